Source: an optimization exercise on an open RTL-to-GDS flow (aim: small area, a short achievable clock period and few clock cycles per item). Production flows keep margins and buffers that such runs may drop.
Function was checked by simulation only, so behaviour that the tests miss may differ from the original.
Runs are listed by start time; runs that overlapped did not see each other's results, and the first one shown may already differ from the original design.
The series may have gaps, and a smaller design here may also do less where the tests do not look.
Power is estimated from default activity; no workload was simulated.

===== design/flow/config.mk =====
export PLATFORM = sky130hd
export DESIGN_NAME = lru_page_order_queue
export DESIGN_NICKNAME = lru_page_order_queue
export VERILOG_FILES = /design/flow/design.v
export SDC_FILE = /design/flow/constraint.sdc
export NUM_CORES = 4
export LEC_CHECK = 0
export CAP_MARGIN = 20
export CORE_MARGIN = 2
export CORE_UTILIZATION = 40
export SLEW_MARGIN = 20

===== design/flow/constraint.sdc =====
create_clock -name core_clock -period 5.0 [get_ports {clk}]
set_input_delay 1.0000 -clock core_clock [delete_from_list [all_inputs] [get_ports {clk}]]
set_output_delay 1.0000 -clock core_clock [all_outputs]
set_load 0.01 [all_outputs]

===== design/flow/design.v =====
`default_nettype none
package lpoq_pkg;
  localparam int DEPTH  = 16;
  localparam int ADDR_W = (DEPTH > 1) ? $clog2(DEPTH) : 1;
  localparam int OCC_W  = $clog2(DEPTH + 1);
  localparam int PAGE_W = 32;
  localparam int PID_W  = 16;
  localparam int KEY_W  = PAGE_W + PID_W;
  localparam int CAP_W = 5;
  localparam logic [CAP_W-1:0] CAP_RESET = 5'd16;
  typedef enum logic {
    OP_INSERT = 1'b0,
    OP_TOUCH  = 1'b1
  } op_t;
  typedef struct packed {
    logic [PAGE_W-1:0] page;
    logic [PID_W-1:0]  pid;
  } key_t;
  typedef enum logic [6:0] {
    ST_IDLE   = 7'b0000001,
    ST_EV_RD  = 7'b0000010,
    ST_EV_CAP = 7'b0000100,
    ST_SEARCH = 7'b0001000,
    ST_SHIFT  = 7'b0010000,
    ST_APPEND = 7'b0100000,
    ST_DONE   = 7'b1000000
  } state_t;
endpackage
`default_nettype wire
`default_nettype none
module lpoq_ram #(
  parameter int WIDTH  = 48,
  parameter int DEPTH  = 16,
  parameter int ADDR_W = 4
) (
  input  wire logic              clk,
  input  wire logic              we,
  input  wire logic [ADDR_W-1:0] waddr,
  input  wire logic [WIDTH-1:0]  wdata,
  input  wire logic [ADDR_W-1:0] raddr,
  output logic      [WIDTH-1:0]  rdata
);
  logic [WIDTH-1:0] mem [DEPTH];
  always_ff @(posedge clk) begin
    if (we) begin
      mem[waddr] <= wdata;
    end
  end
  always_ff @(posedge clk) begin
    rdata <= mem[raddr];
  end
endmodule
`default_nettype wire
`default_nettype none
module lru_page_order_queue (
  input  wire logic                          clk,
  input  wire logic                          rst,
  input  wire logic                          req_valid,
  output      logic                          req_ready,
  input  wire logic                          req_operation,
  input  wire logic [lpoq_pkg::PAGE_W-1:0]   req_page_number,
  input  wire logic [lpoq_pkg::PID_W-1:0]    req_process_id,
  output      logic                          rsp_valid,
  input  wire logic                          rsp_ready,
  output      logic                          rsp_evicted,
  output      logic [lpoq_pkg::PAGE_W-1:0]   rsp_evicted_page,
  output      logic [lpoq_pkg::PID_W-1:0]    rsp_evicted_pid,
  output      logic                          rsp_hit,
  input  wire logic                          cfg_write_en,
  input  wire logic [lpoq_pkg::CAP_W-1:0]    cfg_write_data
);
  localparam int AW = lpoq_pkg::ADDR_W;
  localparam int OW = lpoq_pkg::OCC_W;
  lpoq_pkg::state_t state;
  logic [lpoq_pkg::CAP_W-1:0] capacity;
  logic [OW-1:0]              occ;     
  logic [OW-1:0]              ridx;    
  logic                       rd_v;    
  logic [AW-1:0]              rd_addr;
  lpoq_pkg::key_t             key_q;
  logic                       ev_q;
  lpoq_pkg::key_t             ev_key;
  logic                       hit_q;
  logic                         ram_we;
  logic [AW-1:0]                ram_waddr;
  logic [lpoq_pkg::KEY_W-1:0]   ram_wdata;
  logic [AW-1:0]                ram_raddr;
  logic [lpoq_pkg::KEY_W-1:0]   ram_rdata;
  lpoq_pkg::key_t               rd_key;
  logic                         rd_issue;
  logic                         match;
  logic                         evict_now;
  logic [15:0]                  cap_eff;
  logic                         out_free;
  lpoq_ram #(
    .WIDTH  (lpoq_pkg::KEY_W),
    .DEPTH  (lpoq_pkg::DEPTH),
    .ADDR_W (AW)
  ) u_ram (
    .clk   (clk),
    .we    (ram_we),
    .waddr (ram_waddr),
    .wdata (ram_wdata),
    .raddr (ram_raddr),
    .rdata (ram_rdata)
  );
  assign rd_key    = lpoq_pkg::key_t'(ram_rdata);
  assign match     = (rd_key == key_q);
  assign req_ready = (state == lpoq_pkg::ST_IDLE);
  assign out_free  = !rsp_valid || rsp_ready;
  always_comb begin
    if (capacity == '0) begin
      cap_eff = 16'd1;
    end else if (16'(capacity) > 16'(lpoq_pkg::DEPTH)) begin
      cap_eff = 16'(lpoq_pkg::DEPTH);
    end else begin
      cap_eff = 16'(capacity);
    end
  end
  assign evict_now = (occ != '0) && (16'(occ) >= cap_eff);
  always_comb begin
    ram_we    = 1'b0;
    ram_waddr = '0;
    ram_wdata = key_q;
    ram_raddr = '0;
    rd_issue  = 1'b0;
    case (state)
      lpoq_pkg::ST_SEARCH: begin
        if (!(rd_v && match) && (ridx < occ)) begin
          rd_issue  = 1'b1;
          ram_raddr = ridx[AW-1:0];
        end
      end
      lpoq_pkg::ST_SHIFT: begin
        if (rd_v) begin
          ram_we    = 1'b1;
          ram_waddr = rd_addr - AW'(1);
          ram_wdata = ram_rdata;
        end
        if (ridx < occ) begin
          rd_issue  = 1'b1;
          ram_raddr = ridx[AW-1:0];
        end
      end
      lpoq_pkg::ST_APPEND: begin
        if (occ < OW'(lpoq_pkg::DEPTH)) begin
          ram_we    = 1'b1;
          ram_waddr = occ[AW-1:0];
        end
      end
      default: begin
        ram_raddr = '0;    
      end
    endcase
  end
  always_ff @(posedge clk) begin
    if (rst) begin
      state     <= lpoq_pkg::ST_IDLE;
      occ       <= '0;
      capacity  <= lpoq_pkg::CAP_RESET;
      rd_v      <= 1'b0;
      rsp_valid <= 1'b0;
    end else begin
      if (cfg_write_en) begin
        capacity <= cfg_write_data;
      end
      if (rsp_valid && rsp_ready && (state != lpoq_pkg::ST_DONE)) begin
        rsp_valid <= 1'b0;
      end
      rd_v    <= rd_issue;
      rd_addr <= ram_raddr;
      case (state)
        lpoq_pkg::ST_IDLE: begin
          if (req_valid) begin
            key_q  <= {req_page_number, req_process_id};
            ev_q   <= 1'b0;
            ev_key <= '0;
            hit_q  <= 1'b0;
            ridx   <= '0;
            if (req_operation == lpoq_pkg::OP_TOUCH) begin
              state <= lpoq_pkg::ST_SEARCH;
            end else if (evict_now) begin
              state <= lpoq_pkg::ST_EV_RD;
            end else begin
              state <= lpoq_pkg::ST_APPEND;
            end
          end
        end
        lpoq_pkg::ST_EV_RD: begin
          state <= lpoq_pkg::ST_EV_CAP;
        end
        lpoq_pkg::ST_EV_CAP: begin
          ev_q   <= 1'b1;
          ev_key <= rd_key;
          ridx   <= OW'(1);
          state  <= lpoq_pkg::ST_SHIFT;
        end
        lpoq_pkg::ST_SEARCH: begin
          if (rd_v && match) begin
            hit_q <= 1'b1;
            ridx  <= OW'(rd_addr) + OW'(1);
            state <= lpoq_pkg::ST_SHIFT;
          end else if (!rd_v && (ridx >= occ)) begin
            state <= lpoq_pkg::ST_DONE;
          end else if (rd_issue) begin
            ridx <= ridx + OW'(1);
          end
        end
        lpoq_pkg::ST_SHIFT: begin
          if (rd_issue) begin
            ridx <= ridx + OW'(1);
          end
          if (!rd_v && (ridx >= occ)) begin
            occ   <= occ - OW'(1);
            state <= lpoq_pkg::ST_APPEND;
          end
        end
        lpoq_pkg::ST_APPEND: begin
          if (occ < OW'(lpoq_pkg::DEPTH)) begin
            occ <= occ + OW'(1);
          end
          state <= lpoq_pkg::ST_DONE;
        end
        lpoq_pkg::ST_DONE: begin
          if (out_free) begin
            rsp_valid        <= 1'b1;
            rsp_evicted      <= ev_q;
            rsp_evicted_page <= ev_key.page;
            rsp_evicted_pid  <= ev_key.pid;
            rsp_hit          <= hit_q;
            state            <= lpoq_pkg::ST_IDLE;
          end
        end
        default: begin
          state <= lpoq_pkg::ST_IDLE;
        end
      endcase
    end
  end
endmodule
`default_nettype wire

===== design/flow/run.sh =====
#!/bin/bash
# synth_recipe.tcl (not shown) runs the flow's synth.tcl, then flattens the netlist and writes it again
# the make line also repeats each setting of config.mk as NAME=value (left out here)
make -C /OpenROAD-flow-scripts/flow DESIGN_CONFIG=/design/flow/config.mk WORK_HOME=/design/flow/orfs CLKGATE_MAP_FILE= SYNTH_SCRIPT=/design/flow/synth_recipe.tcl finish

==> impl_metrics.py, run 1 <==
metrics = {
    "outcome": {
        "status": "timing/DRC/antenna clean",
    },
    "setup_path": {
        "crit_family": "simple AND/OR/NAND/NOR gates",
        "r2r_start": "key_q[33]",
        "cpPeakStageDelay_ns": 0.72,
        "worstPathMaxFanout": 55,
        "required_ns": 5.59,
        "crit_path_end_kind": "flop",
        "cp-start-kind": "flop",
        "r2r_end": "u_ram.rdata[22]",
        "critical_path_buf_inv_count": 1,
        "crit_chain": "xnor2_1, nand4_1, nor3_1, nand4_4, nand3_2, buf_4, o21ai_0, o21ai_1",
        "reg2regPathDepth": 8,
        "setup.worst_path.class": "reg -> reg",
        "arrival_ns": 4.55,
        "crit_slowest_cell": "buf_4",
        "r2r_setup_slack_ns": 1.04,
    },
    "sta": {
        "fin_tns_setup_ns": 0,
        "setup_viol_count_final": 0,
        "final-hold-violation-count": 0,
        "worstMarginPinSlew_ns": 1.031,
        "relSlewSlack": 0.3099,
        "rsz0062_at_grt": "no",
        "fin_crit_sh": 0.7920,
        "max_freq_mhz": 252.5,
        "period_minus_slack_ns": 3.960,
        "fin_skew_ns": 0.02255,
        "finalMaxSlewViolations": 0,
    },
    "synth": {
        "synth_area_per_cell_sq_um": 17.22,
        "async_reset_ff_frac": 0,
        "synthMuxAreaShare": 0.09586,
        "yosysTopAreaCellShare": 0.7110,
        "synth_xor_area_frac": 0.01300,
        "ys.flop_type": "edfxtp_1",
        "synth-seq-area-share": 0.7453,
        "synth.largest_area_cell": "edfxtp_1",
        "synth.yosys.warnings": 2,
        "synth_seq_cells": 992,
        "synth_nets": 2346,
        "synth_edf_count": 925,
        "synth_compound_area_frac": 0.07011,
        "synthAdderAreaFrac": 0.005957,
        "yosysUniqueCellTypes": 64,
        "synth_comb_area_leader": "multiplexers",
        "synthSimpleGateAreaFrac": 0.05176,
        "synth_area_sq_um": 39070,
        "syn_inst": 2269,
        "ys_top_cells_by_area": "edfxtp_1 (71%), mux4_2 (5.5%), dfxtp_1 (3.4%)",
    },
    "clock_network": {
        "cts_tree": "built",
        "cts-buffers-inserted": 103,
        "clk_latency_ns": 0.68,
        "cts.sinks": 992,
        "clkTransAtPathRegs_ns": 0.06,
        "root_buffer": "clkbuf_16",
        "hold_buffers": 0,
        "cts_resized": 0,
        "post-cts-setup-buffers": 0,
        "clockBufferDepth": 3,
        "htreeDepth": 3,
    },
    "hold_path": {
        "hold_path_end": "rsp_evicted_pid[10]",
        "hp-class": "reg -> reg",
        "min_delay_path_depth": 0,
        "hold_start": "ev_key[10]",
    },
    "global_routing": {
        "grt_pass1_vias": 21930,
        "overflow": 0,
        "grt_util_all_layers": 0.2119,
        "antenna_found_initial": 1,
        "grt_pass1_wl_um": 153300,
        "grt_max_degree": 110,
    },
    "final_layout": {
        "layout_common_cells": "edfxtp_1 (925), o21ai_0 (111), clkdlybuf4s50_1 (110)",
        "n_antenna_cell": 0,
        "drive_gt1_frac": 0.1632,
        "area_growth_pct": 15.85,
        "layout_commonest_cell": "edfxtp_1",
        "n_fill_cell": 8146,
        "nets": 2478,
    },
    "pwr": {
        "ir_worst_vdd_uv": 264.9,
        "p_per_area_nw_per_um2": 392.8,
        "leakagePower_nw": 14.38,
        "power_mw": 17.78,
    },
    "floorplan": {
        "die_y_um": 316.5,
        "die_area_sq_um": 100200,
        "pin_count": 111,
        "num_rows": 114,
        "fp.dieW_um": 316.5,
        "core_area_sq_um": 96710,
        "initial_core_util": 0.4040,
    },
    "place": {
        "post-dp-hpwl_um": 57280,
        "gp_congestion": 0.8102,
        "portBuffers": 110,
    },
    "detailed_routing": {
        "drt-initial-drc-count": 2330,
        "drt_wl_total_um": 106100,
        "routed_via_density": 5.798,
        "drtPass1Iterations": 6,
        "avgRoutedWirePerCell_um": 28.20,
        "drtAntennaViolNets": 0,
        "vias": 21820,
        "drcViolationCount": 0,
    },
    "job": {
        "drv_cap": 0,
    },
}
[stage by stage]
stage / instances / area (sq um) / setup WS (ns) / hold WS (ns) / util
6_report: 3764 / 45260 / 1.040 / 0.4118 / 0.4680
5_1_grt: 3764 / 45260 / 0.8784 / 0.4220 / 0.4680
4_1_cts: 3763 / 45230 / 1.059 / 0.4087 / 0.4677
3_5_place_dp: 3571 / 41930 / 1.107 / 0.4045 / 0.4336
3_3_place_gp: 3571 / 41930 / 1.171 / 0.4006 / 0.4336
2_1_floorplan: 2269 / 39070 / 0.8050 / 0.4003 / -
[layer usage]
layer | GRT usage | vias to the layer above | share of wire
li1 | - | 9310 | -
met4 | 0.06561 | 0 | 0.026
met5 | 0 | - | 0
met2 | 0.3364 | 999 | 0.47
met3 | 0.03309 | 154 | 0.080
met1 | 0.3020 | 11360 | 0.43
[worst reg2reg max path, cell delays in order, from the launching register on]
cell	delay (ns)
edfxtp_1	0.40
xnor2_1	0.57
nand4_1	0.42
nor3_1	0.60
nand4_4	0.45
nand3_2	0.23
buf_4	0.72
o21ai_0	0.28
o21ai_1	0.21
[final cells by class]
type | count | area (sq um) | share of cell area
inverter | 21 | 80.08 | 0.001769
timing repair buffer | 170 | 1722 | 0.03804
clock inverter | 39 | 365.4 | 0.008072
sequential | 992 | 29120 | 0.6434
tap | 1276 | 1597 | 0.03527
multi-input combinational | 1113 | 9440 | 0.2086
clock buffer | 153 | 2938 | 0.06491
[registers in the layout (all words and copies together), names as in the netlist, 4 cells and up]
register,count
u_ram.mem,768
ev_key,48
key_q,48
u_ram.rdata,48
rsp_evicted_page,32
rsp_evicted_pid,16
state,7
capacity,5
occ,5
ridx,5
rd_addr,4
[power breakdown]
part | internal [mW] | leakage (nW) | switching (mW) | total [mW]
registers | 9.21 | 8.93 | 0.0817 | 9.29
logic | 0.376 | 3.85 | 0.667 | 1.04
clock network | 4.32 | 1.61 | 3.12 | 7.44
[Yosys cell counts (all sizes together) (15+ instances only)]
master / number
a211oi: 65
a21oi: 92
a311oi: 15
and2: 86
buf: 55
clkbuf: 88
dfxtp: 67
edfxtp: 925
ha: 17
inv: 21
mux2: 57
mux2i: 94
mux4: 96
nand2: 47
nand3: 27
nand4: 26
nor2: 71
nor3: 60
nor4: 16
o211ai: 26
o21ai: 126
o22ai: 17
or4: 15
xnor2: 45
[cell families after synthesis]
| kind of cell | count (synthesis) |
|---|---|
| AOI/OAI and AO/OA | 419 |
| xor gates and xnor gates | 58 |
| buffers and inverters | 164 |
| and+or+nand+nor | 371 |
| DFF | 992 |
| muxes | 247 |
| adders and majority gates | 18 |
[how the worst max path moves through the flow]
stage / slack [ns] / from / end / cells past startpoint
2_1_floorplan: 0.80 / state[0] / u_ram.mem[14][0] / 8
3_3_place_gp: 1.17 / key_q[33] / u_ram.rdata[16] / 8
3_5_place_dp: 1.11 / key_q[33] / u_ram.rdata[9] / 8
4_1_cts: 1.06 / key_q[33] / u_ram.rdata[22] / 8
5_1_grt: 0.88 / key_q[33] / u_ram.rdata[22] / 8
6_report: 1.04 / key_q[33] / u_ram.rdata[22] / 8
Testbench counts, summed over its fixed seeds: cycles 64,945, items 3,200.
==> inputs of run 2 (changes only) <==
==> design/flow/design.v (replaced) <==
`default_nettype none
package lpoq_pkg;
  localparam int DEPTH  = 16;
  localparam int ADDR_W = (DEPTH > 1) ? $clog2(DEPTH) : 1;
  localparam int OCC_W  = $clog2(DEPTH + 1);
  localparam int PAGE_W = 32;
  localparam int PID_W  = 16;
  localparam int KEY_W  = PAGE_W + PID_W;
  localparam int CAP_W = 5;
  localparam logic [CAP_W-1:0] CAP_RESET = 5'd16;
  typedef enum logic {
    OP_INSERT = 1'b0,
    OP_TOUCH  = 1'b1
  } op_t;
  typedef struct packed {
    logic [PAGE_W-1:0] page;
    logic [PID_W-1:0]  pid;
  } key_t;
  typedef enum logic [6:0] {
    ST_IDLE   = 7'b0000001,
    ST_EV_RD  = 7'b0000010,
    ST_EV_CAP = 7'b0000100,
    ST_SEARCH = 7'b0001000,
    ST_SHIFT  = 7'b0010000,
    ST_APPEND = 7'b0100000,
    ST_DONE   = 7'b1000000
  } state_t;
endpackage
`default_nettype wire
`default_nettype none
module lpoq_ram #(
  parameter int WIDTH  = 48,
  parameter int DEPTH  = 16,
  parameter int ADDR_W = 4
) (
  input  wire logic              clk,
  input  wire logic              we,
  input  wire logic [ADDR_W-1:0] waddr,
  input  wire logic [WIDTH-1:0]  wdata,
  input  wire logic [ADDR_W-1:0] raddr,
  output logic      [WIDTH-1:0]  rdata
);
  logic [WIDTH-1:0] mem [DEPTH];
  always_ff @(posedge clk) begin
    if (we) begin
      mem[waddr] <= wdata;
    end
  end
  always_ff @(posedge clk) begin
    rdata <= mem[raddr];
  end
endmodule
`default_nettype wire
`default_nettype none
module lru_page_order_queue (
  input  wire logic                          clk,
  input  wire logic                          rst,
  input  wire logic                          req_valid,
  output      logic                          req_ready,
  input  wire logic                          req_operation,
  input  wire logic [lpoq_pkg::PAGE_W-1:0]   req_page_number,
  input  wire logic [lpoq_pkg::PID_W-1:0]    req_process_id,
  output      logic                          rsp_valid,
  input  wire logic                          rsp_ready,
  output      logic                          rsp_evicted,
  output      logic [lpoq_pkg::PAGE_W-1:0]   rsp_evicted_page,
  output      logic [lpoq_pkg::PID_W-1:0]    rsp_evicted_pid,
  output      logic                          rsp_hit,
  input  wire logic                          cfg_write_en,
  input  wire logic [lpoq_pkg::CAP_W-1:0]    cfg_write_data
);
  localparam int N  = lpoq_pkg::DEPTH;
  localparam int KW = lpoq_pkg::KEY_W;
  localparam int RW = KW + 2;             
  logic [KW-1:0]              key_mem [N];
  logic [N-1:0]               valid;       
  logic [N-1:0]               older [N];   
  logic [N-1:0]               lru;         
  logic [lpoq_pkg::CAP_W-1:0] capacity;
  logic                       s2_v;
  logic                       s2_touch;
  logic [KW-1:0]              s2_key;
  logic [N-1:0]               s2_match;    
  logic [N-1:0]               s2_wlast;    
  logic                       s2_eqp;      
  logic [1:0]                 ocnt;
  logic [RW-1:0]              ohead, otail;
  logic [KW-1:0] in_key;
  logic [N-1:0]  in_match;
  logic          in_eqp;
  logic          take;
  logic          proc;
  assign in_key = {req_page_number, req_process_id};
  always_comb begin
    for (int i = 0; i < N; i++) in_match[i] = (in_key == key_mem[i]);
  end
  assign in_eqp = (in_key == s2_key);
  assign proc      = s2_v && !ocnt[1];
  assign req_ready = !s2_v || !ocnt[1];
  assign take      = req_valid && req_ready;
  logic [N-1:0] m_eff, cand, first, app, ins_slot, we, lru2, s;
  logic         evict, hit, lru_hit, adv;
  logic [KW-1:0] ev_key;
  assign m_eff = (s2_match & ~s2_wlast) | (s2_wlast & {N{s2_eqp}});
  assign cand  = m_eff & valid;
  logic [N-1:0] ol [N];
  always_comb begin
    for (int i = 0; i < N; i++)
      for (int j = 0; j < N; j++)
        if (i < j)      ol[i][j] = older[i][j];
        else if (i > j) ol[i][j] = !older[j][i];
        else            ol[i][j] = 1'b1;
  end
  always_comb begin
    for (int i = 0; i < N; i++) begin
      first[i] = cand[i];
      for (int j = 0; j < N; j++)
        if (j != i && cand[j] && !ol[i][j]) first[i] = 1'b0;
    end
  end
  always_comb begin
    logic [N-1:0] rest;
    rest = valid & ~lru;
    for (int i = 0; i < N; i++) begin
      lru2[i] = rest[i];
      for (int j = 0; j < N; j++)
        if (j != i && rest[j] && !ol[i][j]) lru2[i] = 1'b0;
    end
  end
  always_comb begin
    if (capacity == '0)        evict = valid[0];
    else if (capacity >= 5'd16) evict = valid[N-1];
    else                       evict = valid[capacity - 5'd1];
  end
  assign app      = valid ^ {valid[N-2:0], 1'b1};    
  assign ins_slot = evict ? lru : app;
  assign we       = (proc && !s2_touch) ? ins_slot : '0;
  assign s        = s2_touch ? first : ins_slot;
  assign hit      = s2_touch && (|cand);
  assign lru_hit  = |(m_eff & lru);
  assign adv      = s2_touch ? lru_hit : evict;
  always_comb begin
    ev_key = '0;
    for (int i = 0; i < N; i++) if (lru[i]) ev_key = ev_key | key_mem[i];
    if (s2_touch || !evict) ev_key = '0;
  end
  logic [RW-1:0] rsp_new;
  assign rsp_new = {(!s2_touch && evict), ev_key, hit};
  always_ff @(posedge clk) begin
    for (int i = 0; i < N; i++) if (we[i]) key_mem[i] <= s2_key;
    if (proc) begin
      for (int i = 0; i < N; i++)
        for (int j = i + 1; j < N; j++)
          older[i][j] <= s[j] | (older[i][j] & !s[i]);
      if (valid == '0) lru <= app;
      else if (adv && (lru2 != '0)) lru <= lru2;
    end
    if (take) begin
      s2_touch <= req_operation;
      s2_key   <= in_key;
      s2_match <= in_match;
      s2_wlast <= we;
      s2_eqp   <= in_eqp;
    end
  end
  always_ff @(posedge clk) begin
    if (rst) begin
      valid    <= '0;
      capacity <= lpoq_pkg::CAP_RESET;
      s2_v     <= 1'b0;
      ocnt     <= 2'd0;
    end else begin
      if (cfg_write_en) capacity <= cfg_write_data;
      if (proc && !s2_touch && !evict) valid <= {valid[N-2:0], 1'b1};
      if (take) s2_v <= 1'b1;
      else if (proc) s2_v <= 1'b0;
      case (ocnt)
        2'd0: if (proc) ocnt <= 2'd1;
        2'd1: if (proc && !rsp_ready) ocnt <= 2'd2;
              else if (!proc && rsp_ready) ocnt <= 2'd0;
        default: if (rsp_ready) ocnt <= 2'd1;
      endcase
    end
  end
  always_ff @(posedge clk) begin
    case (ocnt)
      2'd0: if (proc) ohead <= rsp_new;
      2'd1: begin
        if (proc && rsp_ready) ohead <= rsp_new;
        if (proc && !rsp_ready) otail <= rsp_new;
      end
      default: if (rsp_ready) ohead <= otail;
    endcase
  end
  assign rsp_valid        = (ocnt != 2'd0);
  assign rsp_evicted      = ohead[RW-1];
  assign rsp_evicted_page = ohead[RW-2 -: lpoq_pkg::PAGE_W];
  assign rsp_evicted_pid  = ohead[lpoq_pkg::PID_W:1];
  assign rsp_hit          = ohead[0];
endmodule
`default_nettype wire
==> impl_metrics.py, run 2 <==
metrics = {
    "hold_path": {
        "hold_start": "otail[49]",
        "hp-class": "reg -> reg",
    },
    "setup_path": {
        "crit_path_end_kind": "flop",
        "cp-start-kind": "flop",
        "worstPathMaxFanout": 33,
        "setup.worst_path.class": "reg -> reg",
        "arrival_ns": 4.56,
        "r2r_start": "capacity[0]",
        "required_ns": 5.53,
        "startpoint": "capacity[0]",
    },
    "global_routing": {
        "overflow": 0,
        "grt_pass1_wl_um": 393100,
        "grt_util_all_layers": 0.4382,
        "antenna_found_initial": 64,
        "grt_pass1_vias": 38440,
        "grt_max_degree": 69,
    },
    "pwr": {
        "p_int_mw": 16.37,
        "p_comb_frac": 0.101,
        "p_per_area_nw_per_um2": 359.5,
        "ir_worst_vdd_uv": 423.8,
        "power_mw": 22.57,
        "power_frac_clock": 0.419,
        "p_switching_mw": 6.197,
        "seqPwrFrac": 0.480,
        "leakagePower_nw": 21.70,
        "swShare": 0.2746,
    },
    "final_layout": {
        "largest_register": "key_mem",
        "largest_registers": "key_mem x768, older x120",
        "final_cell_count_no_fill": 6048,
        "area_growth_pct": 16.56,
        "drive_gt1_frac": 0.1492,
        "layout_commonest_cell": "edfxtp_1",
        "layout_common_cells": "edfxtp_1 (1,086), xor2_1 (817), buf_4 (232)",
        "largest_register_ff_count": 768,
        "nets": 4230,
    },
    "sta": {
        "setup_viol_count_final": 0,
        "rsz0062_at_grt": "no",
        "worstMarginPinSlew_ns": 1.310,
        "max_freq_mhz": 248.0,
        "period_minus_slack_ns": 4.033,
        "fin_skew_ns": 0.02838,
        "finalMaxSlewViolations": 0,
        "relSlewSlack": 0.1235,
        "fin_crit_sh": 0.8066,
        "fin_tns_setup_ns": 0,
        "holdWs_ns": 0.5324,
        "final-hold-violation-count": 0,
    },
    "clock_network": {
        "hold_buffers": 0,
        "cts-buffers-inserted": 130,
        "cts.sinks": 1110,
        "cts_tree": "built",
        "clkTransAtPathRegs_ns": 0.06,
        "root_buffer": "clkbuf_16",
        "clk_latency_ns": 0.78,
        "post-cts-setup-buffers": 0,
        "clockBufferDepth": 3,
        "cts_resized": 0,
        "htreeDepth": 4,
    },
    "floorplan": {
        "fp.dieW_um": 370.9,
        "initial_core_util": 0.4035,
        "die_y_um": 370.9,
        "die_area_sq_um": 137600,
        "core_area_sq_um": 133500,
        "pin_count": 111,
        "num_rows": 134,
    },
    "place": {
        "portBuffers": 110,
        "post-dp-hpwl_um": 218900,
        "gp_congestion": 1.046,
        "dp_cells": 5795,
    },
    "synth": {
        "syn_inst": 3927,
        "yosys-top-cells-count": "edfxtp_1 (1,086), xor2_1 (818), clkbuf_1 (233)",
        "yosysMostFrequentCell": "edfxtp_1",
        "synth.largest_area_cell": "edfxtp_1",
        "yosysTopAreaCellShare": 0.6056,
        "synth_area_per_cell_sq_um": 13.71,
        "synth_seq_cells": 1110,
        "synth_edf_count": 1086,
        "synth-seq-area-share": 0.6145,
        "yosysUniqueCellTypes": 75,
        "synth.yosys.warnings": 4,
        "ys.flop_type": "edfxtp_1",
        "ys_top_cells_by_area": "edfxtp_1 (61%), xor2_1 (13%), a221oi_1 (2.7%)",
        "async_reset_ff_frac": 0,
        "synth_area_sq_um": 53850,
        "synth_nets": 3997,
    },
    "detailed_routing": {
        "avgRoutedWirePerCell_um": 50.59,
        "vias": 42570,
        "drt-initial-drc-count": 8956,
        "drcViolationCount": 0,
        "drt_wl_total_um": 305900,
        "routed_via_density": 7.038,
        "drtAntennaViolNets": 0,
        "drtPass1Iterations": 6,
    },
    "outcome": {
        "status": "timing/DRC/antenna clean",
    },
    "job": {
        "drv_cap": 0,
    },
}
run 2: changes by cell type in the layout (fill, tap and decap cells not counted), sizes merged, moves of 94 or more:
| cell | before | now |
|---|---|---|
| a221oi | 2 | 163 |
| a22o | 5 | 155 |
| a22oi | 0 | 106 |
| buf | 60 | 269 |
| edfxtp | 925 | 1086 |
| mux4 | 96 | 2 |
| nor4 | 16 | 228 |
| xor2 | 13 | 818 |
run 2: kinds of logic after synthesis:
kind of cell / after synthesis / share of synthesized area
AND/OR/NAND/NOR: 739 / 0.08288
AO/OA/AOI/OAI: 812 / 0.1209
multiplexers: 91 / 0.01924
XOR/XNOR: 824 / 0.1340
buffers and inverters: 340 / 0.02586
adder cells (fa/ha/maj): 11 / 0.002556
flip-flops: 1110 / 0.6145
run 2: critical path: stages, from the launching register on:
cell and delay, ns:
dfxtp_1 0.61, inv_1 0.09, ha_1 0.39, mux4_2 0.30, or2_1 0.25, nand4b_2 0.13, o311ai_4 0.12, buf_12 0.21
nand2_2 0.61, buf_4 0.44, a31oi_1 0.13, buf_4 0.21, mux2_2 0.25
run 2: metrics by stage:
| step | utilization | instance area (sq um) | worst slack [ns] |
|---|---|---|---|
| CTS | 0.4699 | 62710 | 1.061 |
| finish | 0.4703 | 62770 | 0.9672 |
| global route | 0.4700 | 62730 | 0.8894 |
| global placement | 0.4391 | 58600 | 0.7842 |
| floorplan | - | 53850 | -0.03542 |
| detailed placement | 0.4393 | 58620 | 0.9004 |
run 2: worst paths after layout:
path                to  slack [ns]  cells after the start
max          ohead[16]        0.97                     12
min          ohead[49]        0.53                      2
max reg2reg  ohead[16]        0.97                     12
min reg2reg  ohead[49]        0.53                      2
run 2: final cells by class:
class | count | area, sq um
antenna | 17 | 42.54
multi-input combinational | 2477 | 19580
inverter | 63 | 240.2
clock buffer | 154 | 3427
timing repair buffer | 378 | 3513
fill | 11890 | 70690
clock inverter | 81 | 656.9
tap | 1768 | 2212
sequential | 1110 | 33100
run 2: power by group through the flow:
| stage | clock network, mW | logic [mW] | registers, mW |
|---|---|---|---|
| after CTS | 9.47 | 2.17 | 10.8 |
| after floorplan | 0 | 0.894 | 10.8 |
| after detailed placement | 0 | 2.16 | 11.0 |
| after global placement | 0 | 2.16 | 11.0 |
| final | 9.45 | 2.29 | 10.8 |
| after global routing | 9.79 | 2.25 | 10.8 |
run 2: routing by layer:
layer,vias to the layer above,global-route usage,share of wire
li1,15880,-,-
met3,662,0.1878,0.16
met4,64,0.1703,0.047
met5,-,0,0.0016
met2,3799,0.5821,0.39
met1,22170,0.6233,0.40
Testbench counts for the RTL of run 2, summed over its fixed seeds: cycles 3,216, items 3,200.
==> inputs of run 3 (changes only) <==
--- a/design/flow/design.v
+++ b/design/flow/design.v
@@ -99,7 +99,7 @@
   assign req_ready = !s2_v || !ocnt[1];
   assign take      = req_valid && req_ready;
   logic [N-1:0] m_eff, cand, first, app, ins_slot, we, lru2, s;
-  logic         evict, hit, lru_hit, adv;
+  logic         evict, hit, lru_hit, adv;    
   logic [KW-1:0] ev_key;
   assign m_eff = (s2_match & ~s2_wlast) | (s2_wlast & {N{s2_eqp}});
   assign cand  = m_eff & valid;
@@ -127,11 +127,14 @@
         if (j != i && rest[j] && !ol[i][j]) lru2[i] = 1'b0;
     end
   end
-  always_comb begin
-    if (capacity == '0)        evict = valid[0];
-    else if (capacity >= 5'd16) evict = valid[N-1];
-    else                       evict = valid[capacity - 5'd1];
-  end
+  logic [N-1:0] lim_oh, valid_nx;
+  always_comb begin
+    lim_oh = '0;
+    if (capacity == '0)         lim_oh[0]   = 1'b1;
+    else if (capacity >= 5'd16) lim_oh[N-1] = 1'b1;
+    else                        lim_oh[capacity - 5'd1] = 1'b1;
+  end
+  assign valid_nx = (proc && !s2_touch && !evict) ? {valid[N-2:0], 1'b1} : valid;
   assign app      = valid ^ {valid[N-2:0], 1'b1};    
   assign ins_slot = evict ? lru : app;
   assign we       = (proc && !s2_touch) ? ins_slot : '0;
@@ -166,12 +169,14 @@
   always_ff @(posedge clk) begin
     if (rst) begin
       valid    <= '0;
+      evict    <= 1'b0;
       capacity <= lpoq_pkg::CAP_RESET;
       s2_v     <= 1'b0;
       ocnt     <= 2'd0;
     end else begin
       if (cfg_write_en) capacity <= cfg_write_data;
-      if (proc && !s2_touch && !evict) valid <= {valid[N-2:0], 1'b1};
+      valid <= valid_nx;
+      evict <= |(valid_nx & lim_oh);
       if (take) s2_v <= 1'b1;
       else if (proc) s2_v <= 1'b0;
       case (ocnt)
--- a/design/flow/config.mk
+++ b/design/flow/config.mk
@@ -5,7 +5,10 @@
 export SDC_FILE = /design/flow/constraint.sdc
 export NUM_CORES = 4
 export LEC_CHECK = 0
+export ABC_CLOCK_PERIOD_IN_PS = 2000
 export CAP_MARGIN = 20
 export CORE_MARGIN = 2
 export CORE_UTILIZATION = 40
+export SETUP_SLACK_MARGIN = 2.8
 export SLEW_MARGIN = 20
+export TNS_END_PERCENT = 100
==> impl_metrics.py, run 3 <==
metrics = {
    "global_routing": {
        "grt_util_all_layers": 0.4754,
        "grt_pass1_vias": 40840,
        "overflow": 0,
        "grt_max_degree": 82,
        "grt_pass1_wl_um": 422500,
        "antenna_found_initial": 33,
    },
    "job": {
        "drv_cap": 0,
    },
    "detailed_routing": {
        "drt-initial-drc-count": 9020,
        "drtPass1Iterations": 6,
        "routed_via_density": 7.037,
        "avgRoutedWirePerCell_um": 51.78,
        "vias": 46260,
        "drtAntennaViolNets": 0,
        "drt_wl_total_um": 340400,
        "drcViolationCount": 0,
    },
    "clock_network": {
        "cts-buffers-inserted": 131,
        "clk_latency_ns": 0.81,
        "clockBufferDepth": 3,
        "clkTransAtPathRegs_ns": 0.06,
        "cts.sinks": 1111,
        "htreeDepth": 4,
        "root_buffer": "clkbuf_16",
        "cts_tree": "built",
    },
    "final_layout": {
        "largest_register_ff_count": 768,
        "final_cell_count_no_fill": 6574,
        "layout_common_cells": "edfxtp_1 (1,086), xor2_1 (749), buf_4 (395)",
        "drive_gt1_frac": 0.3199,
        "nets": 4755,
        "layout_commonest_cell": "edfxtp_1",
        "final_core_util": 0.5388,
        "largest_register": "key_mem",
        "n_fill_cell": 11200,
        "largest_registers": "key_mem x768, older x120",
        "area_growth_pct": 33.56,
    },
    "pwr": {
        "p_per_area_nw_per_um2": 323.0,
        "leakagePower_nw": 24.96,
        "ir_worst_vdd_uv": 345.2,
    },
    "sta": {
        "finalMaxSlewViolations": 0,
        "fin_tns_setup_ns": 0,
        "fin_crit_sh": 0.5366,
        "rsz0062_at_grt": "yes",
        "setup_viol_count_final": 0,
        "final-hold-violation-count": 0,
        "relSlewSlack": 0.1261,
        "period_minus_slack_ns": 2.683,
        "holdWs_ns": 0.4723,
        "fin_skew_ns": 0.04623,
        "max_freq_mhz": 372.7,
        "setup_slack_ns": 2.317,
        "worstMarginPinSlew_ns": 1.306,
    },
    "place": {
        "post-dp-hpwl_um": 227300,
        "dp_cells": 5925,
        "place_ws_ns": 0.7453,
        "portBuffers": 110,
        "gp_congestion": 1.097,
    },
    "synth": {
        "synth-seq-area-share": 0.6150,
        "yosysTopAreaCellShare": 0.6057,
        "synth.yosys.warnings": 4,
        "ys_top_cells_by_area": "edfxtp_1 (61%), xor2_1 (13%), a22oi_1 (3.6%)",
        "ys.flop_type": "edfxtp_1",
        "synth_area_per_cell_sq_um": 13.18,
        "synth_area_sq_um": 53840,
        "yosys-top-cells-count": "edfxtp_1 (1,086), xor2_1 (820), a22oi_1 (256)",
        "syn_inst": 4084,
        "async_reset_ff_frac": 0,
        "synth_edf_count": 1086,
        "yosysUniqueCellTypes": 74,
        "synth.largest_area_cell": "edfxtp_1",
        "yosysMostFrequentCell": "edfxtp_1",
        "synth_seq_cells": 1111,
        "synth_nets": 4158,
    },
    "setup_path": {
        "r2r_start": "lru[11]",
        "arrival_ns": 3.19,
        "r2r_end": "lru[3]",
        "r2r_setup_slack_ns": 2.32,
        "required_ns": 5.51,
        "cp-start-kind": "flop",
        "setup.worst_path.class": "reg -> reg",
        "worstPathMaxFanout": 8,
        "crit_path_end_kind": "flop",
        "reg2regPathDepth": 9,
        "startpoint": "lru[11]",
    },
    "floorplan": {
        "core_area_sq_um": 133500,
        "die_area_sq_um": 137600,
        "die_y_um": 370.9,
        "pin_count": 111,
        "initial_core_util": 0.4034,
        "num_rows": 134,
        "fp.dieW_um": 370.9,
    },
    "hold_path": {
        "hp-class": "reg -> reg",
        "min_delay_path_depth": 2,
        "hold_path_end": "valid[8]",
        "hold_start": "valid[7]",
    },
    "outcome": {
        "status": "timing/DRC/antenna clean",
    },
}
[run 3: changes by cell type after synthesis, sizes merged, moves of 40 or more]
cell / change
inv: +53
mux2: -41
a22oi: +150
nor2: +47
and3: -41
a22o: -71
o22ai: +40
nand3: +43
a21o: -68
a221oi: -51
o21ai: +49
[run 3: critical path, stage by stage (launching register included)]
cell and delay, ns:
edfxtp_1 0.44, buf_12 0.18, buf_12 0.15, nor3b_1 0.07
a2111oi_2 0.55, and4_4 0.38, nor4_4 0.06, nand2_2 0.09
o31a_1 0.26, clkbuf_16 0.21
[run 3: power breakdown]
part	switching, mW	internal [mW]	leakage (nW)
Combinational	1.94	0.834	12.8
Clock	4.28	5.47	2.05
Sequential	0.276	10.4	10.2
Total	6.49	16.7	25.0
[run 3: worst max path at each step]
stage | end | depth (start not counted)
after global placement | s2_match[15] | 5
after global routing | lru[2] | 11
after detailed placement | s2_eqp | 6
after CTS | older[0][5] | 10
final | lru[3] | 9
after floorplan | key_mem[0][0] | 6
[run 3: cell type report]
type	instances	area [sq um]	area share
clock buffer	162	3490	0.04853
multi-input combinational	2572	23620	0.3285
sequential	1111	33170	0.4612
tap	1768	2212	0.03076
inverter	116	442.9	0.006159
timing repair buffer	749	8175	0.1137
antenna	23	57.56	0.0008004
clock inverter	73	743.2	0.01034
[run 3: stage by stage]
| stage | area (sq um) | power (mW) |
|---|---|---|
| global placement | 58490 | 12.91 |
| global route | 71860 | 23.45 |
| detailed placement | 58580 | 12.91 |
| floorplan | 54010 | 11.61 |
| finish | 71910 | 23.23 |
| CTS | 68570 | 22.78 |
[run 3: timing repair]
item | in CTS | in global routing
gates cloned | 30 | 18
setup buffers | 195 | 148
resized for setup | 1023 | 367
pin swaps | 127 | 139
setup endpoints to repair | 1351 | 560
hold buffers | 0 | 0
[run 3: cell families (layout without fill, tap and decap cells)]
| logic type | Yosys count | count (layout) | share of synthesized area |
|---|---|---|---|
| adder cells (fa/ha/maj) | 15 | 15 | 0.003486 |
| AND/OR/NAND/NOR | 809 | 816 | 0.08506 |
| XOR/XNOR | 827 | 827 | 0.1348 |
| multiplexers | 56 | 56 | 0.01132 |
| other | 0 | 23 | 0 |
| buffers and inverters | 412 | 1100 | 0.03040 |
| flip-flops | 1111 | 1111 | 0.6150 |
| AO/OA/AOI/OAI | 854 | 858 | 0.1200 |
[run 3: metal layers]
| metal | routed length (um) | GRT usage |
|---|---|---|
| met3 | 52760 | 0.1947 |
| met1 | 121900 | 0.6079 |
| met2 | 132400 | 0.6510 |
| met4 | 32580 | 0.3275 |
| met5 | 776 | 0.009091 |
Testbench counts for the RTL of run 3, summed over its fixed seeds: cycles 3,216, items 3,200.
==> inputs of run 4 (changes only) <==
--- a/design/flow/config.mk
+++ b/design/flow/config.mk
@@ -5,10 +5,10 @@
 export SDC_FILE = /design/flow/constraint.sdc
 export NUM_CORES = 4
 export LEC_CHECK = 0
-export ABC_CLOCK_PERIOD_IN_PS = 2000
+export ABC_CLOCK_PERIOD_IN_PS = 1500
 export CAP_MARGIN = 20
 export CORE_MARGIN = 2
 export CORE_UTILIZATION = 40
-export SETUP_SLACK_MARGIN = 2.8
+export SETUP_SLACK_MARGIN = 3.3
 export SLEW_MARGIN = 20
 export TNS_END_PERCENT = 100
==> impl_metrics.py, run 4 <==
metrics = {
    "outcome": {
        "status": "failed layout checks",
        "so.violations": "max-capacitance violations, max-slew violations",
    },
    "final_layout": {
        "n_fill_cell": 9675,
        "largest_register_ff_count": 768,
        "layout_commonest_cell": "edfxtp_1",
        "nets": 5279,
        "largest_registers": "key_mem x768, older x120",
        "multi_input_area_sq_um": 26280,
        "layout_common_cells": "edfxtp_1 (1,086), xor2_1 (651), buf_4 (484)",
        "area_growth_pct": 56.25,
        "largest_register": "key_mem",
        "regArea_sq_um": 33180,
        "drive_gt1_frac": 0.4466,
        "final_cell_count_no_fill": 7107,
    },
    "pwr": {
        "leakagePower_nw": 29.83,
        "ir_worst_vdd_uv": 351.5,
        "p_per_area_nw_per_um2": 287.1,
    },
    "detailed_routing": {
        "drtPass1Iterations": 9,
        "drtAntennaViolNets": 0,
        "drt-initial-drc-count": 11350,
        "routed_via_density": 7.409,
        "drcViolationCount": 0,
        "avgRoutedWirePerCell_um": 55.63,
        "drt_wl_total_um": 395400,
        "vias": 52660,
    },
    "place": {
        "gp_congestion": 1.097,
        "dp_cells": 5925,
        "post-dp-hpwl_um": 227300,
        "portBuffers": 110,
    },
    "hold_path": {
        "min_delay_path_depth": 1,
        "hold_start": "req_process_id[3]",
        "hold_path_end": "s2_key[3]",
        "hp-class": "in -> reg",
    },
    "setup_path": {
        "reg2regPathDepth": 8,
        "cp-start-kind": "flop",
        "r2r_setup_slack_ns": 2.32,
        "r2r_end": "lru[9]",
        "worstPathMaxFanout": 16,
        "startpoint": "lru[13]",
        "crit_path_end_kind": "flop",
        "arrival_ns": 3.22,
        "setup.worst_path.class": "reg -> reg",
        "required_ns": 5.54,
        "r2r_start": "lru[13]",
    },
    "floorplan": {
        "fp.dieW_um": 370.9,
        "die_y_um": 370.9,
        "pin_count": 111,
        "core_area_sq_um": 133500,
        "die_area_sq_um": 137600,
        "num_rows": 134,
        "initial_core_util": 0.4034,
    },
    "sta": {
        "worstMarginPinSlew_ns": 1.626,
        "finalMaxSlewViolations": 4,
        "setup_viol_count_final": 0,
        "relSlewSlack": -0.08786,
        "fin_skew_ns": 0.04268,
        "holdWs_ns": 0.4351,
        "rsz0062_at_grt": "yes",
        "fin_crit_sh": 0.5353,
        "max_freq_mhz": 373.6,
        "final-hold-violation-count": 0,
        "period_minus_slack_ns": 2.676,
    },
    "synth": {
        "yosys-top-cells-count": "edfxtp_1 (1,086), xor2_1 (820), a22oi_1 (256)",
        "async_reset_ff_frac": 0,
        "syn_inst": 4084,
        "yosysTopAreaCellShare": 0.6057,
        "synth_nets": 4158,
        "ys_top_cells_by_area": "edfxtp_1 (61%), xor2_1 (13%), a22oi_1 (3.6%)",
        "yosysMostFrequentCell": "edfxtp_1",
        "synth_seq_cells": 1111,
        "ys.flop_type": "edfxtp_1",
        "synth_area_per_cell_sq_um": 13.18,
        "synth.largest_area_cell": "edfxtp_1",
        "synth-seq-area-share": 0.6150,
        "synth_area_sq_um": 53840,
        "yosysUniqueCellTypes": 74,
        "synth_edf_count": 1086,
        "synth.yosys.warnings": 4,
    },
    "global_routing": {
        "grt_pass1_vias": 45540,
        "grt_pass1_wl_um": 483000,
        "antenna_found_initial": 60,
        "grt_max_degree": 82,
        "overflow": 0,
        "grt_util_all_layers": 0.5501,
    },
    "clock_network": {
        "clockBufferDepth": 3,
        "root_buffer": "clkbuf_16",
        "clkTransAtPathRegs_ns": 0.07,
        "cts-buffers-inserted": 131,
        "htreeDepth": 4,
        "cts_tree": "built",
        "clk_latency_ns": 0.81,
        "hold_buffers": 0,
        "cts.sinks": 1111,
    },
    "job": {
        "drv_cap": 2,
    },
}
## run 4: worst max-delay path: stages, from the launching register on
cell and delay (ns):
edfxtp_1 0.47, buf_4 0.19, nand2b_2 0.29, o2111ai_1 0.36, nor4_4 0.13, nor4_4 0.33
nand4_1 0.15, o31a_1 0.31, buf_12 0.18
## run 4: kinds of logic (layout without fill, tap and decap cells)
logic type | Yosys count | after routing | synth area share
adders and majority gates | 15 | 15 | 0.003486
DFF | 1111 | 1111 | 0.6150
other | 0 | 32 | 0
AOI/OAI and AO/OA | 854 | 858 | 0.1200
buffers and inverters | 412 | 1622 | 0.03040
muxes | 56 | 56 | 0.01132
xor gates and xnor gates | 827 | 827 | 0.1348
and+or+nand+nor | 809 | 818 | 0.08506
## run 4: how the worst max path moves through the flow
stage                    end  slack [ns]  cells after the start
3_3_place_gp    s2_match[15]       -0.51                      5
4_1_cts          older[0][5]        2.37                     10
5_1_grt              lru[15]        2.32                      8
3_5_place_dp          s2_eqp        0.75                      6
6_report              lru[9]        2.32                      8
2_1_floorplan  key_mem[0][0]        0.75                      6
## run 4: metal layers
metal / up-vias / routed length (um) / GRT usage
met1: 26160 / 129700 / 0.6407
li1: 18080 / - / -
met3: 2083 / 71910 / 0.3280
met4: 50 / 45200 / 0.4523
met2: 6284 / 146700 / 0.7118
met5: - / 1861 / 0.03671
## run 4: layout make-up
type / count / area share
multi-input cells: 2574 / 0.3123
well taps: 1768 / 0.02630
diodes: 32 / 0.0009519
inverters: 116 / 0.005518
clock inverters: 73 / 0.008834
flip-flops and latches: 1111 / 0.3944
clock buffers: 162 / 0.04148
repair buffers: 1271 / 0.2102
## run 4: what timing repair did
action	CTS	global route
setup buffers	514	220
endpoints found under the setup margin	1429	1332
pin swaps	350	249
gates resized for setup	2017	443
gates cloned	154	27
## run 4: metrics by stage
stage                 util  total power [mW]  worst slack [ns]  TNS [ns]  instance area [sq um]
finish              0.6304             24.15             2.324         0                  84130
global route        0.6299             24.25             2.316         0                  84070
CTS                 0.5917             23.38             2.367         0                  78970
detailed placement  0.4389             12.91            0.7453         0                  58580
global placement    0.4383             12.91           -0.5114   -0.5114                  58490
floorplan                -             11.61            0.7506         0                  54010
## run 4: power by group
group	total (mW)	switching, mW	internal, mW
combinational	3.66	2.37	1.30
clock	9.82	4.35	5.48
sequential	10.7	0.243	10.4
total	24.1	6.96	17.2
==> inputs of run 5 (changes only) <==
--- a/design/flow/design.v
+++ b/design/flow/design.v
@@ -75,7 +75,6 @@
   logic [KW-1:0]              key_mem [N];
   logic [N-1:0]               valid;       
   logic [N-1:0]               older [N];   
-  logic [N-1:0]               lru;         
   logic [lpoq_pkg::CAP_W-1:0] capacity;
   logic                       s2_v;
   logic                       s2_touch;
@@ -84,6 +83,8 @@
   logic [N-1:0]               s2_wlast;    
   logic                       s2_eqp;      
   logic [1:0]                 ocnt;
+  logic                       rdy_q;       
+  logic                       rv_q;        
   logic [RW-1:0]              ohead, otail;
   logic [KW-1:0] in_key;
   logic [N-1:0]  in_match;
@@ -96,10 +97,10 @@
   end
   assign in_eqp = (in_key == s2_key);
   assign proc      = s2_v && !ocnt[1];
-  assign req_ready = !s2_v || !ocnt[1];
+  assign req_ready = rdy_q;    
   assign take      = req_valid && req_ready;
-  logic [N-1:0] m_eff, cand, first, app, ins_slot, we, lru2, s;
-  logic         evict, hit, lru_hit, adv;    
+  logic [N-1:0] m_eff, cand, first, lru, app, ins_slot, we, s;
+  logic         evict, hit;    
   logic [KW-1:0] ev_key;
   assign m_eff = (s2_match & ~s2_wlast) | (s2_wlast & {N{s2_eqp}});
   assign cand  = m_eff & valid;
@@ -119,12 +120,10 @@
     end
   end
   always_comb begin
-    logic [N-1:0] rest;
-    rest = valid & ~lru;
     for (int i = 0; i < N; i++) begin
-      lru2[i] = rest[i];
+      lru[i] = valid[i];
       for (int j = 0; j < N; j++)
-        if (j != i && rest[j] && !ol[i][j]) lru2[i] = 1'b0;
+        if (j != i && valid[j] && !ol[i][j]) lru[i] = 1'b0;
     end
   end
   logic [N-1:0] lim_oh, valid_nx;
@@ -138,10 +137,8 @@
   assign app      = valid ^ {valid[N-2:0], 1'b1};    
   assign ins_slot = evict ? lru : app;
   assign we       = (proc && !s2_touch) ? ins_slot : '0;
-  assign s        = s2_touch ? first : ins_slot;
+  assign s        = !proc ? '0 : s2_touch ? first : ins_slot;
   assign hit      = s2_touch && (|cand);
-  assign lru_hit  = |(m_eff & lru);
-  assign adv      = s2_touch ? lru_hit : evict;
   always_comb begin
     ev_key = '0;
     for (int i = 0; i < N; i++) if (lru[i]) ev_key = ev_key | key_mem[i];
@@ -149,15 +146,23 @@
   end
   logic [RW-1:0] rsp_new;
   assign rsp_new = {(!s2_touch && evict), ev_key, hit};
+  logic       s2_v_nx;
+  logic [1:0] ocnt_nx;
+  assign s2_v_nx = take || (s2_v && !proc);
+  always_comb begin
+    ocnt_nx = ocnt;
+    case (ocnt)
+      2'd0: if (proc) ocnt_nx = 2'd1;
+      2'd1: if (proc && !rsp_ready) ocnt_nx = 2'd2;
+            else if (!proc && rsp_ready) ocnt_nx = 2'd0;
+      default: if (rsp_ready) ocnt_nx = 2'd1;
+    endcase
+  end
   always_ff @(posedge clk) begin
     for (int i = 0; i < N; i++) if (we[i]) key_mem[i] <= s2_key;
-    if (proc) begin
-      for (int i = 0; i < N; i++)
-        for (int j = i + 1; j < N; j++)
-          older[i][j] <= s[j] | (older[i][j] & !s[i]);
-      if (valid == '0) lru <= app;
-      else if (adv && (lru2 != '0)) lru <= lru2;
-    end
+    for (int i = 0; i < N; i++)
+      for (int j = i + 1; j < N; j++)
+        older[i][j] <= s[j] | (older[i][j] & !s[i]);
     if (take) begin
       s2_touch <= req_operation;
       s2_key   <= in_key;
@@ -173,18 +178,16 @@
       capacity <= lpoq_pkg::CAP_RESET;
       s2_v     <= 1'b0;
       ocnt     <= 2'd0;
+      rdy_q    <= 1'b1;
+      rv_q     <= 1'b0;
     end else begin
       if (cfg_write_en) capacity <= cfg_write_data;
       valid <= valid_nx;
       evict <= |(valid_nx & lim_oh);
-      if (take) s2_v <= 1'b1;
-      else if (proc) s2_v <= 1'b0;
-      case (ocnt)
-        2'd0: if (proc) ocnt <= 2'd1;
-        2'd1: if (proc && !rsp_ready) ocnt <= 2'd2;
-              else if (!proc && rsp_ready) ocnt <= 2'd0;
-        default: if (rsp_ready) ocnt <= 2'd1;
-      endcase
+      s2_v  <= s2_v_nx;
+      ocnt  <= ocnt_nx;
+      rdy_q <= !(s2_v_nx && ocnt_nx[1]);
+      rv_q  <= (ocnt_nx != 2'd0);
     end
   end
   always_ff @(posedge clk) begin
@@ -197,7 +200,7 @@
       default: if (rsp_ready) ohead <= otail;
     endcase
   end
-  assign rsp_valid        = (ocnt != 2'd0);
+  assign rsp_valid        = rv_q;    
   assign rsp_evicted      = ohead[RW-1];
   assign rsp_evicted_page = ohead[RW-2 -: lpoq_pkg::PAGE_W];
   assign rsp_evicted_pid  = ohead[lpoq_pkg::PID_W:1];
--- a/design/flow/config.mk
+++ b/design/flow/config.mk
@@ -5,10 +5,10 @@
 export SDC_FILE = /design/flow/constraint.sdc
 export NUM_CORES = 4
 export LEC_CHECK = 0
-export ABC_CLOCK_PERIOD_IN_PS = 1500
+export ABC_CLOCK_PERIOD_IN_PS = 2000
 export CAP_MARGIN = 20
 export CORE_MARGIN = 2
 export CORE_UTILIZATION = 40
-export SETUP_SLACK_MARGIN = 3.3
+export SETUP_SLACK_MARGIN = 2.5
 export SLEW_MARGIN = 20
 export TNS_END_PERCENT = 100
==> impl_metrics.py, run 5 <==
metrics = {
    "floorplan": {
        "num_rows": 131,
        "pin_count": 111,
        "fp.dieW_um": 362.4,
        "initial_core_util": 0.4030,
        "core_area_sq_um": 127500,
        "die_area_sq_um": 131400,
        "die_y_um": 362.4,
    },
    "hold_path": {
        "min_delay_path_depth": 0,
        "hold_path_end": "key_mem[13][47]",
        "hold_start": "s2_key[47]",
        "hp-class": "reg -> reg",
    },
    "sta": {
        "period_minus_slack_ns": 2.823,
        "setup_viol_count_final": 0,
        "fin_crit_sh": 0.5645,
        "rsz0062_at_grt": "yes",
        "final-hold-violation-count": 0,
        "fin_skew_ns": 0.04752,
        "fin_tns_setup_ns": 0,
        "max_freq_mhz": 354.3,
        "relSlewSlack": 0.08733,
        "worstMarginPinSlew_ns": 1.364,
        "setup_slack_ns": 2.177,
        "finalMaxSlewViolations": 0,
        "holdWs_ns": 0.4492,
    },
    "detailed_routing": {
        "vias": 46820,
        "avgRoutedWirePerCell_um": 55.99,
        "drcViolationCount": 0,
        "drt-initial-drc-count": 9890,
        "drtAntennaViolNets": 0,
        "wirelength_met1_um": 126100,
        "routed_via_density": 7.207,
        "drt_wl_total_um": 363800,
        "met3_length_um": 61420,
        "wl_met2_um": 136300,
        "drtPass1Iterations": 8,
        "topRoutingLayerUsed": "met5",
    },
    "synth": {
        "synth_area_sq_um": 51390,
        "yosysTopAreaCellShare": 0.5551,
        "ys_top_cells_by_area": "edfxtp_1 (56%), xor2_1 (14%), dfxtp_1 (5.7%)",
        "synth.largest_area_cell": "edfxtp_1",
        "yosysMostFrequentCell": "edfxtp_1",
        "yosys-top-cells-count": "edfxtp_1 (950), xor2_1 (818), nor4_1 (210)",
        "ys.flop_type": "edfxtp_1",
        "synth_seq_cells": 1097,
        "yosysUniqueCellTypes": 71,
        "syn_inst": 3886,
        "synth_edf_count": 950,
        "synth.yosys.warnings": 4,
        "async_reset_ff_frac": 0,
        "synth_area_per_cell_sq_um": 13.22,
        "synth_nets": 3950,
        "synth-seq-area-share": 0.6124,
    },
    "setup_path": {
        "setup.worst_path.class": "reg -> reg",
        "crit_path_end_kind": "flop",
        "required_ns": 5.53,
        "worstPathMaxFanout": 7,
        "r2r_setup_slack_ns": 2.18,
        "arrival_ns": 3.35,
        "r2r_start": "valid[12]",
        "r2r_end": "ohead[32]",
        "reg2regPathDepth": 11,
        "cp-start-kind": "flop",
    },
    "clock_network": {
        "hold_buffers": 0,
        "htreeDepth": 4,
        "clk_latency_ns": 0.82,
        "cts.sinks": 1097,
        "clockBufferDepth": 3,
        "cts_tree": "built",
        "root_buffer": "clkbuf_16",
        "cts-buffers-inserted": 130,
        "clkTransAtPathRegs_ns": 0.06,
    },
    "pwr": {
        "p_comb_frac": 0.090,
        "p_per_area_nw_per_um2": 305.1,
        "power_frac_clock": 0.443,
        "ir_worst_vdd_uv": 330.2,
        "seqPwrFrac": 0.467,
        "p_switching_mw": 6.080,
        "p_int_mw": 16.52,
        "swShare": 0.2690,
        "power_mw": 22.60,
        "leakagePower_nw": 26.81,
    },
    "place": {
        "place_ws_ns": 0.5824,
        "placed_cell_area_sq_um": 56980,
        "post-dp-hpwl_um": 220000,
        "portBuffers": 110,
        "dp_cells": 5696,
        "gp_congestion": 1.078,
    },
    "outcome": {
        "status": "timing/DRC/antenna clean",
    },
    "final_layout": {
        "final_core_util": 0.5808,
        "largest_register_ff_count": 768,
        "layout_commonest_cell": "edfxtp_1",
        "layout_common_cells": "edfxtp_1 (950), xor2_1 (779), buf_4 (378)",
        "area_growth_pct": 44.13,
        "design_area_sq_um": 74070,
        "final_cell_count_no_fill": 6497,
        "largest_registers": "key_mem x768, older x120",
        "drive_gt1_frac": 0.3540,
        "nets": 4761,
        "largest_register": "key_mem",
    },
    "global_routing": {
        "overflow": 0,
        "grt_max_degree": 51,
        "grt_pass1_wl_um": 441600,
        "antenna_found_initial": 47,
        "grt_pass1_vias": 40480,
        "grt_util_all_layers": 0.5284,
    },
    "job": {
        "drv_cap": 0,
    },
}
## run 5: cell types whose count changed after synthesis, sizes merged, moves of 66 or more
| cell | previous run | this run |
|---|---|---|
| a22oi | 256 | 64 |
| edfxtp | 1086 | 950 |
| dfxtp | 25 | 147 |
| a22o | 84 | 199 |
| a221oi | 112 | 202 |
| nand2 | 102 | 172 |
| nand2b | 16 | 82 |
## run 5: critical path, stage by stage, from the launching register on
cell      delay [ns]
dfxtp_4         0.43
clkinv_4        0.09
buf_12          0.17
o221ai_4        0.27
nor4_4          0.08
buf_6           0.15
buf_12          0.17
buf_16          0.17
buf_12          0.16
a221oi_1        0.40
and4_4          0.35
o21ai_0         0.10
## run 5: routing by layer
metal | up-vias | track usage
met5 | - | 0.01221
met4 | 30 | 0.4114
met3 | 1545 | 0.2628
met2 | 5092 | 0.7022
met1 | 23460 | 0.6443
li1 | 16690 | -
## run 5: timing repair
| action | 4_1_cts | 5_1_grt |
|---|---|---|
| setup buffers | 264 | 135 |
| gates resized for setup | 866 | 413 |
| setup endpoints to repair | 1072 | 840 |
| pin swaps | 148 | 117 |
| gates cloned | 96 | 34 |
## run 5: how the worst max path moves through the flow
stage	slack, ns	cells past startpoint	from	to
6_report	2.18	11	valid[12]	ohead[32]
5_1_grt	2.22	12	valid[12]	ohead[12]
4_1_cts	2.28	12	valid[11]	ohead[14]
3_5_place_dp	0.58	7	req_page_number[9]	s2_match[4]
3_3_place_gp	0.17	5	req_page_number[0]	s2_match[12]
2_1_floorplan	2.11	2	rsp_ready	otail[0]
## run 5: cells by family (layout without fill, tap and decap cells)
kind of cell,after synthesis,in the layout,synth area share
AND/OR/NAND/NOR,754,760,0.08368
flip-flops,1097,1097,0.6124
XOR/XNOR,835,835,0.1426
adder cells (fa/ha/maj),5,5,0.001217
other,0,36,0
buffers and inverters,353,1260,0.02973
AO/OA/AOI/OAI,813,813,0.1241
multiplexers,29,29,0.006306
## run 5: power groups by stage
stage	registers (mW)	logic [mW]	clock network, mW
3_5_place_dp	10.7	1.62	0
5_1_grt	10.5	1.96	10.3
6_report	10.6	2.03	10.0
3_3_place_gp	10.7	1.62	0
2_1_floorplan	10.5	0.650	0
4_1_cts	10.5	1.76	9.93
## run 5: final cells by class
class | instances | area, sq um
clock inverters | 70 | 809.5
repair buffers | 945 | 13150
diodes | 36 | 90.09
clock buffers | 164 | 3517
multi-input cells | 2442 | 22510
fillers | 10210 | 53450
flip-flops and latches | 1097 | 31570
well taps | 1662 | 2079
inverters | 81 | 340.3
Testbench counts for the RTL of run 5, summed over its fixed seeds: cycles 3,216, items 3,200.
==> inputs of run 6 (changes only) <==
--- a/design/flow/design.v
+++ b/design/flow/design.v
@@ -75,6 +75,7 @@
   logic [KW-1:0]              key_mem [N];
   logic [N-1:0]               valid;       
   logic [N-1:0]               older [N];   
+  logic [N-1:0]               lru;         
   logic [lpoq_pkg::CAP_W-1:0] capacity;
   logic                       s2_v;
   logic                       s2_touch;
@@ -99,8 +100,8 @@
   assign proc      = s2_v && !ocnt[1];
   assign req_ready = rdy_q;    
   assign take      = req_valid && req_ready;
-  logic [N-1:0] m_eff, cand, first, lru, app, ins_slot, we, s;
-  logic         evict, hit;    
+  logic [N-1:0] m_eff, cand, first, lru2, app, ins_slot, we, s;
+  logic         evict, hit, adv;    
   logic [KW-1:0] ev_key;
   assign m_eff = (s2_match & ~s2_wlast) | (s2_wlast & {N{s2_eqp}});
   assign cand  = m_eff & valid;
@@ -120,10 +121,12 @@
     end
   end
   always_comb begin
+    logic [N-1:0] rest;
+    rest = valid & ~lru;
     for (int i = 0; i < N; i++) begin
-      lru[i] = valid[i];
+      lru2[i] = rest[i];
       for (int j = 0; j < N; j++)
-        if (j != i && valid[j] && !ol[i][j]) lru[i] = 1'b0;
+        if (j != i && rest[j] && !ol[i][j]) lru2[i] = 1'b0;
     end
   end
   logic [N-1:0] lim_oh, valid_nx;
@@ -139,6 +142,7 @@
   assign we       = (proc && !s2_touch) ? ins_slot : '0;
   assign s        = !proc ? '0 : s2_touch ? first : ins_slot;
   assign hit      = s2_touch && (|cand);
+  assign adv      = s2_touch ? |(m_eff & lru) : evict;
   always_comb begin
     ev_key = '0;
     for (int i = 0; i < N; i++) if (lru[i]) ev_key = ev_key | key_mem[i];
@@ -163,6 +167,10 @@
     for (int i = 0; i < N; i++)
       for (int j = i + 1; j < N; j++)
         older[i][j] <= s[j] | (older[i][j] & !s[i]);
+    if (proc) begin
+      if (!valid[0]) lru <= {{(N-1){1'b0}}, 1'b1};    
+      else if (adv && valid[1]) lru <= lru2;          
+    end
     if (take) begin
       s2_touch <= req_operation;
       s2_key   <= in_key;
--- a/design/flow/config.mk
+++ b/design/flow/config.mk
@@ -9,6 +9,6 @@
 export CAP_MARGIN = 20
 export CORE_MARGIN = 2
 export CORE_UTILIZATION = 40
-export SETUP_SLACK_MARGIN = 2.5
+export SETUP_SLACK_MARGIN = 2.3
 export SLEW_MARGIN = 20
 export TNS_END_PERCENT = 100
==> impl_metrics.py, run 6 <==
metrics = {
    "synth": {
        "synth-seq-area-share": 0.6154,
        "yosys-top-cells-count": "edfxtp_1 (966), xor2_1 (818), clkbuf_1 (251)",
        "synthSimpleGateAreaFrac": 0.06683,
        "async_reset_ff_frac": 0,
        "yosysMostFrequentCell": "edfxtp_1",
        "ys.flop_type": "edfxtp_1",
        "synth_compound_area_frac": 0.1279,
        "yosysUniqueCellTypes": 76,
        "yosysTopAreaCellShare": 0.5587,
        "synthAdderAreaFrac": 0.001205,
        "synth_seq_cells": 1113,
        "ys_top_cells_by_area": "edfxtp_1 (56%), xor2_1 (14%), dfxtp_1 (5.7%)",
        "synth_area_sq_um": 51920,
        "synth.yosys.warnings": 4,
        "synthMuxAreaShare": 0.01728,
        "syn_inst": 3908,
        "synth.largest_area_cell": "edfxtp_1",
        "synth_area_per_cell_sq_um": 13.29,
        "synth_edf_count": 966,
        "synth_xor_area_frac": 0.1414,
        "synth_nets": 3972,
        "synth_comb_area_leader": "XOR/XNOR gates",
    },
    "sta": {
        "final-hold-violation-count": 0,
        "relSlewSlack": 0.1481,
        "period_minus_slack_ns": 2.880,
        "finalMaxSlewViolations": 0,
        "fin_skew_ns": 0.03421,
        "setup_viol_count_final": 0,
        "max_freq_mhz": 347.2,
        "rsz0062_at_grt": "yes",
        "fin_crit_sh": 0.5760,
        "fin_tns_setup_ns": 0,
        "worstMarginPinSlew_ns": 1.274,
    },
    "place": {
        "post-dp-hpwl_um": 216800,
        "dp_cells": 5693,
        "portBuffers": 110,
        "gp_congestion": 1.107,
    },
    "outcome": {
        "status": "timing/DRC/antenna clean",
    },
    "floorplan": {
        "core_area_sq_um": 129200,
        "die_y_um": 364.3,
        "num_rows": 132,
        "die_area_sq_um": 132700,
        "pin_count": 111,
        "initial_core_util": 0.4020,
        "fp.dieW_um": 364.3,
    },
    "clock_network": {
        "cts-buffers-inserted": 130,
        "hold_buffers": 0,
        "clockBufferDepth": 3,
        "cts.sinks": 1113,
        "htreeDepth": 4,
        "cts_tree": "built",
        "root_buffer": "clkbuf_16",
        "clkTransAtPathRegs_ns": 0.06,
        "clk_latency_ns": 0.80,
    },
    "setup_path": {
        "cp-start-kind": "flop",
        "crit_path_end_kind": "flop",
        "arrival_ns": 3.41,
        "startpoint": "lru[13]",
        "r2r_start": "lru[13]",
        "required_ns": 5.53,
        "setup.worst_path.class": "reg -> reg",
        "worstPathMaxFanout": 28,
    },
    "final_layout": {
        "layout_commonest_cell": "edfxtp_1",
        "largest_register_ff_count": 768,
        "area_growth_pct": 19.34,
        "layout_common_cells": "edfxtp_1 (966), xor2_1 (807), buf_4 (251)",
        "nets": 4212,
        "largest_registers": "key_mem x768, older x120",
        "n_fill_cell": 11510,
        "largest_register": "key_mem",
        "final_cell_count_no_fill": 6004,
        "drive_gt1_frac": 0.1825,
    },
    "detailed_routing": {
        "drt_wl_total_um": 300200,
        "drt-initial-drc-count": 7912,
        "vias": 41140,
        "avgRoutedWirePerCell_um": 50.01,
        "drcViolationCount": 0,
        "drtPass1Iterations": 6,
        "routed_via_density": 6.853,
        "drtAntennaViolNets": 0,
    },
    "pwr": {
        "leakagePower_nw": 22.09,
        "ir_worst_vdd_uv": 337.9,
        "p_per_area_nw_per_um2": 363.1,
        "power_mw": 22.50,
    },
    "hold_path": {
        "hp-class": "reg -> reg",
        "hold_start": "older[1][5]",
    },
    "global_routing": {
        "grt_pass1_wl_um": 383700,
        "grt_util_all_layers": 0.4454,
        "grt_pass1_vias": 37280,
        "overflow": 0,
        "grt_max_degree": 53,
        "antenna_found_initial": 32,
    },
    "job": {
        "drv_cap": 0,
    },
}
## run 6: changes by cell type after synthesis, moves of 45 or more
cell | before | now
and4_1 | 50 | 5
buf_2 | 84 | 17
and3_1 | 0 | 51
clkbuf_1 | 164 | 251
nand2b_1 | 82 | 20
nand2_1 | 171 | 58
a22o_1 | 199 | 149
o22ai_1 | 35 | 107
mux2_2 | 10 | 65
a22oi_1 | 64 | 143
a31oi_1 | 4 | 54
## run 6: through the flow
stage	setup slack, ns	area, sq um	hold WS (ns)	util
finish	2.120	61960	0.5386	0.4797
detailed placement	0.6830	56240	0.5223	0.4355
CTS	2.286	61560	0.5318	0.4767
floorplan	2.273	52070	0.4762	-
global route	2.233	61940	0.5545	0.4796
global placement	-0.1915	56120	0.5160	0.4345
## run 6: final cells by class
| cell class | instances | area, sq um | share of cell area |
|---|---|---|---|
| antenna | 9 | 22.52 | 0.0003635 |
| clock buffer | 161 | 3485 | 0.05624 |
| clock inverter | 76 | 670.6 | 0.01082 |
| inverter | 95 | 360.3 | 0.005816 |
| multi-input combinational | 2403 | 19610 | 0.3164 |
| sequential | 1113 | 31960 | 0.5158 |
| tap | 1742 | 2180 | 0.03518 |
| timing repair buffer | 405 | 3677 | 0.05935 |
## run 6: report_power, final
part           internal, mW  leakage (nW)  switching (mW)
Sequential             10.4          10.0           0.519
Combinational         0.543          10.0            1.51
Clock                  5.40          2.03            4.17
Total                  16.3          22.1            6.20
## run 6: timing repair
| item | in CTS | in global routing |
|---|---|---|
| cloned | 0 | 2 |
| setup buffers | 51 | 12 |
| pin swaps | 11 | 9 |
| endpoints found under the setup margin | 729 | 174 |
| gates resized for setup | 199 | 71 |
## run 6: cell families after synthesis
| logic type | after synthesis |
|---|---|
| AO/OA/AOI/OAI | 880 |
| XOR/XNOR | 835 |
| adder cells (fa/ha/maj) | 5 |
| buffers and inverters | 394 |
| flip-flops | 1113 |
| multiplexers | 79 |
| AND/OR/NAND/NOR | 602 |
## run 6: layer usage
layer	up-vias	share of wire	global-route usage
li1	15620	-	-
met1	21020	0.38	0.5928
met2	3730	0.41	0.6365
met3	741	0.13	0.1429
met4	28	0.072	0.2577
met5	-	0.00064	0
## run 6: worst paths after layout
check,end,slack [ns],depth (start not counted)
hold / removal,older[1][5],0.54,2
setup reg to reg,lru[2],2.12,6
setup / recovery,lru[2],2.12,6
hold reg to reg,older[1][5],0.54,2
## run 6: critical path, stage by stage (launching register included)
cell and delay [ns]:
edfxtp_1 0.73, buf_6 0.51, nor2b_1 0.28, buf_4 0.25, a22oi_1 0.29, o2111ai_1 0.15, nor4_1 0.38
Testbench counts for the RTL of run 6, summed over its fixed seeds: cycles 3,216, items 3,200.
==> inputs of run 7 (changes only) <==
--- a/design/flow/config.mk
+++ b/design/flow/config.mk
@@ -8,7 +8,7 @@
 export ABC_CLOCK_PERIOD_IN_PS = 2000
 export CAP_MARGIN = 20
 export CORE_MARGIN = 2
-export CORE_UTILIZATION = 40
+export CORE_UTILIZATION = 55
 export SETUP_SLACK_MARGIN = 2.3
 export SLEW_MARGIN = 20
 export TNS_END_PERCENT = 100
==> impl_metrics.py, run 7 <==
metrics = {
    "pwr": {
        "p_per_area_nw_per_um2": 358.5,
        "ir_worst_vdd_uv": 308.2,
        "leakagePower_nw": 21.71,
    },
    "synth": {
        "syn_inst": 3908,
        "yosys-top-cells-count": "edfxtp_1 (966), xor2_1 (818), clkbuf_1 (251)",
        "synth_area_per_cell_sq_um": 13.29,
        "synth_seq_cells": 1113,
        "ys_top_cells_by_area": "edfxtp_1 (56%), xor2_1 (14%), dfxtp_1 (5.7%)",
        "synth_edf_count": 966,
        "synth-seq-area-share": 0.6154,
        "async_reset_ff_frac": 0,
        "synth.largest_area_cell": "edfxtp_1",
        "ys.flop_type": "edfxtp_1",
        "synth_nets": 3972,
        "yosysUniqueCellTypes": 76,
        "yosysTopAreaCellShare": 0.5587,
        "synth_area_sq_um": 51920,
        "yosysMostFrequentCell": "edfxtp_1",
        "synth.yosys.warnings": 4,
    },
    "hold_path": {
        "hp-class": "reg -> reg",
    },
    "final_layout": {
        "largest_register": "key_mem",
        "design_area_sq_um": 60880,
        "final_cell_count_no_fill": 5476,
        "area_growth_pct": 17.26,
        "layout_common_cells": "edfxtp_1 (966), xor2_1 (806), buf_4 (210)",
        "largest_register_ff_count": 768,
        "n_fill_cell": 6644,
        "largest_registers": "key_mem x768, older x120",
        "layout_commonest_cell": "edfxtp_1",
        "nets": 4161,
        "regArea_sq_um": 31960,
        "drive_gt1_frac": 0.1706,
        "multi_input_area_sq_um": 19590,
    },
    "detailed_routing": {
        "drt-initial-drc-count": 10360,
        "routed_via_density": 7.962,
        "vias": 43600,
        "avgRoutedWirePerCell_um": 50.44,
        "drtAntennaViolNets": 0,
        "drtPass1Iterations": 10,
        "drcViolationCount": 0,
        "drt_wl_total_um": 276200,
    },
    "place": {
        "portBuffers": 110,
        "dp_cells": 5177,
        "post-dp-hpwl_um": 193600,
        "placed_cell_area_sq_um": 55360,
        "place_ws_ns": 0.9473,
        "gp_congestion": 1.193,
    },
    "floorplan": {
        "initial_core_util": 0.5555,
        "pin_count": 111,
        "die_area_sq_um": 96870,
        "core_area_sq_um": 93470,
        "fp.dieW_um": 311.2,
        "num_rows": 112,
        "die_y_um": 311.2,
    },
    "sta": {
        "fin_crit_sh": 0.5793,
        "period_minus_slack_ns": 2.896,
        "relSlewSlack": 0.1141,
        "rsz0062_at_grt": "yes",
        "fin_skew_ns": 0.03342,
        "final-hold-violation-count": 0,
        "setup_slack_ns": 2.104,
        "holdWs_ns": 0.5217,
        "worstMarginPinSlew_ns": 1.324,
        "setup_viol_count_final": 0,
        "max_freq_mhz": 345.3,
        "finalMaxSlewViolations": 0,
        "fin_tns_setup_ns": 0,
    },
    "setup_path": {
        "cp-start-kind": "primary input",
        "crit_slowest_cell": "nor4_1",
        "worstPathMaxFanout": 12,
        "crit_chain": "clkdlybuf4s15_2, buf_4, xor2_1, nor4_1, nand4_1, nor3_1",
        "required_ns": 5.59,
        "cpPeakStageDelay_ns": 0.91,
        "crit_path_end_kind": "flop",
        "setup.worst_path.class": "in -> reg",
        "arrival_ns": 3.49,
    },
    "global_routing": {
        "grt_pass1_vias": 39670,
        "grt_util_all_layers": 0.5609,
        "antenna_found_initial": 45,
        "overflow": 0,
        "grt_pass1_wl_um": 363400,
        "grt_max_degree": 61,
    },
    "clock_network": {
        "htreeDepth": 3,
        "clkTransAtPathRegs_ns": 0.06,
        "cts.sinks": 1113,
        "root_buffer": "clkbuf_16",
        "cts_tree": "built",
        "clockBufferDepth": 3,
        "cts-buffers-inserted": 114,
        "hold_buffers": 0,
        "clk_latency_ns": 0.77,
    },
    "outcome": {
        "status": "timing/DRC/antenna clean",
    },
    "job": {
        "drv_cap": 0,
    },
}
run 7: cell counts after synthesis:
Identical to the previous run, type by type.
run 7: critical path, delay by kind of cell:
family | cells | cell delay (ns)
xor+xnor | 1 | 0.30
simple gates | 3 | 1.30
buf+inv | 2 | 0.85
run 7: power by group:
part / switching, mW / total (mW) / internal, mW
Combinational: 1.43 / 1.97 / 0.535
Clock: 3.89 / 8.95 / 5.06
Sequential: 0.548 / 10.9 / 10.4
Total: 5.87 / 21.8 / 16.0
run 7: path summary, 6_finish.rpt:
path                                    startpoint            to  slack (ns)  cells after the start
worst max-delay path            req_process_id[14]  s2_match[14]        2.10                      6
worst min register to register           valid[13]     valid[13]        0.52                      2
worst max register to register             lru[11]      ohead[1]        2.15                      6
worst min-delay path                     valid[13]     valid[13]        0.52                      2
run 7: metal layers:
layer | share of wire | global-route usage | routed length (um) | up-vias
met4 | 0.13 | 0.5090 | 35590 | 32
met1 | 0.30 | 0.6350 | 82360 | 20880
li1 | - | - | - | 15520
met5 | 0.0015 | 0.01779 | 408 | -
met3 | 0.18 | 0.2928 | 50490 | 1708
met2 | 0.39 | 0.7615 | 107400 | 5455
run 7: area by class of cell:
class / count / area share
well taps: 1254 / 0.02577
diodes: 26 / 0.001069
clock inverters: 73 / 0.01393
flip-flops and latches: 1113 / 0.5250
multi-input cells: 2402 / 0.3218
inverters: 95 / 0.005919
clock buffers: 142 / 0.04887
repair buffers: 371 / 0.05767
run 7: stage by stage:
stage	total power, mW	util
final	21.82	0.6513
after CTS	21.46	0.6456
after global routing	21.97	0.6507
after global placement	12.72	0.5910
after detailed placement	12.74	0.5923
after floorplan	11.60	-
run 7: cell families after synthesis:
group | synth area share
xor+xnor | 0.1414
flops | 0.6154
fa+ha+maj | 0.001205
compound gates | 0.1279
buf+inv | 0.02993
mux | 0.01728
simple gates | 0.06683
run 7: timing repair:
item | in CTS | in global routing
setup buffers | 50 | 5
gates cloned | 0 | 1
pin swaps | 8 | 8
setup endpoints to repair | 623 | 220
resized for setup | 168 | 81
==> inputs of run 8 (changes only) <==
--- a/design/flow/config.mk
+++ b/design/flow/config.mk
@@ -8,7 +8,7 @@
 export ABC_CLOCK_PERIOD_IN_PS = 2000
 export CAP_MARGIN = 20
 export CORE_MARGIN = 2
-export CORE_UTILIZATION = 55
-export SETUP_SLACK_MARGIN = 2.3
+export CORE_UTILIZATION = 40
+export SETUP_SLACK_MARGIN = 2.6
 export SLEW_MARGIN = 20
 export TNS_END_PERCENT = 100
==> impl_metrics.py, run 8 <==
metrics = {
    "outcome": {
        "status": "timing/DRC/antenna clean",
    },
    "setup_path": {
        "r2r_start": "s2_eqp",
        "cpPeakStageDelay_ns": 0.64,
        "r2r_setup_slack_ns": 2.41,
        "worstPathMaxFanout": 13,
        "r2r_end": "ohead[0]",
        "reg2regPathDepth": 7,
        "crit_path_end_kind": "flop",
        "critical_path_buf_inv_count": 2,
        "crit_end": "s2_match[1]",
        "crit_slowest_cell": "nor4_2",
        "crit_chain": "clkdlybuf4s15_2, xor2_2, nor4_2, nand4_1, nor3_2, buf_4",
        "startpoint": "req_process_id[3]",
        "crit_family": "simple AND/OR/NAND/NOR gates",
        "setup.worst_path.class": "in -> reg",
        "cp-start-kind": "primary input",
        "required_ns": 5.66,
        "worstSetupPathDepth": 6,
        "arrival_ns": 3.37,
    },
    "sta": {
        "fin_skew_ns": 0.03261,
        "relSlewSlack": 0.1749,
        "fin_crit_sh": 0.5404,
        "final-hold-violation-count": 0,
        "period_minus_slack_ns": 2.702,
        "max_freq_mhz": 370.1,
        "rsz0062_at_grt": "yes",
        "setup_viol_count_final": 0,
        "finalMaxSlewViolations": 0,
        "setup_slack_ns": 2.298,
        "worstMarginPinSlew_ns": 1.233,
        "fin_tns_setup_ns": 0,
    },
    "pwr": {
        "p_per_area_nw_per_um2": 359.1,
        "ir_worst_vdd_uv": 337.2,
        "leakagePower_nw": 23.02,
    },
    "synth": {
        "yosysTopAreaCellShare": 0.5587,
        "synth_nets": 3972,
        "synth.largest_area_cell": "edfxtp_1",
        "syn_inst": 3908,
        "synth_seq_cells": 1113,
        "synth_area_per_cell_sq_um": 13.29,
        "synth.yosys.warnings": 4,
        "yosysUniqueCellTypes": 76,
        "yosys-top-cells-count": "edfxtp_1 (966), xor2_1 (818), clkbuf_1 (251)",
        "async_reset_ff_frac": 0,
        "synth-seq-area-share": 0.6154,
        "ys_top_cells_by_area": "edfxtp_1 (56%), xor2_1 (14%), dfxtp_1 (5.7%)",
        "synth_area_sq_um": 51920,
        "synth_edf_count": 966,
        "yosysMostFrequentCell": "edfxtp_1",
        "ys.flop_type": "edfxtp_1",
    },
    "job": {
        "drv_cap": 0,
    },
    "global_routing": {
        "grt_pass1_wl_um": 388600,
        "grt_util_all_layers": 0.4518,
        "overflow": 0,
        "grt_max_degree": 53,
        "grt_pass1_vias": 37910,
        "antenna_found_initial": 36,
    },
    "final_layout": {
        "layout_commonest_cell": "edfxtp_1",
        "largest_register_ff_count": 768,
        "nets": 4315,
        "largest_registers": "key_mem x768, older x120",
        "largest_register": "key_mem",
        "drive_gt1_frac": 0.2434,
        "layout_common_cells": "edfxtp_1 (966), xor2_1 (791), buf_4 (286)",
        "area_growth_pct": 24.16,
    },
    "clock_network": {
        "root_buffer": "clkbuf_16",
        "clkTransAtPathRegs_ns": 0.06,
        "cts-buffers-inserted": 130,
        "clk_latency_ns": 0.81,
        "cts_tree": "built",
        "clockBufferDepth": 3,
        "cts.sinks": 1113,
        "hold_buffers": 0,
        "htreeDepth": 4,
    },
    "detailed_routing": {
        "drt-initial-drc-count": 8674,
        "routed_via_density": 6.872,
        "drt_wl_total_um": 308000,
        "drtPass1Iterations": 7,
        "avgRoutedWirePerCell_um": 50.46,
        "drcViolationCount": 0,
        "drtAntennaViolNets": 0,
        "vias": 41960,
    },
    "place": {
        "post-dp-hpwl_um": 216700,
        "portBuffers": 110,
        "gp_congestion": 1.115,
        "place_ws_ns": 0.5659,
    },
    "floorplan": {
        "die_area_sq_um": 132700,
        "pin_count": 111,
        "initial_core_util": 0.4020,
        "core_area_sq_um": 129200,
        "die_y_um": 364.3,
        "num_rows": 132,
        "fp.dieW_um": 364.3,
    },
    "hold_path": {
        "hp-class": "reg -> reg",
    },
}
==> run 8: cell types whose count changed in the layout (fill, tap and decap cells not counted), moves of 14 or more <==
cell / before / now
buf_4: 210 / 286
clkdlybuf4s50_1: 73 / 16
buf_2: 5 / 55
o21ai_0: 83 / 43
o21ai_1: 0 / 40
a221oi_1: 165 / 137
buf_12: 30 / 55
clkbuf_16: 114 / 139
buf_6: 9 / 33
a221oi_2: 1 / 23
nor4_1: 166 / 146
xor2_1: 806 / 791
xor2_2: 12 / 27
diode_2: 26 / 12
==> run 8: cell type report <==
class / instances / area [sq um]
tap: 1742 / 2180
sequential: 1113 / 31990
fill: 11360 / 64690
inverter: 95 / 360.3
clock buffer: 161 / 3475
multi-input combinational: 2407 / 20700
timing repair buffer: 504 / 4861
antenna: 12 / 30.03
clock inverter: 71 / 865.8
==> run 8: per-layer routing <==
| layer | wire length [um] | vias to the layer above | global-route usage |
|---|---|---|---|
| li1 | - | 15850 | - |
| met1 | 115600 | 21470 | 0.6014 |
| met2 | 126200 | 3753 | 0.6403 |
| met3 | 42660 | 857 | 0.1493 |
| met4 | 23370 | 30 | 0.2642 |
| met5 | 185 | - | 0 |
==> run 8: timing repair <==
| item | 4_1_cts | 5_1_grt |
|---|---|---|
| gates resized for setup | 590 | 173 |
| setup endpoints to repair | 1005 | 217 |
| pin swaps | 36 | 42 |
| cloned | 8 | 7 |
| setup buffers | 96 | 57 |
==> run 8: tightest hold or removal path, cell delays in order (launching register included) <==
cell and delay [ns]:
edfxtp_1 0.32, nand2_1 0.05, o21ai_0 0.06
==> run 8: worst min path at each step <==
stage	start	endpoint	slack, ns	depth (start not counted)
floorplan	older[3][10]	older[3][10]	0.47	2
global placement	otail[49]	ohead[49]	0.52	2
detailed placement	otail[11]	ohead[11]	0.53	1
CTS	older[1][5]	older[1][5]	0.55	2
global route	otail[32]	ohead[32]	0.56	1
finish	otail[49]	ohead[49]	0.54	2
==> run 8: stage by stage <==
step / utilization / instances / area (sq um) / hold WS (ns) / total power, mW
3_5_place_dp: 0.4372 / 5693 / 56460 / 0.5325 / 12.94
5_1_grt: 0.4989 / 6093 / 64430 / 0.5568 / 23.45
2_1_floorplan: - / 3908 / 52380 / 0.4688 / 11.62
6_report: 0.4991 / 6105 / 64460 / 0.5417 / 23.15
3_3_place_gp: 0.4365 / 5690 / 56370 / 0.5158 / 12.96
4_1_cts: 0.4894 / 6029 / 63200 / 0.5455 / 22.89
==> run 8: where the power goes <==
group | total (mW) | switching (mW) | internal (mW)
clock | 10.0 | 4.16 | 5.88
sequential | 10.9 | 0.546 | 10.4
combinational | 2.21 | 1.59 | 0.620
total | 23.1 | 6.30 | 16.9
==> run 8: logic make-up (layout without fill, tap and decap cells) <==
logic type	count (synthesis)	in the layout	share of synthesized area
multiplexers	79	79	0.01728
other	0	12	0
AO/OA/AOI/OAI	880	886	0.1279
flip-flops	1113	1113	0.6154
AND/OR/NAND/NOR	602	602	0.06683
buffers and inverters	394	831	0.02993
XOR/XNOR	835	835	0.1414
adder cells (fa/ha/maj)	5	5	0.001205
==> inputs of run 9 (changes only) <==
--- a/design/flow/config.mk
+++ b/design/flow/config.mk
@@ -9,6 +9,7 @@
 export CAP_MARGIN = 20
 export CORE_MARGIN = 2
 export CORE_UTILIZATION = 40
+export CTS_BUF_LIST = sky130_fd_sc_hd__clkbuf_8
 export SETUP_SLACK_MARGIN = 2.6
 export SLEW_MARGIN = 20
 export TNS_END_PERCENT = 100
==> impl_metrics.py, run 9 <==
metrics = {
    "outcome": {
        "status": "timing/DRC/antenna clean",
    },
    "setup_path": {
        "setup.worst_path.class": "reg -> out",
        "worstPathMaxFanout": 1,
        "crit_slowest_cell": "edfxtp_1",
        "required_ns": 4.00,
        "r2r_end": "key_mem[3][3]",
        "crit_end": "rsp_evicted_pid[14]",
        "crit_family": "flip-flops",
        "critical_path_buf_inv_count": 1,
        "reg2regPathDepth": 5,
        "startpoint": "ohead[15]",
        "worstSetupPathDepth": 1,
        "cpPeakStageDelay_ns": 0.51,
        "r2r_start": "s2_touch",
        "crit_path_end_kind": "output pin",
        "arrival_ns": 1.67,
        "crit_chain": "buf_2",
        "cp-start-kind": "flop",
        "r2r_setup_slack_ns": 2.39,
    },
    "synth": {
        "synth.yosys.warnings": 4,
        "syn_inst": 3908,
        "synth_xor_area_frac": 0.1414,
        "ys_top_cells_by_area": "edfxtp_1 (56%), xor2_1 (14%), dfxtp_1 (5.7%)",
        "yosys-top-cells-count": "edfxtp_1 (966), xor2_1 (818), clkbuf_1 (251)",
        "synth.largest_area_cell": "edfxtp_1",
        "yosysMostFrequentCell": "edfxtp_1",
        "synth_nets": 3972,
        "synth_compound_area_frac": 0.1279,
        "synthAdderAreaFrac": 0.001205,
        "synthSimpleGateAreaFrac": 0.06683,
        "synth_comb_area_leader": "XOR/XNOR gates",
        "synth_seq_cells": 1113,
        "synth_area_per_cell_sq_um": 13.29,
        "ys.flop_type": "edfxtp_1",
        "synth_edf_count": 966,
        "yosysTopAreaCellShare": 0.5587,
        "synth-seq-area-share": 0.6154,
        "yosysUniqueCellTypes": 76,
        "synth_area_sq_um": 51920,
        "synthMuxAreaShare": 0.01728,
        "async_reset_ff_frac": 0,
    },
    "sta": {
        "fin_tns_setup_ns": 0,
        "max_freq_mhz": 374.7,
        "final-hold-violation-count": 0,
        "finalMaxSlewViolations": 0,
        "holdWs_ns": 0.4753,
        "fin_crit_sh": 0.5338,
        "relSlewSlack": 0.1582,
        "period_minus_slack_ns": 2.669,
        "setup_slack_ns": 2.331,
        "setup_viol_count_final": 0,
        "rsz0062_at_grt": "yes",
        "worstMarginPinSlew_ns": 1.258,
        "fin_skew_ns": 0.05494,
    },
    "pwr": {
        "swShare": 0.2879,
        "p_comb_frac": 0.101,
        "p_switching_mw": 6.376,
        "p_int_mw": 15.77,
        "ir_worst_vdd_uv": 256.8,
        "p_per_area_nw_per_um2": 343.1,
        "leakagePower_nw": 23.29,
        "power_frac_clock": 0.406,
        "seqPwrFrac": 0.493,
    },
    "clock_network": {
        "clk_latency_ns": 0.98,
        "cts.sinks": 1113,
        "clockBufferDepth": 3,
        "htreeDepth": 4,
        "root_buffer": "clkbuf_8",
        "cts-buffers-inserted": 192,
        "cts_tree": "built",
        "clkTransAtPathRegs_ns": 0.06,
        "hold_buffers": 0,
    },
    "final_layout": {
        "multi_input_area_sq_um": 20850,
        "nets": 4387,
        "area_growth_pct": 24.33,
        "n_fill_cell": 11530,
        "layout_common_cells": "edfxtp_1 (966), xor2_1 (808), buf_4 (269)",
        "largest_registers": "key_mem x768, older x120",
        "layout_commonest_cell": "edfxtp_1",
        "final_core_util": 0.4998,
        "largest_register": "key_mem",
        "regArea_sq_um": 31990,
        "drive_gt1_frac": 0.2613,
        "largest_register_ff_count": 768,
        "final_cell_count_no_fill": 6230,
    },
    "job": {
        "drv_cap": 0,
    },
    "hold_path": {
        "hp-class": "in -> reg",
    },
    "detailed_routing": {
        "routed_via_density": 6.782,
        "vias": 42250,
        "drcViolationCount": 0,
        "drt_wl_total_um": 309300,
        "avgRoutedWirePerCell_um": 49.65,
        "drtAntennaViolNets": 0,
        "drt-initial-drc-count": 7938,
        "drtPass1Iterations": 8,
    },
    "global_routing": {
        "overflow": 0,
        "antenna_found_initial": 29,
        "grt_pass1_wl_um": 389400,
        "grt_pass1_vias": 38590,
        "grt_max_degree": 53,
        "grt_util_all_layers": 0.4517,
    },
    "floorplan": {
        "initial_core_util": 0.4020,
        "die_area_sq_um": 132700,
        "core_area_sq_um": 129200,
        "die_y_um": 364.3,
        "pin_count": 111,
        "num_rows": 132,
        "fp.dieW_um": 364.3,
    },
    "place": {
        "place_ws_ns": 0.5659,
        "gp_congestion": 1.115,
        "dp_cells": 5693,
        "portBuffers": 110,
        "post-dp-hpwl_um": 216700,
    },
}
[run 9: per-stage QoR]
| step | cell area (sq um) | total power, mW |
|---|---|---|
| 2_1_floorplan | 52380 | 11.62 |
| 3_3_place_gp | 56370 | 12.96 |
| 3_5_place_dp | 56460 | 12.94 |
| 4_1_cts | 62590 | 21.85 |
| 5_1_grt | 64540 | 22.50 |
| 6_report | 64550 | 22.15 |
[run 9: cells by family (layout without fill, tap and decap cells)]
logic type / count (synthesis) / after routing
other: 0 / 7
AOI/OAI and AO/OA: 880 / 884
adders and majority gates: 5 / 5
xor gates and xnor gates: 835 / 835
DFF: 1113 / 1113
buffers and inverters: 394 / 962
and+or+nand+nor: 602 / 603
muxes: 79 / 79
[run 9: how the worst min path moves through the flow]
stage                           start            to  slack (ns)  cells after the start
CTS                       older[2][6]   older[2][6]        0.54                      2
global placement            otail[49]     ohead[49]        0.52                      2
finish              req_process_id[6]     s2_key[6]        0.48                      1
floorplan                older[3][10]  older[3][10]        0.47                      2
global route        req_process_id[6]     s2_key[6]        0.47                      1
detailed placement          otail[11]     ohead[11]        0.53                      1
[run 9: layout make-up]
cell class                 count  area share
tap                         1742     0.03377
antenna                        7   0.0002714
clock inverter               142     0.01727
clock buffer                 210     0.04478
inverter                      95    0.005582
multi-input combinational   2406      0.3230
sequential                  1113      0.4956
timing repair buffer         515     0.07976
[run 9: per-layer routing]
metal	vias to the layer above	global-route usage	routed length (um)
met5	-	0	235
met4	36	0.2555	24140
met3	907	0.1570	43910
met2	3750	0.6456	126100
met1	21540	0.5950	115000
li1	16020	-	-
[run 9: power by group through the flow]
stage | Sequential [mW] | Clock, mW | Combinational, mW
CTS | 10.8 | 9.01 | 2.00
floorplan | 10.8 | 0 | 0.850
global placement | 11.1 | 0 | 1.90
global route | 10.9 | 9.40 | 2.21
finish | 10.9 | 8.99 | 2.24
detailed placement | 11.0 | 0 | 1.89
[run 9: timing repair]
item	4_1_cts	5_1_grt
gates cloned	6	15
setup endpoints to repair	993	241
pin swaps	33	85
setup buffers	92	65
gates resized for setup	535	290
==> inputs of run 10 (changes only) <==
--- a/design/flow/config.mk
+++ b/design/flow/config.mk
@@ -9,7 +9,6 @@
 export CAP_MARGIN = 20
 export CORE_MARGIN = 2
 export CORE_UTILIZATION = 40
-export CTS_BUF_LIST = sky130_fd_sc_hd__clkbuf_8
-export SETUP_SLACK_MARGIN = 2.6
+export SETUP_SLACK_MARGIN = 2.85
 export SLEW_MARGIN = 20
 export TNS_END_PERCENT = 100
==> impl_metrics.py, run 10 <==
metrics = {
    "synth": {
        "synthMuxAreaShare": 0.01728,
        "synth.yosys.warnings": 4,
        "synth_nets": 3972,
        "synthAdderAreaFrac": 0.001205,
        "synth-seq-area-share": 0.6154,
        "yosys-top-cells-count": "edfxtp_1 (966), xor2_1 (818), clkbuf_1 (251)",
        "synth_comb_area_leader": "XOR/XNOR gates",
        "synth_area_sq_um": 51920,
        "synth_xor_area_frac": 0.1414,
        "syn_inst": 3908,
        "yosysUniqueCellTypes": 76,
        "yosysTopAreaCellShare": 0.5587,
        "synth_area_per_cell_sq_um": 13.29,
        "ys_top_cells_by_area": "edfxtp_1 (56%), xor2_1 (14%), dfxtp_1 (5.7%)",
        "synth_seq_cells": 1113,
        "ys.flop_type": "edfxtp_1",
        "synth_compound_area_frac": 0.1279,
        "async_reset_ff_frac": 0,
        "yosysMostFrequentCell": "edfxtp_1",
        "synth_edf_count": 966,
        "synth.largest_area_cell": "edfxtp_1",
        "synthSimpleGateAreaFrac": 0.06683,
    },
    "sta": {
        "max_freq_mhz": 374.4,
        "holdWs_ns": 0.5360,
        "relSlewSlack": 0.1876,
        "period_minus_slack_ns": 2.671,
        "fin_skew_ns": 0.05905,
        "final-hold-violation-count": 0,
        "setup_viol_count_final": 0,
        "fin_crit_sh": 0.5341,
        "worstMarginPinSlew_ns": 1.215,
        "rsz0062_at_grt": "yes",
        "finalMaxSlewViolations": 0,
    },
    "clock_network": {
        "cts-buffers-inserted": 120,
        "htreeDepth": 3,
        "cts.sinks": 1113,
        "clk_latency_ns": 0.82,
        "clkTransAtPathRegs_ns": 0.07,
        "root_buffer": "clkbuf_16",
        "cts_tree": "built",
        "clockBufferDepth": 3,
    },
    "pwr": {
        "ir_worst_vdd_uv": 292.1,
        "seqPwrFrac": 0.464,
        "p_per_area_nw_per_um2": 331.4,
        "p_switching_mw": 6.528,
        "p_int_mw": 16.95,
        "p_comb_frac": 0.111,
        "swShare": 0.2780,
        "leakagePower_nw": 25.40,
        "power_frac_clock": 0.426,
        "power_mw": 23.48,
    },
    "final_layout": {
        "largest_register_ff_count": 768,
        "largest_register": "key_mem",
        "final_cell_count_no_fill": 6364,
        "layout_commonest_cell": "edfxtp_1",
        "design_area_sq_um": 70860,
        "n_fill_cell": 10580,
        "drive_gt1_frac": 0.3515,
        "largest_registers": "key_mem x768, older x120",
        "nets": 4562,
        "layout_common_cells": "edfxtp_1 (966), xor2_1 (765), buf_4 (385)",
        "area_growth_pct": 36.47,
    },
    "place": {
        "placed_cell_area_sq_um": 56400,
        "post-dp-hpwl_um": 206900,
        "portBuffers": 110,
        "dp_cells": 5685,
        "gp_congestion": 1.104,
    },
    "setup_path": {
        "r2r_start": "valid[9]",
        "r2r_setup_slack_ns": 2.33,
        "arrival_ns": 3.36,
        "crit_path_end_kind": "flop",
        "worstPathMaxFanout": 50,
        "setup.worst_path.class": "reg -> reg",
        "reg2regPathDepth": 9,
        "required_ns": 5.69,
        "r2r_end": "older[8][9]",
        "cp-start-kind": "flop",
    },
    "outcome": {
        "status": "timing/DRC/antenna clean",
    },
    "detailed_routing": {
        "topRoutingLayerUsed": "met5",
        "avgRoutedWirePerCell_um": 51.61,
        "drt_wl_total_um": 328400,
        "wl_met2_um": 128500,
        "routed_via_density": 7.014,
        "drtPass1Iterations": 7,
        "wirelength_met1_um": 113600,
        "vias": 44640,
        "drcViolationCount": 0,
        "drt-initial-drc-count": 8273,
        "drtAntennaViolNets": 0,
        "met3_length_um": 50440,
    },
    "job": {
        "drv_cap": 0,
    },
    "floorplan": {
        "die_y_um": 364.3,
        "die_area_sq_um": 132700,
        "num_rows": 132,
        "initial_core_util": 0.4020,
        "fp.dieW_um": 364.3,
        "core_area_sq_um": 129200,
        "pin_count": 111,
    },
    "hold_path": {
        "hold_start": "otail[49]",
        "min_delay_path_depth": 2,
        "hp-class": "reg -> reg",
        "hold_path_end": "ohead[49]",
    },
    "global_routing": {
        "grt_util_all_layers": 0.4794,
        "antenna_found_initial": 34,
        "grt_pass1_vias": 40180,
        "overflow": 0,
        "grt_max_degree": 52,
        "grt_pass1_wl_um": 412100,
    },
}
## run 10: cell counts after synthesis
Identical to the previous run, type by type.
## run 10: cell families (layout without fill, tap and decap cells)
group | Yosys count | after routing
flip-flops | 1113 | 1113
AO/OA/AOI/OAI | 880 | 883
XOR/XNOR | 835 | 835
AND/OR/NAND/NOR | 602 | 608
buffers and inverters | 394 | 1080
multiplexers | 79 | 79
adder cells (fa/ha/maj) | 5 | 5
other | 0 | 19
## run 10: worst max path at each step
stage               slack [ns]            to  depth (start not counted)                 from
finish                    2.33   older[8][9]                          9             valid[9]
CTS                       2.55   older[0][7]                          7               s2_eqp
global placement         -0.10  s2_match[13]                          5  req_page_number[11]
global route              2.50   older[0][1]                          7               s2_eqp
detailed placement        0.57   s2_match[9]                          5  req_page_number[12]
floorplan                 2.39      otail[0]                          1            rsp_ready
## run 10: area by class of cell
cell class | instances | area, sq um | area share
Antenna cell | 19 | 47.55 | 0.0006710
Clock buffer | 142 | 3177 | 0.04483
Clock inverter | 85 | 1162 | 0.01640
Inverter | 95 | 360.3 | 0.005086
Multi-Input combinational cell | 2410 | 23310 | 0.3290
Sequential cell | 1113 | 31990 | 0.4515
Tap cell | 1742 | 2180 | 0.03076
Timing Repair Buffer | 757 | 8620 | 0.1216
Timing Repair inverter | 1 | 7.507 | 0.0001060
## run 10: timing repair
item,4_1_cts,5_1_grt
cloned,47,15
gates resized for setup,1112,274
setup endpoints to repair,1213,578
setup buffers,264,105
hold buffers,0,0
pin swaps,167,163
## run 10: stage by stage
stage	setup WS (ns)	TNS (ns)	util
global placement	-0.1010	-0.1010	0.4362
floorplan	2.390	0	-
global route	2.495	0	0.5483
CTS	2.552	0	0.5283
detailed placement	0.5680	0	0.4367
finish	2.329	0	0.5486
## run 10: power groups by stage
stage / Combinational, mW / Clock [mW] / Sequential (mW)
5_1_grt: 2.55 / 10.3 / 10.9
3_5_place_dp: 1.83 / 0 / 11.0
3_3_place_gp: 1.84 / 0 / 11.0
6_report: 2.60 / 10.0 / 10.9
2_1_floorplan: 0.932 / 0 / 10.8
4_1_cts: 2.28 / 9.97 / 10.8
## run 10: routing by layer
metal  GRT usage  vias up
met5           0        -
met4      0.3772       28
met3      0.2076     1306
met2      0.6591     4546
met1      0.5855    22410
li1            -    16350
## run 10: critical path, cell delays in order (launching register included)
cell and delay [ns]:
dfxtp_1 0.39, buf_4 0.26, xnor2_1 0.15, nor2_1 0.06, a21oi_1 0.22, nor2_4 0.07, buf_12 0.19, a21oi_4 0.44
clkbuf_16 0.24, a21bo_2 0.22
==> inputs of run 11 (changes only) <==
--- a/design/flow/design.v
+++ b/design/flow/design.v
@@ -83,10 +83,8 @@
   logic [N-1:0]               s2_match;    
   logic [N-1:0]               s2_wlast;    
   logic                       s2_eqp;      
-  logic [1:0]                 ocnt;
-  logic                       rdy_q;       
   logic                       rv_q;        
-  logic [RW-1:0]              ohead, otail;
+  logic [RW-1:0]              ohead;
   logic [KW-1:0] in_key;
   logic [N-1:0]  in_match;
   logic          in_eqp;
@@ -97,8 +95,8 @@
     for (int i = 0; i < N; i++) in_match[i] = (in_key == key_mem[i]);
   end
   assign in_eqp = (in_key == s2_key);
-  assign proc      = s2_v && !ocnt[1];
-  assign req_ready = rdy_q;    
+  assign proc      = s2_v && (!rv_q || rsp_ready);
+  assign req_ready = !s2_v || !rv_q || rsp_ready;
   assign take      = req_valid && req_ready;
   logic [N-1:0] m_eff, cand, first, lru2, app, ins_slot, we, s;
   logic         evict, hit, adv;    
@@ -150,18 +148,8 @@
   end
   logic [RW-1:0] rsp_new;
   assign rsp_new = {(!s2_touch && evict), ev_key, hit};
-  logic       s2_v_nx;
-  logic [1:0] ocnt_nx;
+  logic s2_v_nx;
   assign s2_v_nx = take || (s2_v && !proc);
-  always_comb begin
-    ocnt_nx = ocnt;
-    case (ocnt)
-      2'd0: if (proc) ocnt_nx = 2'd1;
-      2'd1: if (proc && !rsp_ready) ocnt_nx = 2'd2;
-            else if (!proc && rsp_ready) ocnt_nx = 2'd0;
-      default: if (rsp_ready) ocnt_nx = 2'd1;
-    endcase
-  end
   always_ff @(posedge clk) begin
     for (int i = 0; i < N; i++) if (we[i]) key_mem[i] <= s2_key;
     for (int i = 0; i < N; i++)
@@ -185,30 +173,20 @@
       evict    <= 1'b0;
       capacity <= lpoq_pkg::CAP_RESET;
       s2_v     <= 1'b0;
-      ocnt     <= 2'd0;
-      rdy_q    <= 1'b1;
       rv_q     <= 1'b0;
     end else begin
       if (cfg_write_en) capacity <= cfg_write_data;
       valid <= valid_nx;
       evict <= |(valid_nx & lim_oh);
       s2_v  <= s2_v_nx;
-      ocnt  <= ocnt_nx;
-      rdy_q <= !(s2_v_nx && ocnt_nx[1]);
-      rv_q  <= (ocnt_nx != 2'd0);
+      if (proc) rv_q <= 1'b1;
+      else if (rsp_ready) rv_q <= 1'b0;
     end
   end
   always_ff @(posedge clk) begin
-    case (ocnt)
-      2'd0: if (proc) ohead <= rsp_new;
-      2'd1: begin
-        if (proc && rsp_ready) ohead <= rsp_new;
-        if (proc && !rsp_ready) otail <= rsp_new;
-      end
-      default: if (rsp_ready) ohead <= otail;
-    endcase
+    if (proc) ohead <= rsp_new;
   end
-  assign rsp_valid        = rv_q;    
+  assign rsp_valid        = rv_q;
   assign rsp_evicted      = ohead[RW-1];
   assign rsp_evicted_page = ohead[RW-2 -: lpoq_pkg::PAGE_W];
   assign rsp_evicted_pid  = ohead[lpoq_pkg::PID_W:1];
--- a/design/flow/config.mk
+++ b/design/flow/config.mk
@@ -9,6 +9,6 @@
 export CAP_MARGIN = 20
 export CORE_MARGIN = 2
 export CORE_UTILIZATION = 40
-export SETUP_SLACK_MARGIN = 2.85
+export SETUP_SLACK_MARGIN = 2.6
 export SLEW_MARGIN = 20
 export TNS_END_PERCENT = 100
==> impl_metrics.py, run 11 <==
metrics = {
    "outcome": {
        "status": "timing/DRC/antenna clean",
    },
    "synth": {
        "synthMuxAreaShare": 0.006029,
        "yosysTopAreaCellShare": 0.5545,
        "ys_top_cells_by_area": "edfxtp_1 (55%), xor2_1 (14%), dfxtp_1 (5.8%)",
        "synthAdderAreaFrac": 0.001261,
        "yosysMostFrequentCell": "edfxtp_1",
        "synth_seq_cells": 1060,
        "async_reset_ff_frac": 0,
        "synth_area_per_cell_sq_um": 13.21,
        "synth_xor_area_frac": 0.1478,
        "synthSimpleGateAreaFrac": 0.06412,
        "synth_nets": 3818,
        "synth_edf_count": 916,
        "synth_compound_area_frac": 0.1381,
        "synth.largest_area_cell": "edfxtp_1",
        "syn_inst": 3754,
        "synth-seq-area-share": 0.6126,
        "synth_comb_area_leader": "XOR/XNOR gates",
        "yosys-top-cells-count": "edfxtp_1 (916), xor2_1 (818), clkbuf_1 (233)",
        "ys.flop_type": "edfxtp_1",
        "yosysUniqueCellTypes": 69,
        "synth_area_sq_um": 49600,
        "synth.yosys.warnings": 4,
    },
    "sta": {
        "fin_skew_ns": 0.06183,
        "final-hold-violation-count": 0,
        "finalMaxSlewViolations": 0,
        "max_freq_mhz": 386.5,
        "fin_crit_sh": 0.5175,
        "setup_slack_ns": 2.413,
        "worstMarginPinSlew_ns": 1.235,
        "rsz0062_at_grt": "yes",
        "fin_tns_setup_ns": 0,
        "relSlewSlack": 0.1739,
        "period_minus_slack_ns": 2.587,
        "setup_viol_count_final": 0,
    },
    "clock_network": {
        "cts-buffers-inserted": 117,
        "cts.sinks": 1060,
        "clkTransAtPathRegs_ns": 0.06,
        "cts_tree": "built",
        "htreeDepth": 3,
        "clockBufferDepth": 3,
        "root_buffer": "clkbuf_16",
        "clk_latency_ns": 0.80,
        "hold_buffers": 0,
    },
    "detailed_routing": {
        "drtPass1Iterations": 6,
        "routed_via_density": 6.931,
        "wirelength_met1_um": 101000,
        "drtAntennaViolNets": 0,
        "avgRoutedWirePerCell_um": 49.58,
        "topRoutingLayerUsed": "met5",
        "drt-initial-drc-count": 6779,
        "drt_wl_total_um": 290200,
        "vias": 40570,
        "wl_met2_um": 123800,
        "met3_length_um": 34710,
        "drcViolationCount": 0,
    },
    "setup_path": {
        "crit_end": "older[11][15]",
        "required_ns": 5.65,
        "reg2regPathDepth": 8,
        "r2r_start": "s2_eqp",
        "arrival_ns": 3.24,
        "worstPathMaxFanout": 14,
        "startpoint": "s2_eqp",
        "cp-start-kind": "flop",
        "crit_path_end_kind": "flop",
        "r2r_setup_slack_ns": 2.41,
        "setup.worst_path.class": "reg -> reg",
        "r2r_end": "older[11][15]",
    },
    "floorplan": {
        "die_area_sq_um": 126800,
        "num_rows": 129,
        "initial_core_util": 0.4023,
        "fp.dieW_um": 356.2,
        "pin_count": 111,
        "die_y_um": 356.2,
        "core_area_sq_um": 123300,
    },
    "pwr": {
        "p_switching_mw": 6.104,
        "p_comb_frac": 0.098,
        "swShare": 0.2801,
        "seqPwrFrac": 0.483,
        "power_frac_clock": 0.419,
        "leakagePower_nw": 21.92,
        "ir_worst_vdd_uv": 346.2,
        "p_per_area_nw_per_um2": 352.1,
        "p_int_mw": 15.69,
    },
    "place": {
        "place_ws_ns": 0.6010,
        "portBuffers": 110,
        "gp_congestion": 1.078,
        "post-dp-hpwl_um": 200300,
    },
    "global_routing": {
        "grt_max_degree": 52,
        "grt_pass1_vias": 37470,
        "antenna_found_initial": 37,
        "overflow": 0,
        "grt_util_all_layers": 0.4450,
        "grt_pass1_wl_um": 371100,
    },
    "final_layout": {
        "area_growth_pct": 24.81,
        "nets": 4158,
        "largest_register_ff_count": 768,
        "layout_common_cells": "edfxtp_1 (916), xor2_1 (794), buf_4 (265)",
        "largest_register": "key_mem",
        "n_fill_cell": 10770,
        "largest_registers": "key_mem x768, older x120, ohead x50",
        "layout_commonest_cell": "edfxtp_1",
        "drive_gt1_frac": 0.2331,
    },
    "hold_path": {
        "min_delay_path_depth": 2,
        "hp-class": "reg -> reg",
    },
    "job": {
        "drv_cap": 0,
    },
}
[run 11: changes by cell type in the layout (fill, tap and decap cells not counted), moves of 25 or more]
cell / before / now
a221oi_2: 120 / 17
a31oi_4: 37 / 12
clkdlybuf4s15_2: 7 / 35
buf_6: 88 / 40
xor2_1: 765 / 794
buf_12: 102 / 51
buf_16: 43 / 7
nor4_1: 112 / 142
a31oi_1: 5 / 49
edfxtp_1: 966 / 916
a221oi_1: 21 / 157
buf_4: 385 / 265
mux2_4: 51 / 14
[run 11: layout make-up]
class                           instances  area [sq um]  area share
Timing Repair inverter                  1         7.507   0.0001213
Clock inverter                         72         830.8     0.01342
Sequential cell                      1060         30410      0.4912
Tap cell                             1637          2048     0.03308
Clock buffer                          148          3138     0.05069
Antenna cell                           21         52.55   0.0008488
Multi-Input combinational cell       2326         20030      0.3236
Timing Repair Buffer                  496          5019     0.08106
Inverter                               92         367.9    0.005942
[run 11: per-layer routing]
metal,up-vias,track usage
met5,-,0.004815
met4,16,0.3711
met3,1065,0.1224
met2,3658,0.6576
met1,20520,0.5422
li1,15310,-
[run 11: worst min-delay path by stage]
stage                              end  slack [ns]    startpoint
after floorplan           older[2][15]        0.47  older[2][15]
after global placement     older[6][8]        0.53   older[6][8]
final                      capacity[0]        0.55   capacity[0]
after global routing              s2_v        0.56          s2_v
after detailed placement   older[6][8]        0.54   older[6][8]
after CTS                  older[6][8]        0.54   older[6][8]
[run 11: metrics by stage]
stage	instances	instance area [sq um]	hold WS, ns	util	power, mW
floorplan	3754	50150	0.4670	-	11.18
global placement	5439	53860	0.5300	0.4368	12.50
detailed placement	5441	53920	0.5363	0.4372	12.48
CTS	5766	60580	0.5402	0.4913	21.54
global route	5834	61860	0.5591	0.5017	22.06
finish	5853	61910	0.5463	0.5020	21.80
[run 11: critical path, stage by stage, from the launching register on]
cell      delay [ns]
edfxtp_1        0.41
buf_12          0.17
buf_4           0.13
mux2_4          0.31
and2_2          0.35
a221oi_4        0.53
a31oi_4         0.15
buf_12          0.18
a21bo_2         0.19
[run 11: cells by family after synthesis]
family | Yosys count
AND/OR/NAND/NOR | 556
AO/OA/AOI/OAI | 896
flip-flops | 1060
adder cells (fa/ha/maj) | 5
buffers and inverters | 375
XOR/XNOR | 836
multiplexers | 26
[run 11: power by group through the flow]
| stage | registers [mW] | clock network [mW] | logic, mW |
|---|---|---|---|
| 2_1_floorplan | 10.3 | 0 | 0.863 |
| 3_3_place_gp | 10.7 | 0 | 1.85 |
| 3_5_place_dp | 10.6 | 0 | 1.84 |
| 4_1_cts | 10.5 | 9.11 | 1.96 |
| 5_1_grt | 10.5 | 9.44 | 2.12 |
| 6_report | 10.5 | 9.13 | 2.14 |
[run 11: what timing repair did]
action                                  CTS  global route
cloned                                   13             7
setup endpoints to repair              1158           350
gates resized for setup                 598           161
endpoints found under the hold margin     0             0
pin swaps                                44            52
setup buffers                            92            59
Testbench counts for the RTL of run 11, summed over its fixed seeds: cycles 3,216, items 3,200.
==> inputs of run 12 (changes only) <==
--- a/design/flow/config.mk
+++ b/design/flow/config.mk
@@ -9,6 +9,7 @@
 export CAP_MARGIN = 20
 export CORE_MARGIN = 2
 export CORE_UTILIZATION = 40
+export CTS_BUF_LIST = sky130_fd_sc_hd__clkbuf_8
 export SETUP_SLACK_MARGIN = 2.6
 export SLEW_MARGIN = 20
 export TNS_END_PERCENT = 100
==> impl_metrics.py, run 12 <==
metrics = {
    "outcome": {
        "status": "timing/DRC/antenna clean",
    },
    "synth": {
        "ys_top_cells_by_area": "edfxtp_1 (55%), xor2_1 (14%), dfxtp_1 (5.8%)",
        "synth_area_sq_um": 49600,
        "synth_area_per_cell_sq_um": 13.21,
        "syn_inst": 3754,
        "synth_comb_area_leader": "XOR/XNOR gates",
        "synth_nets": 3818,
        "async_reset_ff_frac": 0,
        "yosysUniqueCellTypes": 69,
        "synth_seq_cells": 1060,
        "synthAdderAreaFrac": 0.001261,
        "synth_xor_area_frac": 0.1478,
        "yosysTopAreaCellShare": 0.5545,
        "yosys-top-cells-count": "edfxtp_1 (916), xor2_1 (818), clkbuf_1 (233)",
        "synth.largest_area_cell": "edfxtp_1",
        "synth_compound_area_frac": 0.1381,
        "ys.flop_type": "edfxtp_1",
        "synthSimpleGateAreaFrac": 0.06412,
        "yosysMostFrequentCell": "edfxtp_1",
        "synth_edf_count": 916,
        "synth-seq-area-share": 0.6126,
        "synth.yosys.warnings": 4,
        "synthMuxAreaShare": 0.006029,
    },
    "sta": {
        "rsz0062_at_grt": "yes",
        "period_minus_slack_ns": 2.686,
        "relSlewSlack": 0.1469,
        "fin_skew_ns": 0.05972,
        "worstMarginPinSlew_ns": 1.275,
        "max_freq_mhz": 372.3,
        "final-hold-violation-count": 0,
        "setup_viol_count_final": 0,
        "fin_crit_sh": 0.5373,
        "finalMaxSlewViolations": 0,
        "holdWs_ns": 0.4938,
        "fin_tns_setup_ns": 0,
    },
    "hold_path": {
        "hold_start": "req_page_number[5]",
        "min_delay_path_depth": 1,
        "hp-class": "in -> reg",
        "hold_path_end": "s2_key[21]",
    },
    "clock_network": {
        "cts-buffers-inserted": 186,
        "cts.sinks": 1060,
        "clkTransAtPathRegs_ns": 0.07,
        "root_buffer": "clkbuf_8",
        "clockBufferDepth": 3,
        "htreeDepth": 4,
        "cts_tree": "built",
        "hold_buffers": 0,
        "clk_latency_ns": 0.97,
    },
    "pwr": {
        "p_per_area_nw_per_um2": 334.1,
        "ir_worst_vdd_uv": 289.3,
        "leakagePower_nw": 22.14,
    },
    "detailed_routing": {
        "drtAntennaViolNets": 0,
        "wirelength_met1_um": 102600,
        "topRoutingLayerUsed": "met5",
        "avgRoutedWirePerCell_um": 48.87,
        "routed_via_density": 6.848,
        "drt_wl_total_um": 293300,
        "met3_length_um": 34680,
        "vias": 41100,
        "wl_met2_um": 124200,
        "drtPass1Iterations": 6,
        "drt-initial-drc-count": 7157,
        "drcViolationCount": 0,
    },
    "setup_path": {
        "setup.worst_path.class": "reg -> reg",
        "arrival_ns": 3.37,
        "required_ns": 5.69,
        "cpPeakStageDelay_ns": 0.41,
        "r2r_end": "lru[8]",
        "crit_path_end_kind": "flop",
        "reg2regPathDepth": 9,
        "r2r_start": "s2_eqp",
        "crit_chain": "buf_12, buf_4, mux2_4, a22o_1, a221oi_2, nand4_1, o211ai_1, a21oi_4, buf_8",
        "crit_family": "compound AO/OA/AOI/OAI gates",
        "worstPathMaxFanout": 8,
        "cp-start-kind": "flop",
        "r2r_setup_slack_ns": 2.31,
        "critical_path_buf_inv_count": 3,
        "crit_slowest_cell": "edfxtp_1",
    },
    "global_routing": {
        "overflow": 0,
        "grt_util_all_layers": 0.4520,
        "grt_max_degree": 52,
        "grt_pass1_wl_um": 376100,
        "antenna_found_initial": 35,
        "grt_pass1_vias": 38450,
    },
    "place": {
        "portBuffers": 110,
        "dp_cells": 5441,
        "gp_congestion": 1.078,
        "post-dp-hpwl_um": 200300,
    },
    "final_layout": {
        "drive_gt1_frac": 0.2452,
        "largest_register": "key_mem",
        "layout_commonest_cell": "edfxtp_1",
        "layout_common_cells": "edfxtp_1 (916), xor2_1 (806), buf_4 (279)",
        "area_growth_pct": 24.23,
        "largest_registers": "key_mem x768, older x120, ohead x50",
        "final_cell_count_no_fill": 6001,
        "nets": 4256,
        "largest_register_ff_count": 768,
    },
    "floorplan": {
        "die_y_um": 356.2,
        "initial_core_util": 0.4023,
        "num_rows": 129,
        "pin_count": 111,
        "fp.dieW_um": 356.2,
        "die_area_sq_um": 126800,
        "core_area_sq_um": 123300,
    },
    "job": {
        "drv_cap": 0,
    },
}
-- run 12: cell types whose count changed in the layout (fill, tap and decap cells not counted), sizes merged, moves of 2 or more --
| cell | before | now |
|---|---|---|
| clkdlybuf4s50 | 13 | 19 |
| clkbuf | 162 | 217 |
| buf | 414 | 459 |
| clkinv | 52 | 61 |
| bufinv | 14 | 5 |
| clkdlybuf4s15 | 41 | 17 |
| clkinvlp | 12 | 8 |
| inv | 87 | 160 |
| dlymetal6s2s | 3 | 1 |
-- run 12: how the worst max path moves through the flow --
stage	slack (ns)	to	start	cells after the start
final	2.31	lru[8]	s2_eqp	9
after global routing	2.35	req_ready	rv_q	3
after CTS	2.32	req_ready	rv_q	3
after detailed placement	0.60	s2_match[2]	req_process_id[11]	5
after global placement	0.31	s2_match[8]	req_process_id[11]	6
after floorplan	1.78	older[12][13]	rsp_ready	9
-- run 12: layout make-up --
class | instances | area [sq um]
Antenna cell | 21 | 52.55
Clock buffer | 198 | 2725
Clock inverter | 141 | 797.0
Fill cell | 10890 | 61690
Inverter | 92 | 367.9
Multi-Input combinational cell | 2326 | 20030
Sequential cell | 1060 | 30410
Tap cell | 1637 | 2048
Timing Repair Buffer | 525 | 5189
Timing Repair inverter | 1 | 7.507
-- run 12: worst register-to-register path, stage by stage, from the launching register on --
cell	delay (ns)
edfxtp_1	0.41
buf_12	0.16
buf_4	0.15
mux2_4	0.28
a22o_1	0.25
a221oi_2	0.27
nand4_1	0.23
o211ai_1	0.33
a21oi_4	0.14
buf_8	0.18
-- run 12: metal layers --
metal | vias up | global-route usage
met5 | - | 0.0003704
met4 | 14 | 0.3897
met3 | 1167 | 0.1273
met2 | 3784 | 0.6619
met1 | 20610 | 0.5491
li1 | 15530 | -
-- run 12: per-stage QoR --
| step | util | setup WS, ns | total power [mW] | instance area [sq um] |
|---|---|---|---|---|
| 3_5_place_dp | 0.4372 | 0.6010 | 12.48 | 53920 |
| 5_1_grt | 0.4994 | 2.346 | 20.92 | 61580 |
| 6_report | 0.4997 | 2.314 | 20.59 | 61620 |
| 4_1_cts | 0.4911 | 2.322 | 20.34 | 60560 |
| 3_3_place_gp | 0.4368 | 0.3145 | 12.50 | 53860 |
| 2_1_floorplan | - | 1.785 | 11.18 | 50150 |
-- run 12: cell families after synthesis --
group | Yosys count
XOR/XNOR | 836
buffers and inverters | 375
multiplexers | 26
adder cells (fa/ha/maj) | 5
AND/OR/NAND/NOR | 556
AO/OA/AOI/OAI | 896
flip-flops | 1060
-- run 12: repair_timing --
item,4_1_cts,5_1_grt
cloned,17,6
setup buffers,135,42
resized for setup,632,154
pin swaps,58,43
endpoints found under the setup margin,1097,421
-- run 12: power breakdown --
group / switching, mW / total, mW / internal, mW
Sequential: 0.645 / 10.5 / 9.90
Combinational: 1.52 / 2.14 / 0.615
Clock: 3.98 / 7.91 / 3.93
Total: 6.15 / 20.6 / 14.4
==> inputs of run 13 (changes only) <==
--- a/design/flow/config.mk
+++ b/design/flow/config.mk
@@ -8,7 +8,7 @@
 export ABC_CLOCK_PERIOD_IN_PS = 2000
 export CAP_MARGIN = 20
 export CORE_MARGIN = 2
-export CORE_UTILIZATION = 40
+export CORE_UTILIZATION = 46
 export CTS_BUF_LIST = sky130_fd_sc_hd__clkbuf_8
 export SETUP_SLACK_MARGIN = 2.6
 export SLEW_MARGIN = 20
==> impl_metrics.py, run 13 <==
metrics = {
    "final_layout": {
        "final_core_util": 0.5640,
        "layout_common_cells": "edfxtp_1 (916), xor2_1 (795), buf_4 (268)",
        "drive_gt1_frac": 0.2293,
        "layout_commonest_cell": "edfxtp_1",
        "largest_register_ff_count": 768,
        "nets": 4205,
        "area_growth_pct": 21.71,
        "largest_registers": "key_mem x768, older x120, ohead x50",
        "final_cell_count_no_fill": 5709,
        "largest_register": "key_mem",
    },
    "sta": {
        "holdWs_ns": 0.4807,
        "period_minus_slack_ns": 2.705,
        "rsz0062_at_grt": "yes",
        "fin_crit_sh": 0.5410,
        "setup_viol_count_final": 0,
        "worstMarginPinSlew_ns": 1.279,
        "fin_skew_ns": 0.04444,
        "relSlewSlack": 0.1446,
        "max_freq_mhz": 369.7,
        "final-hold-violation-count": 0,
        "finalMaxSlewViolations": 0,
        "fin_tns_setup_ns": 0,
    },
    "detailed_routing": {
        "drt_wl_total_um": 291700,
        "vias": 41890,
        "drcViolationCount": 0,
        "drt-initial-drc-count": 8572,
        "routed_via_density": 7.338,
        "drtPass1Iterations": 7,
        "avgRoutedWirePerCell_um": 51.09,
        "drtAntennaViolNets": 0,
    },
    "outcome": {
        "status": "timing/DRC/antenna clean",
    },
    "floorplan": {
        "die_y_um": 332.4,
        "num_rows": 120,
        "initial_core_util": 0.4634,
        "pin_count": 111,
        "die_area_sq_um": 110500,
        "fp.dieW_um": 332.4,
        "core_area_sq_um": 107100,
    },
    "setup_path": {
        "cp-start-kind": "flop",
        "arrival_ns": 1.71,
        "worstPathMaxFanout": 2,
        "required_ns": 4.00,
        "crit_family": "flip-flops",
        "setup.worst_path.class": "reg -> out",
        "cpPeakStageDelay_ns": 0.36,
        "crit_path_end_kind": "output pin",
        "crit_chain": "nor2b_4, nand2_2, buf_6",
        "critical_path_buf_inv_count": 1,
        "crit_slowest_cell": "dfxtp_4",
    },
    "clock_network": {
        "cts_tree": "built",
        "cts.sinks": 1060,
        "htreeDepth": 4,
        "clk_latency_ns": 0.94,
        "clockBufferDepth": 3,
        "clkTransAtPathRegs_ns": 0.06,
        "cts-buffers-inserted": 184,
        "hold_buffers": 0,
        "root_buffer": "clkbuf_8",
    },
    "global_routing": {
        "antenna_found_initial": 43,
        "overflow": 0,
        "grt_pass1_vias": 38290,
        "grt_pass1_wl_um": 376400,
        "grt_util_all_layers": 0.5193,
        "grt_max_degree": 50,
    },
    "pwr": {
        "leakagePower_nw": 21.70,
        "p_per_area_nw_per_um2": 342.1,
        "ir_worst_vdd_uv": 234.6,
    },
    "place": {
        "gp_congestion": 1.132,
        "portBuffers": 110,
        "dp_cells": 5213,
        "post-dp-hpwl_um": 202100,
    },
    "synth": {
        "synth.yosys.warnings": 4,
        "synth_nets": 3818,
        "yosysTopAreaCellShare": 0.5545,
        "synth_area_per_cell_sq_um": 13.21,
        "ys.flop_type": "edfxtp_1",
        "synth_area_sq_um": 49600,
        "yosysUniqueCellTypes": 69,
        "yosys-top-cells-count": "edfxtp_1 (916), xor2_1 (818), clkbuf_1 (233)",
        "async_reset_ff_frac": 0,
        "syn_inst": 3754,
        "synth_edf_count": 916,
        "synth-seq-area-share": 0.6126,
        "synth_seq_cells": 1060,
        "synth.largest_area_cell": "edfxtp_1",
        "ys_top_cells_by_area": "edfxtp_1 (55%), xor2_1 (14%), dfxtp_1 (5.8%)",
        "yosysMostFrequentCell": "edfxtp_1",
    },
    "hold_path": {
        "hp-class": "in -> reg",
    },
    "job": {
        "drv_cap": 0,
    },
}
## run 13: worst register-to-register path, delay by kind of cell, from the launching register on
family | cells | cell delay (ns)
and+or+nand+nor | 3 | 1.05
AOI/OAI and AO/OA | 3 | 0.68
buffers and inverters | 3 | 0.46
DFF | 1 | 0.35
## run 13: power by group
part | internal [mW] | switching, mW | leakage (nW) | total [mW]
logic | 0.585 | 1.56 | 10.1 | 2.15
registers | 9.89 | 0.601 | 9.56 | 10.5
clock network | 4.02 | 3.99 | 2.05 | 8.01
total | 14.5 | 6.15 | 21.7 | 20.7
## run 13: path summary, 6_finish.rpt
kind / depth (start not counted) / startpoint / slack (ns) / end
worst max-delay path: 3 / rv_q / 2.29 / req_ready
worst max register to register: 9 / rv_q / 2.34 / older[7][12]
worst min-delay path: 1 / req_process_id[10] / 0.48 / s2_key[10]
worst min register to register: 2 / older[1][6] / 0.55 / older[1][6]
## run 13: timing repair
action / in CTS / in global routing
pin swaps: 34 / 8
cloned: 13 / 3
gates resized for setup: 520 / 117
endpoints found under the hold margin: 0 / 0
setup buffers: 80 / 46
endpoints found under the setup margin: 1126 / 372
## run 13: final cells by class
cell class / count / area [sq um]
clock inverter: 132 / 855.8
sequential: 1060 / 30410
tap: 1403 / 1755
fill: 8933 / 46680
timing repair buffer: 477 / 4596
antenna: 23 / 57.56
inverter: 92 / 360.3
multi-input combinational: 2325 / 19640
timing repair inverter: 1 / 5.005
clock buffer: 196 / 2698
## run 13: kinds of logic (layout without fill, tap and decap cells)
kind of cell / after synthesis / after routing / synth area share
muxes: 26 / 26 / 0.006029
and+or+nand+nor: 556 / 556 / 0.06412
adders and majority gates: 5 / 5 / 0.001261
AOI/OAI and AO/OA: 896 / 902 / 0.1381
xor gates and xnor gates: 836 / 836 / 0.1478
buffers and inverters: 375 / 898 / 0.03007
other: 0 / 23 / 0
DFF: 1060 / 1060 / 0.6126
## run 13: stage by stage
step           power (mW)  instance area [sq um]  setup WS [ns]
3_5_place_dp        12.48                  53710         0.6250
2_1_floorplan       11.18                  50150          1.785
6_report            20.66                  60370          2.295
3_3_place_gp        12.51                  53620         0.6159
5_1_grt             20.89                  60340          2.303
4_1_cts             20.33                  59300          2.289
## run 13: per-layer routing
| layer | vias up | track usage | wire length, um |
|---|---|---|---|
| li1 | 15390 | - | - |
| met1 | 20730 | 0.6232 | 98640 |
| met2 | 4426 | 0.7056 | 115500 |
| met3 | 1304 | 0.2337 | 44560 |
| met4 | 34 | 0.4399 | 32340 |
| met5 | - | 0.01954 | 653 |
==> inputs of run 14 (changes only) <==
--- a/design/flow/config.mk
+++ b/design/flow/config.mk
@@ -8,8 +8,7 @@
 export ABC_CLOCK_PERIOD_IN_PS = 2000
 export CAP_MARGIN = 20
 export CORE_MARGIN = 2
-export CORE_UTILIZATION = 46
-export CTS_BUF_LIST = sky130_fd_sc_hd__clkbuf_8
+export CORE_UTILIZATION = 45
 export SETUP_SLACK_MARGIN = 2.6
 export SLEW_MARGIN = 20
 export TNS_END_PERCENT = 100
==> impl_metrics.py, run 14 <==
metrics = {
    "clock_network": {
        "cts-buffers-inserted": 115,
        "clk_latency_ns": 0.77,
        "clockBufferDepth": 3,
        "root_buffer": "clkbuf_16",
        "hold_buffers": 0,
        "cts.sinks": 1060,
        "cts_tree": "built",
        "htreeDepth": 3,
        "clkTransAtPathRegs_ns": 0.06,
    },
    "final_layout": {
        "multi_input_area_sq_um": 20680,
        "regArea_sq_um": 30420,
        "final_cell_count_no_fill": 5850,
        "drive_gt1_frac": 0.2727,
        "layout_common_cells": "edfxtp_1 (916), xor2_1 (784), buf_4 (336)",
        "layout_commonest_cell": "edfxtp_1",
        "largest_register_ff_count": 768,
        "final_core_util": 0.5866,
        "n_fill_cell": 8763,
        "nets": 4307,
        "largest_registers": "key_mem x768, older x120, ohead x50",
        "area_growth_pct": 29.08,
        "largest_register": "key_mem",
    },
    "place": {
        "gp_congestion": 1.076,
        "dp_cells": 5292,
        "post-dp-hpwl_um": 201200,
        "portBuffers": 110,
    },
    "synth": {
        "async_reset_ff_frac": 0,
        "synthMuxAreaShare": 0.006029,
        "synth_area_sq_um": 49600,
        "synth_xor_area_frac": 0.1478,
        "synth_compound_area_frac": 0.1381,
        "synth_nets": 3818,
        "synth.largest_area_cell": "edfxtp_1",
        "synth_seq_cells": 1060,
        "synth_area_per_cell_sq_um": 13.21,
        "yosysUniqueCellTypes": 69,
        "yosysMostFrequentCell": "edfxtp_1",
        "ys_top_cells_by_area": "edfxtp_1 (55%), xor2_1 (14%), dfxtp_1 (5.8%)",
        "yosysTopAreaCellShare": 0.5545,
        "yosys-top-cells-count": "edfxtp_1 (916), xor2_1 (818), clkbuf_1 (233)",
        "synth-seq-area-share": 0.6126,
        "synthSimpleGateAreaFrac": 0.06412,
        "syn_inst": 3754,
        "synth.yosys.warnings": 4,
        "synthAdderAreaFrac": 0.001261,
        "synth_comb_area_leader": "XOR/XNOR gates",
        "synth_edf_count": 916,
        "ys.flop_type": "edfxtp_1",
    },
    "pwr": {
        "ir_worst_vdd_uv": 315.8,
        "leakagePower_nw": 22.90,
        "p_per_area_nw_per_um2": 335.0,
    },
    "floorplan": {
        "pin_count": 111,
        "die_y_um": 336.0,
        "fp.dieW_um": 336.0,
        "initial_core_util": 0.4544,
        "num_rows": 121,
        "die_area_sq_um": 112900,
        "core_area_sq_um": 109200,
    },
    "setup_path": {
        "r2r_setup_slack_ns": 2.29,
        "crit_slowest_cell": "nand4_1",
        "worstPathMaxFanout": 10,
        "crit_path_end_kind": "flop",
        "crit_chain": "buf_2, buf_4, xor2_1, nor4_4, nand4_1, nor3_2",
        "crit_family": "simple AND/OR/NAND/NOR gates",
        "setup.worst_path.class": "in -> reg",
        "required_ns": 5.56,
        "cpPeakStageDelay_ns": 0.53,
        "cp-start-kind": "primary input",
        "critical_path_buf_inv_count": 2,
        "arrival_ns": 3.32,
    },
    "sta": {
        "fin_crit_sh": 0.5521,
        "period_minus_slack_ns": 2.760,
        "holdWs_ns": 0.5527,
        "max_freq_mhz": 362.3,
        "rsz0062_at_grt": "yes",
        "worstMarginPinSlew_ns": 1.176,
        "relSlewSlack": 0.2133,
        "fin_tns_setup_ns": 0,
        "final-hold-violation-count": 0,
        "finalMaxSlewViolations": 0,
        "fin_skew_ns": 0.04851,
        "setup_viol_count_final": 0,
    },
    "detailed_routing": {
        "drtPass1Iterations": 9,
        "drtAntennaViolNets": 0,
        "vias": 42730,
        "drcViolationCount": 0,
        "routed_via_density": 7.303,
        "drt_wl_total_um": 301700,
        "avgRoutedWirePerCell_um": 51.58,
        "drt-initial-drc-count": 7979,
    },
    "global_routing": {
        "grt_max_degree": 51,
        "overflow": 0,
        "antenna_found_initial": 41,
        "grt_util_all_layers": 0.5261,
        "grt_pass1_wl_um": 386500,
        "grt_pass1_vias": 38820,
    },
    "job": {
        "drv_cap": 0,
    },
    "outcome": {
        "status": "timing/DRC/antenna clean",
    },
    "hold_path": {
        "hp-class": "reg -> reg",
    },
}
==> run 14: cell counts after synthesis <==
Identical to the previous run, type by type.
==> run 14: worst reg2reg max path, cell delays in order, from the launching register on <==
cell	delay (ns)
edfxtp_1	0.45
buf_6	0.15
buf_6	0.12
buf_16	0.13
mux2_4	0.27
and2_4	0.22
buf_4	0.17
a22oi_2	0.33
and4_1	0.31
a21oi_4	0.11
buf_12	0.19
a21bo_2	0.20
==> run 14: repair_timing <==
action | CTS | global route
resized for setup | 651 | 254
pin swaps | 80 | 80
setup buffers | 180 | 91
setup endpoints to repair | 1171 | 366
cloned | 24 | 11
==> run 14: worst paths after layout <==
kind | from | to | depth (start not counted)
setup reg to reg | s2_eqp | older[7][12] | 11
hold reg to reg | older[5][7] | older[5][7] | 2
setup / recovery | req_page_number[23] | s2_match[12] | 6
hold / removal | older[5][7] | older[5][7] | 2
==> run 14: metal layers <==
layer | up-vias | GRT usage | wire (um) | part of all wire
met4 | 30 | 0.4807 | 37190 | 0.12
met2 | 4447 | 0.7392 | 122600 | 0.41
met5 | - | 0.02170 | 282 | 0.00093
met1 | 21130 | 0.6026 | 97610 | 0.32
met3 | 1529 | 0.2265 | 44030 | 0.15
li1 | 15590 | - | - | -
==> run 14: cell families after synthesis <==
family,after synthesis
buf+inv,375
flops,1060
simple gates,556
fa+ha+maj,5
compound gates,896
xor+xnor,836
mux,26
==> run 14: power breakdown <==
| group | leakage (nW) | switching, mW | internal (mW) |
|---|---|---|---|
| logic | 11.5 | 1.60 | 0.689 |
| registers | 9.56 | 0.689 | 9.89 |
| clock network | 1.82 | 3.84 | 4.74 |
| total | 22.9 | 6.13 | 15.3 |
==> run 14: area by class of cell <==
class / count / share of cell area
clock inverters: 82 / 0.01090
inverters: 92 / 0.005628
clock buffers: 134 / 0.04670
well taps: 1476 / 0.02884
repair buffers: 648 / 0.1085
diodes: 32 / 0.001251
multi-input cells: 2325 / 0.3230
repair inverters: 1 / 0.0001172
flip-flops and latches: 1060 / 0.4751
==> run 14: through the flow <==
stage	setup WS, ns	area (sq um)	total power [mW]
finish	2.240	64030	21.45
global route	2.263	63960	21.64
CTS	2.301	61940	21.02
detailed placement	0.4220	53810	12.47
global placement	0.1256	53770	12.50
floorplan	1.785	50150	11.18
==> inputs of run 15 (changes only) <==
--- a/design/flow/config.mk
+++ b/design/flow/config.mk
@@ -8,7 +8,7 @@
 export ABC_CLOCK_PERIOD_IN_PS = 2000
 export CAP_MARGIN = 20
 export CORE_MARGIN = 2
-export CORE_UTILIZATION = 45
-export SETUP_SLACK_MARGIN = 2.6
+export CORE_UTILIZATION = 40
+export SETUP_SLACK_MARGIN = 2.45
 export SLEW_MARGIN = 20
 export TNS_END_PERCENT = 100
==> impl_metrics.py, run 15 <==
metrics = {
    "outcome": {
        "status": "timing/DRC/antenna clean",
    },
    "synth": {
        "synth_seq_cells": 1060,
        "synth_edf_count": 916,
        "synth_area_sq_um": 49600,
        "synthMuxAreaShare": 0.006029,
        "synth_compound_area_frac": 0.1381,
        "ys_top_cells_by_area": "edfxtp_1 (55%), xor2_1 (14%), dfxtp_1 (5.8%)",
        "ys.flop_type": "edfxtp_1",
        "synthAdderAreaFrac": 0.001261,
        "synth_area_per_cell_sq_um": 13.21,
        "yosys-top-cells-count": "edfxtp_1 (916), xor2_1 (818), clkbuf_1 (233)",
        "yosysUniqueCellTypes": 69,
        "synth_nets": 3818,
        "synth.yosys.warnings": 4,
        "yosysTopAreaCellShare": 0.5545,
        "synth-seq-area-share": 0.6126,
        "async_reset_ff_frac": 0,
        "synth_comb_area_leader": "XOR/XNOR gates",
        "syn_inst": 3754,
        "synth.largest_area_cell": "edfxtp_1",
        "synthSimpleGateAreaFrac": 0.06412,
        "yosysMostFrequentCell": "edfxtp_1",
        "synth_xor_area_frac": 0.1478,
    },
    "final_layout": {
        "area_growth_pct": 20.78,
        "layout_commonest_cell": "edfxtp_1",
        "layout_common_cells": "edfxtp_1 (916), xor2_1 (794), buf_4 (213)",
        "largest_register_ff_count": 768,
        "n_fill_cell": 10950,
        "largest_registers": "key_mem x768, older x120, ohead x50",
        "nets": 4043,
        "largest_register": "key_mem",
        "drive_gt1_frac": 0.1852,
    },
    "setup_path": {
        "crit_chain": "clkbuf_8, nand2b_2, buf_4, a211oi_1, o2111ai_1, nor4_2",
        "setup.worst_path.class": "reg -> reg",
        "crit_family": "simple AND/OR/NAND/NOR gates",
        "r2r_setup_slack_ns": 2.29,
        "cp-start-kind": "flop",
        "crit_path_end_kind": "flop",
        "worstPathMaxFanout": 27,
        "r2r_start": "lru[11]",
        "r2r_end": "lru[11]",
        "arrival_ns": 3.23,
        "cpPeakStageDelay_ns": 0.45,
        "reg2regPathDepth": 6,
        "required_ns": 5.52,
        "critical_path_buf_inv_count": 2,
        "crit_slowest_cell": "nor4_2",
    },
    "detailed_routing": {
        "drtAntennaViolNets": 0,
        "avgRoutedWirePerCell_um": 49.81,
        "vias": 40220,
        "drcViolationCount": 0,
        "drtPass1Iterations": 6,
        "routed_via_density": 7.017,
        "drt-initial-drc-count": 7615,
        "drt_wl_total_um": 285500,
    },
    "pwr": {
        "ir_worst_vdd_uv": 311.0,
        "p_per_area_nw_per_um2": 365.3,
        "power_mw": 21.89,
        "leakagePower_nw": 21.08,
        "seqPwrFrac": 0.482,
        "p_switching_mw": 6.048,
        "swShare": 0.2763,
        "power_frac_clock": 0.426,
        "p_comb_frac": 0.093,
        "p_int_mw": 15.84,
    },
    "sta": {
        "fin_crit_sh": 0.5416,
        "period_minus_slack_ns": 2.708,
        "max_freq_mhz": 369.3,
        "relSlewSlack": 0.1875,
        "fin_tns_setup_ns": 0,
        "fin_skew_ns": 0.02561,
        "final-hold-violation-count": 0,
        "rsz0062_at_grt": "yes",
        "setup_viol_count_final": 0,
        "worstMarginPinSlew_ns": 1.215,
        "finalMaxSlewViolations": 0,
    },
    "hold_path": {
        "hold_path_end": "older[5][8]",
        "min_delay_path_depth": 2,
        "hold_start": "older[5][8]",
        "hp-class": "reg -> reg",
    },
    "clock_network": {
        "root_buffer": "clkbuf_16",
        "clockBufferDepth": 3,
        "cts-buffers-inserted": 118,
        "cts_tree": "built",
        "clk_latency_ns": 0.76,
        "clkTransAtPathRegs_ns": 0.06,
        "htreeDepth": 3,
        "cts.sinks": 1060,
    },
    "floorplan": {
        "num_rows": 129,
        "fp.dieW_um": 356.2,
        "die_area_sq_um": 126800,
        "die_y_um": 356.2,
        "core_area_sq_um": 123300,
        "initial_core_util": 0.4023,
        "pin_count": 111,
    },
    "job": {
        "drv_cap": 0,
    },
    "global_routing": {
        "grt_use_met3": 0.1247,
        "antenna_found_initial": 26,
        "grt_util_all_layers": 0.4415,
        "grt_pass1_wl_um": 369000,
        "met2_usage": 0.6525,
        "met1_usage": 0.5466,
        "overflow": 0,
        "grt_busiest_layer": "met2",
        "grt_max_degree": 53,
        "grt_pass1_vias": 36860,
    },
    "place": {
        "gp_congestion": 1.098,
        "portBuffers": 110,
        "post-dp-hpwl_um": 198900,
    },
}
run 15: cell count changes in the layout (fill, tap and decap cells not counted), moves of 16 or more:
cell	before	now
buf_4	336	213
buf_6	87	21
dlygate4sd2_1	4	59
buf_12	71	25
o21ai_2	41	0
o21ai_1	16	50
clkdlybuf4s15_1	33	5
a221oi_1	151	170
diode_2	32	14
o22ai_1	78	96
buf_2	21	5
run 15: cells by family (layout without fill, tap and decap cells):
kind of cell,after synthesis,in the layout
buf+inv,375,699
mux,26,26
fa+ha+maj,5,5
compound gates,896,899
xor+xnor,836,836
other cells,0,14
flops,1060,1060
simple gates,556,556
run 15: final cells by class:
cell class / instances / area [sq um] / share of cell area
flip-flops and latches: 1060 / 30400 / 0.5074
multi-input cells: 2322 / 19400 / 0.3239
repair buffers: 385 / 3633 / 0.06065
clock buffers: 138 / 3090 / 0.05158
well taps: 1637 / 2048 / 0.03419
clock inverters: 84 / 945.9 / 0.01579
inverters: 92 / 356.6 / 0.005952
diodes: 14 / 35.03 / 0.0005847
run 15: worst max-delay path by stage:
stage	endpoint	depth (start not counted)	slack, ns	startpoint
3_5_place_dp	s2_match[11]	7	0.32	req_process_id[15]
6_report	lru[11]	6	2.29	lru[11]
3_3_place_gp	s2_match[14]	6	0.06	req_process_id[14]
5_1_grt	s2_match[11]	6	2.37	req_page_number[30]
2_1_floorplan	older[12][13]	9	1.78	rsp_ready
4_1_cts	s2_match[11]	8	2.14	req_page_number[28]
run 15: power groups by stage:
stage / registers [mW] / clock network [mW] / logic, mW
floorplan: 10.3 / 0 / 0.857
global placement: 10.7 / 0 / 1.84
detailed placement: 10.7 / 0 / 1.83
CTS: 10.5 / 9.30 / 1.89
global route: 10.5 / 9.64 / 2.01
finish: 10.5 / 9.32 / 2.03
run 15: routing by layer:
layer / share of wire / up-vias
met5: 0.00035 / -
met4: 0.10 / 14
met3: 0.13 / 1015
met2: 0.42 / 3945
met1: 0.35 / 20200
li1: - / 15050
run 15: per-stage QoR:
stage          setup WS (ns)  instance area (sq um)  hold WS, ns  std cells  utilization
6_report               2.292                  59910       0.5355       5732       0.4859
3_5_place_dp          0.3238                  53870       0.5063       5433       0.4368
5_1_grt                2.372                  59880       0.5555       5719       0.4856
2_1_floorplan          1.785                  50080       0.4670       3754            -
3_3_place_gp         0.06039                  53760       0.5146       5427       0.4359
4_1_cts                2.140                  59340       0.5265       5702       0.4812
run 15: worst register-to-register path: stages (launching register included):
cell	delay, ns
edfxtp_1	0.38
clkbuf_8	0.28
nand2b_2	0.50
buf_4	0.25
a211oi_1	0.38
o2111ai_1	0.24
nor4_2	0.45
run 15: timing repair:
action	4_1_cts	5_1_grt
hold buffers	0	0
endpoints found under the setup margin	1050	236
cloned	6	2
hold endpoints to repair	0	0
pin swaps	21	13
setup buffers	41	14
gates resized for setup	292	112
==> inputs of run 16 (changes only) <==
--- a/design/flow/config.mk
+++ b/design/flow/config.mk
@@ -9,6 +9,6 @@
 export CAP_MARGIN = 20
 export CORE_MARGIN = 2
 export CORE_UTILIZATION = 40
-export SETUP_SLACK_MARGIN = 2.45
+export SETUP_SLACK_MARGIN = 2.7
 export SLEW_MARGIN = 20
 export TNS_END_PERCENT = 100
==> impl_metrics.py, run 16 <==
metrics = {
    "outcome": {
        "status": "timing/DRC/antenna clean",
    },
    "sta": {
        "final-hold-violation-count": 0,
        "fin_tns_setup_ns": 0,
        "finalMaxSlewViolations": 0,
        "worstMarginPinSlew_ns": 1.172,
        "max_freq_mhz": 393.8,
        "period_minus_slack_ns": 2.539,
        "fin_crit_sh": 0.5078,
        "rsz0062_at_grt": "yes",
        "relSlewSlack": 0.2161,
        "fin_skew_ns": 0.04107,
        "setup_viol_count_final": 0,
    },
    "place": {
        "portBuffers": 110,
        "gp_congestion": 1.063,
        "post-dp-hpwl_um": 202300,
    },
    "synth": {
        "yosysUniqueCellTypes": 69,
        "synth.yosys.warnings": 4,
        "synth_seq_cells": 1060,
        "ys_top_cells_by_area": "edfxtp_1 (55%), xor2_1 (14%), dfxtp_1 (5.8%)",
        "synth_area_per_cell_sq_um": 13.21,
        "async_reset_ff_frac": 0,
        "yosysMostFrequentCell": "edfxtp_1",
        "ys.flop_type": "edfxtp_1",
        "synth_area_sq_um": 49600,
        "synth_edf_count": 916,
        "synth.largest_area_cell": "edfxtp_1",
        "synth_nets": 3818,
        "yosysTopAreaCellShare": 0.5545,
        "synth-seq-area-share": 0.6126,
        "yosys-top-cells-count": "edfxtp_1 (916), xor2_1 (818), clkbuf_1 (233)",
        "syn_inst": 3754,
    },
    "clock_network": {
        "cts_tree": "built",
        "cts.sinks": 1060,
        "htreeDepth": 3,
        "cts-buffers-inserted": 117,
        "clkTransAtPathRegs_ns": 0.06,
        "clockBufferDepth": 3,
        "root_buffer": "clkbuf_16",
        "hold_buffers": 0,
        "clk_latency_ns": 0.80,
    },
    "setup_path": {
        "crit_family": "compound AO/OA/AOI/OAI gates",
        "worstPathMaxFanout": 13,
        "setup.worst_path.class": "reg -> reg",
        "crit_chain": "buf_12, buf_4, mux2_4, and2_4, a221oi_2, a31oi_4, buf_12, a21bo_1",
        "crit_slowest_cell": "a221oi_2",
        "r2r_end": "older[11][12]",
        "critical_path_buf_inv_count": 3,
        "cp_common_cell": "buf_12",
        "r2r_setup_slack_ns": 2.46,
        "required_ns": 5.66,
        "reg2regPathDepth": 8,
        "arrival_ns": 3.20,
        "r2r_start": "s2_eqp",
        "cpPeakStageDelay_ns": 0.55,
        "crit_path_end_kind": "flop",
        "cp-start-kind": "flop",
    },
    "global_routing": {
        "grt_max_degree": 52,
        "grt_util_all_layers": 0.4653,
        "grt_pass1_vias": 38140,
        "grt_pass1_wl_um": 385800,
        "overflow": 0,
        "antenna_found_initial": 36,
    },
    "final_layout": {
        "final_core_util": 0.5196,
        "layout_commonest_cell": "edfxtp_1",
        "largest_register": "key_mem",
        "drive_gt1_frac": 0.2694,
        "layout_common_cells": "edfxtp_1 (916), xor2_1 (759), buf_4 (307)",
        "largest_registers": "key_mem x768, older x120, ohead x50",
        "area_growth_pct": 29.17,
        "largest_register_ff_count": 768,
        "nets": 4256,
    },
    "detailed_routing": {
        "drtPass1Iterations": 6,
        "drcViolationCount": 0,
        "drt_wl_total_um": 308300,
        "drt-initial-drc-count": 7968,
        "drtAntennaViolNets": 0,
        "vias": 41950,
        "routed_via_density": 7.048,
        "avgRoutedWirePerCell_um": 51.80,
    },
    "floorplan": {
        "fp.dieW_um": 356.2,
        "core_area_sq_um": 123300,
        "pin_count": 111,
        "die_y_um": 356.2,
        "initial_core_util": 0.4023,
        "die_area_sq_um": 126800,
        "num_rows": 129,
    },
    "hold_path": {
        "min_delay_path_depth": 2,
        "hold_path_end": "s2_v",
        "hp-class": "reg -> reg",
        "hold_start": "s2_v",
    },
    "pwr": {
        "leakagePower_nw": 22.75,
        "power_mw": 22.11,
        "ir_worst_vdd_uv": 306.5,
        "p_per_area_nw_per_um2": 345.0,
    },
    "job": {
        "drv_cap": 0,
    },
}
## run 16: cell counts after synthesis
Identical to the previous run, type by type.
## run 16: tightest hold or removal path, delay by kind of cell, from the launching register on
family           cells  cell delay [ns]
flip-flops           1             0.37
AND/OR/NAND/NOR      1             0.07
AO/OA/AOI/OAI        1             0.06
## run 16: worst max path at each step
stage                        startpoint             to  depth (start not counted)
CTS                                rv_q      req_ready                          3
finish                           s2_eqp  older[11][12]                          8
global placement     req_page_number[3]    s2_match[2]                          6
floorplan                     rsp_ready  older[12][13]                          9
detailed placement  req_page_number[23]   s2_match[12]                          5
global route                     s2_eqp   older[5][14]                         10
## run 16: per-layer routing
layer | global-route usage | part of all wire | wire length [um]
met5 | 0.0007407 | 0.00044 | 137
met4 | 0.3827 | 0.11 | 33500
met3 | 0.1508 | 0.14 | 43860
met2 | 0.6597 | 0.41 | 124900
met1 | 0.5785 | 0.34 | 105900
## run 16: report_power, final
part | total, mW | switching, mW | internal [mW]
combinational | 2.29 | 1.61 | 0.674
clock | 9.30 | 4.02 | 5.28
sequential | 10.5 | 0.631 | 9.89
total | 22.1 | 6.27 | 15.8
## run 16: repair_timing
item | CTS | global route
cloned | 28 | 27
endpoints found under the setup margin | 1139 | 628
resized for setup | 799 | 140
pin swaps | 71 | 62
setup buffers | 136 | 62
## run 16: metrics by stage
step / std cells / worst slack, ns / hold slack [ns] / cell area (sq um)
finish: 5951 / 2.461 / 0.5436 / 64080
global route: 5933 / 2.438 / 0.5648 / 64030
CTS: 5841 / 2.512 / 0.5434 / 62310
detailed placement: 5456 / 0.7074 / 0.5276 / 54030
global placement: 5455 / 0.07871 / 0.5179 / 53960
floorplan: 3754 / 1.785 / 0.4670 / 50290
## run 16: final cells by class
type | instances | area, sq um
fill | 10610 | 59240
clock inverter | 78 | 834.6
timing repair inverter | 1 | 7.507
sequential | 1060 | 30420
inverter | 92 | 364.1
clock buffer | 143 | 3222
timing repair buffer | 588 | 6510
multi-input combinational | 2332 | 20620
antenna | 20 | 50.05
tap | 1637 | 2048
## run 16: cells by family (layout without fill, tap and decap cells)
group,after synthesis,after routing,synth area share
compound gates,896,904,0.1381
xor+xnor,836,836,0.1478
buf+inv,375,902,0.03007
fa+ha+maj,5,5,0.001261
flops,1060,1060,0.6126
other cells,0,20,0
mux,26,26,0.006029
simple gates,556,561,0.06412

[port drivers added, routing unchanged]
No port has a modelled driver above. Below, the same layouts with a new extraction and two added sets of constraints. Step 1 assumes that a clkbuf_16 drives the clock port and a buf_2 every other input. Step 2 times the ports against the registers' clock, not the clock port: input delays grow and output delays shrink by t, the midpoint of the rising clock arrivals with the driver on. a / b / c = ideal / step 1 / step 2; a / b = the first two.
run	t, ns	slack for setup (ns)	worst slew at a driven data input, ns
run 1	0.734	1.040 / 1.040 / 1.040	0.05
run 2	0.843	0.967 / 0.967 / 0.664	0.09
run 3	0.879	2.317 / 2.317 / 1.818	0.15
run 4	0.883	2.324 / 2.324 / 1.646	0.18
run 5	0.887	2.177 / 2.177 / 1.409	0.07
run 6	0.869	2.120 / 2.120 / 1.383	0.09
run 7	0.833	2.104 / 2.147 / 1.319	0.13
run 8	0.873	2.298 / 2.338 / 1.464	0.12
run 9	1.033	2.331 / 2.246 / 1.513	0.13
run 10	0.873	2.329 / 2.329 / 1.919	0.12
run 11	0.857	2.413 / 2.413 / 1.682	0.13
run 12	1.014	2.314 / 2.314 / 1.509	0.14
run 13	1.000	2.295 / 2.218 / 1.549	0.15
run 14	0.824	2.240 / 2.280 / 1.456	0.07
run 15	0.826	2.292 / 2.292 / 1.536	0.07
run 16	0.853	2.461 / 2.448 / 1.731	0.23
The setup slack of run 8, which loses most, moves by +0.040 ns with the drivers and by -0.834 ns with both steps.
